Context: an optimization exercise on an open-source flow, tuned for small area and few clock cycles. The choices shown serve that exercise and are no tape-out recipe.
RTL that was checked went through simulation tests only; none was proved equivalent to the original.
Runs are listed by start time; runs that overlapped did not see each other's results, and the first one shown may already differ from the original design.
Not every run is shown, and edits may drop behaviour that the tests do not exercise.
Function not checked in runs 1 to 4 and 9: the RTL went through the layout flow alone.

## flow/config.mk

```make
export PLATFORM = sky130hd
export DESIGN_NAME = brace_bracket_match_checker
export DESIGN_NICKNAME = brace_bracket_match_checker
export VERILOG_FILES = /design/flow/design.v
export SDC_FILE = /design/flow/constraint.sdc
export NUM_CORES = 4
export LEC_CHECK = 0
export CAP_MARGIN = 20
export CORE_MARGIN = 2
export CORE_UTILIZATION = 40
export SLEW_MARGIN = 20
export SYNTH_HIERARCHICAL = 1
export SYNTH_MINIMUM_KEEP_SIZE = 0
```

## flow/constraint.sdc

```tcl
create_clock -name core_clock -period 8.0 [get_ports {i_clk}]
set_input_delay 1.6000 -clock core_clock [delete_from_list [all_inputs] [get_ports {i_clk}]]
set_output_delay 1.6000 -clock core_clock [all_outputs]
set_load 0.01 [all_outputs]
```

## flow/design.v

```verilog
module bmc_row (
    input  logic        i_clk,
    input  logic        i_keep,
    input  logic        i_load,
    input  logic [31:0] i_w,
    output logic [31:0] o_q
);
    always_ff @(posedge i_clk) begin
        o_q <= (o_q & {32{i_keep}}) | (i_w & {32{i_load}});
    end
endmodule
module brace_bracket_match_checker (
    input  logic        i_clk,
    input  logic        i_rst_n,
    input  logic        i_valid,
    output logic        o_stall,
    input  logic        i_op,
    input  logic [15:0] i_char_code,
    output logic        o_valid,
    input  logic        i_stall,
    output logic [1:0]  o_error_kind,
    output logic [15:0] o_line_number,
    output logic [15:0] o_column_number,
    output logic        o_last_of_run
);
    localparam int DEPTH = 32;
    logic [15:0] r_line;
    logic [15:0] r_col;       
    logic        r_pend;      
    logic        r_comment;
    logic        r_bslash;
    logic [5:0]  r_bdepth;
    logic [5:0]  r_kdepth;
    logic        r_err;       
    logic        r_ovf;       
    logic        r_drain;     
    logic [15:0] pos_col;
    logic [31:0] wpos;
    logic        is_nl, is_bs, is_pc, is_lb, is_rb, is_lk, is_rk;
    logic        act;
    logic        push_b, pop_b, push_k, pop_k, eod, cmd;
    logic        b_full, k_full, b_empty, k_empty;
    logic        accept, take;
    assign pos_col = !r_pend ? r_col : ((r_col == 16'hFFFF) ? r_col : r_col + 16'd1);
    assign wpos    = {r_line, pos_col};
    assign is_nl = (i_char_code == 16'h000A);
    assign is_bs = (i_char_code == 16'h005C);
    assign is_pc = (i_char_code == 16'h0025);
    assign is_lb = (i_char_code == 16'h007B);
    assign is_rb = (i_char_code == 16'h007D);
    assign is_lk = (i_char_code == 16'h005B);
    assign is_rk = (i_char_code == 16'h005D);
    assign act    = !i_op && !r_comment && !r_bslash;
    assign push_b = act && is_lb;
    assign pop_b  = act && is_rb;
    assign push_k = act && is_lk;
    assign pop_k  = act && is_rk;
    assign eod    = i_op;
    assign cmd    = push_b || pop_b || push_k || pop_k || eod;
    assign b_full  = r_bdepth[5];
    assign k_full  = r_kdepth[5];
    assign b_empty = (r_bdepth == 6'd0);
    assign k_empty = (r_kdepth == 6'd0);
    assign o_valid = r_err || r_drain;
    assign take    = o_valid && !i_stall;
    assign o_stall = r_drain ? cmd : (r_err && i_stall);
    assign accept  = i_valid && !o_stall;
    always_ff @(posedge i_clk) begin
        if (!i_rst_n) begin
            r_line    <= '0;
            r_col     <= '0;
            r_pend    <= 1'b0;
            r_comment <= 1'b0;
            r_bslash  <= 1'b0;
            r_bdepth  <= '0;
            r_kdepth  <= '0;
            r_err     <= 1'b0;
            r_ovf     <= 1'b0;
            r_drain   <= 1'b0;
        end else begin
            if (take && !r_drain) r_err <= 1'b0;
            if (r_drain && take) begin
                if (!b_empty) r_bdepth <= r_bdepth - 6'd1;
                else          r_kdepth <= r_kdepth - 6'd1;
                if ((r_bdepth + r_kdepth) == 6'd1) r_drain <= 1'b0;
            end
            if (accept) begin
                if (eod) begin
                    r_line    <= '0;
                    r_col     <= '0;
                    r_pend    <= 1'b0;
                    r_comment <= 1'b0;
                    r_bslash  <= 1'b0;
                    r_drain   <= !b_empty || !k_empty;
                end else if (is_nl) begin
                    if (r_line != 16'hFFFF) r_line <= r_line + 16'd1;
                    r_col     <= '0;
                    r_pend    <= 1'b0;
                    r_comment <= 1'b0;
                    r_bslash  <= 1'b0;
                end else begin
                    r_col  <= pos_col;
                    r_pend <= 1'b1;
                    if (!r_comment) begin
                        r_bslash <= is_bs;
                        if (!r_bslash && is_pc) r_comment <= 1'b1;
                    end
                    if (push_b) begin
                        if (b_full) begin
                            r_err <= 1'b1;
                            r_ovf <= 1'b1;
                        end else begin
                            r_bdepth <= r_bdepth + 6'd1;
                        end
                    end
                    if (pop_b) begin
                        if (b_empty) begin
                            r_err <= 1'b1;
                            r_ovf <= 1'b0;
                        end else begin
                            r_bdepth <= r_bdepth - 6'd1;
                        end
                    end
                    if (push_k) begin
                        if (k_full) begin
                            r_err <= 1'b1;
                            r_ovf <= 1'b1;
                        end else begin
                            r_kdepth <= r_kdepth + 6'd1;
                        end
                    end
                    if (pop_k && !k_empty) r_kdepth <= r_kdepth - 6'd1;
                end
            end
        end
    end
    logic [31:0] b_rd;
    logic [31:0] k_rd;
    logic [31:0] b_or [DEPTH+1];
    logic [31:0] k_or [DEPTH+1];
    assign b_or[0] = '0;
    assign k_or[0] = '0;
    for (genvar i = 0; i < DEPTH; i++) begin : g_row
        logic [31:0] b_ent;
        logic [31:0] k_ent;
        logic        b_keep, b_load, b_top;
        logic        k_keep, k_load, k_top;
        assign b_keep = (r_bdepth > 6'(i));
        assign b_load = (r_bdepth == 6'(i));
        assign b_top  = (r_bdepth == 6'(i + 1));
        assign k_keep = (r_kdepth > 6'(i));
        assign k_load = (r_kdepth == 6'(i));
        assign k_top  = (r_kdepth == 6'(i + 1));
        bmc_row u_b (.i_clk(i_clk), .i_keep(b_keep), .i_load(b_load), .i_w(wpos), .o_q(b_ent));
        bmc_row u_k (.i_clk(i_clk), .i_keep(k_keep), .i_load(k_load), .i_w(wpos), .o_q(k_ent));
        assign b_or[i+1] = b_or[i] | (b_ent & {32{b_top}});
        assign k_or[i+1] = k_or[i] | (k_ent & {32{k_top}});
    end
    assign b_rd = b_or[DEPTH];
    assign k_rd = k_or[DEPTH];
    always_comb begin
        if (r_drain) begin
            o_error_kind    = b_empty ? 2'd2 : 2'd1;
            {o_line_number, o_column_number} = b_empty ? k_rd : b_rd;
            o_last_of_run   = ((r_bdepth + r_kdepth) == 6'd1);
        end else begin
            o_error_kind    = r_ovf ? 2'd3 : 2'd0;
            o_line_number   = r_line;
            o_column_number = r_col;
            o_last_of_run   = 1'b1;
        end
    end
endmodule
```

## flow/run.sh

```bash
#!/bin/bash
# synth_recipe.tcl (not shown) runs the flow's synth.tcl, then flattens the netlist and writes it again
# the make line also repeats each setting of config.mk as NAME=value (left out here)
make -C /OpenROAD-flow-scripts/flow DESIGN_CONFIG=/design/flow/config.mk WORK_HOME=/design/flow/orfs CLKGATE_MAP_FILE= SYNTH_SCRIPT=/design/flow/synth_recipe.tcl finish
```

==> results of run 1 <==
sequential cells by signal, indices dropped and copies added (netlist names), 6 cells and up:
signal / flops
r_bdepth: 6
r_kdepth: 6
g_row.u_k.o_q: 1024
r_line: 16
r_col: 16
g_row.u_b.o_q: 1024
stage by stage:
stage | instances | util | hold WS [ns] | cell area [um^2]
floorplan | 7187 | - | 0.446 | 81300
global placement | 9581 | 0.413 | 0.457 | 83500
detailed placement | 9582 | 0.414 | 0.458 | 83600
CTS | 9966 | 0.449 | 0.476 | 90700
global route | 9969 | 0.449 | 0.484 | 90700
finish | 9972 | 0.449 | 0.474 | 90700
per-module statistics from Yosys (local to each module, per instance):
module                       area (um^2)  times used  flops+latches
bmc_row                              991          64             32
brace_bracket_match_checker        17900           1             50
cell usage in the layout (no fill, tap or decap), types with 49 or more instances in the layout:
cell and count:
sky130_fd_sc_hd__clkbuf_16 210, sky130_fd_sc_hd__nand4_1 165, sky130_fd_sc_hd__clkbuf_8 49, sky130_fd_sc_hd__clkdlybuf4s50_1 56
sky130_fd_sc_hd__buf_4 342, sky130_fd_sc_hd__nand3_1 175, sky130_fd_sc_hd__a21oi_1 99, sky130_fd_sc_hd__nor2_1 61
sky130_fd_sc_hd__nor2_4 50, sky130_fd_sc_hd__and3_1 299, sky130_fd_sc_hd__a22o_1 1957, sky130_fd_sc_hd__a22o_2 128
sky130_fd_sc_hd__nand2_1 126, sky130_fd_sc_hd__a2111oi_0 91, sky130_fd_sc_hd__dfxtp_1 2075, sky130_fd_sc_hd__a22oi_1 659
final timing paths:
path	startpoint	to	slack, ns	cells after the start
min	g_row[1].u_b.o_q[14]	g_row[1].u_b.o_q[14]	0.47	1
max	r_kdepth[1]	o_line_number[5]	0.11	12
max reg2reg	r_kdepth[1]	g_row[5].u_k.o_q[7]	3.37	9
min reg2reg	g_row[1].u_b.o_q[14]	g_row[1].u_b.o_q[14]	0.47	1
logic make-up after synthesis:
logic type | count (synthesis) | share of synthesized area
AO/OA/AOI/OAI | 3145 | 0.323
multiplexers | 30 | 0.00388
XOR/XNOR | 20 | 0.00215
adder cells (fa/ha/maj) | 16 | 0.00255
buffers and inverters | 727 | 0.0714
AND/OR/NAND/NOR | 1151 | 0.0807
flip-flops | 2098 | 0.516
layout make-up:
type	instances	area, um^2	share of cell area
Multi-Input combinational cell	4362	34500	0.381
Clock buffer	307	6110	0.0673
Timing Repair Buffer	421	3580	0.0395
Sequential cell	2098	42000	0.463
Antenna cell	5	12.5	0.000138
Clock inverter	77	983	0.0108
Tap cell	2672	3340	0.0368
Inverter	30	120	0.00132
critical path: cells and delay by family, from the launching register on:
family / cells / cell delay (ns)
buffers and inverters: 5 / 1.80
and+or+nand+nor: 4 / 1.69
AOI/OAI and AO/OA: 2 / 0.71
adders and majority gates: 1 / 0.70
DFF: 1 / 0.47
metal layers:
layer  share of wire  vias to the layer above  wire [um]
met3            0.13                     1569      48800
met5         0.00028                        -        103
met2            0.43                     5816     159000
met1            0.37                    35600     137000
li1                -                    28600          -
met4           0.074                       14      27600
==> results.txt, run 1 <==
- After the first detailed-routing iteration, the DRC count stood at 11,700.
- At the later pin of the worst-skew pair, clock insertion delay measures roughly 0.89 ns.
- For this run, global-route usage on met2 was measured as 0.522.
- The final-report hold violation count is 0.
- The endpoint required time on the critical path is roughly 6.4 ns.
- The number of instances in the synthesized netlist is 7,187.
- The number of global-route vias before repair is 68,300.
- For this block, the routed nets add up to 373,000 um of wire.
- The fraction of the yosys area taken by sequential cells is 0.516.
- Of the cells placed in the final design, the portion with a size suffix greater than 1 is 0.145.
- After detailed routing, the average wire length per cell comes to 37.4 um.
- The slew of the pin with the lowest slew margin is ~1.4 ns.
- Detailed routing inserted a total of 71,600 vias.
- The number of nets in the synthesized netlist is 7,224.
- Among the stages of the critical path, the cell type that occurs most often is sky130_fd_sc_hd__buf_4.
- The root buffer cell is sky130_fd_sc_hd__clkbuf_16.
- The maximum net fanout on the critical path is 15.
- The biggest area contributor in the post-synthesis netlist is sky130_fd_sc_hd__dfxtp_1.
- The maximum frequency from static timing analysis is 0.127 GHz.
- The clock tree buffer depth is 3.
- After clock tree synthesis, the clock-pin slew on the worst setup and hold paths is 0.07 ns.
- The share of flip-flops with an asynchronous set or reset after synthesis is 0.
- The cell with the largest stage delay on the worst path is sky130_fd_sc_hd__nor2_4.
- The met3 track demand over resource is 0.0966.
- The number of synthesized flops with an enable pin is 0.
- The relative max-transition margin is 0.0795.
- Adding up every negative setup slack in the final design gives 0 ns.
- The level count of the clock H-tree is 4.
- The clock sink count is between 2,000 and 2,500.
- The count of buffers added on input and output ports is 57.
- STA classifies the critical path startpoint as a flop.
- The maximum number of pins on one net before global-route repair is 71.
- In this run the core area contains between 150 and 200 standard-cell rows.
- The critical path start-end classification is reg -> out.
- In the post-synthesis netlist, the cell with the most instances is sky130_fd_sc_hd__dfxtp_1.
- The worst setup path is captured at an output port.
- The number of different library cells in the post-synthesis netlist is 87.
- The path class of the tightest hold or removal check is reg -> reg.
- The leftover overflow at the end of global routing is 0.
- In the post-route analysis, the smallest setup slack over all paths is approximately 0.11 ns.
- For this design, the CTS-stage hold fixing added 0 buffers.
- The number of antenna violations at the first check in global routing is 17.
- The die span in y is 455 um.
- Setup violations remaining at the end of the flow were counted as 0.
- The post-synthesis cell area is 0.0813 mm^2.
- For this run, the slowest stage of the critical path takes 0.74 ns.
- In the global route stage, met1 resource usage came out at 0.437.
- The area overhead of the layout relative to synthesis is 11.5%.
- The floorplan die area is between 0.2 and 0.25 mm^2.
- Sorting the synthesized cells by area gives the leading types as sky130_fd_sc_hd__dfxtp_1 (52%), sky130_fd_sc_hd__a22o_1 (21%), sky130_fd_sc_hd__a22oi_1 (6.1%).
- The layer flagged by global routing as most heavily used is met2.
- In the synthesized netlist, the cells that appear most often are sky130_fd_sc_hd__dfxtp_1 (2,098), sky130_fd_sc_hd__a22o_1 (1,957), sky130_fd_sc_hd__a22oi_1 (659).
- Setup repair after global routing left no endpoint under its margin.
- For this run, the leading register cell type out of synthesis is sky130_fd_sc_hd__dfxtp_1.
- The number of warnings printed during yosys synthesis is 10.
- The average via count per standard cell is 7.18.
- The starting density of the core is 0.402.
- The number of cells upsized or downsized after cts is 0.
- The first detailed-routing pass ran for 6 iterations.
- The post-CTS setup-driven buffer insertion count is 0.
- The clock tree from TritonCTS is done.
- The clock period could shrink to between 7 and 8 ns.
- In this run the count of I/O pins placed on the die edge is 58.
- A synthesized cell averages 11.3 um^2.
- Once detailed placement completed, the half-perimeter wirelength came to 212,000 um.
- The share of synthesized area in the top cell type comes to 0.516.
- After detailed routing, the number of remaining DRC violations is 0.
- After filler insertion, the fill cell instance count of the layout stands at 18,500.
- The final worst clock skew is 0.0345 ns.
- Data arrives at the worst endpoint at between 6 and 7 ns.
- Routability-driven placement finished with a final weighted congestion of 0.908.
- In the global route stage, overall resource usage came out at 0.347.
- The floorplan step defined a core boundary enclosing 0.202 mm^2.
- The count of final max-slew check failures came to 0.
- The register bit count reported by yosys is 2,098.
- The die extent in x is 455 um.
- The first global-routing pass estimated 522,000 um of wire.
- The number of CTS-inserted buffers is just over 200.
- The number of nets in the layout is 7,157.
- The run finished with no timing, DRC or antenna violations.
- The detail route stage leaves a number of antenna-violating nets equal to 0.
- The tool flagged a number of max-cap violations equal to 0.
- The signal on the critical path passes through inv_1, ha_1, or3b_2, nor2_4, buf_4, buf_4, a22oi_1, nand4_1, nor4_2, buf_4, a211oi_1, clkdlybuf4s50_1.
- In the finished design, the share of the clock period the worst path needs comes to 0.986.
- The post-place setup slack is 1.23 ns.
Power of run 1 is not shown: the default activity estimate is doubtful for this run.
==> run 2, diff against run 1 <==
--- a/flow/design.v
+++ b/flow/design.v
@@ -1,14 +1,3 @@
-module bmc_row (
-    input  logic        i_clk,
-    input  logic        i_keep,
-    input  logic        i_load,
-    input  logic [31:0] i_w,
-    output logic [31:0] o_q
-);
-    always_ff @(posedge i_clk) begin
-        o_q <= (o_q & {32{i_keep}}) | (i_w & {32{i_load}});
-    end
-endmodule
 module brace_bracket_match_checker (
     input  logic        i_clk,
     input  logic        i_rst_n,
@@ -151,8 +140,10 @@
         assign k_keep = (r_kdepth > 6'(i));
         assign k_load = (r_kdepth == 6'(i));
         assign k_top  = (r_kdepth == 6'(i + 1));
-        bmc_row u_b (.i_clk(i_clk), .i_keep(b_keep), .i_load(b_load), .i_w(wpos), .o_q(b_ent));
-        bmc_row u_k (.i_clk(i_clk), .i_keep(k_keep), .i_load(k_load), .i_w(wpos), .o_q(k_ent));
+        always_ff @(posedge i_clk) begin
+            if (b_load) b_ent <= wpos;
+            if (k_load) k_ent <= wpos;
+        end
         assign b_or[i+1] = b_or[i] | (b_ent & {32{b_top}});
         assign k_or[i+1] = k_or[i] | (k_ent & {32{k_top}});
     end
--- a/flow/config.mk
+++ b/flow/config.mk
@@ -9,5 +9,3 @@
 export CORE_MARGIN = 2
 export CORE_UTILIZATION = 40
 export SLEW_MARGIN = 20
-export SYNTH_HIERARCHICAL = 1
-export SYNTH_MINIMUM_KEEP_SIZE = 0
==> run 2 against run 1 <==
Die area down 3.0%. Critical path depth down 2. Wire length down 29%. Setup slack about the same. Cell count down 22%. Non-clock buffer count down 79. Global-route usage down 8.6 points. Sequential cell count unchanged. First-iteration DRC count down 36%. Register-to-register slack better by 0.82 ns. Clock-buffer cell count down 44. Largest cell class unchanged.
==> results.txt, run 2 <==
- The clock tree from TritonCTS is done (unchanged).
- The clock period minus final worst setup slack came to 7.89 ns (about the same).
- The number of antenna violations at the first check in global routing is 9 (was 17).
- The critical path start-end classification is reg -> out (unchanged).
- The clock tree buffer depth is 3 (unchanged).
- The endpoint required time on the critical path is 6.40 ns (about the same).
- The worst flop-to-flop path endpoint is g_row[3].b_ent[10] (was g_row[5].u_k.o_q[7]).
- The final worst clock skew came to 0.0699 ns (was 0.0345 ns).
- The detailed-routing iteration count for the pre-antenna-repair pass is 8 (was 6).
- Commonest cells after routing, fill and taps aside: sky130_fd_sc_hd__edfxtp_1 (2,048), sky130_fd_sc_hd__a22oi_1 (592), sky130_fd_sc_hd__and3_1 (430), sky130_fd_sc_hd__buf_4 (253), sky130_fd_sc_hd__clkbuf_16 (208) (was sky130_fd_sc_hd__dfxtp_1 (2,075), sky130_fd_sc_hd__a22o_1 (1,957), sky130_fd_sc_hd__a22oi_1 (659), sky130_fd_sc_hd__buf_4 (342), sky130_fd_sc_hd__and3_1 (299)).
- The relative max-transition margin is 0.205 (was 0.0795).
- The placeable core region was 0.197 mm^2 (was 0.202 mm^2).
- The placed wire-length estimate after detailed placement is 149,000 um (was 212,000 um).
- Top cells by instance count after synthesis: sky130_fd_sc_hd__edfxtp_1 (2,048), sky130_fd_sc_hd__a22oi_1 (592), sky130_fd_sc_hd__and3_1 (431) (was sky130_fd_sc_hd__dfxtp_1 (2,098), sky130_fd_sc_hd__a22o_1 (1,957), sky130_fd_sc_hd__a22oi_1 (659)).
- The share of the clock period used by the worst path after layout is 0.986 (about the same).
- The cts-stage hold buffer count was 0 (unchanged).
- Registers with the most flip-flops: g_row.b_ent (1024), g_row.k_ent (1024) (was g_row.u_b.o_q (1024), g_row.u_k.o_q (1024)).
- The clock sink count is 2,098 (unchanged).
- The number of primary I/O pins was 58 (unchanged).
- The worst path buffer plus inverter count is 3 (was 5).
- The endpoint with the worst hold slack is r_err (was g_row[1].u_b.o_q[14]).
- The post-CTS setup-driven buffer insertion count is 0 (unchanged).
- The number of different library cells in the post-synthesis netlist is 72 (was 87).
- The post-synthesis cell area was 0.0789 mm^2 (was 0.0813 mm^2).
- The slew of the pin with the lowest slew margin is 1.18 ns (was 1.37 ns).
- The starting density of the core is 0.401 (was 0.402).
- Cell types occupying the most area after synthesis: sky130_fd_sc_hd__edfxtp_1 (78%), sky130_fd_sc_hd__a22oi_1 (5.6%), sky130_fd_sc_hd__and3_1 (3.4%) (was sky130_fd_sc_hd__dfxtp_1 (52%), sky130_fd_sc_hd__a22o_1 (21%), sky130_fd_sc_hd__a22oi_1 (6.1%)).
- The floorplan die area came to 0.201 mm^2 (was 0.207 mm^2).
- The share of flip-flops with an asynchronous set or reset after synthesis is 0 (unchanged).
- The number of synthesized flops with an enable pin is 2,048 (was 0).
- The aggregate negative setup slack was 0 ns (unchanged).
- The cell with the largest stage delay on the worst path is sky130_fd_sc_hd__o41ai_1 (was sky130_fd_sc_hd__nor2_4).
- The remaining antenna violation count is 0 (unchanged).
- The clock insertion delay at the later pin of the skew report is 0.87 ns (was 0.89 ns).
- The number of DRC markers in iteration 0 came to 7,555 (was 11,700).
- The kind of launch point of the worst setup path is a flop (unchanged).
- The root buffer cell is sky130_fd_sc_hd__clkbuf_16 (unchanged).
- The max-cap check violation count came to 0 (unchanged).
- The level count of the clock H-tree is 4 (unchanged).
- The cell family with the largest share of critical-path delay is compound AO/OA/AOI/OAI gates (was buffers and inverters).
- The fraction of the yosys area taken by sequential cells is 0.792 (was 0.516).
- The first-pass GRT wire length is 371,000 um (was 522,000 um).
- The number of cells upsized or downsized after cts was 0 (unchanged).
- The dominant synthesized flop cell is sky130_fd_sc_hd__edfxtp_1 (was sky130_fd_sc_hd__dfxtp_1).
- The depth of the worst hold-timing path is 2 (was 1).
- The number of remaining DRC errors is 0 (unchanged).
- The number of CTS-inserted buffers is 207 (unchanged).
- The register bit count reported by yosys is 2,098 (unchanged).
- CP Cell Sequence: inv_1, ha_1, and3b_1, buf_4, and3_1, a2111oi_0, nand4_1, o41ai_1, o221ai_1, clkdlybuf4s50_1 (was inv_1, ha_1, or3b_2, nor2_4, buf_4, buf_4, a22oi_1, nand4_1, nor4_2, buf_4, a211oi_1, clkdlybuf4s50_1).
- The number of instances in the synthesized netlist is 4,669 (was 7,187).
- The final RePlAce weighted congestion is 0.885 (was 0.908).
- The worst setup slack for register-to-register paths is 4.19 ns (was 3.37 ns).
- The data arrival at the endpoint of the critical path was 6.29 ns (about the same).
- The average via count per standard cell is 6.38 (was 7.18).
- The total of endpoints with negative setup slack in the final report is 0 (unchanged).
- The reg-to-reg startpoint is r_col[2] (was r_kdepth[1]).
- The final-report hold violation count is 0 (unchanged).
- The count of vias placed by the detailed router is 49,400 (was 71,600).
- The capturing element type of the critical path is an output port (unchanged).
- The clock transition at the register clock pins on the worst setup and hold paths after CTS is 0.06 ns (was 0.07 ns).
- The library cell with the highest instance count after synthesis is sky130_fd_sc_hd__edfxtp_1 (was sky130_fd_sc_hd__dfxtp_1).
- The die extent in x was 448 um (was 455 um).
- The maximum number of pins on one net before global-route repair is 71 (unchanged).
- The average routed wire per standard cell is 34.3 um (was 37.4 um).
- The sequential cell area in the final layout is 0.0625 mm^2 (was 0.0420 mm^2).
- The number of nets produced by synthesis is 4,708 (was 7,224).
- The proportion of layout cells with a drive suffix above 1 is 0.141 (was 0.145).
- The leftover overflow at the end of global routing is 0 (unchanged).
- The maximum frequency from static timing analysis is 0.127 GHz (about the same).
- The final core utilization is 0.465 (was 0.449).
- The area overhead of the layout relative to synthesis was 15.9% (was 11.5%).
- The area share of the largest cell type after synthesis is 0.779 (was 0.516).
- The count of final max-slew check failures is 0 (unchanged).
- Result of the run: finished clean (unchanged).
- The most common cell after layout, fill and taps aside is sky130_fd_sc_hd__edfxtp_1 (was sky130_fd_sc_hd__dfxtp_1).
- Unrepaired setup endpoints after global routing: no (unchanged).
- The cell depth of the worst flop-to-flop path is 6 (was 9).
- The post-synthesis cell type with the largest combined area is sky130_fd_sc_hd__edfxtp_1 (was sky130_fd_sc_hd__dfxtp_1).
- The overall fraction of global-route tracks in use came to 0.261 (was 0.347).
- The number of global-route vias before repair is 47,200 (was 68,300).
- The number of warnings printed during yosys synthesis was 3 (was 10).
- The path category of the worst min-delay check is reg -> reg (unchanged).
- The average cell area after synthesis is 16.9 um^2 (was 11.3 um^2).
- The maximum net fanout on the critical path came to 16 (was 15).
- The wire length reported by the detailed router was 265,000 um (was 373,000 um).
- The source of the worst hold timing path is r_err (was g_row[1].u_b.o_q[14]).
- The number of filler cells placed in the layout is 16,700 (was 18,500).
- The die span in y was 448 um (was 455 um).
- The number of nets in the layout came to 4,969 (was 7,157).
- The multi-input combinational cell area is 0.0160 mm^2 (was 0.0345 mm^2).
- The number of buffers inserted by port buffering is 57 (unchanged).
- The number of placement rows is 163 (was 165).
- The maximum single-stage delay on the critical path is 1.06 ns (was 0.74 ns).
[run 2: tightest hold or removal path, stage by stage, from the launching register on]
cell	delay, ns
sky130_fd_sc_hd__dfxtp_1	0.32
sky130_fd_sc_hd__o21ai_0	0.08
sky130_fd_sc_hd__a21oi_1	0.07
[run 2: how the worst max path moves through the flow]
stage / slack [ns] / cells after the start / start / end
after global placement: 1.28 / 9 / r_bdepth[1] / o_line_number[12]
final: 0.11 / 10 / r_bdepth[1] / o_line_number[12]
after global routing: 0.21 / 10 / r_bdepth[1] / o_line_number[12]
after floorplan: 2.80 / 10 / r_kdepth[1] / o_line_number[6]
after CTS: 0.37 / 10 / r_bdepth[1] / o_line_number[12]
after detailed placement: 1.33 / 10 / r_bdepth[1] / o_line_number[12]
[run 2: layer usage]
layer / wire length, um / vias up / GRT usage
met5: 26 / - / 0
met4: 10400 / 4 / 0.0972
met3: 28100 / 531 / 0.0497
met2: 125000 / 3224 / 0.419
met1: 101000 / 25700 / 0.354
li1: - / 20000 / -
[run 2: cell families (layout without fill, tap and decap cells)]
group                      after synthesis  in the layout  synth area share
DFF                                   2098           2098             0.792
buffers and inverters                  314            744            0.0152
and+or+nand+nor                       1186           1186            0.0868
AOI/OAI and AO/OA                     1018           1018            0.0990
xor gates and xnor gates                26             26           0.00289
muxes                                    9              9           0.00124
other                                    0              3                 0
adders and majority gates               18             18           0.00295
[run 2: cell type report]
| cell class | instances | share of cell area |
|---|---|---|
| diodes | 3 | 0.0000820 |
| repair buffers | 342 | 0.0340 |
| multi-input cells | 2257 | 0.175 |
| flip-flops and latches | 2098 | 0.683 |
| well taps | 2640 | 0.0361 |
| inverters | 24 | 0.000985 |
| clock inverters | 115 | 0.0117 |
| clock buffers | 263 | 0.0591 |
[run 2: through the flow]
stage | cell area [um^2] | hold slack, ns | instances | setup slack [ns]
3_5_place_dp | 85000 | 0.496 | 7361 | 1.33
4_1_cts | 91500 | 0.505 | 7739 | 0.374
2_1_floorplan | 78900 | 0.440 | 4669 | 2.80
6_report | 91500 | 0.521 | 7742 | 0.110
3_3_place_gp | 85000 | 0.478 | 7361 | 1.28
5_1_grt | 91500 | 0.546 | 7740 | 0.209
Power of run 2 is not shown: the default activity estimate is doubtful for this run.
==> run 3, diff against run 2 <==
--- a/flow/design.v
+++ b/flow/design.v
@@ -1,3 +1,74 @@
+module bmc_ao22 (
+    input  logic i_a1,
+    input  logic i_a2,
+    input  logic i_b1,
+    input  logic i_b2,
+    output logic o_x
+);
+    assign o_x = (i_a1 & i_a2) | (i_b1 & i_b2);
+endmodule
+module bmc_aoi222 (
+    input  logic i_a1,
+    input  logic i_a2,
+    input  logic i_b1,
+    input  logic i_b2,
+    input  logic i_c1,
+    input  logic i_c2,
+    output logic o_y
+);
+    assign o_y = !((i_a1 & i_a2) | (i_b1 & i_b2) | (i_c1 & i_c2));
+endmodule
+module bmc_nand4 (
+    input  logic [3:0] i_a,
+    output logic       o_y
+);
+    assign o_y = !(&i_a);
+endmodule
+module bmc_nand2 (
+    input  logic [1:0] i_a,
+    output logic       o_y
+);
+    assign o_y = !(&i_a);
+endmodule
+module bmc_nand3 (
+    input  logic [2:0] i_a,
+    output logic       o_y
+);
+    assign o_y = !(&i_a);
+endmodule
+module bmc_nor2 (
+    input  logic [1:0] i_a,
+    output logic       o_y
+);
+    assign o_y = !(|i_a);
+endmodule
+module bmc_rdbit (
+    input  logic [64:0] i_sel,
+    input  logic [64:0] i_d,
+    output logic        o_q
+);
+    logic [22:0] n;    
+    logic [5:0]  p;    
+    logic [2:0]  q;
+    for (genvar g = 0; g < 21; g++) begin : g_l1
+        bmc_aoi222 u (
+            .i_a1 (i_sel[3*g]),     .i_a2 (i_d[3*g]),
+            .i_b1 (i_sel[3*g + 1]), .i_b2 (i_d[3*g + 1]),
+            .i_c1 (i_sel[3*g + 2]), .i_c2 (i_d[3*g + 2]),
+            .o_y  (n[g])
+        );
+    end
+    bmc_nand2 u_l1_63 (.i_a({i_sel[63], i_d[63]}), .o_y(n[21]));
+    bmc_nand2 u_l1_64 (.i_a({i_sel[64], i_d[64]}), .o_y(n[22]));
+    for (genvar g = 0; g < 5; g++) begin : g_l2
+        bmc_nand4 u (.i_a(n[4*g +: 4]), .o_y(p[g]));
+    end
+    bmc_nand3 u_l2_last (.i_a(n[22:20]), .o_y(p[5]));
+    for (genvar g = 0; g < 3; g++) begin : g_l3
+        bmc_nor2 u (.i_a(p[2*g +: 2]), .o_y(q[g]));
+    end
+    bmc_nand3 u_l4 (.i_a(q), .o_y(o_q));
+endmodule
 module brace_bracket_match_checker (
     input  logic        i_clk,
     input  logic        i_rst_n,
@@ -123,42 +194,47 @@
             end
         end
     end
-    logic [31:0] b_rd;
-    logic [31:0] k_rd;
-    logic [31:0] b_or [DEPTH+1];
-    logic [31:0] k_or [DEPTH+1];
-    assign b_or[0] = '0;
-    assign k_or[0] = '0;
+    logic [31:0] b_ent [DEPTH];
+    logic [31:0] k_ent [DEPTH];
+    logic [2*DEPTH:0] rsel;
     for (genvar i = 0; i < DEPTH; i++) begin : g_row
-        logic [31:0] b_ent;
-        logic [31:0] k_ent;
-        logic        b_keep, b_load, b_top;
-        logic        k_keep, k_load, k_top;
+        logic [31:0] b_d;
+        logic [31:0] k_d;
+        logic        b_keep, b_load, k_keep, k_load;
         assign b_keep = (r_bdepth > 6'(i));
         assign b_load = (r_bdepth == 6'(i));
-        assign b_top  = (r_bdepth == 6'(i + 1));
         assign k_keep = (r_kdepth > 6'(i));
         assign k_load = (r_kdepth == 6'(i));
-        assign k_top  = (r_kdepth == 6'(i + 1));
+        for (genvar j = 0; j < 32; j++) begin : g_bit
+            bmc_ao22 u_b (.i_a1(b_ent[i][j]), .i_a2(b_keep), .i_b1(wpos[j]), .i_b2(b_load), .o_x(b_d[j]));
+            bmc_ao22 u_k (.i_a1(k_ent[i][j]), .i_a2(k_keep), .i_b1(wpos[j]), .i_b2(k_load), .o_x(k_d[j]));
+        end
         always_ff @(posedge i_clk) begin
-            if (b_load) b_ent <= wpos;
-            if (k_load) k_ent <= wpos;
-        end
-        assign b_or[i+1] = b_or[i] | (b_ent & {32{b_top}});
-        assign k_or[i+1] = k_or[i] | (k_ent & {32{k_top}});
-    end
-    assign b_rd = b_or[DEPTH];
-    assign k_rd = k_or[DEPTH];
+            b_ent[i] <= b_d;
+            k_ent[i] <= k_d;
+        end
+        assign rsel[i]         = r_drain && (r_bdepth == 6'(i + 1));
+        assign rsel[DEPTH + i] = r_drain && b_empty && (r_kdepth == 6'(i + 1));
+    end
+    assign rsel[2*DEPTH] = !r_drain;
+    for (genvar j = 0; j < 32; j++) begin : g_rd
+        logic [2*DEPTH:0] d;
+        for (genvar i = 0; i < DEPTH; i++) begin : g_d
+            assign d[i]         = b_ent[i][j];
+            assign d[DEPTH + i] = k_ent[i][j];
+        end
+        assign d[2*DEPTH] = j >= 16 ? r_line[j%16] : r_col[j%16];
+        bmc_rdbit u_rd (.i_sel(rsel), .i_d(d), .o_q(rd[j]));
+    end
+    logic [31:0] rd;
+    assign {o_line_number, o_column_number} = rd;
     always_comb begin
         if (r_drain) begin
-            o_error_kind    = b_empty ? 2'd2 : 2'd1;
-            {o_line_number, o_column_number} = b_empty ? k_rd : b_rd;
-            o_last_of_run   = ((r_bdepth + r_kdepth) == 6'd1);
+            o_error_kind  = b_empty ? 2'd2 : 2'd1;
+            o_last_of_run = ((r_bdepth + r_kdepth) == 6'd1);
         end else begin
-            o_error_kind    = r_ovf ? 2'd3 : 2'd0;
-            o_line_number   = r_line;
-            o_column_number = r_col;
-            o_last_of_run   = 1'b1;
-        end
-    end
-endmodule
+            o_error_kind  = r_ovf ? 2'd3 : 2'd0;
+            o_last_of_run = 1'b1;
+        end
+    end
+endmodule
--- a/flow/config.mk
+++ b/flow/config.mk
@@ -7,5 +7,9 @@
 export LEC_CHECK = 0
 export CAP_MARGIN = 20
 export CORE_MARGIN = 2
-export CORE_UTILIZATION = 40
+export CORE_UTILIZATION = 55
+export CTS_BUF_LIST = sky130_fd_sc_hd__clkbuf_4 sky130_fd_sc_hd__clkbuf_8
+export CTS_CLUSTER_SIZE = 20
 export SLEW_MARGIN = 20
+export SYNTH_HIERARCHICAL = 1
+export SYNTH_MINIMUM_KEEP_SIZE = 0
==> run 3 against run 2 <==
The layout now fails its checks (negative setup slack). Design area shrank 7.2%. Die area shrank 33%. Clock-buffer cell count grew 281. Wire length grew 10%. Highest routed layer unchanged.
==> results.txt, run 3 <==
- Result of the run: finished with violations (was finished clean).
- In this run the layout check failures are negative setup slack.
- The placed wire-length estimate after detailed placement is 169,000 um (was 149,000 um).
- The total of endpoints with negative setup slack in the final report came to 1 (was 0).
- The number of nets in the layout was 6,570 (was 4,969).
- The endpoint required time on the critical path came to 6.40 ns (about the same).
- The number of warnings printed during yosys synthesis is 11 (was 3).
- The multi-input combinational cell area is 0.0310 mm^2 (was 0.0160 mm^2).
- The library cell with the highest instance count after synthesis is sky130_fd_sc_hd__dfxtp_1 (was sky130_fd_sc_hd__edfxtp_1).
- The most common cell after layout, fill and taps aside was sky130_fd_sc_hd__dfxtp_1 (was sky130_fd_sc_hd__edfxtp_1).
- The post-synthesis cell area is 0.0727 mm^2 (was 0.0789 mm^2).
- The number of DRC markers in iteration 0 is 11,500 (was 7,555).
- The post-place setup slack was 1.28 ns (was 1.33 ns).
- Unrepaired setup endpoints after global routing: no (unchanged).
- The reg-to-reg startpoint is r_kdepth[1] (was r_col[2]).
- The average cell area after synthesis was 12.2 um^2 (was 16.9 um^2).
- The cell depth of the worst flop-to-flop path is 11 (was 6).
- The number of primary I/O pins is 58 (unchanged).
- The number of filler cells placed in the layout came to 10,500 (was 16,700).
- The data arrival at the endpoint of the critical path is 6.42 ns (was 6.29 ns).
- Top cells by instance count after synthesis: sky130_fd_sc_hd__dfxtp_1 (2,098), sky130_fd_sc_hd__a22o_1 (2,053), sky130_fd_sc_hd__a222oi_1 (672) (was sky130_fd_sc_hd__edfxtp_1 (2,048), sky130_fd_sc_hd__a22oi_1 (592), sky130_fd_sc_hd__and3_1 (431)).
- The number of synthesized flops with an enable pin is 0 (was 2,048).
- The clock sink count came to 2,098 (unchanged).
- The maximum frequency from static timing analysis is 0.125 GHz (was 0.127 GHz).
- The sequential cell area in the final layout is 0.0421 mm^2 (was 0.0625 mm^2).
- CP Cell Sequence: inv_1, ha_1, and3_1, buf_4, and2_1, buf_4, a222oi_1, nand4_1, nor2_1, nand3_1, clkdlybuf4s50_1 (was inv_1, ha_1, and3b_1, buf_4, and3_1, a2111oi_0, nand4_1, o41ai_1, o221ai_1, clkdlybuf4s50_1).
- The worst setup slack for register-to-register paths is 3.46 ns (was 4.19 ns).
- The maximum net fanout on the critical path is 34 (was 16).
- The number of instances in the synthesized netlist is 5,940 (was 4,669).
- The area overhead of the layout relative to synthesis is 16.7% (was 15.9%).
- The clock insertion delay at the later pin of the skew report was 1.04 ns (was 0.87 ns).
- The post-synthesis cell type with the largest combined area is sky130_fd_sc_hd__dfxtp_1 (was sky130_fd_sc_hd__edfxtp_1).
- The maximum number of pins on one net before global-route repair is 69 (was 71).
- The number of global-route vias before repair came to 59,500 (was 47,200).
- The dominant synthesized flop cell is sky130_fd_sc_hd__dfxtp_1 (was sky130_fd_sc_hd__edfxtp_1).
- The cell with the largest stage delay on the worst path is sky130_fd_sc_hd__nor2_1 (was sky130_fd_sc_hd__o41ai_1).
- The average via count per standard cell is 7.52 (was 6.38).
- The capturing element type of the critical path is an output port (unchanged).
- The max-cap check violation count is 0 (unchanged).
- The cell that appears most often on the critical path is sky130_fd_sc_hd__buf_4.
- The proportion of layout cells with a drive suffix above 1 is 0.148 (was 0.141).
- The level count of the clock H-tree was 5 (was 4).
- The die extent in x was 368 um (was 448 um).
- The count of final max-slew check failures is 0 (unchanged).
- The placeable core region is 0.131 mm^2 (was 0.197 mm^2).
- The final-report hold violation count is 0 (unchanged).
- The die span in y is 368 um (was 448 um).
- The clock transition at the register clock pins on the worst setup and hold paths after CTS is 0.06 ns (about the same).
- The cts-stage hold buffer count was 0 (unchanged).
- The register bit count reported by yosys is 2,098 (unchanged).
- The depth of the worst hold-timing path is 2 (unchanged).
- The slew of the pin with the lowest slew margin is 1.25 ns (was 1.18 ns).
- The source of the worst hold timing path is r_bslash (was r_err).
- The maximum single-stage delay on the critical path came to 0.72 ns (was 1.06 ns).
- The number of CTS-inserted buffers came to 346 (was 207).
- The setup slack after layout is -0.0154 ns (was 0.110 ns).
- The starting density of the core is 0.554 (was 0.401).
- Commonest cells after routing, fill and taps aside: sky130_fd_sc_hd__dfxtp_1 (2,079), sky130_fd_sc_hd__a22o_1 (2,053), sky130_fd_sc_hd__a222oi_1 (672), sky130_fd_sc_hd__clkbuf_8 (436), sky130_fd_sc_hd__buf_4 (233) (was sky130_fd_sc_hd__edfxtp_1 (2,048), sky130_fd_sc_hd__a22oi_1 (592), sky130_fd_sc_hd__and3_1 (430), sky130_fd_sc_hd__buf_4 (253), sky130_fd_sc_hd__clkbuf_16 (208)).
- Registers with the most flip-flops: b_ent (1024), k_ent (1024) (was g_row.b_ent (1024), g_row.k_ent (1024)).
- The number of cells upsized or downsized after cts is 0 (unchanged).
- The worst flop-to-flop path endpoint is r_kdepth[0] (was g_row[3].b_ent[10]).
- The number of different library cells in the post-synthesis netlist was 66 (was 72).
- The share of the clock period used by the worst path after layout came to 1.00 (was 0.986).
- The number of placement rows came to 133 (was 163).
- The share of flip-flops with an asynchronous set or reset after synthesis is 0 (unchanged).
- The fraction of the yosys area taken by sequential cells is 0.578 (was 0.792).
- The clock tree from TritonCTS is done (unchanged).
- The detailed-routing iteration count for the pre-antenna-repair pass is 10 (was 8).
- The number of nets produced by synthesis is 5,979 (was 4,708).
- The first-pass GRT wire length is 419,000 um (was 371,000 um).
- The clock tree buffer depth is 4 (was 3).
- The wire length reported by the detailed router is 292,000 um (was 265,000 um).
- The endpoint with the worst hold slack is r_bslash (was r_err).
- The root buffer cell is sky130_fd_sc_hd__clkbuf_8 (was sky130_fd_sc_hd__clkbuf_16).
- The path category of the worst min-delay check is reg -> reg (unchanged).
- The final worst clock skew is 0.0681 ns (was 0.0699 ns).
- The count of vias placed by the detailed router was 64,100 (was 49,400).
- The kind of launch point of the worst setup path is a flop (unchanged).
- The area share of the largest cell type after synthesis came to 0.578 (was 0.779).
- The clock period minus final worst setup slack is 8.02 ns (was 7.89 ns).
- Cell types occupying the most area after synthesis: sky130_fd_sc_hd__dfxtp_1 (58%), sky130_fd_sc_hd__a22o_1 (25%), sky130_fd_sc_hd__a222oi_1 (9.2%) (was sky130_fd_sc_hd__edfxtp_1 (78%), sky130_fd_sc_hd__a22oi_1 (5.6%), sky130_fd_sc_hd__and3_1 (3.4%)).
- The number of buffers inserted by port buffering is 57 (unchanged).
- The leftover overflow at the end of global routing is 0 (unchanged).
- The average routed wire per standard cell is 34.2 um (was 34.3 um).
- The number of remaining DRC errors came to 0 (unchanged).
- The critical path start-end classification is reg -> out (unchanged).
- The post-CTS setup-driven buffer insertion count is 0 (unchanged).
- The overall fraction of global-route tracks in use is 0.413 (was 0.261).
- The final RePlAce weighted congestion is 0.949 (was 0.885).
- The floorplan die area is 0.135 mm^2 (was 0.201 mm^2).
- The remaining antenna violation count is 0 (unchanged).
- The number of antenna violations at the first check in global routing came to 9 (unchanged).
- The relative max-transition margin came to 0.163 (was 0.205).
==> run 3: how the worst max path moves through the flow <==
stage / start / to / slack [ns] / depth (start not counted)
2_1_floorplan: r_bdepth[4] / o_column_number[0] / 1.61 / 10
3_3_place_gp: r_bdepth[1] / o_column_number[13] / 1.32 / 11
3_5_place_dp: r_bdepth[1] / o_column_number[13] / 1.28 / 11
4_1_cts: r_bdepth[1] / o_column_number[13] / 0.23 / 11
5_1_grt: r_bdepth[1] / o_column_number[13] / 0.02 / 11
6_report: r_bdepth[1] / o_column_number[13] / -0.02 / 11
==> run 3: cell families (layout without fill, tap and decap cells) <==
logic type                 count (synthesis)  in the layout  synth area share
xor gates and xnor gates                  31             31           0.00373
other                                      0              6                 0
and+or+nand+nor                          819            819            0.0570
muxes                                      9              9           0.00131
adders and majority gates                 18             18           0.00320
DFF                                     2098           2098             0.578
buffers and inverters                     85            909           0.00440
AOI/OAI and AO/OA                       2880           2880             0.353
==> run 3: cell type report <==
type | instances | share of cell area
Tap cell | 1755 | 0.0259
Timing Repair Buffer | 296 | 0.0284
Sequential cell | 2098 | 0.496
Clock buffer | 544 | 0.0803
Multi-Input combinational cell | 3757 | 0.365
Inverter | 32 | 0.00142
Clock inverter | 37 | 0.00315
Antenna cell | 6 | 0.000177
==> run 3: critical path: cells and delay by family (launching register included) <==
family	cells	cell delay, ns
compound gates	1	0.33
fa+ha+maj	1	0.48
buf+inv	4	1.54
flops	1	0.61
simple gates	5	2.42
==> run 3: metrics by stage <==
step | setup TNS (ns) | instance area, um^2 | hold WS [ns] | utilization | instances
2_1_floorplan | 0 | 72700 | 0.444 | - | 5940
3_3_place_gp | 0 | 77700 | 0.457 | 0.592 | 7932
3_5_place_dp | 0 | 77700 | 0.469 | 0.592 | 7935
4_1_cts | 0 | 84800 | 0.482 | 0.646 | 8516
5_1_grt | 0 | 84900 | 0.489 | 0.646 | 8520
6_report | -0.0154 | 84900 | 0.476 | 0.646 | 8525
==> run 3: per-module statistics from Yosys (local to each module, per instance), excerpt <==
| module | flops+latches | times used | cells | area [um^2] |
|---|---|---|---|---|
| bmc_aoi222 | 0 | 672 | 1 | 10.0 |
| bmc_nor2 | 0 | 96 | 1 | 3.75 |
| bmc_nand3 | 0 | 64 | 1 | 5.00 |
| bmc_ao22 | 0 | 2048 | 1 | 8.76 |
| bmc_nand2 | 0 | 64 | 1 | 3.75 |
| bmc_nand4 | 0 | 160 | 1 | 6.26 |
==> run 3: per-layer routing <==
layer	global-route usage	wire length [um]	vias to the layer above
met4	0.237	18300	12
met2	0.589	122000	4477
li1	-	-	26900
met3	0.115	36900	771
met5	0	77	-
met1	0.558	114000	31900
Power of run 3 is not shown: the default activity estimate is doubtful for this run.
==> run 4, diff against run 3 <==
--- a/flow/config.mk
+++ b/flow/config.mk
@@ -8,8 +8,8 @@
 export CAP_MARGIN = 20
 export CORE_MARGIN = 2
 export CORE_UTILIZATION = 55
-export CTS_BUF_LIST = sky130_fd_sc_hd__clkbuf_4 sky130_fd_sc_hd__clkbuf_8
-export CTS_CLUSTER_SIZE = 20
+export CTS_BUF_LIST = sky130_fd_sc_hd__clkbuf_8
+export CTS_CLUSTER_SIZE = 30
 export SLEW_MARGIN = 20
 export SYNTH_HIERARCHICAL = 1
 export SYNTH_MINIMUM_KEEP_SIZE = 0
==> run 4 against run 3 <==
Now clean on timing, DRC and antenna. First-iteration DRC count shrank 4.0%. Cell count fell by 0.13%. Global-route usage is 0.057 points lower. Area after synthesis stayed put. Setup slack gained 0.21 ns. Worst hold slack better by 0.0026 ns. Wire length fell by 0.11%. Die area stayed put. Synthesized cell count unchanged. Sequential cell count unchanged. Via count fell by 0.20%. Highest routed layer unchanged. Design area is 0.56% lower.
==> results.txt, run 4 <==
- The root buffer cell is sky130_fd_sc_hd__clkbuf_8 (unchanged).
- Unrepaired setup endpoints after global routing: no (unchanged).
- The critical path start-end classification is reg -> out (unchanged).
- The final worst clock skew is 0.0571 ns (was 0.0681 ns).
- The worst setup slack for register-to-register paths is 3.48 ns (was 3.46 ns).
- The worst flop-to-flop path endpoint is r_kdepth[0] (unchanged).
- The number of antenna violations at the first check in global routing came to 9 (unchanged).
- The wire length reported by the detailed router came to 291,000 um (was 292,000 um).
- Registers with the most flip-flops: b_ent (1024), k_ent (1024) (unchanged).
- The path category of the worst min-delay check is reg -> reg (unchanged).
- The clock transition at the register clock pins on the worst setup and hold paths after CTS is 0.06 ns (about the same).
- The average cell area after synthesis came to 12.2 um^2 (unchanged).
- The post-synthesis cell type with the largest combined area is sky130_fd_sc_hd__dfxtp_1 (unchanged).
- The number of remaining DRC errors came to 0 (unchanged).
- The dominant synthesized flop cell is sky130_fd_sc_hd__dfxtp_1 (unchanged).
- The total of endpoints with negative setup slack in the final report is 0 (was 1).
- The clock insertion delay at the later pin of the skew report is 1.02 ns (was 1.04 ns).
- The capturing element type of the critical path is an output port (unchanged).
- The maximum net fanout on the critical path was 32 (was 34).
- The number of CTS-inserted buffers was 346 (unchanged).
- The remaining antenna violation count was 0 (unchanged).
- The kind of launch point of the worst setup path is a flop (unchanged).
- The clock period minus final worst setup slack is 7.81 ns (was 8.02 ns).
- The aggregate negative setup slack is 0 ns (was -0.0154 ns).
- The number of nets in the layout came to 6,569 (was 6,570).
- The max-cap check violation count is 0 (unchanged).
- Cell types occupying the most area after synthesis: sky130_fd_sc_hd__dfxtp_1 (58%), sky130_fd_sc_hd__a22o_1 (25%), sky130_fd_sc_hd__a222oi_1 (9.2%) (unchanged).
- The most common cell after layout, fill and taps aside is sky130_fd_sc_hd__dfxtp_1 (unchanged).
- The overall fraction of global-route tracks in use is 0.412 (was 0.413).
- The average routed wire per standard cell was 34.2 um (about the same).
- The number of buffers inserted by port buffering was 57 (unchanged).
- The die span in y came to 368 um (unchanged).
- The maximum frequency from static timing analysis is 0.128 GHz (was 0.125 GHz).
- The relative max-transition margin came to 0.157 (was 0.163).
- The area overhead of the layout relative to synthesis is 16.0% (was 16.7%).
- The number of filler cells placed in the layout is 10,500 (about the same).
- The clock tree from TritonCTS was done (unchanged).
- The number of instances in the synthesized netlist is 5,940 (unchanged).
- The reg-to-reg startpoint is r_kdepth[1] (unchanged).
- The detailed-routing iteration count for the pre-antenna-repair pass is 9 (was 10).
- The post-CTS setup-driven buffer insertion count came to 0 (unchanged).
- The maximum number of pins on one net before global-route repair came to 69 (unchanged).
- The number of primary I/O pins was 58 (unchanged).
- The number of DRC markers in iteration 0 came to 11,000 (was 11,500).
- The final RePlAce weighted congestion is 0.949 (unchanged).
- The first-pass GRT wire length came to 419,000 um (about the same).
- The register bit count reported by yosys was 2,098 (unchanged).
- The clock sink count is 2,098 (unchanged).
- Commonest cells after routing, fill and taps aside: sky130_fd_sc_hd__dfxtp_1 (2,079), sky130_fd_sc_hd__a22o_1 (2,053), sky130_fd_sc_hd__a222oi_1 (672), sky130_fd_sc_hd__clkbuf_8 (434), sky130_fd_sc_hd__buf_4 (233) (was sky130_fd_sc_hd__dfxtp_1 (2,079), sky130_fd_sc_hd__a22o_1 (2,053), sky130_fd_sc_hd__a222oi_1 (672), sky130_fd_sc_hd__clkbuf_8 (436), sky130_fd_sc_hd__buf_4 (233)).
- Result of the run: finished clean (was finished with violations).
- The average via count per standard cell was 7.52 (about the same).
- The data arrival at the endpoint of the critical path is 6.21 ns (was 6.42 ns).
- The count of final max-slew check failures is 0 (unchanged).
- The slew of the pin with the lowest slew margin was 1.26 ns (was 1.25 ns).
- The number of synthesized flops with an enable pin was 0 (unchanged).
- The share of flip-flops with an asynchronous set or reset after synthesis came to 0 (unchanged).
- The number of nets produced by synthesis came to 5,979 (unchanged).
- The number of placed instances, taps included is 7,935 (unchanged).
- The endpoint required time on the critical path was 6.40 ns (about the same).
- The number of warnings printed during yosys synthesis is 11 (unchanged).
- The final-report hold violation count is 0 (unchanged).
- The placed wire-length estimate after detailed placement is 169,000 um (unchanged).
- The placeable core region came to 0.131 mm^2 (unchanged).
- The level count of the clock H-tree is 5 (unchanged).
- The proportion of layout cells with a drive suffix above 1 is 0.131 (was 0.148).
- The number of global-route vias before repair came to 59,400 (was 59,500).
- The capture point of the critical path is o_column_number[13] (unchanged).
- The number of different library cells in the post-synthesis netlist was 66 (unchanged).
- The cell depth of the worst flop-to-flop path is 11 (unchanged).
- The starting density of the core came to 0.554 (unchanged).
- The share of the clock period used by the worst path after layout is 0.976 (was 1.00).
- Top cells by instance count after synthesis: sky130_fd_sc_hd__dfxtp_1 (2,098), sky130_fd_sc_hd__a22o_1 (2,053), sky130_fd_sc_hd__a222oi_1 (672) (unchanged).
- The area share of the largest cell type after synthesis is 0.578 (unchanged).
- The fraction of the yosys area taken by sequential cells is 0.578 (unchanged).
- The post-synthesis cell area is 0.0727 mm^2 (unchanged).
- The library cell with the highest instance count after synthesis is sky130_fd_sc_hd__dfxtp_1 (unchanged).
- The floorplan die area is 0.135 mm^2 (unchanged).
- The count of vias placed by the detailed router is 64,000 (was 64,100).
- The clock tree buffer depth came to 4 (unchanged).
- The final cell count without fillers is 8,514 (was 8,525).
- The leftover overflow at the end of global routing is 0 (unchanged).
- The number of placement rows is 133 (unchanged).
- The critical path startpoint is r_bdepth[1] (unchanged).
- The die extent in x is 368 um (unchanged).
## run 4: cell count changes in the layout (fill, tap and decap cells not counted)
cell | before | now
sky130_fd_sc_hd__diode_2 | 6 | 4
sky130_fd_sc_hd__nor2_2 | 66 | 67
sky130_fd_sc_hd__inv_1 | 29 | 137
sky130_fd_sc_hd__clkbuf_4 | 110 | 1
sky130_fd_sc_hd__nor2_1 | 154 | 153
sky130_fd_sc_hd__clkinvlp_4 | 3 | 1
sky130_fd_sc_hd__clkbuf_8 | 436 | 434
sky130_fd_sc_hd__clkinv_2 | 31 | 27
## run 4: area by class of cell
cell class	instances	area, um^2	share of cell area
Antenna cell	4	10.0	0.000119
Clock buffer	434	5970	0.0708
Clock inverter	139	638	0.00756
Inverter	32	120	0.00142
Multi-Input combinational cell	3757	31000	0.367
Sequential cell	2098	42100	0.498
Tap cell	1755	2200	0.0260
Timing Repair Buffer	295	2400	0.0284
## run 4: worst min path at each step
stage                              from            end  slack (ns)  cells after the start
after global placement         r_bslash       r_bslash        0.46                      2
after CTS                      r_bslash       r_bslash        0.48                      2
after floorplan                r_bslash       r_bslash        0.44                      2
final                          r_bslash       r_bslash        0.48                      2
after global routing      b_ent[22][20]  b_ent[22][20]        0.49                      1
after detailed placement   k_ent[13][9]   k_ent[13][9]        0.47                      1
## run 4: worst max-delay path, stage by stage (launching register included)
cell	delay, ns
sky130_fd_sc_hd__dfxtp_1	0.60
sky130_fd_sc_hd__inv_1	0.24
sky130_fd_sc_hd__ha_1	0.49
sky130_fd_sc_hd__nand2_1	0.24
sky130_fd_sc_hd__inv_2	0.12
sky130_fd_sc_hd__nand3_1	0.48
sky130_fd_sc_hd__nor2_2	0.07
sky130_fd_sc_hd__buf_4	0.31
sky130_fd_sc_hd__a222oi_1	0.75
sky130_fd_sc_hd__nand4_1	0.41
sky130_fd_sc_hd__nor2_1	0.38
sky130_fd_sc_hd__nand3_1	0.48
sky130_fd_sc_hd__clkdlybuf4s50_1	0.64
## run 4: per-stage QoR
| step | instance area, um^2 | hold slack (ns) | utilization | setup WS [ns] |
|---|---|---|---|---|
| after global routing | 84400 | 0.489 | 0.643 | 0.107 |
| after floorplan | 72700 | 0.444 | - | 1.61 |
| after global placement | 77700 | 0.457 | 0.592 | 1.32 |
| after detailed placement | 77700 | 0.469 | 0.592 | 1.28 |
| final | 84400 | 0.479 | 0.643 | 0.192 |
| after CTS | 84300 | 0.482 | 0.642 | 0.226 |
## run 4: logic make-up after synthesis
| group | after synthesis | synth area share |
|---|---|---|
| AOI/OAI and AO/OA | 2880 | 0.353 |
| DFF | 2098 | 0.578 |
| and+or+nand+nor | 819 | 0.0570 |
| buffers and inverters | 85 | 0.00440 |
| xor gates and xnor gates | 31 | 0.00373 |
| adders and majority gates | 18 | 0.00320 |
| muxes | 9 | 0.00131 |
## run 4: per-module statistics from Yosys (local to each module, per instance), a selection
module	flops+latches	cells	area, um^2	times used
brace_bracket_match_checker	2098	2836	46100	1
bmc_aoi222	0	1	10.0	672
bmc_ao22	0	1	8.76	2048
bmc_nand4	0	1	6.26	160
bmc_nand3	0	1	5.00	64
bmc_nand2	0	1	3.75	64
bmc_nor2	0	1	3.75	96
## run 4: what timing repair did
item,in CTS,in global routing
hold buffers,0,0
resized for setup,0,1
endpoints found under the setup margin,0,1
## run 4: routing by layer
metal / up-vias / wire length, um / part of all wire / track usage
met2: 4456 / 121000 / 0.42 / 0.584
met1: 31900 / 115000 / 0.39 / 0.559
li1: 26900 / - / - / -
met3: 770 / 36400 / 0.13 / 0.115
met4: 6 / 18700 / 0.064 / 0.243
met5: - / 32 / 0.00011 / 0
Power of run 4 is not shown: the default activity estimate is doubtful for this run.
==> run 5, diff against run 4 <==
--- a/flow/design.v
+++ b/flow/design.v
@@ -196,25 +196,29 @@
     end
     logic [31:0] b_ent [DEPTH];
     logic [31:0] k_ent [DEPTH];
+    logic [DEPTH:0]   b_keep;
+    logic [DEPTH:0]   k_keep;
     logic [2*DEPTH:0] rsel;
+    assign b_keep[DEPTH] = 1'b0;
+    assign k_keep[DEPTH] = 1'b0;
     for (genvar i = 0; i < DEPTH; i++) begin : g_row
         logic [31:0] b_d;
         logic [31:0] k_d;
-        logic        b_keep, b_load, k_keep, k_load;
-        assign b_keep = (r_bdepth > 6'(i));
-        assign b_load = (r_bdepth == 6'(i));
-        assign k_keep = (r_kdepth > 6'(i));
-        assign k_load = (r_kdepth == 6'(i));
+        logic        b_load, k_load;
+        assign b_keep[i] = (r_bdepth > 6'(i));
+        assign k_keep[i] = (r_kdepth > 6'(i));
+        assign b_load    = !b_keep[i];
+        assign k_load    = !k_keep[i];
         for (genvar j = 0; j < 32; j++) begin : g_bit
-            bmc_ao22 u_b (.i_a1(b_ent[i][j]), .i_a2(b_keep), .i_b1(wpos[j]), .i_b2(b_load), .o_x(b_d[j]));
-            bmc_ao22 u_k (.i_a1(k_ent[i][j]), .i_a2(k_keep), .i_b1(wpos[j]), .i_b2(k_load), .o_x(k_d[j]));
+            bmc_ao22 u_b (.i_a1(b_ent[i][j]), .i_a2(b_keep[i]), .i_b1(wpos[j]), .i_b2(b_load), .o_x(b_d[j]));
+            bmc_ao22 u_k (.i_a1(k_ent[i][j]), .i_a2(k_keep[i]), .i_b1(wpos[j]), .i_b2(k_load), .o_x(k_d[j]));
         end
         always_ff @(posedge i_clk) begin
             b_ent[i] <= b_d;
             k_ent[i] <= k_d;
         end
-        assign rsel[i]         = r_drain && (r_bdepth == 6'(i + 1));
-        assign rsel[DEPTH + i] = r_drain && b_empty && (r_kdepth == 6'(i + 1));
+        assign rsel[i]         = r_drain && b_keep[i] && !b_keep[i+1];
+        assign rsel[DEPTH + i] = r_drain && b_empty && k_keep[i] && !k_keep[i+1];
     end
     assign rsel[2*DEPTH] = !r_drain;
     for (genvar j = 0; j < 32; j++) begin : g_rd
--- a/flow/config.mk
+++ b/flow/config.mk
@@ -7,9 +7,11 @@
 export LEC_CHECK = 0
 export CAP_MARGIN = 20
 export CORE_MARGIN = 2
-export CORE_UTILIZATION = 55
-export CTS_BUF_LIST = sky130_fd_sc_hd__clkbuf_8
-export CTS_CLUSTER_SIZE = 30
+export CORE_UTILIZATION = 68
+export CTS_BUF_LIST = sky130_fd_sc_hd__clkbuf_16
+export CTS_CLUSTER_DIAMETER = 100
+export CTS_CLUSTER_SIZE = 25
+export SETUP_SLACK_MARGIN = 0.2
 export SLEW_MARGIN = 20
 export SYNTH_HIERARCHICAL = 1
 export SYNTH_MINIMUM_KEEP_SIZE = 0
==> run 5 against run 4 <==
Cell count is 10% lower. Sequential share of layout area is 2.7 points higher. Sequential cell count stayed put. Setup slack better by 0.030 ns. Via count is 0.55% lower. Clock skew is 0.029 ns lower.
==> results.txt, run 5 <==
- Result of the run: finished clean (unchanged).
- The number of nets in the layout was 6,298 (was 6,569).
- The average cell area after synthesis was 12.3 um^2 (was 12.2 um^2).
- The kind of launch point of the worst setup path is a flop (unchanged).
- The max-cap check violation count came to 0 (unchanged).
- The number of nets produced by synthesis is 5,932 (was 5,979).
- Registers with the most flip-flops: b_ent (1024), k_ent (1024) (unchanged).
- The number of remaining DRC errors came to 0 (unchanged).
- The library cell with the highest instance count after synthesis was sky130_fd_sc_hd__dfxtp_1 (unchanged).
- The count of final max-slew check failures came to 0 (unchanged).
- The clock tree buffer depth is 3 (was 4).
- The maximum net fanout on the critical path was 34 (was 32).
- The share of the clock period used by the worst path after layout came to 0.972 (was 0.976).
- The starting density of the core is 0.687 (was 0.554).
- The number of global-route vias before repair is 59,300 (was 59,400).
- The proportion of layout cells with a drive suffix above 1 is 0.0867 (was 0.131).
- The wire length reported by the detailed router came to 272,000 um (was 291,000 um).
- The relative max-transition margin is 0.129 (was 0.157).
- The share of flip-flops with an asynchronous set or reset after synthesis is 0 (unchanged).
- Commonest cells after routing, fill and taps aside: sky130_fd_sc_hd__dfxtp_1 (2,080), sky130_fd_sc_hd__a22o_1 (2,049), sky130_fd_sc_hd__a222oi_1 (672), sky130_fd_sc_hd__buf_4 (258), sky130_fd_sc_hd__nand4_1 (167) (was sky130_fd_sc_hd__dfxtp_1 (2,079), sky130_fd_sc_hd__a22o_1 (2,053), sky130_fd_sc_hd__a222oi_1 (672), sky130_fd_sc_hd__clkbuf_8 (434), sky130_fd_sc_hd__buf_4 (233)).
- The remaining antenna violation count came to 0 (unchanged).
- The capturing element type of the critical path is an output port (unchanged).
- The number of synthesized flops with an enable pin came to 0 (unchanged).
- The uppermost layer routed is met5 (unchanged).
- The number of primary I/O pins was 58 (unchanged).
- The average via count per standard cell was 8.31 (was 7.52).
- The detailed-routing wirelength on met1 came to 96,600 um (was 115,000 um).
- The clock tree from TritonCTS is done (unchanged).
- The detailed-routing iteration count for the pre-antenna-repair pass is 19 (was 9).
- The worst hold slack after final layout is 0.489 ns (was 0.479 ns).
- The area overhead of the layout relative to synthesis is 10.4% (was 16.0%).
- The fraction of the yosys area taken by sequential cells is 0.580 (was 0.578).
- The floorplan die area came to 0.109 mm^2 (was 0.135 mm^2).
- The critical path start-end classification is reg -> out (unchanged).
- The post-synthesis cell type with the largest combined area is sky130_fd_sc_hd__dfxtp_1 (unchanged).
- The number of buffers inserted by port buffering is 57 (unchanged).
- The post-CTS setup-driven buffer insertion count is 0 (unchanged).
- The number of antenna cells inserted is 0 (was 4).
- The die span in y came to 330 um (was 368 um).
- The final core utilization is 0.759 (was 0.643).
- The maximum number of pins on one net before global-route repair was 69 (unchanged).
- The count of vias placed by the detailed router is 63,700 (was 64,000).
- The final worst clock skew is 0.0283 ns (was 0.0571 ns).
- The final-report hold violation count is 0 (unchanged).
- The number of antenna violations at the first check in global routing is 5 (was 9).
- The dominant synthesized flop cell is sky130_fd_sc_hd__dfxtp_1 (unchanged).
- The level count of the clock H-tree came to 3 (was 5).
- The number of placement rows is 119 (was 133).
- Top cells by instance count after synthesis: sky130_fd_sc_hd__dfxtp_1 (2,098), sky130_fd_sc_hd__a22o_1 (2,049), sky130_fd_sc_hd__a222oi_1 (672) (was sky130_fd_sc_hd__dfxtp_1 (2,098), sky130_fd_sc_hd__a22o_1 (2,053), sky130_fd_sc_hd__a222oi_1 (672)).
- The wire length on met3 is 42,500 um (was 36,400 um).
- The clock period minus final worst setup slack is 7.78 ns (was 7.81 ns).
- The path category of the worst min-delay check is reg -> reg (unchanged).
- The number of DRC markers in iteration 0 was 12,000 (was 11,000).
- The placed wire-length estimate after detailed placement is 159,000 um (was 169,000 um).
- The slew of the pin with the lowest slew margin is 1.31 ns (was 1.26 ns).
- The number of different library cells in the post-synthesis netlist is 67 (was 66).
- The cts-stage hold buffer count is 0 (unchanged).
- The overall fraction of global-route tracks in use is 0.479 (was 0.412).
- The data arrival at the endpoint of the critical path was 6.18 ns (was 6.21 ns).
- The root buffer cell is sky130_fd_sc_hd__clkbuf_16 (was sky130_fd_sc_hd__clkbuf_8).
- The maximum frequency from static timing analysis was 0.129 GHz (was 0.128 GHz).
- The die extent in x came to 330 um (was 368 um).
- The number of warnings printed during yosys synthesis is 11 (unchanged).
- The area share of the largest cell type after synthesis came to 0.580 (was 0.578).
- The most common cell after layout, fill and taps aside is sky130_fd_sc_hd__dfxtp_1 (unchanged).
- The total of endpoints with negative setup slack in the final report is 0 (unchanged).
- The endpoint required time on the critical path is 6.40 ns (about the same).
- The post-layout instance area came to 0.0800 mm^2 (was 0.0844 mm^2).
- The clock sink count is 2,098 (unchanged).
- The met2 wirelength from detailed routing is 109,000 um (was 121,000 um).
- The post-synthesis cell area came to 0.0724 mm^2 (was 0.0727 mm^2).
- The number of instances in the synthesized netlist was 5,895 (was 5,940).
- The leftover overflow at the end of global routing is 0 (unchanged).
- The placeable core region is 0.105 mm^2 (was 0.131 mm^2).
- The number of CTS-inserted buffers was 93 (was 346).
- The average routed wire per standard cell is 35.5 um (was 34.2 um).
- The clock insertion delay at the later pin of the skew report is 0.74 ns (was 1.02 ns).
- The cell area reported after detailed placement came to 0.0775 mm^2 (was 0.0777 mm^2).
- The number of cells upsized or downsized after cts is 0 (unchanged).
- The register bit count reported by yosys is 2,098 (unchanged).
- Cell types occupying the most area after synthesis: sky130_fd_sc_hd__dfxtp_1 (58%), sky130_fd_sc_hd__a22o_1 (25%), sky130_fd_sc_hd__a222oi_1 (9.3%) (was sky130_fd_sc_hd__dfxtp_1 (58%), sky130_fd_sc_hd__a22o_1 (25%), sky130_fd_sc_hd__a222oi_1 (9.2%)).
- The first-pass GRT wire length is 393,000 um (was 419,000 um).
- The clock transition at the register clock pins on the worst setup and hold paths after CTS is 0.10 ns (was 0.06 ns).
- The final RePlAce weighted congestion came to 0.974 (was 0.949).
- Unrepaired setup endpoints after global routing: no (unchanged).
- The aggregate negative setup slack came to 0 ns (unchanged).
[run 5: cell count changes after synthesis, moves of 9 or more]
cell,delta
sky130_fd_sc_hd__inv_1,+47
sky130_fd_sc_hd__nor2_1,-33
sky130_fd_sc_hd__and3_1,-28
sky130_fd_sc_hd__nor3_1,+19
sky130_fd_sc_hd__nand2_1,-16
sky130_fd_sc_hd__and2_1,-14
sky130_fd_sc_hd__a21oi_1,+12
sky130_fd_sc_hd__o21ai_0,-10
sky130_fd_sc_hd__a31oi_1,+9
[run 5: path summary, 6_finish.rpt]
kind / from / end / slack [ns] / cells past startpoint
max: r_bdepth[1] / o_line_number[4] / 0.22 / 15
min: k_ent[4][15] / k_ent[4][15] / 0.49 / 1
max reg2reg: r_bdepth[1] / r_kdepth[3] / 3.21 / 8
min reg2reg: k_ent[4][15] / k_ent[4][15] / 0.49 / 1
[run 5: kinds of logic (layout without fill, tap and decap cells)]
logic type                 Yosys count  count (layout)  synth area share
AOI/OAI and AO/OA                 2895            2895             0.356
xor gates and xnor gates            28              28           0.00339
adders and majority gates           16              16           0.00287
buffers and inverters              127             496           0.00658
DFF                               2098            2098             0.580
muxes                                8               8           0.00116
and+or+nand+nor                    723             723            0.0502
[run 5: cell type report]
type | count | area (um^2)
clock buffer | 95 | 2380
clock inverter | 3 | 16.3
fill | 7164 | 25400
inverter | 80 | 300
multi-input combinational | 3670 | 30900
sequential | 2098 | 42100
tap | 1391 | 1740
timing repair buffer | 318 | 2550
[run 5: Yosys stat by module, one instance, submodules excluded, a selection]
module	times used	flip-flops and latches	cells	area [um^2]
brace_bracket_match_checker	1	2098	2791	45800
bmc_aoi222	672	0	1	10.0
bmc_ao22	2048	0	1	8.76
bmc_nand4	160	0	1	6.26
bmc_nand3	64	0	1	5.00
bmc_nand2	64	0	1	3.75
bmc_nor2	96	0	1	3.75
[run 5: worst max-delay path: stages (launching register included)]
cell,delay [ns]
sky130_fd_sc_hd__dfxtp_1,0.58
sky130_fd_sc_hd__inv_1,0.19
sky130_fd_sc_hd__ha_1,0.42
sky130_fd_sc_hd__or2_2,0.43
sky130_fd_sc_hd__nand2_1,0.21
sky130_fd_sc_hd__a31oi_4,0.13
sky130_fd_sc_hd__buf_4,0.31
sky130_fd_sc_hd__inv_1,0.10
sky130_fd_sc_hd__buf_4,0.38
sky130_fd_sc_hd__nor3_2,0.06
sky130_fd_sc_hd__buf_4,0.28
sky130_fd_sc_hd__a222oi_1,0.40
sky130_fd_sc_hd__nand4_1,0.29
sky130_fd_sc_hd__nor2_1,0.78
sky130_fd_sc_hd__nand3_1,0.27
sky130_fd_sc_hd__clkdlybuf4s50_1,0.56
[run 5: stage by stage]
step,worst slack (ns),instances
after floorplan,0.202,5895
after global placement,1.41,7555
after detailed placement,1.32,7555
after CTS,0.529,7653
after global routing,0.207,7655
final,0.221,7655
[run 5: routing by layer]
layer,track usage,vias up
li1,-,26100
met1,0.629,31100
met2,0.663,5426
met3,0.156,1027
met4,0.338,8
met5,0.00304,-
Testbench counts for the RTL of run 5, summed over its fixed seeds: cycles 126,441.
Power of run 5 is not shown: the default activity estimate is doubtful for this run.
==> run 6, diff against run 5 <==
--- a/flow/config.mk
+++ b/flow/config.mk
@@ -7,7 +7,7 @@
 export LEC_CHECK = 0
 export CAP_MARGIN = 20
 export CORE_MARGIN = 2
-export CORE_UTILIZATION = 68
+export CORE_UTILIZATION = 55
 export CTS_BUF_LIST = sky130_fd_sc_hd__clkbuf_16
 export CTS_CLUSTER_DIAMETER = 100
 export CTS_CLUSTER_SIZE = 25
==> run 6 against run 5 <==
Clock skew grew 0.011 ns. Setup slack gained 0.087 ns. Design area grew 0.70%. Via count shrank 2.2%. Maximum frequency grew 1.1%. Sequential share of layout area shrank 0.36 points. Non-clock buffer count shrank 5. Critical endpoint is now o_line_number[12].
==> results.txt, run 6 <==
- Result of the run: finished clean (unchanged).
- The path category of the worst min-delay check was reg -> reg (unchanged).
- The multi-input combinational cell area is 0.0310 mm^2 (was 0.0309 mm^2).
- Unrepaired setup endpoints after global routing: no (unchanged).
- The number of CTS-inserted buffers is 94 (was 93).
- The critical path start-end classification was reg -> out (unchanged).
- The number of synthesized flops with an enable pin came to 0 (unchanged).
- Cell types occupying the most area after synthesis: sky130_fd_sc_hd__dfxtp_1 (58%), sky130_fd_sc_hd__a22o_1 (25%), sky130_fd_sc_hd__a222oi_1 (9.3%) (unchanged).
- The area share of the largest cell type after synthesis is 0.580 (unchanged).
- The kind of launch point of the worst setup path is a flop (unchanged).
- The share of flip-flops with an asynchronous set or reset after synthesis is 0 (unchanged).
- The slew of the pin with the lowest slew margin was 1.13 ns (was 1.31 ns).
- The final worst clock skew is 0.0397 ns (was 0.0283 ns).
- The clock sink count was 2,098 (unchanged).
- The most common cell after layout, fill and taps aside was sky130_fd_sc_hd__dfxtp_1 (unchanged).
- The final RePlAce weighted congestion came to 0.926 (was 0.974).
- The leftover overflow at the end of global routing is 0 (unchanged).
- The maximum frequency from static timing analysis is 0.130 GHz (was 0.129 GHz).
- The aggregate negative setup slack is 0 ns (unchanged).
- The number of buffers inserted by port buffering was 57 (unchanged).
- The number of primary I/O pins is 58 (unchanged).
- The detailed-routing iteration count for the pre-antenna-repair pass was 9 (was 19).
- The area overhead of the layout relative to synthesis is 11.2% (was 10.4%).
- The number of placement rows is 133 (was 119).
- The worst hold slack after final layout is 0.492 ns (was 0.489 ns).
- The root buffer cell was sky130_fd_sc_hd__clkbuf_16 (unchanged).
- The post-place setup slack is 1.25 ns (was 1.32 ns).
- The number of remaining DRC errors is 0 (unchanged).
- The average routed wire per standard cell is 35.2 um (was 35.5 um).
- The clock tree buffer depth is 3 (unchanged).
- The average via count per standard cell was 7.76 (was 8.31).
- The clock period minus final worst setup slack is 7.69 ns (was 7.78 ns).
- The number of antenna violations at the first check in global routing is 6 (was 5).
- The clock transition at the register clock pins on the worst setup and hold paths after CTS is 0.10 ns (about the same).
- CP Cell Sequence: inv_1, ha_1, nand3_2, buf_4, nor2_1, nand2_1, nor2_2, buf_4, a222oi_1, nand4_1, nor2_1, nand3_1, clkdlybuf4s50_1 (was inv_1, ha_1, or2_2, nand2_1, a31oi_4, buf_4, inv_1, buf_4, nor3_2, buf_4, a222oi_1, nand4_1, nor2_1, nand3_1, clkdlybuf4s50_1).
- Top cells by instance count after synthesis: sky130_fd_sc_hd__dfxtp_1 (2,098), sky130_fd_sc_hd__a22o_1 (2,049), sky130_fd_sc_hd__a222oi_1 (672) (unchanged).
- The number of filler cells placed in the layout is 10,800 (was 7,164).
- The cts-stage hold buffer count is 0 (unchanged).
- The total of endpoints with negative setup slack in the final report was 0 (unchanged).
- The maximum single-stage delay on the critical path was 0.83 ns (was 0.78 ns).
- The overall fraction of global-route tracks in use came to 0.403 (was 0.479).
- The number of instances in the synthesized netlist was 5,895 (unchanged).
- The die extent in x is 367 um (was 330 um).
- The clock insertion delay at the later pin of the skew report was 0.78 ns (was 0.74 ns).
- The die span in y came to 367 um (was 330 um).
- Commonest cells after routing, fill and taps aside: sky130_fd_sc_hd__dfxtp_1 (2,080), sky130_fd_sc_hd__a22o_1 (2,049), sky130_fd_sc_hd__a222oi_1 (672), sky130_fd_sc_hd__buf_4 (253), sky130_fd_sc_hd__nand4_1 (167) (was sky130_fd_sc_hd__dfxtp_1 (2,080), sky130_fd_sc_hd__a22o_1 (2,049), sky130_fd_sc_hd__a222oi_1 (672), sky130_fd_sc_hd__buf_4 (258), sky130_fd_sc_hd__nand4_1 (167)).
- The library cell with the highest instance count after synthesis is sky130_fd_sc_hd__dfxtp_1 (unchanged).
- The clock tree from TritonCTS is done (unchanged).
- The level count of the clock H-tree is 3 (unchanged).
- The number of nets in the layout is 6,294 (was 6,298).
- The final-report hold violation count was 0 (unchanged).
- Registers with the most flip-flops: b_ent (1024), k_ent (1024) (unchanged).
- The proportion of layout cells with a drive suffix above 1 came to 0.0857 (was 0.0867).
- The number of different library cells in the post-synthesis netlist came to 67 (unchanged).
- The post-synthesis cell area came to 0.0724 mm^2 (unchanged).
- The share of the clock period used by the worst path after layout is 0.961 (was 0.972).
- The count of vias placed by the detailed router came to 62,300 (was 63,700).
- The cell with the largest stage delay on the worst path is sky130_fd_sc_hd__nor2_1 (unchanged).
- The count of final max-slew check failures is 0 (unchanged).
- The post-synthesis cell type with the largest combined area is sky130_fd_sc_hd__dfxtp_1 (unchanged).
- The number of cells upsized or downsized after cts came to 0 (unchanged).
- The number of DRC markers in iteration 0 was 10,500 (was 12,000).
- The floorplan die area is 0.135 mm^2 (was 0.109 mm^2).
- The final core utilization is 0.614 (was 0.759).
- The remaining antenna violation count is 0 (unchanged).
- The placeable core region was 0.131 mm^2 (was 0.105 mm^2).
- The placed wire-length estimate after detailed placement came to 167,000 um (was 159,000 um).
- The post-CTS setup-driven buffer insertion count is 0 (unchanged).
- The relative max-transition margin came to 0.246 (was 0.129).
- The endpoint required time on the critical path is 6.40 ns (about the same).
- The number of nets produced by synthesis is 5,932 (unchanged).
- The max-cap check violation count was 0 (unchanged).
- The starting density of the core is 0.552 (was 0.687).
- The average cell area after synthesis is 12.3 um^2 (unchanged).
- The dominant synthesized flop cell is sky130_fd_sc_hd__dfxtp_1 (unchanged).
- The number of warnings printed during yosys synthesis is 11 (unchanged).
- The maximum net fanout on the critical path was 38 (was 34).
- The fraction of the yosys area taken by sequential cells is 0.580 (unchanged).
- The register bit count reported by yosys was 2,098 (unchanged).
- The setup slack after layout is 0.308 ns (was 0.221 ns).
- The sequential cell area in the final layout is 0.0421 mm^2 (about the same).
- The first-pass GRT wire length is 412,000 um (was 393,000 um).
- The number of global-route vias before repair is 58,700 (was 59,300).
- The maximum number of pins on one net before global-route repair is 68 (was 69).
- The data arrival at the endpoint of the critical path is 6.09 ns (was 6.18 ns).
- The wire length reported by the detailed router is 283,000 um (was 272,000 um).
- The capturing element type of the critical path is an output port (unchanged).
==> run 6: cell counts after synthesis <==
No cell type changed its count.
==> run 6: worst paths after layout <==
check,start,to,slack (ns),depth (start not counted)
worst min register to register,k_ent[18][5],k_ent[18][5],0.49,1
worst max-delay path,r_bdepth[1],o_line_number[12],0.31,13
worst max register to register,r_col[5],k_ent[22][3],4.06,7
worst min-delay path,k_ent[18][5],k_ent[18][5],0.49,1
==> run 6: worst max-delay path: cells and delay by family (launching register included) <==
family / cells / cell delay, ns
buf+inv: 4 / 1.54
simple gates: 7 / 2.27
compound gates: 1 / 0.54
fa+ha+maj: 1 / 0.42
flops: 1 / 0.54
==> run 6: area by class of cell <==
cell class              instances  share of cell area
well taps                    1755              0.0273
multi-input cells            3670               0.384
inverters                      80             0.00373
clock inverters                12             0.00162
diodes                          1           0.0000311
repair buffers                313              0.0314
flip-flops and latches       2098               0.522
clock buffers                  95              0.0295
==> run 6: logic make-up after synthesis <==
group | count (synthesis) | synth area share
AOI/OAI and AO/OA | 2895 | 0.356
DFF | 2098 | 0.580
and+or+nand+nor | 723 | 0.0502
buffers and inverters | 127 | 0.00658
xor gates and xnor gates | 28 | 0.00339
adders and majority gates | 16 | 0.00287
muxes | 8 | 0.00116
==> run 6: stage by stage <==
| step | area (um^2) | instances |
|---|---|---|
| 2_1_floorplan | 72500 | 5895 |
| 5_1_grt | 80500 | 8023 |
| 3_5_place_dp | 78000 | 7914 |
| 3_3_place_gp | 78000 | 7912 |
| 6_report | 80500 | 8024 |
| 4_1_cts | 80500 | 8021 |
==> run 6: per-layer routing <==
| metal | global-route usage | part of all wire | vias up |
|---|---|---|---|
| met5 | 0 | 0.00015 | - |
| met4 | 0.250 | 0.071 | 8 |
| met3 | 0.0847 | 0.11 | 737 |
| met2 | 0.584 | 0.42 | 4145 |
| met1 | 0.550 | 0.39 | 31300 |
| li1 | - | - | 26100 |
==> run 6: per-module statistics from Yosys, one instance, submodules excluded, excerpt <==
module                       cells  flip-flops and latches  times used  cell area, um^2
bmc_ao22                         1                       0        2048             8.76
bmc_nand2                        1                       0          64             3.75
bmc_nor2                         1                       0          96             3.75
brace_bracket_match_checker   2791                    2098           1            45800
bmc_nand3                        1                       0          64             5.00
bmc_nand4                        1                       0         160             6.26
bmc_aoi222                       1                       0         672             10.0
Power of run 6 is not shown: the default activity estimate is doubtful for this run.
==> run 7, diff against run 6 <==
==> flow/flow/run.sh (new file) <==
#!/bin/bash
# The standard layout (standard.sh: ORFS synthesis to finish), with two changes:
# - clock tree: no dummy loads at the leaves, leaf clusters of up to 25 sinks
#   within 100 um, clkbuf_16 buffers;
# - port buffers: buf_1 instead of the default choice.
# The full make output goes to standard.log here; each ORFS step's own log is
# under orfs/logs/.
set -euo pipefail
export CTS_ARGS="-sink_clustering_enable -repair_clock_nets -buf_list sky130_fd_sc_hd__clkbuf_16 -sink_clustering_size 25 -sink_clustering_max_diameter 100 -dont_use_dummy_load"
export BUFFER_PORTS_ARGS="-buffer_cell sky130_fd_sc_hd__buf_1"
bash standard.sh finish > standard.log 2>&1
==> flow/standard.sh (new file) <==
#!/bin/bash
# synth_recipe.tcl (not shown) runs the flow's synth.tcl, then flattens the netlist and writes it again
# the make line also repeats each setting of config.mk as NAME=value (left out here)
make -C /OpenROAD-flow-scripts/flow DESIGN_CONFIG=/design/flow/config.mk WORK_HOME=/design/flow/orfs CLKGATE_MAP_FILE= SYNTH_SCRIPT=/design/flow/synth_recipe.tcl "${@:-finish}"
removed: flow/run.sh
==> run 7 against run 6 <==
Non-clock buffer count fell by 9. Cell count fell by 0.21%. Global-route usage fell by 0.25 points. First-iteration DRC count fell by 2.1%. Clock skew rose by 0.012 ns. Synthesized cell count did not move. Design area fell by 0.71%. Maximum frequency rose by 2.6%. Via count barely moved. Setup slack improved by 0.20 ns. Wire length fell by 0.37%. Still clean. Highest routed layer unchanged. Clock-buffer cell count fell by 2.
==> results.txt, run 7 <==
- The capture point of the critical path was o_line_number[10] (was o_line_number[12]).
- The cell area reported after detailed placement is 0.0776 mm^2 (was 0.0780 mm^2).
- The final RePlAce weighted congestion is 0.942 (was 0.926).
- The clock insertion delay at the later pin of the skew report is 0.76 ns (was 0.78 ns).
- The number of nets in the layout is 6,284 (was 6,294).
- The clock sink count is 2,098 (unchanged).
- The clock tree buffer depth is 3 (unchanged).
- Result of the run: finished clean (unchanged).
- The final cell count without fillers came to 8,007 (was 8,024).
- The number of DRC markers in iteration 0 came to 10,300 (was 10,500).
- Top cells by instance count after synthesis: sky130_fd_sc_hd__dfxtp_1 (2,098), sky130_fd_sc_hd__a22o_1 (2,049), sky130_fd_sc_hd__a222oi_1 (672) (unchanged).
- The remaining antenna violation count is 0 (unchanged).
- The area share of the largest cell type after synthesis is 0.580 (unchanged).
- The floorplan die area is 0.135 mm^2 (unchanged).
- The critical path startpoint is r_kdepth[4] (was r_bdepth[1]).
- The share of flip-flops with an asynchronous set or reset after synthesis came to 0 (unchanged).
- The endpoint required time on the critical path came to 6.40 ns (about the same).
- Commonest cells after routing, fill and taps aside: sky130_fd_sc_hd__dfxtp_1 (2,080), sky130_fd_sc_hd__a22o_1 (2,049), sky130_fd_sc_hd__a222oi_1 (672), sky130_fd_sc_hd__buf_4 (246), sky130_fd_sc_hd__nand4_1 (167) (was sky130_fd_sc_hd__dfxtp_1 (2,080), sky130_fd_sc_hd__a22o_1 (2,049), sky130_fd_sc_hd__a222oi_1 (672), sky130_fd_sc_hd__buf_4 (253), sky130_fd_sc_hd__nand4_1 (167)).
- The cts-stage hold buffer count came to 0 (unchanged).
- CP Cell Sequence: buf_4, nor2_4, buf_4, inv_2, nor2_4, buf_4, nand2_1, nor4_4, buf_4, a222oi_1, nand4_1, nor2_1, nand3_1, buf_1 (was inv_1, ha_1, nand3_2, buf_4, nor2_1, nand2_1, nor2_2, buf_4, a222oi_1, nand4_1, nor2_1, nand3_1, clkdlybuf4s50_1).
- The root buffer cell is sky130_fd_sc_hd__clkbuf_16 (unchanged).
- The overall fraction of global-route tracks in use is 0.401 (was 0.403).
- The library cell with the highest instance count after synthesis is sky130_fd_sc_hd__dfxtp_1 (unchanged).
- The die extent in x is 367 um (unchanged).
- The worst path buffer plus inverter count is 6 (was 4).
- The final-report hold violation count is 0 (unchanged).
- The count of vias placed by the detailed router is 62,300 (about the same).
- The post-CTS setup-driven buffer insertion count is 0 (unchanged).
- The worst setup slack for register-to-register paths came to 3.30 ns (was 4.06 ns).
- The placed wire-length estimate after detailed placement came to 165,000 um (was 167,000 um).
- The number of nets produced by synthesis is 5,932 (unchanged).
- The number of filler cells placed in the layout is 10,800 (about the same).
- The sequential cell area in the final layout came to 0.0421 mm^2 (unchanged).
- The aggregate negative setup slack is 0 ns (unchanged).
- The dominant synthesized flop cell is sky130_fd_sc_hd__dfxtp_1 (unchanged).
- The cell with the largest stage delay on the worst path is sky130_fd_sc_hd__inv_2 (was sky130_fd_sc_hd__nor2_1).
- The first-pass GRT wire length came to 410,000 um (was 412,000 um).
- The cell family with the largest share of critical-path delay is buffers and inverters (was simple AND/OR/NAND/NOR gates).
- The clock transition at the register clock pins on the worst setup and hold paths after CTS is 0.11 ns (was 0.10 ns).
- The average routed wire per standard cell is 35.2 um (about the same).
- The average via count per standard cell is 7.78 (was 7.76).
- The relative max-transition margin is 0.156 (was 0.246).
- The number of buffers inserted by port buffering came to 57 (unchanged).
- The register bit count reported by yosys came to 2,098 (unchanged).
- The clock tree from TritonCTS was done (unchanged).
- The kind of launch point of the worst setup path is a flop (unchanged).
- The critical path start-end classification is reg -> out (unchanged).
- Unrepaired setup endpoints after global routing: no (unchanged).
- The number of warnings printed during yosys synthesis is 11 (unchanged).
- The number of placed instances, taps included was 7,906 (was 7,914).
- The setup slack after layout came to 0.506 ns (was 0.308 ns).
- The count of cell instances traversed by the critical path was 14 (was 13).
- The maximum number of pins on one net before global-route repair is 69 (was 68).
- The data arrival at the endpoint of the critical path is 5.89 ns (was 6.09 ns).
- The number of different library cells in the post-synthesis netlist is 67 (unchanged).
- In this design, the critical path's most frequently occurring cell is sky130_fd_sc_hd__buf_4.
- Registers with the most flip-flops: b_ent (1024), k_ent (1024) (unchanged).
- The starting density of the core is 0.552 (unchanged).
- The maximum single-stage delay on the critical path is 0.85 ns (was 0.83 ns).
- The proportion of layout cells with a drive suffix above 1 is 0.0826 (was 0.0857).
- The leftover overflow at the end of global routing is 0 (unchanged).
- The wire length reported by the detailed router is 282,000 um (was 283,000 um).
- The level count of the clock H-tree is 3 (unchanged).
- The clock period minus final worst setup slack is 7.49 ns (was 7.69 ns).
- The post-layout instance area is 0.0800 mm^2 (was 0.0805 mm^2).
- The count of final max-slew check failures is 0 (unchanged).
- The detailed-routing iteration count for the pre-antenna-repair pass is 10 (was 9).
- The die span in y is 367 um (unchanged).
- The number of remaining DRC errors is 0 (unchanged).
- The post-place setup slack was 1.51 ns (was 1.25 ns).
- The worst flop-to-flop path endpoint is k_ent[5][9] (was k_ent[22][3]).
- The slew of the pin with the lowest slew margin came to 1.26 ns (was 1.13 ns).
- The maximum net fanout on the critical path came to 40 (was 38).
- The multi-input combinational cell area is 0.0310 mm^2 (about the same).
- The total of endpoints with negative setup slack in the final report is 0 (unchanged).
- The number of placement rows was 133 (unchanged).
- The number of antenna violations at the first check in global routing was 14 (was 6).
- The area overhead of the layout relative to synthesis is 10.4% (was 11.2%).
- The average cell area after synthesis is 12.3 um^2 (unchanged).
- The final worst clock skew is 0.0513 ns (was 0.0397 ns).
- The capturing element type of the critical path is an output port (unchanged).
- The reg-to-reg startpoint is r_kdepth[4] (was r_col[5]).
- The fraction of the yosys area taken by sequential cells is 0.580 (unchanged).
- The number of CTS-inserted buffers is 93 (was 94).
- The number of synthesized flops with an enable pin was 0 (unchanged).
- The number of cells upsized or downsized after cts is 0 (unchanged).
- The number of global-route vias before repair is 58,800 (was 58,700).
- The maximum frequency from static timing analysis is 0.133 GHz (was 0.130 GHz).
- The cell depth of the worst flop-to-flop path is 13 (was 7).
- The placeable core region is 0.131 mm^2 (unchanged).
- Cell types occupying the most area after synthesis: sky130_fd_sc_hd__dfxtp_1 (58%), sky130_fd_sc_hd__a22o_1 (25%), sky130_fd_sc_hd__a222oi_1 (9.3%) (unchanged).
- The max-cap check violation count is 0 (unchanged).
- The post-synthesis cell type with the largest combined area is sky130_fd_sc_hd__dfxtp_1 (unchanged).
- The most common cell after layout, fill and taps aside is sky130_fd_sc_hd__dfxtp_1 (unchanged).
- The share of the clock period used by the worst path after layout is 0.937 (was 0.961).
- The number of primary I/O pins is 58 (unchanged).
- The path category of the worst min-delay check is reg -> reg (unchanged).
- The number of instances in the synthesized netlist is 5,895 (unchanged).
- The post-synthesis cell area was 0.0724 mm^2 (unchanged).
==> run 7: through the flow <==
stage | util | hold slack [ns]
5_1_grt | 0.610 | 0.503
2_1_floorplan | - | 0.455
3_5_place_dp | 0.592 | 0.469
4_1_cts | 0.610 | 0.494
3_3_place_gp | 0.591 | 0.465
6_report | 0.610 | 0.491
==> run 7: per-module statistics from Yosys, one instance, submodules excluded, a selection <==
module | times used | cell area [um^2] | cells inside
bmc_nand2 | 64 | 3.75 | 1
bmc_nand4 | 160 | 6.26 | 1
brace_bracket_match_checker | 1 | 45800 | 2791
bmc_nand3 | 64 | 5.00 | 1
bmc_ao22 | 2048 | 8.76 | 1
bmc_nor2 | 96 | 3.75 | 1
bmc_aoi222 | 672 | 10.0 | 1
==> run 7: worst min-delay path by stage <==
stage | endpoint | cells after the start | slack (ns) | start
detailed placement | b_ent[15][31] | 1 | 0.47 | b_ent[15][31]
global placement | k_ent[16][28] | 1 | 0.46 | k_ent[16][28]
CTS | b_ent[21][20] | 1 | 0.49 | b_ent[21][20]
global route | k_ent[26][22] | 1 | 0.50 | k_ent[26][22]
finish | k_ent[12][20] | 1 | 0.49 | k_ent[12][20]
floorplan | b_ent[0][0] | 1 | 0.45 | b_ent[0][0]
==> run 7: logic make-up after synthesis <==
| logic type | Yosys count | synth area share |
|---|---|---|
| AOI/OAI and AO/OA | 2895 | 0.356 |
| xor gates and xnor gates | 28 | 0.00339 |
| buffers and inverters | 127 | 0.00658 |
| muxes | 8 | 0.00116 |
| and+or+nand+nor | 723 | 0.0502 |
| DFF | 2098 | 0.580 |
| adders and majority gates | 16 | 0.00287 |
==> run 7: layer usage <==
layer / GRT usage / up-vias / wire [um]
met1: 0.547 / 31300 / 111000
met2: 0.576 / 4188 / 118000
met5: 0 / - / 41
li1: - / 26100 / -
met3: 0.0985 / 734 / 33500
met4: 0.232 / 6 / 18600
==> run 7: cell type report <==
cell class	instances	share of cell area
Antenna cell	7	0.000219
Clock buffer	93	0.0291
Inverter	80	0.00375
Multi-Input combinational cell	3670	0.387
Sequential cell	2098	0.526
Tap cell	1755	0.0275
Timing Repair Buffer	304	0.0264
==> run 7: worst register-to-register path: stages (launching register included) <==
cell	delay, ns
sky130_fd_sc_hd__dfxtp_1	0.32
sky130_fd_sc_hd__buf_4	0.24
sky130_fd_sc_hd__nor2_4	0.14
sky130_fd_sc_hd__buf_4	0.44
sky130_fd_sc_hd__inv_2	0.56
sky130_fd_sc_hd__nor2_4	0.23
sky130_fd_sc_hd__buf_4	0.48
sky130_fd_sc_hd__inv_1	0.49
sky130_fd_sc_hd__buf_4	0.38
sky130_fd_sc_hd__a21oi_4	0.16
sky130_fd_sc_hd__buf_4	0.44
sky130_fd_sc_hd__inv_1	0.14
sky130_fd_sc_hd__buf_4	0.30
sky130_fd_sc_hd__a22o_1	0.28
Power of run 7 is not shown: the default activity estimate is doubtful for this run.
==> run 8, diff against run 7 <==
==> flow/design.v (replaced) <==
module bmc_ao22 (
    input  logic i_a1,
    input  logic i_a2,
    input  logic i_b1,
    input  logic i_b2,
    output logic o_x
);
    assign o_x = (i_a1 & i_a2) | (i_b1 & i_b2);
endmodule
module bmc_aoi222 (
    input  logic i_a1,
    input  logic i_a2,
    input  logic i_b1,
    input  logic i_b2,
    input  logic i_c1,
    input  logic i_c2,
    output logic o_y
);
    assign o_y = !((i_a1 & i_a2) | (i_b1 & i_b2) | (i_c1 & i_c2));
endmodule
module bmc_nand4 (
    input  logic [3:0] i_a,
    output logic       o_y
);
    assign o_y = !(&i_a);
endmodule
module bmc_nand2 (
    input  logic [1:0] i_a,
    output logic       o_y
);
    assign o_y = !(&i_a);
endmodule
module bmc_nand3 (
    input  logic [2:0] i_a,
    output logic       o_y
);
    assign o_y = !(&i_a);
endmodule
module bmc_nor2 (
    input  logic [1:0] i_a,
    output logic       o_y
);
    assign o_y = !(|i_a);
endmodule
module bmc_rowctl (
    input  logic i_npush_req,   
    input  logic i_full,        
    input  logic i_npop_req,    
    input  logic i_empty,       
    output logic o_push,
    output logic o_pop,
    output logic o_hold
);
    bmc_nor2 u_push (.i_a({i_npush_req, i_full}), .o_y(o_push));
    bmc_nor2 u_pop  (.i_a({i_npop_req, i_empty}), .o_y(o_pop));
    bmc_nor2 u_hold (.i_a({o_push, o_pop}), .o_y(o_hold));
endmodule
module brace_bracket_match_checker (
    input  logic        i_clk,
    input  logic        i_rst_n,
    input  logic        i_valid,
    output logic        o_stall,
    input  logic        i_op,
    input  logic [15:0] i_char_code,
    output logic        o_valid,
    input  logic        i_stall,
    output logic [1:0]  o_error_kind,
    output logic [15:0] o_line_number,
    output logic [15:0] o_column_number,
    output logic        o_last_of_run
);
    localparam int DEPTH = 32;
    logic [15:0] r_line;
    logic [15:0] r_col;       
    logic        r_pend;      
    logic        r_comment;
    logic        r_bslash;
    logic [5:0]  r_bdepth;
    logic [5:0]  r_kdepth;
    logic        r_err;       
    logic        r_ovf;       
    logic        r_drain;     
    logic [15:0] pos_col;
    logic [31:0] wpos;
    logic        is_nl, is_bs, is_pc, is_lb, is_rb, is_lk, is_rk;
    logic        act;
    logic        push_b, pop_b, push_k, pop_k, eod, cmd;
    logic        b_full, k_full, b_empty, k_empty;
    logic        accept, take;
    assign pos_col = !r_pend ? r_col : ((r_col == 16'hFFFF) ? r_col : r_col + 16'd1);
    assign wpos    = {r_line, pos_col};
    assign is_nl = (i_char_code == 16'h000A);
    assign is_bs = (i_char_code == 16'h005C);
    assign is_pc = (i_char_code == 16'h0025);
    assign is_lb = (i_char_code == 16'h007B);
    assign is_rb = (i_char_code == 16'h007D);
    assign is_lk = (i_char_code == 16'h005B);
    assign is_rk = (i_char_code == 16'h005D);
    assign act    = !i_op && !r_comment && !r_bslash;
    assign push_b = act && is_lb;
    assign pop_b  = act && is_rb;
    assign push_k = act && is_lk;
    assign pop_k  = act && is_rk;
    assign eod    = i_op;
    assign cmd    = push_b || pop_b || push_k || pop_k || eod;
    logic        b_one, k_one, last;
    logic        b_err, inc_b, dec_b, inc_k, dec_k;
    assign b_full  = r_bdepth[5];
    assign k_full  = r_kdepth[5];
    assign b_empty = (r_bdepth == 6'd0);
    assign k_empty = (r_kdepth == 6'd0);
    assign b_one   = (r_bdepth == 6'd1);
    assign k_one   = (r_kdepth == 6'd1);
    assign last    = (b_one && k_empty) || (b_empty && k_one);
    assign o_valid = r_err || r_drain;
    assign take    = o_valid && !i_stall;
    assign o_stall = r_drain ? cmd : (r_err && i_stall);
    assign accept  = i_valid && !o_stall;
    assign b_err = (push_b && b_full) || (pop_b && b_empty) || (push_k && k_full);
    assign inc_b = accept && push_b && !b_full;
    assign dec_b = (accept && pop_b && !b_empty) || (r_drain && take && !b_empty);
    assign inc_k = accept && push_k && !k_full;
    assign dec_k = (accept && pop_k && !k_empty) || (r_drain && take && b_empty);
    always_ff @(posedge i_clk) begin
        if (!i_rst_n) begin
            r_line    <= '0;
            r_col     <= '0;
            r_pend    <= 1'b0;
            r_comment <= 1'b0;
            r_bslash  <= 1'b0;
            r_bdepth  <= '0;
            r_kdepth  <= '0;
            r_err     <= 1'b0;
            r_drain   <= 1'b0;
        end else begin
            if (inc_b)      r_bdepth <= r_bdepth + 6'd1;
            else if (dec_b) r_bdepth <= r_bdepth - 6'd1;
            if (inc_k)      r_kdepth <= r_kdepth + 6'd1;
            else if (dec_k) r_kdepth <= r_kdepth - 6'd1;
            if (r_drain) begin
                if (take && last) r_drain <= 1'b0;
            end else begin
                if (take) r_err <= 1'b0;
                if (accept) begin
                    if (b_err) r_err <= 1'b1;
                    if (eod) r_drain <= !b_empty || !k_empty;
                end
            end
            if (accept) begin
                if (eod || is_nl) begin
                    r_col     <= '0;
                    r_pend    <= 1'b0;
                    r_comment <= 1'b0;
                    r_bslash  <= 1'b0;
                end else begin
                    r_col  <= pos_col;
                    r_pend <= 1'b1;
                    if (!r_comment) begin
                        r_bslash <= is_bs;
                        if (!r_bslash && is_pc) r_comment <= 1'b1;
                    end
                end
                if (eod) r_line <= '0;
                else if (is_nl && r_line != 16'hFFFF) r_line <= r_line + 16'd1;
            end
        end
    end
    always_ff @(posedge i_clk) begin
        if (accept) r_ovf <= !is_rb;
    end
    logic        r_phase;
    logic [31:0] wq;
    logic [31:0] top;
    logic [31:0] b_ent [DEPTH];
    logic [31:0] k_ent [DEPTH];
    assign wq  = wpos ^ {32{r_phase}};
    assign top = (b_empty ? k_ent[0] : b_ent[0]) ^ {32{r_phase}};
    always_ff @(posedge i_clk) begin
        if (!i_rst_n) r_phase <= 1'b0;
        else          r_phase <= !r_phase;
    end
    logic b_push_req, b_pop_req, k_push_req, k_pop_req;
    assign b_push_req = accept && push_b;
    assign b_pop_req  = (accept && pop_b) || (r_drain && take);
    assign k_push_req = accept && push_k;
    assign k_pop_req  = (accept && pop_k) || (r_drain && take && b_empty);
    for (genvar i = 0; i < DEPTH; i++) begin : g_row
        logic [31:0] b_d;
        logic [31:0] k_d;
        logic        b_push, b_pop, b_hold;
        logic        k_push, k_pop, k_hold;
        bmc_rowctl u_bctl (.i_npush_req(!b_push_req), .i_full(b_full), .i_npop_req(!b_pop_req),
                           .i_empty(b_empty), .o_push(b_push), .o_pop(b_pop), .o_hold(b_hold));
        bmc_rowctl u_kctl (.i_npush_req(!k_push_req), .i_full(k_full), .i_npop_req(!k_pop_req),
                           .i_empty(k_empty), .o_push(k_push), .o_pop(k_pop), .o_hold(k_hold));
        for (genvar j = 0; j < 32; j++) begin : g_bit
            bmc_aoi222 u_b (
                .i_a1 (i == 0 ? wq[j] : b_ent[i-1][j]),        .i_a2 (b_push),
                .i_b1 (i == DEPTH-1 ? b_ent[i][j] : b_ent[i+1][j]), .i_b2 (b_pop),
                .i_c1 (b_ent[i][j]),                              .i_c2 (b_hold),
                .o_y  (b_d[j])
            );
            bmc_aoi222 u_k (
                .i_a1 (i == 0 ? wq[j] : k_ent[i-1][j]),        .i_a2 (k_push),
                .i_b1 (i == DEPTH-1 ? k_ent[i][j] : k_ent[i+1][j]), .i_b2 (k_pop),
                .i_c1 (k_ent[i][j]),                              .i_c2 (k_hold),
                .o_y  (k_d[j])
            );
        end
        always_ff @(posedge i_clk) begin
            b_ent[i] <= b_d;
            k_ent[i] <= k_d;
        end
    end
    always_comb begin
        if (r_drain) begin
            o_error_kind  = b_empty ? 2'd2 : 2'd1;
            o_last_of_run = last;
            {o_line_number, o_column_number} = top;
        end else begin
            o_error_kind    = r_ovf ? 2'd3 : 2'd0;
            o_last_of_run   = 1'b1;
            o_line_number   = r_line;
            o_column_number = r_col;
        end
    end
endmodule
--- a/flow/config.mk
+++ b/flow/config.mk
@@ -6,11 +6,14 @@
 export NUM_CORES = 4
 export LEC_CHECK = 0
 export CAP_MARGIN = 20
+export CELL_PAD_IN_SITES_DETAIL_PLACEMENT = 2
+export CELL_PAD_IN_SITES_GLOBAL_PLACEMENT = 2
 export CORE_MARGIN = 2
-export CORE_UTILIZATION = 55
+export CORE_UTILIZATION = 40
 export CTS_BUF_LIST = sky130_fd_sc_hd__clkbuf_16
 export CTS_CLUSTER_DIAMETER = 100
 export CTS_CLUSTER_SIZE = 25
+export PLACE_DENSITY = 0.45
 export SETUP_SLACK_MARGIN = 0.2
 export SLEW_MARGIN = 20
 export SYNTH_HIERARCHICAL = 1
==> run 8 against run 7 <==
Via count down 17%. Die area up 27%. Highest routed layer is now met4. Sequential cell count grew 1. Sequential share of layout area up 3.9 points. Clock skew rose by 0.024 ns. Synthesized cell count down 17%. Global-route usage is 18 points lower. Cell count down 7.6%. Wire length shrank 30%.
==> results.txt, run 8 <==
- The number of nets in the layout is 5,230 (was 6,284).
- The post-CTS setup-driven buffer insertion count was 0 (unchanged).
- The level count of the clock H-tree came to 3 (unchanged).
- The number of different library cells in the post-synthesis netlist is 71 (was 67).
- Cell types occupying the most area after synthesis: sky130_fd_sc_hd__dfxtp_1 (63%), sky130_fd_sc_hd__a222oi_1 (31%), sky130_fd_sc_hd__nor2_1 (1.2%) (was sky130_fd_sc_hd__dfxtp_1 (58%), sky130_fd_sc_hd__a22o_1 (25%), sky130_fd_sc_hd__a222oi_1 (9.3%)).
- The final-report hold violation count is 0 (unchanged).
- The overall fraction of global-route tracks in use is 0.218 (was 0.401).
- The clock tree from TritonCTS is done (unchanged).
- The number of instances in the synthesized netlist is 4,886 (was 5,895).
- The number of synthesized flops with an enable pin is 1 (was 0).
- The placeable core region is 0.167 mm^2 (was 0.131 mm^2).
- The wire length reported by the detailed router is 197,000 um (was 282,000 um).
- The floorplan die area came to 0.171 mm^2 (was 0.135 mm^2).
- The post-synthesis cell type with the largest combined area is sky130_fd_sc_hd__dfxtp_1 (unchanged).
- Commonest cells after routing, fill and taps aside: sky130_fd_sc_hd__dfxtp_1 (2,094), sky130_fd_sc_hd__a222oi_1 (2,048), sky130_fd_sc_hd__buf_4 (201), sky130_fd_sc_hd__nor2_2 (151), sky130_fd_sc_hd__clkbuf_16 (95) (was sky130_fd_sc_hd__dfxtp_1 (2,080), sky130_fd_sc_hd__a22o_1 (2,049), sky130_fd_sc_hd__a222oi_1 (672), sky130_fd_sc_hd__buf_4 (246), sky130_fd_sc_hd__nand4_1 (167)).
- The post-synthesis share of cell area spent on xor and xnor gates is 0.00991 (was 0.00339).
- The path category of the worst min-delay check is reg -> reg (unchanged).
- The register bit count reported by yosys is 2,099 (was 2,098).
- The area share of the largest cell type after synthesis is 0.625 (was 0.580).
- The number of DRC markers in iteration 0 came to 8,773 (was 10,300).
- The max-cap check violation count is 0 (unchanged).
- The detailed-routing iteration count for the pre-antenna-repair pass is 13 (was 10).
- The area share of and/or/nand/nor cells after synthesis is 0.0296 (was 0.0502).
- The clock tree buffer depth is 3 (unchanged).
- The capturing element type of the critical path is an output port (unchanged).
- The count of vias placed by the detailed router is 52,000 (was 62,300).
- The share of the clock period used by the worst path after layout is 0.624 (was 0.937).
- The clock insertion delay at the later pin of the skew report is 0.75 ns (was 0.76 ns).
- The slew of the pin with the lowest slew margin was 1.09 ns (was 1.26 ns).
- The clock transition at the register clock pins on the worst setup and hold paths after CTS is 0.10 ns (was 0.11 ns).
- The number of antenna cells inserted was 0 (was 7).
- The cts-stage hold buffer count is 0 (unchanged).
- The first-pass GRT wire length is 312,000 um (was 410,000 um).
- The number of CTS-inserted buffers was 95 (was 93).
- The number of global-route vias before repair is 52,600 (was 58,800).
- The leftover overflow at the end of global routing is 0 (unchanged).
- The portion of netlist area occupied by mux cells is 0.0122 (was 0.00116).
- The average via count per standard cell was 7.02 (was 7.78).
- Registers with the most flip-flops: b_ent (1024), k_ent (1024) (unchanged).
- The endpoint required time on the critical path was 6.40 ns (about the same).
- The average routed wire per standard cell is 26.6 um (was 35.2 um).
- The largest family of logic cells by synthesized area is compound AO/OA/AOI/OAI gates (unchanged).
- The share of flip-flops with an asynchronous set or reset after synthesis is 0 (unchanged).
- The number of cells upsized or downsized after cts is 0 (unchanged).
- The critical path start-end classification was reg -> out (unchanged).
- The post-synthesis cell area is 0.0671 mm^2 (was 0.0724 mm^2).
- The number of filler cells placed in the layout came to 16,400 (was 10,800).
- The kind of launch point of the worst setup path is a flop (unchanged).
- The library cell with the highest instance count after synthesis was sky130_fd_sc_hd__dfxtp_1 (unchanged).
- The dominant synthesized flop cell was sky130_fd_sc_hd__dfxtp_1 (unchanged).
- The area overhead of the layout relative to synthesis is 10.7% (was 10.4%).
- The number of antenna violations at the first check in global routing is 0 (was 14).
- The die span in y is 414 um (was 367 um).
- The clock sink count is 2,099 (was 2,098).
- The maximum net fanout on the critical path was 34 (was 40).
- The number of buffers inserted by port buffering was 57 (unchanged).
- Top cells by instance count after synthesis: sky130_fd_sc_hd__dfxtp_1 (2,098), sky130_fd_sc_hd__a222oi_1 (2,048), sky130_fd_sc_hd__nor2_1 (210) (was sky130_fd_sc_hd__dfxtp_1 (2,098), sky130_fd_sc_hd__a22o_1 (2,049), sky130_fd_sc_hd__a222oi_1 (672)).
- The fraction of the yosys area taken by sequential cells is 0.626 (was 0.580).
- The relative max-transition margin came to 0.268 (was 0.156).
- Unrepaired setup endpoints after global routing: no (unchanged).
- The starting density of the core was 0.402 (was 0.552).
- The most common cell after layout, fill and taps aside is sky130_fd_sc_hd__dfxtp_1 (unchanged).
- The fraction of the mapped netlist area in compound gates came to 0.317 (was 0.356).
- The clock period minus final worst setup slack is 4.99 ns (was 7.49 ns).
- The remaining antenna violation count is 0 (unchanged).
- The number of nets produced by synthesis was 4,917 (was 5,932).
- Result of the run: finished clean (unchanged).
- The maximum number of pins on one net before global-route repair came to 66 (was 69).
- The share of synthesized cell area in full adder, half adder and majority cells is 0.00186 (was 0.00287).
- The total of endpoints with negative setup slack in the final report came to 0 (unchanged).
- The number of warnings printed during yosys synthesis came to 11 (unchanged).
- The number of primary I/O pins is 58 (unchanged).
- The count of final max-slew check failures was 0 (unchanged).
- The proportion of layout cells with a drive suffix above 1 was 0.101 (was 0.0826).
- The data arrival at the endpoint of the critical path was 3.39 ns (was 5.89 ns).
- The root buffer cell was sky130_fd_sc_hd__clkbuf_16 (unchanged).
- The number of remaining DRC errors is 0 (unchanged).
- The placed wire-length estimate after detailed placement is 138,000 um (was 165,000 um).
- The die extent in x is 414 um (was 367 um).
- The final RePlAce weighted congestion is 0.831 (was 0.942).
- The maximum frequency from static timing analysis is 0.200 GHz (was 0.133 GHz).
- The number of placement rows is 150 (was 133).
- The aggregate negative setup slack is 0 ns (unchanged).
- The final worst clock skew came to 0.0758 ns (was 0.0513 ns).
- The average cell area after synthesis is 13.7 um^2 (was 12.3 um^2).
[run 8: modules after synthesis, one instance, submodules excluded, excerpt]
module | flip-flops and latches | cells inside | times used
bmc_aoi222 | 0 | 1 | 2048
bmc_nor2 | 0 | 1 | 192
brace_bracket_match_checker | 2099 | 2646 | 1
[run 8: layout make-up]
type                    count  area, um^2  share of cell area
flip-flops and latches   2099       42000               0.565
multi-input cells        2734       25400               0.341
well taps                2204        2760              0.0371
clock buffers              95        2380              0.0320
repair buffers            260        1760              0.0237
inverters                   9        33.8            0.000454
[run 8: final timing paths]
kind                                   start  cells past startpoint               end  slack [ns]
worst max-delay path             r_bdepth[2]                      8  o_line_number[2]        3.01
worst min-delay path            k_ent[30][2]                      1      k_ent[29][2]        0.43
worst max register to register       r_drain                     10     b_ent[29][24]        3.70
worst min register to register  k_ent[30][2]                      1      k_ent[29][2]        0.43
[run 8: per-stage QoR]
step / hold slack, ns / cells / setup slack, ns / instance area, um^2 / util
floorplan: 0.443 / 4886 / 1.51 / 67100 / -
global placement: 0.450 / 7305 / 2.10 / 71900 / 0.430
detailed placement: 0.458 / 7305 / 1.87 / 71900 / 0.431
CTS: 0.425 / 7400 / 2.61 / 74300 / 0.445
global route: 0.439 / 7401 / 2.65 / 74400 / 0.445
finish: 0.431 / 7401 / 3.01 / 74400 / 0.445
[run 8: cell families after synthesis]
group | Yosys count
compound gates | 2164
xor+xnor | 76
fa+ha+maj | 10
buf+inv | 53
flops | 2099
mux | 78
simple gates | 406
[run 8: metal layers]
metal / vias up / wire [um] / global-route usage
met4: 0 / 6940 / 0.0783
met5: - / 0 / 0
met2: 821 / 90700 / 0.364
li1: 24300 / - / -
met1: 26600 / 93500 / 0.293
met3: 226 / 5640 / 0.0226
[run 8: worst max-delay path, stage by stage (launching register included)]
cell and delay [ns]:
sky130_fd_sc_hd__dfxtp_1 0.40, sky130_fd_sc_hd__nor4_1 0.29, sky130_fd_sc_hd__buf_4 0.20, sky130_fd_sc_hd__and2_4 0.31, sky130_fd_sc_hd__buf_4 0.57, sky130_fd_sc_hd__mux2i_1 0.31, sky130_fd_sc_hd__xnor2_1 0.09, sky130_fd_sc_hd__mux2_2 0.29
sky130_fd_sc_hd__buf_1 0.15
Testbench counts for the RTL of run 8, summed over its fixed seeds: cycles 126,441.
Power of run 8 is not shown: the default activity estimate is doubtful for this run.
==> run 9, diff against run 8 <==
--- a/flow/design.v
+++ b/flow/design.v
@@ -187,23 +187,27 @@
     for (genvar i = 0; i < DEPTH; i++) begin : g_row
         logic [31:0] b_d;
         logic [31:0] k_d;
-        logic        b_push, b_pop, b_hold;
-        logic        k_push, k_pop, k_hold;
-        bmc_rowctl u_bctl (.i_npush_req(!b_push_req), .i_full(b_full), .i_npop_req(!b_pop_req),
-                           .i_empty(b_empty), .o_push(b_push), .o_pop(b_pop), .o_hold(b_hold));
-        bmc_rowctl u_kctl (.i_npush_req(!k_push_req), .i_full(k_full), .i_npop_req(!k_pop_req),
-                           .i_empty(k_empty), .o_push(k_push), .o_pop(k_pop), .o_hold(k_hold));
+        logic [1:0]  b_push, b_pop, b_hold;
+        logic [1:0]  k_push, k_pop, k_hold;
+        for (genvar h = 0; h < 2; h++) begin : g_half
+            bmc_rowctl u_bctl (.i_npush_req(!b_push_req), .i_full(b_full), .i_npop_req(!b_pop_req),
+                               .i_empty(b_empty), .o_push(b_push[h]), .o_pop(b_pop[h]),
+                               .o_hold(b_hold[h]));
+            bmc_rowctl u_kctl (.i_npush_req(!k_push_req), .i_full(k_full), .i_npop_req(!k_pop_req),
+                               .i_empty(k_empty), .o_push(k_push[h]), .o_pop(k_pop[h]),
+                               .o_hold(k_hold[h]));
+        end
         for (genvar j = 0; j < 32; j++) begin : g_bit
             bmc_aoi222 u_b (
-                .i_a1 (i == 0 ? wq[j] : b_ent[i-1][j]),        .i_a2 (b_push),
-                .i_b1 (i == DEPTH-1 ? b_ent[i][j] : b_ent[i+1][j]), .i_b2 (b_pop),
-                .i_c1 (b_ent[i][j]),                              .i_c2 (b_hold),
+                .i_a1 (i == 0 ? wq[j] : b_ent[i-1][j]),        .i_a2 (b_push[j/16]),
+                .i_b1 (i == DEPTH-1 ? b_ent[i][j] : b_ent[i+1][j]), .i_b2 (b_pop[j/16]),
+                .i_c1 (b_ent[i][j]),                              .i_c2 (b_hold[j/16]),
                 .o_y  (b_d[j])
             );
             bmc_aoi222 u_k (
-                .i_a1 (i == 0 ? wq[j] : k_ent[i-1][j]),        .i_a2 (k_push),
-                .i_b1 (i == DEPTH-1 ? k_ent[i][j] : k_ent[i+1][j]), .i_b2 (k_pop),
-                .i_c1 (k_ent[i][j]),                              .i_c2 (k_hold),
+                .i_a1 (i == 0 ? wq[j] : k_ent[i-1][j]),        .i_a2 (k_push[j/16]),
+                .i_b1 (i == DEPTH-1 ? k_ent[i][j] : k_ent[i+1][j]), .i_b2 (k_pop[j/16]),
+                .i_c1 (k_ent[i][j]),                              .i_c2 (k_hold[j/16]),
                 .o_y  (k_d[j])
             );
         end
==> run 9 against run 8 <==
Still clean. Critical path depth is 1 higher. Register-to-register slack lost 0.68 ns. Non-clock buffer count shrank 35. Wire length down 6.2%. Clock skew shrank 0.022 ns. Utilization shrank 0.14 points. Cell count rose by 1.9%. Sequential share of layout area rose by 0.062 points. Setup slack worse by 0.41 ns. Critical path type is now in -> reg.
==> results.txt, run 9 <==
- Result of the run: finished clean (unchanged).
- The number of placement rows came to 150 (unchanged).
- The die extent in x is 415 um (was 414 um).
- The number of antenna violations at the first check in global routing is 1 (was 0).
- The fraction of the yosys area taken by sequential cells was 0.622 (was 0.626).
- The post-CTS setup-driven buffer insertion count is 0 (unchanged).
- The aggregate negative setup slack was 0 ns (unchanged).
- The number of instances in the synthesized netlist is 5,048 (was 4,886).
- The clock tree buffer depth is 3 (unchanged).
- The number of cells upsized or downsized after cts was 0 (unchanged).
- The floorplan die area is 0.172 mm^2 (was 0.171 mm^2).
- The final worst clock skew is 0.0539 ns (was 0.0758 ns).
- The placed wire-length estimate after detailed placement is 132,000 um (was 138,000 um).
- The count of vias placed by the detailed router is 51,600 (was 52,000).
- The placeable core region is 0.167 mm^2 (about the same).
- The final-report hold violation count was 0 (unchanged).
- The cell family with the largest share of critical-path delay is simple AND/OR/NAND/NOR gates (was buffers and inverters).
- The number of synthesized flops with an enable pin is 1 (unchanged).
- Registers with the most flip-flops: b_ent (1024), k_ent (1024) (unchanged).
- The clock sink count is 2,099 (unchanged).
- The number of remaining DRC errors is 0 (unchanged).
- The final RePlAce weighted congestion came to 0.764 (was 0.831).
- The number of nets produced by synthesis is 5,079 (was 4,917).
- CP Cell Sequence: buf_1, nor3_1, nand4bb_1, o31ai_1, inv_2, buf_4, nor2_1, nor2_1, a222oi_1 (was nor4_1, buf_4, and2_4, buf_4, mux2i_1, xnor2_1, mux2_2, buf_1).
- The wire length reported by the detailed router is 185,000 um (was 197,000 um).
- The relative max-transition margin is 0.262 (was 0.268).
- The share of flip-flops with an asynchronous set or reset after synthesis is 0 (unchanged).
- The dominant synthesized flop cell was sky130_fd_sc_hd__dfxtp_1 (unchanged).
- The number of DRC markers in iteration 0 is 8,087 (was 8,773).
- The number of warnings printed during yosys synthesis is 11 (unchanged).
- The count of final max-slew check failures is 0 (unchanged).
- The area share of the largest cell type after synthesis came to 0.622 (was 0.625).
- The critical path start-end classification is in -> reg (was reg -> out).
- The number of CTS-inserted buffers is 94 (was 95).
- The remaining antenna violation count is 0 (unchanged).
- The total of endpoints with negative setup slack in the final report is 0 (unchanged).
- The data arrival at the endpoint of the critical path was 6.01 ns (was 3.39 ns).
- The first-pass GRT wire length came to 299,000 um (was 312,000 um).
- The final core utilization is 0.444 (was 0.445).
- The number of primary I/O pins was 58 (unchanged).
- The maximum single-stage delay on the critical path was 0.83 ns (was 0.57 ns).
- The number of nets in the layout is 5,367 (was 5,230).
- The starting density of the core was 0.404 (was 0.402).
- The max-cap check violation count came to 0 (unchanged).
- The area overhead of the layout relative to synthesis was 9.96% (was 10.7%).
- The number of global-route vias before repair is 52,400 (was 52,600).
- The leftover overflow at the end of global routing is 0 (unchanged).
- The detailed-routing iteration count for the pre-antenna-repair pass was 14 (was 13).
- The level count of the clock H-tree came to 3 (unchanged).
- Cell types occupying the most area after synthesis: sky130_fd_sc_hd__dfxtp_1 (62%), sky130_fd_sc_hd__a222oi_1 (30%), sky130_fd_sc_hd__nor2_1 (2.3%) (was sky130_fd_sc_hd__dfxtp_1 (63%), sky130_fd_sc_hd__a222oi_1 (31%), sky130_fd_sc_hd__nor2_1 (1.2%)).
- The library cell with the highest instance count after synthesis is sky130_fd_sc_hd__dfxtp_1 (unchanged).
- The root buffer cell is sky130_fd_sc_hd__clkbuf_16 (unchanged).
- The number of filler cells placed in the layout was 16,400 (about the same).
- The cell with the largest stage delay on the worst path is sky130_fd_sc_hd__nor2_1 (was sky130_fd_sc_hd__buf_4).
- The average cell area after synthesis is 13.4 um^2 (was 13.7 um^2).
- The clock tree from TritonCTS is done (unchanged).
- The number of buffers inserted by port buffering is 57 (unchanged).
- The endpoint required time on the critical path is 8.61 ns (was 6.40 ns).
- The path category of the worst min-delay check is reg -> reg (unchanged).
- The post-synthesis cell area is 0.0676 mm^2 (was 0.0671 mm^2).
- The maximum number of pins on one net before global-route repair is 55 (was 66).
- The clock insertion delay at the later pin of the skew report came to 0.74 ns (was 0.75 ns).
- Top cells by instance count after synthesis: sky130_fd_sc_hd__dfxtp_1 (2,098), sky130_fd_sc_hd__a222oi_1 (2,048), sky130_fd_sc_hd__nor2_1 (420) (was sky130_fd_sc_hd__dfxtp_1 (2,098), sky130_fd_sc_hd__a222oi_1 (2,048), sky130_fd_sc_hd__nor2_1 (210)).
- The share of the clock period used by the worst path after layout is 0.675 (was 0.624).
- The cts-stage hold buffer count is 0 (unchanged).
- The capturing element type of the critical path was a flop (was output port).
- The clock transition at the register clock pins on the worst setup and hold paths after CTS was 0.10 ns (about the same).
- The post-synthesis cell type with the largest combined area is sky130_fd_sc_hd__dfxtp_1 (unchanged).
- The number of different library cells in the post-synthesis netlist was 63 (was 71).
- The slew of the pin with the lowest slew margin is 1.10 ns (was 1.09 ns).
- The clock period minus final worst setup slack is 5.40 ns (was 4.99 ns).
- The most common cell after layout, fill and taps aside is sky130_fd_sc_hd__dfxtp_1 (unchanged).
- The worst path buffer plus inverter count is 3 (unchanged).
- The kind of launch point of the worst setup path is a primary input (was flop).
- The register bit count reported by yosys is 2,099 (unchanged).
- The maximum frequency from static timing analysis was 0.185 GHz (was 0.200 GHz).
- The maximum net fanout on the critical path was 33 (was 34).
- The overall fraction of global-route tracks in use is 0.201 (was 0.218).
- Commonest cells after routing, fill and taps aside: sky130_fd_sc_hd__dfxtp_1 (2,094), sky130_fd_sc_hd__a222oi_1 (2,048), sky130_fd_sc_hd__nor2_1 (339), sky130_fd_sc_hd__buf_4 (165), sky130_fd_sc_hd__clkbuf_16 (94) (was sky130_fd_sc_hd__dfxtp_1 (2,094), sky130_fd_sc_hd__a222oi_1 (2,048), sky130_fd_sc_hd__buf_4 (201), sky130_fd_sc_hd__nor2_2 (151), sky130_fd_sc_hd__clkbuf_16 (95)).
- The average via count per standard cell came to 6.85 (was 7.02).
- The die span in y is 415 um (was 414 um).
- The cell type with the highest occurrence count on the critical path was sky130_fd_sc_hd__nor2_1 (was sky130_fd_sc_hd__buf_4).
- The proportion of layout cells with a drive suffix above 1 is 0.0754 (was 0.101).
- Unrepaired setup endpoints after global routing: no (unchanged).
- The average routed wire per standard cell is 24.5 um (was 26.6 um).
[run 9: final timing paths]
| check | startpoint | endpoint | slack [ns] | depth (start not counted) |
|---|---|---|---|---|
| max | i_op | b_ent[21][19] | 2.60 | 9 |
| min | b_ent[29][0] | b_ent[28][0] | 0.44 | 1 |
| max reg2reg | r_drain | b_ent[21][19] | 3.02 | 9 |
| min reg2reg | b_ent[29][0] | b_ent[28][0] | 0.44 | 1 |
[run 9: modules after synthesis, one instance, submodules excluded, a selection]
module | area, um^2 | flip-flops and latches | cells inside
brace_bracket_match_checker | 45600 | 2099 | 2616
bmc_aoi222 | 10.0 | 0 | 1
bmc_nor2 | 3.75 | 0 | 1
[run 9: cell families (layout without fill, tap and decap cells)]
family | after synthesis | after routing | synth area share
AO/OA/AOI/OAI | 2134 | 2134 | 0.312
XOR/XNOR | 87 | 87 | 0.0113
adder cells (fa/ha/maj) | 10 | 10 | 0.00185
buffers and inverters | 49 | 335 | 0.00309
flip-flops | 2099 | 2099 | 0.622
multiplexers | 71 | 71 | 0.0111
other | 0 | 1 | 0
AND/OR/NAND/NOR | 598 | 598 | 0.0388
[run 9: final cells by class]
class                           instances  area, um^2  area share
Multi-Input combinational cell       2900       25600       0.344
Inverter                               16        62.6    0.000842
Timing Repair Buffer                  225        1510      0.0203
Sequential cell                      2099       42000       0.566
Antenna cell                            1        2.50   0.0000337
Clock buffer                           94        2350      0.0317
Tap cell                             2204        2760      0.0371
[run 9: per-layer routing]
metal / part of all wire / global-route usage / vias to the layer above
met2: 0.46 / 0.340 / 650
met3: 0.026 / 0.0205 / 150
li1: - / - / 24700
met1: 0.50 / 0.281 / 26200
met5: 0 / 0 / -
met4: 0.016 / 0.0362 / 0
[run 9: per-stage QoR]
stage               hold slack [ns]  instance area, um^2  setup slack (ns)  cells
floorplan                     0.443                67600              1.53   5048
global placement              0.450                71600              1.80   7433
detailed placement            0.459                71700              1.72   7436
CTS                           0.445                74000              2.48   7530
global route                  0.463                74300              2.22   7538
finish                        0.440                74300              2.60   7539
Power of run 9 is not shown: the default activity estimate is doubtful for this run.
==> run 10, diff against run 9 <==
--- a/flow/design.v
+++ b/flow/design.v
@@ -43,17 +43,23 @@
     assign o_y = !(|i_a);
 endmodule
 module bmc_rowctl (
-    input  logic i_npush_req,   
-    input  logic i_full,        
-    input  logic i_npop_req,    
-    input  logic i_empty,       
+    input  logic i_push_req,    
+    input  logic i_nfull,       
+    input  logic i_pop_req,     
+    input  logic i_nempty,      
     output logic o_push,
     output logic o_pop,
     output logic o_hold
 );
-    bmc_nor2 u_push (.i_a({i_npush_req, i_full}), .o_y(o_push));
-    bmc_nor2 u_pop  (.i_a({i_npop_req, i_empty}), .o_y(o_pop));
+    bmc_and2 u_push (.i_a({i_push_req, i_nfull}), .o_x(o_push));
+    bmc_and2 u_pop  (.i_a({i_pop_req, i_nempty}), .o_x(o_pop));
     bmc_nor2 u_hold (.i_a({o_push, o_pop}), .o_y(o_hold));
+endmodule
+module bmc_and2 (
+    input  logic [1:0] i_a,
+    output logic       o_x
+);
+    assign o_x = &i_a;
 endmodule
 module brace_bracket_match_checker (
     input  logic        i_clk,
@@ -190,11 +196,11 @@
         logic [1:0]  b_push, b_pop, b_hold;
         logic [1:0]  k_push, k_pop, k_hold;
         for (genvar h = 0; h < 2; h++) begin : g_half
-            bmc_rowctl u_bctl (.i_npush_req(!b_push_req), .i_full(b_full), .i_npop_req(!b_pop_req),
-                               .i_empty(b_empty), .o_push(b_push[h]), .o_pop(b_pop[h]),
+            bmc_rowctl u_bctl (.i_push_req(b_push_req), .i_nfull(!b_full), .i_pop_req(b_pop_req),
+                               .i_nempty(!b_empty), .o_push(b_push[h]), .o_pop(b_pop[h]),
                                .o_hold(b_hold[h]));
-            bmc_rowctl u_kctl (.i_npush_req(!k_push_req), .i_full(k_full), .i_npop_req(!k_pop_req),
-                               .i_empty(k_empty), .o_push(k_push[h]), .o_pop(k_pop[h]),
+            bmc_rowctl u_kctl (.i_push_req(k_push_req), .i_nfull(!k_full), .i_pop_req(k_pop_req),
+                               .i_nempty(!k_empty), .o_push(k_push[h]), .o_pop(k_pop[h]),
                                .o_hold(k_hold[h]));
         end
         for (genvar j = 0; j < 32; j++) begin : g_bit
==> flow/flow/run.sh (replaced) <==
#!/bin/bash
# The standard layout (standard.sh: ORFS synthesis to finish), with two changes:
# - clock tree: no dummy loads at the leaves, leaf clusters of up to 16 sinks
#   within 70 um, clkbuf_8 buffers sized by their full max capacitance;
# - port buffers: buf_1 instead of the default choice.
# The full make output goes to standard.log here; each ORFS step's own log is
# under orfs/logs/.
set -euo pipefail
export CTS_ARGS="-sink_clustering_enable -repair_clock_nets -buf_list sky130_fd_sc_hd__clkbuf_8 -sink_clustering_size 16 -sink_clustering_max_diameter 70 -sink_buffer_max_cap_derate 1.0 -dont_use_dummy_load"
export BUFFER_PORTS_ARGS="-buffer_cell sky130_fd_sc_hd__buf_1"
bash standard.sh finish > standard.log 2>&1
==> run 10 against run 9 <==
Register-to-register slack better by 0.43 ns. Wire length is 5.5% higher. Clock-buffer cell count is 62 higher.
==> results.txt, run 10 <==
- The level count of the clock H-tree came to 4 (was 3).
- The clock tree buffer depth was 3 (unchanged).
- The clock tree from TritonCTS is done (unchanged).
- The relative max-transition margin is 0.238 (was 0.262).
- The path category of the worst min-delay check was reg -> reg (unchanged).
- The die span in y is 418 um (was 415 um).
- The number of instances in the synthesized netlist is 5,077 (was 5,048).
- The number of primary I/O pins is 58 (unchanged).
- The library cell with the highest instance count after synthesis is sky130_fd_sc_hd__dfxtp_1 (unchanged).
- Registers with the most flip-flops: b_ent (1024), k_ent (1024) (unchanged).
- The kind of launch point of the worst setup path is a flop (was primary input).
- The count of vias placed by the detailed router was 52,600 (was 51,600).
- The number of remaining DRC errors came to 0 (unchanged).
- The placeable core region was 0.170 mm^2 (was 0.167 mm^2).
- The number of CTS-inserted buffers is 156 (was 94).
- The cell family with the largest share of critical-path delay is buffers and inverters (was simple AND/OR/NAND/NOR gates).
- The maximum frequency from static timing analysis is 0.193 GHz (was 0.185 GHz).
- The max-cap check violation count is 0 (unchanged).
- The average via count per standard cell came to 6.98 (was 6.85).
- Result of the run: finished clean (unchanged).
- The number of nets in the layout was 5,344 (was 5,367).
- The share of flip-flops with an asynchronous set or reset after synthesis is 0 (unchanged).
- The number of different library cells in the post-synthesis netlist is 71 (was 63).
- The aggregate negative setup slack is 0 ns (unchanged).
- The maximum single-stage delay on the critical path is 0.58 ns (was 0.83 ns).
- The placed wire-length estimate after detailed placement is 138,000 um (was 132,000 um).
- The slew of the pin with the lowest slew margin is 1.14 ns (was 1.10 ns).
- The floorplan die area came to 0.174 mm^2 (was 0.172 mm^2).
- The average routed wire per standard cell is 25.8 um (was 24.5 um).
- The number of cells upsized or downsized after cts is 0 (unchanged).
- The number of nets produced by synthesis is 5,108 (was 5,079).
- The number of DRC markers in iteration 0 came to 8,372 (was 8,087).
- The clock period minus final worst setup slack is 5.17 ns (was 5.40 ns).
- The proportion of layout cells with a drive suffix above 1 was 0.0623 (was 0.0754).
- CP Cell Sequence: nor4_2, and2_2, buf_4, mux2i_1, xnor2_1, nand2_1, o21ai_0, buf_1 (was buf_1, nor3_1, nand4bb_1, o31ai_1, inv_2, buf_4, nor2_1, nor2_1, a222oi_1).
- The data arrival at the endpoint of the critical path is 3.57 ns (was 6.01 ns).
- The number of synthesized flops with an enable pin is 1 (unchanged).
- The endpoint required time on the critical path is 6.40 ns (was 8.61 ns).
- The number of placement rows came to 151 (was 150).
- The clock insertion delay at the later pin of the skew report is 0.95 ns (was 0.74 ns).
- The overall fraction of global-route tracks in use was 0.212 (was 0.201).
- The final worst clock skew was 0.0894 ns (was 0.0539 ns).
- The most common cell after layout, fill and taps aside is sky130_fd_sc_hd__dfxtp_1 (unchanged).
- The cell with the largest stage delay on the worst path is sky130_fd_sc_hd__buf_4 (was sky130_fd_sc_hd__nor2_1).
- The post-CTS setup-driven buffer insertion count is 0 (unchanged).
- The portion of netlist area occupied by mux cells is 0.0103 (was 0.0111).
- Commonest cells after routing, fill and taps aside: sky130_fd_sc_hd__dfxtp_1 (2,096), sky130_fd_sc_hd__a222oi_1 (2,048), sky130_fd_sc_hd__and2_1 (258), sky130_fd_sc_hd__clkbuf_8 (156), sky130_fd_sc_hd__nor2_1 (122) (was sky130_fd_sc_hd__dfxtp_1 (2,094), sky130_fd_sc_hd__a222oi_1 (2,048), sky130_fd_sc_hd__nor2_1 (339), sky130_fd_sc_hd__buf_4 (165), sky130_fd_sc_hd__clkbuf_16 (94)).
- The clock transition at the register clock pins on the worst setup and hold paths after CTS is 0.10 ns (about the same).
- The dominant synthesized flop cell is sky130_fd_sc_hd__dfxtp_1 (unchanged).
- The detailed-routing iteration count for the pre-antenna-repair pass is 15 (was 14).
- The cts-stage hold buffer count is 0 (unchanged).
- The average cell area after synthesis is 13.5 um^2 (was 13.4 um^2).
- The critical path start-end classification is reg -> out (was in -> reg).
- The largest family of logic cells by synthesized area is compound AO/OA/AOI/OAI gates (unchanged).
- The post-synthesis cell type with the largest combined area is sky130_fd_sc_hd__dfxtp_1 (unchanged).
- The number of global-route vias before repair is 54,000 (was 52,400).
- Top cells by instance count after synthesis: sky130_fd_sc_hd__dfxtp_1 (2,098), sky130_fd_sc_hd__a222oi_1 (2,048), sky130_fd_sc_hd__and2_1 (259) (was sky130_fd_sc_hd__dfxtp_1 (2,098), sky130_fd_sc_hd__a222oi_1 (2,048), sky130_fd_sc_hd__nor2_1 (420)).
- The starting density of the core was 0.403 (was 0.404).
- The wire length reported by the detailed router is 195,000 um (was 185,000 um).
- The area share of and/or/nand/nor cells after synthesis was 0.0478 (was 0.0388).
- The register bit count reported by yosys is 2,099 (unchanged).
- Unrepaired setup endpoints after global routing: no (unchanged).
- The clock sink count was 2,099 (unchanged).
- The post-synthesis cell area came to 0.0684 mm^2 (was 0.0676 mm^2).
- The post-synthesis share of cell area spent on xor and xnor gates is 0.0119 (was 0.0113).
- The share of synthesized cell area in full adder, half adder and majority cells came to 0.00183 (was 0.00185).
- The area overhead of the layout relative to synthesis is 8.20% (was 9.96%).
- The maximum number of pins on one net before global-route repair was 52 (was 55).
- The number of buffers inserted by port buffering is 57 (unchanged).
- The maximum net fanout on the critical path is 36 (was 33).
- The root buffer cell is sky130_fd_sc_hd__clkbuf_8 (was sky130_fd_sc_hd__clkbuf_16).
- The fraction of the mapped netlist area in compound gates is 0.310 (was 0.312).
- The final-report hold violation count is 0 (unchanged).
- The die extent in x came to 418 um (was 415 um).
- Cell types occupying the most area after synthesis: sky130_fd_sc_hd__dfxtp_1 (61%), sky130_fd_sc_hd__a222oi_1 (30%), sky130_fd_sc_hd__and2_1 (2.4%) (was sky130_fd_sc_hd__dfxtp_1 (62%), sky130_fd_sc_hd__a222oi_1 (30%), sky130_fd_sc_hd__nor2_1 (2.3%)).
- The first-pass GRT wire length is 311,000 um (was 299,000 um).
- The number of warnings printed during yosys synthesis is 11 (unchanged).
- The remaining antenna violation count was 0 (unchanged).
- The number of antenna violations at the first check in global routing is 3 (was 1).
- The total of endpoints with negative setup slack in the final report came to 0 (unchanged).
- The count of final max-slew check failures is 0 (unchanged).
- The worst path buffer plus inverter count is 2 (was 3).
- The fraction of the yosys area taken by sequential cells is 0.615 (was 0.622).
- The final RePlAce weighted congestion came to 0.765 (was 0.764).
- The leftover overflow at the end of global routing is 0 (unchanged).
- The area share of the largest cell type after synthesis is 0.614 (was 0.622).
- The share of the clock period used by the worst path after layout is 0.647 (was 0.675).
- The capturing element type of the critical path is an output port (was flop).
run 10: changes by cell type in the layout (fill, tap and decap cells not counted), sizes merged, moves of 8 or more:
cell | before | now
and2 | 3 | 259
buf | 225 | 118
clkbuf | 94 | 156
nand3 | 23 | 36
nor2 | 420 | 176
xor2 | 27 | 35
run 10: layout make-up:
type | count | area [um^2]
Antenna cell | 7 | 17.5
Clock buffer | 156 | 2150
Fill cell | 16700 | 95700
Inverter | 18 | 67.6
Multi-Input combinational cell | 2920 | 26300
Sequential cell | 2099 | 42000
Tap cell | 2218 | 2780
Timing Repair Buffer | 118 | 676
run 10: kinds of logic (layout without fill, tap and decap cells):
group,Yosys count,count (layout)
flip-flops,2099,2099
adder cells (fa/ha/maj),10,10
other,0,7
AND/OR/NAND/NOR,600,600
XOR/XNOR,93,93
buffers and inverters,58,292
multiplexers,67,67
AO/OA/AOI/OAI,2150,2150
run 10: worst paths after layout:
kind,startpoint,to,slack [ns],cells past startpoint
min reg2reg,b_ent[14][28],b_ent[13][28],0.43,1
max,r_bdepth[3],o_column_number[4],2.83,8
min,b_ent[14][28],b_ent[13][28],0.43,1
max reg2reg,r_bslash,k_ent[24][21],3.45,8
run 10: per-stage QoR:
stage                     std cells  hold slack, ns  cell area, um^2   util  setup slack [ns]
after floorplan                5077           0.443            68400      -              2.03
after global placement         7369           0.451            71700  0.422              1.93
after detailed placement       7370           0.460            71700  0.423              1.78
after CTS                      7526           0.428            73900  0.435              2.73
after global routing           7532           0.447            74000  0.436              2.51
final                          7536           0.427            74000  0.436              2.83
run 10: modules after synthesis (local to each module, per instance), a selection:
module | cells inside | times used
bmc_and2 | 1 | 256
bmc_nor2 | 1 | 128
bmc_aoi222 | 1 | 2048
brace_bracket_match_checker | 2645 | 1
run 10: per-layer routing:
layer	vias to the layer above	share of wire	GRT usage	wire (um)
met2	814	0.46	0.353	90300
met3	226	0.031	0.0257	6050
met4	0	0.019	0.0541	3790
met5	-	0	0	0
met1	26900	0.49	0.290	94500
li1	24700	-	-	-
Testbench counts for the RTL of run 10, summed over its fixed seeds: cycles 126,441.
Power of run 10 is not shown: the default activity estimate is doubtful for this run.
==> run 11, diff against run 10 <==
==> flow/flow/run.sh (replaced) <==
#!/bin/bash
# The standard layout (standard.sh: ORFS synthesis to finish), with two changes:
# - clock tree: no dummy loads at the leaves, leaf clusters of up to 25 sinks
#   within 100 um, clkbuf_16 buffers;
# - port buffers: buf_1 instead of the default choice.
# The full make output goes to standard.log here; each ORFS step's own log is
# under orfs/logs/.
set -euo pipefail
export CTS_ARGS="-sink_clustering_enable -repair_clock_nets -buf_list sky130_fd_sc_hd__clkbuf_16 -sink_clustering_size 25 -sink_clustering_max_diameter 100 -dont_use_dummy_load"
export BUFFER_PORTS_ARGS="-buffer_cell sky130_fd_sc_hd__buf_1"
bash standard.sh finish > standard.log 2>&1
==> run 11 against run 10 <==
Clock skew shrank 0.022 ns. Utilization grew 0.11 points. Area after synthesis is the same. First-iteration DRC count grew 1.4%. Critical path type is now in -> reg.
==> results.txt, run 11 <==
- Top cells by instance count after synthesis: sky130_fd_sc_hd__dfxtp_1 (2,098), sky130_fd_sc_hd__a222oi_1 (2,048), sky130_fd_sc_hd__and2_1 (259) (unchanged).
- The multi-input combinational cell area came to 0.0263 mm^2 (about the same).
- The count of vias placed by the detailed router is 52,400 (was 52,600).
- The slew of the pin with the lowest slew margin is 1.15 ns (was 1.14 ns).
- The cts-stage hold buffer count is 0 (unchanged).
- The sequential cell area in the final layout is 0.0420 mm^2 (unchanged).
- The maximum number of pins on one net before global-route repair came to 52 (unchanged).
- The detailed-routing iteration count for the pre-antenna-repair pass is 13 (was 15).
- The number of placement rows is 151 (unchanged).
- The clock transition at the register clock pins on the worst setup and hold paths after CTS was 0.10 ns (about the same).
- The kind of launch point of the worst setup path is a primary input (was flop).
- The maximum frequency from static timing analysis was 0.185 GHz (was 0.193 GHz).
- The number of placed instances, taps included is 7,370 (unchanged).
- The final RePlAce weighted congestion is 0.765 (unchanged).
- The root buffer cell is sky130_fd_sc_hd__clkbuf_16 (was sky130_fd_sc_hd__clkbuf_8).
- The clock insertion delay at the later pin of the skew report came to 0.74 ns (was 0.95 ns).
- The post-synthesis cell area is 0.0684 mm^2 (unchanged).
- The number of cells upsized or downsized after cts is 0 (unchanged).
- The number of global-route vias before repair is 53,600 (was 54,000).
- The starting density of the core is 0.403 (unchanged).
- The final cell count without fillers is 7,466 (was 7,536).
- Result of the run: finished clean (unchanged).
- The clock tree from TritonCTS is done (unchanged).
- The dominant synthesized flop cell was sky130_fd_sc_hd__dfxtp_1 (unchanged).
- The number of remaining DRC errors is 0 (unchanged).
- The endpoint required time on the critical path is 8.62 ns (was 6.40 ns).
- The placed wire-length estimate after detailed placement came to 138,000 um (unchanged).
- The reg-to-reg startpoint is r_bslash (unchanged).
- The cell depth of the worst flop-to-flop path came to 8 (unchanged).
- The area share of the largest cell type after synthesis is 0.614 (unchanged).
- The capture point of the critical path is k_ent[24][27] (was o_column_number[4]).
- The clock tree buffer depth is 3 (unchanged).
- The post-CTS setup-driven buffer insertion count is 0 (unchanged).
- The first-pass GRT wire length was 311,000 um (about the same).
- The number of warnings printed during yosys synthesis was 11 (unchanged).
- The number of nets produced by synthesis is 5,108 (unchanged).
- The number of buffers inserted by port buffering is 57 (unchanged).
- The library cell with the highest instance count after synthesis is sky130_fd_sc_hd__dfxtp_1 (unchanged).
- The most common cell after layout, fill and taps aside was sky130_fd_sc_hd__dfxtp_1 (unchanged).
- The clock sink count is 2,099 (unchanged).
- The clock period minus final worst setup slack is 5.41 ns (was 5.17 ns).
- The number of antenna violations at the first check in global routing is 1 (was 3).
- The level count of the clock H-tree is 3 (was 4).
- The share of flip-flops with an asynchronous set or reset after synthesis is 0 (unchanged).
- The share of the clock period used by the worst path after layout is 0.677 (was 0.647).
- The number of nets in the layout was 5,281 (was 5,344).
- The number of filler cells placed in the layout is 16,700 (about the same).
- The final-report hold violation count was 0 (unchanged).
- The average routed wire per standard cell is 26.0 um (was 25.8 um).
- The total of endpoints with negative setup slack in the final report is 0 (unchanged).
- The register bit count reported by yosys came to 2,099 (unchanged).
- The aggregate negative setup slack is 0 ns (unchanged).
- The remaining antenna violation count is 0 (unchanged).
- The fraction of the yosys area taken by sequential cells is 0.615 (unchanged).
- The number of primary I/O pins is 58 (unchanged).
- Unrepaired setup endpoints after global routing: no (unchanged).
- The final core utilization is 0.437 (was 0.436).
- The post-synthesis cell type with the largest combined area is sky130_fd_sc_hd__dfxtp_1 (unchanged).
- The depth of the worst hold-timing path is 1 (unchanged).
- The number of CTS-inserted buffers is 94 (was 156).
- The average via count per standard cell was 7.02 (was 6.98).
- The die extent in x is 418 um (unchanged).
- The path category of the worst min-delay check is reg -> reg (unchanged).
- The die span in y is 418 um (unchanged).
- The number of DRC markers in iteration 0 is 8,488 (was 8,372).
- The worst setup slack for register-to-register paths is 3.39 ns (was 3.45 ns).
- The critical path startpoint is i_op (was r_bdepth[3]).
- The placeable core region was 0.170 mm^2 (unchanged).
- Registers with the most flip-flops: b_ent (1024), k_ent (1024) (unchanged).
- The final worst clock skew is 0.0675 ns (was 0.0894 ns).
- The area overhead of the layout relative to synthesis is 8.47% (was 8.20%).
- The average cell area after synthesis is 13.5 um^2 (unchanged).
- The wire length reported by the detailed router is 194,000 um (was 195,000 um).
- The data arrival at the endpoint of the critical path was 6.03 ns (was 3.57 ns).
- The overall fraction of global-route tracks in use is 0.210 (was 0.212).
- Cell types occupying the most area after synthesis: sky130_fd_sc_hd__dfxtp_1 (61%), sky130_fd_sc_hd__a222oi_1 (30%), sky130_fd_sc_hd__and2_1 (2.4%) (unchanged).
- The number of instances in the synthesized netlist is 5,077 (unchanged).
- The number of antenna cells inserted came to 0 (was 7).
- The number of synthesized flops with an enable pin is 1 (unchanged).
- The maximum net fanout on the critical path is 32 (was 36).
- The post-layout instance area was 0.0742 mm^2 (was 0.0740 mm^2).
- The leftover overflow at the end of global routing is 0 (unchanged).
- The critical path start-end classification was in -> reg (was reg -> out).
- The proportion of layout cells with a drive suffix above 1 is 0.0513 (was 0.0623).
- The worst flop-to-flop path endpoint is k_ent[24][27] (was k_ent[24][21]).
- The max-cap check violation count was 0 (unchanged).
- The number of different library cells in the post-synthesis netlist was 71 (unchanged).
- The count of final max-slew check failures is 0 (unchanged).
- Commonest cells after routing, fill and taps aside: sky130_fd_sc_hd__dfxtp_1 (2,096), sky130_fd_sc_hd__a222oi_1 (2,048), sky130_fd_sc_hd__and2_1 (258), sky130_fd_sc_hd__nor2_1 (121), sky130_fd_sc_hd__clkbuf_16 (94) (was sky130_fd_sc_hd__dfxtp_1 (2,096), sky130_fd_sc_hd__a222oi_1 (2,048), sky130_fd_sc_hd__and2_1 (258), sky130_fd_sc_hd__clkbuf_8 (156), sky130_fd_sc_hd__nor2_1 (122)).
- The relative max-transition margin is 0.234 (was 0.238).
- The capturing element type of the critical path was a flop (was output port).
- The floorplan die area was 0.174 mm^2 (unchanged).
- The cell area reported after detailed placement is 0.0717 mm^2 (unchanged).
run 11: cell counts after synthesis:
Identical to the previous run, type by type.
run 11: stage by stage:
stage	hold slack, ns	setup WS, ns
2_1_floorplan	0.443	2.03
3_3_place_gp	0.451	1.93
3_5_place_dp	0.460	1.78
4_1_cts	0.461	2.55
5_1_grt	0.490	2.26
6_report	0.461	2.59
run 11: cell type report:
| class | count | share of cell area |
|---|---|---|
| flip-flops and latches | 2099 | 0.567 |
| inverters | 18 | 0.000911 |
| repair buffers | 117 | 0.00901 |
| multi-input cells | 2920 | 0.354 |
| well taps | 2218 | 0.0374 |
| clock buffers | 94 | 0.0317 |
run 11: worst min-delay path by stage:
stage / from / to / slack, ns
after floorplan: b_ent[1][0] / b_ent[0][0] / 0.44
after global placement: b_ent[31][22] / b_ent[30][22] / 0.45
after detailed placement: b_ent[31][19] / b_ent[30][19] / 0.46
after CTS: b_ent[31][30] / b_ent[30][30] / 0.46
after global routing: k_ent[31][0] / k_ent[31][0] / 0.49
final: b_ent[27][25] / b_ent[26][25] / 0.46
run 11: cells by family (layout without fill, tap and decap cells):
| logic type | Yosys count | in the layout | share of synthesized area |
|---|---|---|---|
| adders and majority gates | 10 | 10 | 0.00183 |
| buffers and inverters | 58 | 229 | 0.00364 |
| DFF | 2099 | 2099 | 0.615 |
| AOI/OAI and AO/OA | 2150 | 2150 | 0.310 |
| and+or+nand+nor | 600 | 600 | 0.0478 |
| muxes | 67 | 67 | 0.0103 |
| xor gates and xnor gates | 93 | 93 | 0.0119 |
run 11: routing by layer:
metal	vias to the layer above	routed length (um)	GRT usage
li1	24500	-	-
met1	26900	94400	0.291
met2	708	90300	0.356
met3	193	5060	0.0185
met4	0	4020	0.0466
met5	-	0	0
run 11: critical path: stages:
cell and delay, ns:
sky130_fd_sc_hd__buf_1 0.24, sky130_fd_sc_hd__nor4b_4 0.33, sky130_fd_sc_hd__nand4b_1 0.37, sky130_fd_sc_hd__or2_0 0.64, sky130_fd_sc_hd__o21ai_4 0.83, sky130_fd_sc_hd__buf_4 0.48, sky130_fd_sc_hd__and2_1 0.61, sky130_fd_sc_hd__nor2_1 0.43
sky130_fd_sc_hd__a222oi_1 0.43
run 11: per-module statistics from Yosys, one instance, submodules excluded, excerpt:
module                       flops+latches  cells inside  cell area (um^2)
bmc_aoi222                               0             1              10.0
bmc_nor2                                 0             1              3.75
bmc_and2                                 0             1              6.26
brace_bracket_match_checker           2099          2645             45800
Power of run 11 is not shown: the default activity estimate is doubtful for this run.
==> run 12, diff against run 11 <==
--- a/flow/design.v
+++ b/flow/design.v
@@ -43,16 +43,14 @@
     assign o_y = !(|i_a);
 endmodule
 module bmc_rowctl (
-    input  logic i_push_req,    
-    input  logic i_nfull,       
-    input  logic i_pop_req,     
-    input  logic i_nempty,      
+    input  logic i_npush,       
+    input  logic i_npop,        
     output logic o_push,
     output logic o_pop,
     output logic o_hold
 );
-    bmc_and2 u_push (.i_a({i_push_req, i_nfull}), .o_x(o_push));
-    bmc_and2 u_pop  (.i_a({i_pop_req, i_nempty}), .o_x(o_pop));
+    bmc_inv  u_push (.i_a(i_npush), .o_y(o_push));
+    bmc_inv  u_pop  (.i_a(i_npop), .o_y(o_pop));
     bmc_nor2 u_hold (.i_a({o_push, o_pop}), .o_y(o_hold));
 endmodule
 module bmc_and2 (
@@ -60,6 +58,12 @@
     output logic       o_x
 );
     assign o_x = &i_a;
+endmodule
+module bmc_inv (
+    input  logic i_a,
+    output logic o_y
+);
+    assign o_y = !i_a;
 endmodule
 module brace_bracket_match_checker (
     input  logic        i_clk,
@@ -185,23 +189,16 @@
         if (!i_rst_n) r_phase <= 1'b0;
         else          r_phase <= !r_phase;
     end
-    logic b_push_req, b_pop_req, k_push_req, k_pop_req;
-    assign b_push_req = accept && push_b;
-    assign b_pop_req  = (accept && pop_b) || (r_drain && take);
-    assign k_push_req = accept && push_k;
-    assign k_pop_req  = (accept && pop_k) || (r_drain && take && b_empty);
     for (genvar i = 0; i < DEPTH; i++) begin : g_row
         logic [31:0] b_d;
         logic [31:0] k_d;
         logic [1:0]  b_push, b_pop, b_hold;
         logic [1:0]  k_push, k_pop, k_hold;
         for (genvar h = 0; h < 2; h++) begin : g_half
-            bmc_rowctl u_bctl (.i_push_req(b_push_req), .i_nfull(!b_full), .i_pop_req(b_pop_req),
-                               .i_nempty(!b_empty), .o_push(b_push[h]), .o_pop(b_pop[h]),
-                               .o_hold(b_hold[h]));
-            bmc_rowctl u_kctl (.i_push_req(k_push_req), .i_nfull(!k_full), .i_pop_req(k_pop_req),
-                               .i_nempty(!k_empty), .o_push(k_push[h]), .o_pop(k_pop[h]),
-                               .o_hold(k_hold[h]));
+            bmc_rowctl u_bctl (.i_npush(!inc_b), .i_npop(!dec_b), .o_push(b_push[h]),
+                               .o_pop(b_pop[h]), .o_hold(b_hold[h]));
+            bmc_rowctl u_kctl (.i_npush(!inc_k), .i_npop(!dec_k), .o_push(k_push[h]),
+                               .o_pop(k_pop[h]), .o_hold(k_hold[h]));
         end
         for (genvar j = 0; j < 32; j++) begin : g_bit
             bmc_aoi222 u_b (
==> flow/flow/run.sh (replaced) <==
#!/bin/bash
# The standard layout (standard.sh: ORFS synthesis to finish), with two changes:
# - clock tree: no dummy loads at the leaves, leaf clusters of up to 16 sinks
#   within 70 um, clkbuf_8 buffers sized by their full max capacitance;
# - port buffers: buf_1 instead of the default choice.
# The full make output goes to standard.log here; each ORFS step's own log is
# under orfs/logs/.
set -euo pipefail
export CTS_ARGS="-sink_clustering_enable -repair_clock_nets -buf_list sky130_fd_sc_hd__clkbuf_8 -sink_clustering_size 16 -sink_clustering_max_diameter 70 -sink_buffer_max_cap_derate 1.0 -dont_use_dummy_load"
export BUFFER_PORTS_ARGS="-buffer_cell sky130_fd_sc_hd__buf_1"
bash standard.sh finish > standard.log 2>&1
==> run 12 against run 11 <==
Still clean on timing, DRC and antenna. Global-route usage down 0.80 points. Sequential cell count unchanged. Synthesized cell count down 0.55%. Sequential share of layout area up 1.0 points. Design area down 1.7%. Worst hold slack worse by 0.0089 ns. Wire length down 5.5%. Die area down 1.3%. Cell count about the same. Clock-buffer cell count up 60. Critical path type unchanged. Critical endpoint is now k_ent[31][12].
==> results.txt, run 12 <==
- The data arrival at the endpoint of the critical path is 6.20 ns (was 6.03 ns).
- The cell family with the largest share of critical-path delay was simple AND/OR/NAND/NOR gates (unchanged).
- The final core utilization was 0.435 (was 0.437).
- The fraction of the yosys area taken by sequential cells is 0.623 (was 0.615).
- The overall fraction of global-route tracks in use is 0.202 (was 0.210).
- The leftover overflow at the end of global routing was 0 (unchanged).
- The count of final max-slew check failures came to 0 (unchanged).
- The wire length reported by the detailed router is 183,000 um (was 194,000 um).
- The path category of the worst min-delay check is reg -> reg (unchanged).
- The most common cell after layout, fill and taps aside is sky130_fd_sc_hd__dfxtp_1 (unchanged).
- The cell with the largest stage delay on the worst path is sky130_fd_sc_hd__nor4_2 (was sky130_fd_sc_hd__o21ai_4).
- The post-synthesis cell type with the largest combined area is sky130_fd_sc_hd__dfxtp_1 (unchanged).
- The worst path buffer plus inverter count is 5 (was 2).
- The number of cells upsized or downsized after cts is 0 (unchanged).
- The clock tree buffer depth was 3 (unchanged).
- The average via count per standard cell is 6.83 (was 7.02).
- The maximum single-stage delay on the critical path is 0.79 ns (was 0.83 ns).
- The final-report hold violation count is 0 (unchanged).
- The post-layout instance area was 0.0729 mm^2 (was 0.0742 mm^2).
- The total of endpoints with negative setup slack in the final report came to 0 (unchanged).
- The dominant synthesized flop cell is sky130_fd_sc_hd__dfxtp_1 (unchanged).
- The post-synthesis cell area came to 0.0675 mm^2 (was 0.0684 mm^2).
- The cell area reported after detailed placement is 0.0706 mm^2 (was 0.0717 mm^2).
- The clock period minus final worst setup slack is 5.39 ns (was 5.41 ns).
- The library cell with the highest instance count after synthesis is sky130_fd_sc_hd__dfxtp_1 (unchanged).
- The share of the clock period used by the worst path after layout is 0.674 (was 0.677).
- Result of the run: finished clean (unchanged).
- The area overhead of the layout relative to synthesis came to 7.98% (was 8.47%).
- Top cells by instance count after synthesis: sky130_fd_sc_hd__dfxtp_1 (2,098), sky130_fd_sc_hd__a222oi_1 (2,048), sky130_fd_sc_hd__inv_1 (267) (was sky130_fd_sc_hd__dfxtp_1 (2,098), sky130_fd_sc_hd__a222oi_1 (2,048), sky130_fd_sc_hd__and2_1 (259)).
- The number of CTS-inserted buffers was 154 (was 94).
- The number of nets produced by synthesis is 5,080 (was 5,108).
- The starting density of the core is 0.403 (about the same).
- The worst setup slack for register-to-register paths was 3.15 ns (was 3.39 ns).
- The number of primary I/O pins is 58 (unchanged).
- The max-cap check violation count is 0 (unchanged).
- The reg-to-reg startpoint is r_comment (was r_bslash).
- Commonest cells after routing, fill and taps aside: sky130_fd_sc_hd__dfxtp_1 (2,096), sky130_fd_sc_hd__a222oi_1 (2,048), sky130_fd_sc_hd__inv_1 (266), sky130_fd_sc_hd__clkbuf_8 (154), sky130_fd_sc_hd__nor2_1 (111) (was sky130_fd_sc_hd__dfxtp_1 (2,096), sky130_fd_sc_hd__a222oi_1 (2,048), sky130_fd_sc_hd__and2_1 (258), sky130_fd_sc_hd__nor2_1 (121), sky130_fd_sc_hd__clkbuf_16 (94)).
- The detailed-routing iteration count for the pre-antenna-repair pass is 14 (was 13).
- The number of synthesized flops with an enable pin is 1 (unchanged).
- The count of vias placed by the detailed router came to 51,000 (was 52,400).
- The number of instances in the synthesized netlist is 5,049 (was 5,077).
- The average cell area after synthesis was 13.4 um^2 (was 13.5 um^2).
- The floorplan die area is 0.172 mm^2 (was 0.174 mm^2).
- The number of remaining DRC errors came to 0 (unchanged).
- The final RePlAce weighted congestion was 0.780 (was 0.765).
- The number of antenna violations at the first check in global routing is 1 (unchanged).
- CP Cell Sequence: buf_1, or4_1, or4_1, nor4_2, inv_2, buf_4, inv_1, nor2_1, buf_4, a222oi_1 (was buf_1, nor4b_4, nand4b_1, or2_0, o21ai_4, buf_4, and2_1, nor2_1, a222oi_1).
- The maximum frequency from static timing analysis is 0.185 GHz (about the same).
- The die span in y was 415 um (was 418 um).
- The number of placement rows came to 150 (was 151).
- The slew of the pin with the lowest slew margin is 1.13 ns (was 1.15 ns).
- The root buffer cell is sky130_fd_sc_hd__clkbuf_8 (was sky130_fd_sc_hd__clkbuf_16).
- The number of filler cells placed in the layout is 16,500 (was 16,700).
- The critical path startpoint is i_char_code[9] (was i_op).
- The count of cell instances traversed by the critical path is 10 (was 9).
- The maximum net fanout on the critical path is 36 (was 32).
- The number of DRC markers in iteration 0 came to 8,223 (was 8,488).
- The final worst clock skew is 0.0617 ns (was 0.0675 ns).
- The remaining antenna violation count is 0 (unchanged).
- The die extent in x is 415 um (was 418 um).
- The capturing element type of the critical path is a flop (unchanged).
- The post-place setup slack is 1.68 ns (was 1.78 ns).
- The level count of the clock H-tree is 4 (was 3).
- The cts-stage hold buffer count is 0 (unchanged).
- The kind of launch point of the worst setup path is a primary input (unchanged).
- The average routed wire per standard cell is 24.5 um (was 26.0 um).
- The post-CTS setup-driven buffer insertion count was 0 (unchanged).
- The clock tree from TritonCTS was done (unchanged).
- Cell types occupying the most area after synthesis: sky130_fd_sc_hd__dfxtp_1 (62%), sky130_fd_sc_hd__a222oi_1 (30%), sky130_fd_sc_hd__inv_1 (1.5%) (was sky130_fd_sc_hd__dfxtp_1 (61%), sky130_fd_sc_hd__a222oi_1 (30%), sky130_fd_sc_hd__and2_1 (2.4%)).
- The setup slack after layout is 2.61 ns (was 2.59 ns).
- The share of flip-flops with an asynchronous set or reset after synthesis came to 0 (unchanged).
- The clock transition at the register clock pins on the worst setup and hold paths after CTS came to 0.10 ns (about the same).
- Registers with the most flip-flops: b_ent (1024), k_ent (1024) (unchanged).
- The clock insertion delay at the later pin of the skew report is 0.94 ns (was 0.74 ns).
- The multi-input combinational cell area is 0.0245 mm^2 (was 0.0263 mm^2).
- The number of different library cells in the post-synthesis netlist is 63 (was 71).
- The aggregate negative setup slack is 0 ns (unchanged).
- The relative max-transition margin is 0.243 (was 0.234).
- The cell depth of the worst flop-to-flop path was 9 (was 8).
- The number of buffers inserted by port buffering came to 57 (unchanged).
- The capture point of the critical path was k_ent[31][12] (was k_ent[24][27]).
- The proportion of layout cells with a drive suffix above 1 is 0.0549 (was 0.0513).
- The register bit count reported by yosys came to 2,099 (unchanged).
- The number of global-route vias before repair came to 52,800 (was 53,600).
- The placed wire-length estimate after detailed placement is 130,000 um (was 138,000 um).
- The first-pass GRT wire length is 298,000 um (was 311,000 um).
- The number of nets in the layout came to 5,293 (was 5,281).
- The number of warnings printed during yosys synthesis came to 11 (unchanged).
- The critical path start-end classification is in -> reg (unchanged).
- The area share of the largest cell type after synthesis is 0.622 (was 0.614).
- The worst flop-to-flop path endpoint is k_ent[31][12] (was k_ent[24][27]).
- Unrepaired setup endpoints after global routing: no (unchanged).
- The sequential cell area in the final layout is 0.0420 mm^2 (unchanged).
- The maximum number of pins on one net before global-route repair is 67 (was 52).
- The endpoint required time on the critical path was 8.81 ns (was 8.62 ns).
- The clock sink count is 2,099 (unchanged).
- The placeable core region is 0.167 mm^2 (was 0.170 mm^2).
==> run 12: cells by family (layout without fill, tap and decap cells) <==
family          Yosys count  in the layout  share of synthesized area
compound gates         2141           2141                      0.312
xor+xnor                 87             87                     0.0113
fa+ha+maj                10             10                    0.00185
buf+inv                 306            517                     0.0172
flops                  2099           2099                      0.623
mux                      70             70                     0.0109
other cells               0              6                          0
simple gates            336            336                     0.0240
==> run 12: worst reg2reg max path, cell delays in order, from the launching register on <==
cell	delay, ns
sky130_fd_sc_hd__dfxtp_1	0.34
sky130_fd_sc_hd__or4bb_1	0.53
sky130_fd_sc_hd__or4_1	0.69
sky130_fd_sc_hd__nor4_2	0.79
sky130_fd_sc_hd__inv_2	0.51
sky130_fd_sc_hd__buf_4	0.43
sky130_fd_sc_hd__inv_1	0.61
sky130_fd_sc_hd__nor2_1	0.30
sky130_fd_sc_hd__buf_4	0.26
sky130_fd_sc_hd__a222oi_1	0.30
==> run 12: per-layer routing <==
layer / share of wire / GRT usage
met2: 0.47 / 0.346
met3: 0.029 / 0.0266
met5: 0 / 0
met1: 0.48 / 0.269
met4: 0.020 / 0.0508
==> run 12: final cells by class <==
| cell class | count | area share |
|---|---|---|
| Sequential cell | 2099 | 0.577 |
| Multi-Input combinational cell | 2644 | 0.336 |
| Tap cell | 2204 | 0.0378 |
| Clock buffer | 154 | 0.0291 |
| Inverter | 268 | 0.0138 |
| Timing Repair Buffer | 95 | 0.00685 |
| Antenna cell | 6 | 0.000206 |
==> run 12: per-module statistics from Yosys (local to each module, per instance), excerpt <==
module / copies in the design / area (um^2) / flip-flops and latches
bmc_aoi222: 2048 / 10.0 / 0
bmc_nor2: 128 / 3.75 / 0
bmc_inv: 256 / 3.75 / 0
brace_bracket_match_checker: 1 / 45600 / 2099
==> run 12: worst min path at each step <==
stage                        startpoint            end  slack, ns  cells past startpoint
after global placement    k_ent[31][26]  k_ent[30][26]       0.45                      1
after CTS                   b_ent[9][6]    b_ent[8][6]       0.46                      1
after global routing      k_ent[28][30]  k_ent[27][30]       0.49                      1
after detailed placement  k_ent[31][28]  k_ent[31][28]       0.46                      1
after floorplan                r_bslash       r_bslash       0.44                      2
final                     b_ent[31][27]  b_ent[30][27]       0.45                      1
==> run 12: per-stage QoR <==
step,hold WS (ns),instances
finish,0.452,7470
global route,0.487,7465
CTS,0.459,7455
detailed placement,0.461,7301
global placement,0.449,7300
floorplan,0.441,5049
Testbench counts for the RTL of run 12, summed over its fixed seeds: cycles 126,441.
Power of run 12 is not shown: the default activity estimate is doubtful for this run.
==> run 13, diff against run 12 <==
--- a/flow/config.mk
+++ b/flow/config.mk
@@ -9,11 +9,11 @@
 export CELL_PAD_IN_SITES_DETAIL_PLACEMENT = 2
 export CELL_PAD_IN_SITES_GLOBAL_PLACEMENT = 2
 export CORE_MARGIN = 2
-export CORE_UTILIZATION = 40
+export CORE_UTILIZATION = 47
 export CTS_BUF_LIST = sky130_fd_sc_hd__clkbuf_16
 export CTS_CLUSTER_DIAMETER = 100
 export CTS_CLUSTER_SIZE = 25
-export PLACE_DENSITY = 0.45
+export PLACE_DENSITY = 0.52
 export SETUP_SLACK_MARGIN = 0.2
 export SLEW_MARGIN = 20
 export SYNTH_HIERARCHICAL = 1
==> run 13 against run 12 <==
Clock-buffer cell count shrank 1. Sequential share of layout area increased by 0.36 points. Largest cell class unchanged. Global-route usage rose by 3.4 points.
==> results.txt, run 13 <==
- The average routed wire per standard cell is 25.5 um (was 24.5 um).
- The maximum single-stage delay on the critical path was 0.73 ns (was 0.79 ns).
- The post-CTS setup-driven buffer insertion count came to 0 (unchanged).
- The final RePlAce weighted congestion is 0.787 (was 0.780).
- The final core utilization is 0.506 (was 0.435).
- The worst hold slack after final layout is 0.462 ns (was 0.452 ns).
- The number of cells upsized or downsized after cts was 0 (unchanged).
- The worst setup slack for register-to-register paths is 3.49 ns (was 3.15 ns).
- CP Cell Sequence: buf_1, or4_1, or4_1, or2_2, a31oi_1, buf_1 (was buf_1, or4_1, or4_1, nor4_2, inv_2, buf_4, inv_1, nor2_1, buf_4, a222oi_1).
- The number of CTS-inserted buffers is 153 (was 154).
- The area overhead of the layout relative to synthesis is 7.31% (was 7.98%).
- The root buffer cell was sky130_fd_sc_hd__clkbuf_8 (unchanged).
- The fraction of the yosys area taken by sequential cells is 0.623 (unchanged).
- The number of instances in the synthesized netlist was 5,049 (unchanged).
- The cell family with the largest share of critical-path delay is simple AND/OR/NAND/NOR gates (unchanged).
- The first-pass GRT wire length is 295,000 um (was 298,000 um).
- The starting density of the core is 0.472 (was 0.403).
- The setup slack after layout is 2.66 ns (was 2.61 ns).
- The worst path buffer plus inverter count was 2 (was 5).
- The number of nets produced by synthesis was 5,080 (unchanged).
- The cell depth of the worst flop-to-flop path is 9 (unchanged).
- The worst flop-to-flop path endpoint is k_ent[0][22] (was k_ent[31][12]).
- The area share of the largest cell type after synthesis was 0.622 (unchanged).
- The relative max-transition margin was 0.213 (was 0.243).
- The post-place setup slack is 2.02 ns (was 1.68 ns).
- Cell types occupying the most area after synthesis: sky130_fd_sc_hd__dfxtp_1 (62%), sky130_fd_sc_hd__a222oi_1 (30%), sky130_fd_sc_hd__inv_1 (1.5%) (unchanged).
- The number of antenna violations at the first check in global routing was 2 (was 1).
- Result of the run: finished clean (unchanged).
- The endpoint required time on the critical path is 6.40 ns (was 8.81 ns).
- The detailed-routing iteration count for the pre-antenna-repair pass was 12 (was 14).
- Commonest cells after routing, fill and taps aside: sky130_fd_sc_hd__dfxtp_1 (2,096), sky130_fd_sc_hd__a222oi_1 (2,048), sky130_fd_sc_hd__inv_1 (266), sky130_fd_sc_hd__clkbuf_8 (153), sky130_fd_sc_hd__nor2_1 (106) (was sky130_fd_sc_hd__dfxtp_1 (2,096), sky130_fd_sc_hd__a222oi_1 (2,048), sky130_fd_sc_hd__inv_1 (266), sky130_fd_sc_hd__clkbuf_8 (154), sky130_fd_sc_hd__nor2_1 (111)).
- The reg-to-reg startpoint is r_comment (unchanged).
- The die span in y is 383 um (was 415 um).
- The clock sink count came to 2,099 (unchanged).
- The depth of the worst hold-timing path is 1 (unchanged).
- The maximum net fanout on the critical path is 9 (was 36).
- The maximum number of pins on one net before global-route repair came to 70 (was 67).
- The kind of launch point of the worst setup path is a primary input (unchanged).
- The capturing element type of the critical path is an output port (was flop).
- The clock period minus final worst setup slack is 5.34 ns (was 5.39 ns).
- The post-synthesis cell area came to 0.0675 mm^2 (unchanged).
- The average via count per standard cell was 7.23 (was 6.83).
- The dominant synthesized flop cell is sky130_fd_sc_hd__dfxtp_1 (unchanged).
- The critical path start-end classification is in -> out (was in -> reg).
- Registers with the most flip-flops: b_ent (1024), k_ent (1024) (unchanged).
- The library cell with the highest instance count after synthesis was sky130_fd_sc_hd__dfxtp_1 (unchanged).
- The number of different library cells in the post-synthesis netlist is 63 (unchanged).
- The share of flip-flops with an asynchronous set or reset after synthesis is 0 (unchanged).
- The level count of the clock H-tree is 4 (unchanged).
- The final-report hold violation count is 0 (unchanged).
- The most common cell after layout, fill and taps aside is sky130_fd_sc_hd__dfxtp_1 (unchanged).
- The number of placement rows is 139 (was 150).
- The clock insertion delay at the later pin of the skew report is 0.90 ns (was 0.94 ns).
- The remaining antenna violation count is 0 (unchanged).
- The path category of the worst min-delay check is reg -> reg (unchanged).
- The average cell area after synthesis was 13.4 um^2 (unchanged).
- The register bit count reported by yosys is 2,099 (unchanged).
- The aggregate negative setup slack is 0 ns (unchanged).
- The placeable core region is 0.143 mm^2 (was 0.167 mm^2).
- The number of warnings printed during yosys synthesis was 11 (unchanged).
- The wire length reported by the detailed router is 182,000 um (was 183,000 um).
- The number of remaining DRC errors came to 0 (unchanged).
- The source of the worst hold timing path is b_ent[10][10] (was b_ent[31][27]).
- Unrepaired setup endpoints after global routing: no (unchanged).
- The number of filler cells placed in the layout is 13,700 (was 16,500).
- Top cells by instance count after synthesis: sky130_fd_sc_hd__dfxtp_1 (2,098), sky130_fd_sc_hd__a222oi_1 (2,048), sky130_fd_sc_hd__inv_1 (267) (unchanged).
- The number of synthesized flops with an enable pin came to 1 (unchanged).
- The critical path startpoint is i_char_code[9] (unchanged).
- The number of global-route vias before repair is 53,200 (was 52,800).
- The overall fraction of global-route tracks in use is 0.236 (was 0.202).
- The endpoint with the worst hold slack is b_ent[9][10] (was b_ent[30][27]).
- The floorplan die area came to 0.147 mm^2 (was 0.172 mm^2).
- The number of nets in the layout was 5,284 (was 5,293).
- The maximum frequency from static timing analysis is 0.187 GHz (was 0.185 GHz).
- The placed wire-length estimate after detailed placement is 128,000 um (was 130,000 um).
- The number of DRC markers in iteration 0 is 8,159 (was 8,223).
- The cell with the largest stage delay on the worst path was sky130_fd_sc_hd__or4_1 (was sky130_fd_sc_hd__nor4_2).
- The max-cap check violation count is 0 (unchanged).
- The clock tree from TritonCTS is done (unchanged).
- The leftover overflow at the end of global routing is 0 (unchanged).
- The final worst clock skew is 0.0585 ns (was 0.0617 ns).
- The clock transition at the register clock pins on the worst setup and hold paths after CTS is 0.10 ns (about the same).
- The data arrival at the endpoint of the critical path is 3.74 ns (was 6.20 ns).
- The post-synthesis cell type with the largest combined area is sky130_fd_sc_hd__dfxtp_1 (unchanged).
- The count of final max-slew check failures came to 0 (unchanged).
- The proportion of layout cells with a drive suffix above 1 is 0.0543 (was 0.0549).
- The number of buffers inserted by port buffering is 57 (unchanged).
- The die extent in x is 383 um (was 415 um).
- The cts-stage hold buffer count came to 0 (unchanged).
- The count of cell instances traversed by the critical path is 6 (was 10).
- The share of the clock period used by the worst path after layout was 0.667 (was 0.674).
- The slew of the pin with the lowest slew margin is 1.18 ns (was 1.13 ns).
- The count of vias placed by the detailed router was 51,700 (was 51,000).
- The clock tree buffer depth is 3 (unchanged).
- The total of endpoints with negative setup slack in the final report was 0 (unchanged).
- The number of primary I/O pins is 58 (unchanged).
[run 13: cell families after synthesis]
kind of cell               share of synthesized area
DFF                                            0.623
muxes                                         0.0109
xor gates and xnor gates                      0.0113
and+or+nand+nor                               0.0240
buffers and inverters                         0.0172
adders and majority gates                    0.00185
AOI/OAI and AO/OA                              0.312
[run 13: final cells by class]
class / count / area [um^2] / area share
antenna: 1 / 2.50 / 0.0000345
clock buffer: 153 / 2110 / 0.0291
timing repair buffer: 87 / 439 / 0.00606
multi-input combinational: 2644 / 24500 / 0.338
inverter: 268 / 1010 / 0.0139
tap: 1903 / 2380 / 0.0329
sequential: 2099 / 42000 / 0.580
[run 13: worst max path at each step]
stage,slack [ns],to
floorplan,2.62,b_ent[0][16]
global placement,2.15,k_ent[0][23]
detailed placement,2.02,k_ent[14][18]
CTS,2.57,o_column_number[6]
global route,2.40,o_column_number[6]
finish,2.66,o_stall
[run 13: worst register-to-register path, stage by stage (launching register included)]
cell,delay [ns]
sky130_fd_sc_hd__dfxtp_1,0.33
sky130_fd_sc_hd__or4bb_1,0.52
sky130_fd_sc_hd__or4_1,0.68
sky130_fd_sc_hd__nor4_2,0.79
sky130_fd_sc_hd__inv_2,0.05
sky130_fd_sc_hd__buf_4,0.31
sky130_fd_sc_hd__buf_4,0.35
sky130_fd_sc_hd__inv_1,0.51
sky130_fd_sc_hd__nor2_1,0.44
sky130_fd_sc_hd__a222oi_1,0.42
[run 13: per-stage QoR]
stage,area [um^2],cells
finish,72500,7155
CTS,72300,7146
global placement,70200,6993
detailed placement,70200,6993
floorplan,67500,5049
global route,72500,7155
[run 13: per-module statistics from Yosys, one instance, submodules excluded, excerpt]
module                       copies in the design  flops+latches
brace_bracket_match_checker                     1           2099
bmc_inv                                       256              0
bmc_nor2                                      128              0
bmc_aoi222                                   2048              0
[run 13: layer usage]
metal,routed length (um),part of all wire,global-route usage
met5,0,0,0
met4,3520,0.019,0.0601
met1,84100,0.46,0.310
met2,88700,0.49,0.413
met3,5730,0.031,0.0264
Power of run 13 is not shown: the default activity estimate is doubtful for this run.

## static timing again, ports no longer ideal
Ports are ideal in the flow. The routed layouts listed here were re-timed in OpenROAD. Step 1 sets driving cells, clkbuf_16 on the clock port and buf_2 on the other inputs (assumed; they add their load-dependent delay and slew). Step 2 also shifts input and output timing later by t, the mid clock arrival at the registers, as if the neighbouring blocks saw the same clock. Three values: ideal, step 1, step 2; two values: the first two.
| run | t, ns | slack for setup (ns) | worst hold slack (ns) | pins driven straight from the clock port |
|---|---|---|---|---|
| run 1 | 0.968 | 0.110 / 0.017 / 0.985 | 0.474 / 0.474 / 0.474 | 1 |
| run 2 | 0.935 | 0.110 / 0.015 / 0.950 | 0.521 / 0.521 / 0.521 | 1 |
| run 3 | 1.082 | -0.015 / -0.091 / 0.991 | 0.476 / 0.476 / 0.476 | 1 |
| run 4 | 1.068 | 0.192 / 0.115 / 1.183 | 0.479 / 0.479 / 0.479 | 1 |
| run 5 | 0.801 | 0.221 / 0.143 / 0.944 | 0.489 / 0.489 / 0.489 | 1 |
| run 6 | 0.843 | 0.308 / 0.221 / 1.064 | 0.492 / 0.492 / 0.492 | 1 |
| run 7 | 0.810 | 0.506 / 0.429 / 1.240 | 0.491 / 0.491 / 0.491 | 1 |
| run 8 | 0.793 | 3.006 / 2.923 / 2.279 | 0.431 / 0.431 / 0.431 | 1 |
| run 9 | 0.788 | 2.599 / 2.652 / 1.864 | 0.440 / 0.440 / 0.440 | 1 |
| run 10 | 0.980 | 2.826 / 2.752 / 1.900 | 0.427 / 0.427 / 0.427 | 1 |
| run 11 | 0.785 | 2.586 / 2.647 / 1.862 | 0.461 / 0.461 / 0.461 | 1 |
| run 12 | 0.982 | 2.606 / 2.598 / 1.676 | 0.452 / 0.452 / 0.452 | 1 |
| run 13 | 0.935 | 2.663 / 2.630 / 1.977 | 0.462 / 0.462 / 0.462 | 1 |
For run 12, which loses most, drivers alone change the setup slack by -0.008 ns; drivers and shift together by -0.930 ns.
